From an optimization exercise on the open Yosys and OpenROAD flow, aimed at a short achievable clock period and few clock cycles per item; shortcuts taken in it are not production practice.
Where RTL was checked, it was by simulation tests only, not by an equivalence proof against the original.
The runs stand in the order in which they began. Some may have run side by side, so a run need not build on the results above it, and the first need not be the original design.
The series may have gaps, and a smaller design here may also do less where the tests do not look.
The RTL of runs 8 and 11 was laid out without a check of its function.

$ cat design/flow/design.v
package yuv_rgb_pkg;
	localparam int BYTE_W = 8;
	localparam int WORD_W = 16;
	localparam int PIXEL_W = 24;
	localparam int PAIRS_PER_ROW = 160;
	localparam int PAIR_IDX_W = $clog2(PAIRS_PER_ROW);
	localparam int IN_DEPTH = 4;
	localparam int IN_PTR_W = $clog2(IN_DEPTH);
	localparam int IN_CNT_W = $clog2(IN_DEPTH + 1);
	localparam int OUT_CREDIT_MAX = 8;
	localparam int OUT_CREDIT_W = $clog2(OUT_CREDIT_MAX + 1);
	localparam int FRAC_W = 16;
	localparam int COEF_Y = 76284;
	localparam int COEF_RV = 104595;
	localparam int COEF_GU = -25624;
	localparam int COEF_GV = -53281;
	localparam int COEF_BU = 132251;
	localparam int TAP_NEAR = 159;
	localparam int TAP_MID = -52;
	localparam int TAP_FAR = 21;
	localparam int Y_OFFSET = 16;
	localparam int C_OFFSET = 128;
	typedef union packed {
		struct packed {
			logic [BYTE_W-1:0] y_even;
			logic [BYTE_W-1:0] y_odd;
		} luma;
		struct packed {
			logic [BYTE_W-1:0] u;
			logic [BYTE_W-1:0] v;
		} chroma;
	} yuv_word_t;
endpackage
module input_fifo (
	input  logic                   Clock,
	input  logic                   resetn,
	input  logic                   in_valid,
	input  yuv_rgb_pkg::yuv_word_t in_word,
	output logic                   in_credit,
	input  logic                   fifo_pop,
	output logic                   fifo_valid,
	output yuv_rgb_pkg::yuv_word_t fifo_word
);
	logic [yuv_rgb_pkg::WORD_W-1:0] mem [0:yuv_rgb_pkg::IN_DEPTH-1];
	logic [yuv_rgb_pkg::IN_PTR_W-1:0] wr_ptr, rd_ptr;
	logic [yuv_rgb_pkg::IN_CNT_W-1:0] count;
	logic [yuv_rgb_pkg::IN_CNT_W-1:0] grant_left;  
	logic grant_started;
	assign fifo_valid = (count != '0);
	assign fifo_word = mem[rd_ptr];
	assign in_credit = fifo_pop | (grant_started & (grant_left != '0));
	always_ff @(posedge Clock) begin
		if (in_valid)
			mem[wr_ptr] <= in_word;  
	end
	always_ff @(posedge Clock or negedge resetn) begin
		if (!resetn) begin
			wr_ptr <= '0;
			rd_ptr <= '0;
			count <= '0;
			grant_left <= yuv_rgb_pkg::IN_CNT_W'(yuv_rgb_pkg::IN_DEPTH);
			grant_started <= 1'b0;
		end else begin
			grant_started <= 1'b1;
			if (grant_started && grant_left != '0 && !fifo_pop)
				grant_left <= grant_left - 1'b1;
			if (in_valid)
				wr_ptr <= (wr_ptr == yuv_rgb_pkg::IN_PTR_W'(yuv_rgb_pkg::IN_DEPTH - 1)) ? '0 : wr_ptr + 1'b1;
			if (fifo_pop)
				rd_ptr <= (rd_ptr == yuv_rgb_pkg::IN_PTR_W'(yuv_rgb_pkg::IN_DEPTH - 1)) ? '0 : rd_ptr + 1'b1;
			case ({in_valid, fifo_pop})
				2'b10: count <= count + 1'b1;
				2'b01: count <= count - 1'b1;
				default: count <= count;
			endcase
		end
	end
endmodule
module conv_ctrl (
	input  logic Clock,
	input  logic resetn,
	input  logic fifo_valid,
	output logic fifo_pop,
	input  logic out_credit,
	output logic luma_load,
	output logic chroma_step,
	output logic row_first,
	output logic flush,
	output logic pair_step
);
	logic expect_chroma;  
	logic [yuv_rgb_pkg::PAIR_IDX_W-1:0] pair_idx;
	logic [1:0] steps_done;  
	logic [1:0] flush_left;
	logic [1:0] cool;  
	logic [yuv_rgb_pkg::OUT_CREDIT_W-1:0] credits;
	logic in_flush;
	logic can_pair;
	logic chroma_pop;
	logic last_pair;
	logic take;
	assign in_flush = (flush_left != 2'd0);
	assign can_pair = (credits >= yuv_rgb_pkg::OUT_CREDIT_W'(2)) && (cool == 2'd0);
	assign last_pair = (pair_idx == yuv_rgb_pkg::PAIR_IDX_W'(yuv_rgb_pkg::PAIRS_PER_ROW - 1));
	always_comb begin
		fifo_pop = 1'b0;
		if (!in_flush && fifo_valid) begin
			if (!expect_chroma)
				fifo_pop = 1'b1;
			else if (steps_done != 2'd3 || can_pair)
				fifo_pop = 1'b1;  
		end
	end
	assign luma_load = fifo_pop & ~expect_chroma;
	assign chroma_pop = fifo_pop & expect_chroma;
	assign flush = in_flush & can_pair;
	assign chroma_step = chroma_pop | flush;
	assign row_first = chroma_pop & (pair_idx == '0);
	assign take = (chroma_pop && steps_done == 2'd3) || flush;
	always_ff @(posedge Clock or negedge resetn) begin
		if (!resetn) begin
			expect_chroma <= 1'b0;
			pair_idx <= '0;
			steps_done <= 2'd0;
			flush_left <= 2'd0;
			cool <= 2'd0;
			credits <= '0;
			pair_step <= 1'b0;
		end else begin
			pair_step <= take;
			if (fifo_pop)
				expect_chroma <= ~expect_chroma;
			if (chroma_pop) begin
				if (last_pair) begin
					pair_idx <= '0;
					steps_done <= 2'd0;
					flush_left <= 2'd3;  
				end else begin
					pair_idx <= pair_idx + 1'b1;
					if (steps_done != 2'd3)
						steps_done <= steps_done + 1'b1;
				end
			end
			if (flush)
				flush_left <= flush_left - 1'b1;
			if (take)
				cool <= 2'd2;
			else if (cool != 2'd0)
				cool <= cool - 1'b1;
			credits <= credits + yuv_rgb_pkg::OUT_CREDIT_W'(out_credit)
				- (take ? yuv_rgb_pkg::OUT_CREDIT_W'(2) : yuv_rgb_pkg::OUT_CREDIT_W'(0));
		end
	end
endmodule
module pair_window (
	input  logic                                  Clock,
	input  logic                                  resetn,
	input  yuv_rgb_pkg::yuv_word_t                fifo_word,
	input  logic                                  luma_load,
	input  logic                                  chroma_step,
	input  logic                                  row_first,
	input  logic                                  flush,
	output logic [5:0][yuv_rgb_pkg::BYTE_W-1:0]   u_taps,
	output logic [5:0][yuv_rgb_pkg::BYTE_W-1:0]   v_taps,
	output logic [yuv_rgb_pkg::WORD_W-1:0]        y_pair
);
	logic [5:0][yuv_rgb_pkg::BYTE_W-1:0] u_win, v_win;
	logic [3:0][yuv_rgb_pkg::WORD_W-1:0] y_dly;
	logic [yuv_rgb_pkg::WORD_W-1:0] luma_hold;
	function automatic logic [6*yuv_rgb_pkg::BYTE_W-1:0] next_window(
		input logic [6*yuv_rgb_pkg::BYTE_W-1:0] win,
		input logic [yuv_rgb_pkg::BYTE_W-1:0] sample,
		input logic fill,
		input logic rep
	);
		logic [yuv_rgb_pkg::BYTE_W-1:0] newest;
		newest = rep ? win[yuv_rgb_pkg::BYTE_W-1:0] : sample;
		if (fill)
			next_window = {6{sample}};
		else
			next_window = {win[5*yuv_rgb_pkg::BYTE_W-1:0], newest};
	endfunction
	always_ff @(posedge Clock or negedge resetn) begin
		if (!resetn) begin
			u_win <= '0;
			v_win <= '0;
			y_dly <= '0;
			luma_hold <= '0;
		end else begin
			if (luma_load)
				luma_hold <= {fifo_word.luma.y_even, fifo_word.luma.y_odd};
			if (chroma_step) begin
				u_win <= next_window(u_win, fifo_word.chroma.u, row_first, flush);
				v_win <= next_window(v_win, fifo_word.chroma.v, row_first, flush);
				y_dly <= {y_dly[2:0], luma_hold};  
			end
		end
	end
	assign u_taps = u_win;
	assign v_taps = v_win;
	assign y_pair = y_dly[3];  
endmodule
module chroma_fir (
	input  logic                                Clock,
	input  logic                                resetn,
	input  logic [5:0][yuv_rgb_pkg::BYTE_W-1:0] u_taps,
	input  logic [5:0][yuv_rgb_pkg::BYTE_W-1:0] v_taps,
	input  logic [yuv_rgb_pkg::WORD_W-1:0]      y_pair,
	input  logic                                pair_step,
	output logic [yuv_rgb_pkg::BYTE_W-1:0]      u_even,
	output logic [yuv_rgb_pkg::BYTE_W-1:0]      v_even,
	output logic [yuv_rgb_pkg::BYTE_W-1:0]      u_odd,
	output logic [yuv_rgb_pkg::BYTE_W-1:0]      v_odd,
	output logic [yuv_rgb_pkg::BYTE_W-1:0]      y_even,
	output logic [yuv_rgb_pkg::BYTE_W-1:0]      y_odd,
	output logic                                pair_valid
);
	function automatic logic [yuv_rgb_pkg::BYTE_W-1:0] interp(input logic [5:0][yuv_rgb_pkg::BYTE_W-1:0] t);
		int acc;
		acc = yuv_rgb_pkg::TAP_FAR * (int'(t[5]) + int'(t[0]))
			+ yuv_rgb_pkg::TAP_MID * (int'(t[4]) + int'(t[1]))
			+ yuv_rgb_pkg::TAP_NEAR * (int'(t[3]) + int'(t[2]));
		acc = (acc + 128) >>> 8;  
		if (acc < 0)
			interp = '0;
		else if (acc > 255)
			interp = '1;
		else
			interp = acc[yuv_rgb_pkg::BYTE_W-1:0];
	endfunction
	always_ff @(posedge Clock or negedge resetn) begin
		if (!resetn)
			pair_valid <= 1'b0;
		else
			pair_valid <= pair_step;
	end
	always_ff @(posedge Clock) begin
		if (pair_step) begin
			u_odd <= interp(u_taps);
			v_odd <= interp(v_taps);
			u_even <= u_taps[3];
			v_even <= v_taps[3];
			y_even <= y_pair[yuv_rgb_pkg::WORD_W-1:yuv_rgb_pkg::BYTE_W];
			y_odd <= y_pair[yuv_rgb_pkg::BYTE_W-1:0];
		end
	end
endmodule
module color_matrix (
	input  logic                             Clock,
	input  logic                             resetn,
	input  logic [yuv_rgb_pkg::BYTE_W-1:0]   u_even,
	input  logic [yuv_rgb_pkg::BYTE_W-1:0]   v_even,
	input  logic [yuv_rgb_pkg::BYTE_W-1:0]   u_odd,
	input  logic [yuv_rgb_pkg::BYTE_W-1:0]   v_odd,
	input  logic [yuv_rgb_pkg::BYTE_W-1:0]   y_even,
	input  logic [yuv_rgb_pkg::BYTE_W-1:0]   y_odd,
	input  logic                             pair_valid,
	output logic                             out_valid,
	output logic [yuv_rgb_pkg::PIXEL_W-1:0]  out_pixel
);
	logic odd_phase;  
	logic [yuv_rgb_pkg::BYTE_W-1:0] sel_y, sel_u, sel_v;
	logic signed [31:0] y_term, u_term, v_term;
	logic signed [31:0] r_sum, g_sum, b_sum;
	function automatic logic [yuv_rgb_pkg::BYTE_W-1:0] clip(input logic signed [31:0] s);
		if (s < 0)
			clip = '0;
		else if (|s[30:yuv_rgb_pkg::FRAC_W+yuv_rgb_pkg::BYTE_W])
			clip = '1;
		else
			clip = s[yuv_rgb_pkg::FRAC_W +: yuv_rgb_pkg::BYTE_W];
	endfunction
	always_comb begin
		sel_y = pair_valid ? y_even : y_odd;
		sel_u = pair_valid ? u_even : u_odd;
		sel_v = pair_valid ? v_even : v_odd;
		y_term = yuv_rgb_pkg::COEF_Y * (int'(sel_y) - yuv_rgb_pkg::Y_OFFSET);
		u_term = int'(sel_u) - yuv_rgb_pkg::C_OFFSET;
		v_term = int'(sel_v) - yuv_rgb_pkg::C_OFFSET;
		r_sum = y_term + yuv_rgb_pkg::COEF_RV * v_term;
		g_sum = y_term + yuv_rgb_pkg::COEF_GU * u_term + yuv_rgb_pkg::COEF_GV * v_term;
		b_sum = y_term + yuv_rgb_pkg::COEF_BU * u_term;
	end
	always_ff @(posedge Clock or negedge resetn) begin
		if (!resetn) begin
			odd_phase <= 1'b0;
			out_valid <= 1'b0;
		end else begin
			odd_phase <= pair_valid;
			out_valid <= pair_valid | odd_phase;
		end
	end
	always_ff @(posedge Clock) begin
		if (pair_valid || odd_phase)
			out_pixel <= {clip(r_sum), clip(g_sum), clip(b_sum)};  
	end
endmodule
module yuv_rgb_top (
	input  logic                            Clock,
	input  logic                            resetn,
	input  logic                            in_valid,
	input  yuv_rgb_pkg::yuv_word_t          in_word,
	output logic                            in_credit,
	output logic                            out_valid,
	output logic [yuv_rgb_pkg::PIXEL_W-1:0] out_pixel,
	input  logic                            out_credit
);
	yuv_rgb_pkg::yuv_word_t fifo_word;
	logic fifo_valid;
	logic fifo_pop;
	logic luma_load, chroma_step, row_first, flush, pair_step;
	logic [5:0][yuv_rgb_pkg::BYTE_W-1:0] u_taps, v_taps;
	logic [yuv_rgb_pkg::WORD_W-1:0] y_pair;
	logic [yuv_rgb_pkg::BYTE_W-1:0] u_even, v_even, u_odd, v_odd, y_even, y_odd;
	logic pair_valid;
	input_fifo u_input_fifo (
		.Clock      (Clock),
		.resetn     (resetn),
		.in_valid   (in_valid),
		.in_word    (in_word),
		.in_credit  (in_credit),
		.fifo_pop   (fifo_pop),
		.fifo_valid (fifo_valid),
		.fifo_word  (fifo_word)
	);
	conv_ctrl u_conv_ctrl (
		.Clock       (Clock),
		.resetn      (resetn),
		.fifo_valid  (fifo_valid),
		.fifo_pop    (fifo_pop),
		.out_credit  (out_credit),
		.luma_load   (luma_load),
		.chroma_step (chroma_step),
		.row_first   (row_first),
		.flush       (flush),
		.pair_step   (pair_step)
	);
	pair_window u_pair_window (
		.Clock       (Clock),
		.resetn      (resetn),
		.fifo_word   (fifo_word),
		.luma_load   (luma_load),
		.chroma_step (chroma_step),
		.row_first   (row_first),
		.flush       (flush),
		.u_taps      (u_taps),
		.v_taps      (v_taps),
		.y_pair      (y_pair)
	);
	chroma_fir u_chroma_fir (
		.Clock      (Clock),
		.resetn     (resetn),
		.u_taps     (u_taps),
		.v_taps     (v_taps),
		.y_pair     (y_pair),
		.pair_step  (pair_step),
		.u_even     (u_even),
		.v_even     (v_even),
		.u_odd      (u_odd),
		.v_odd      (v_odd),
		.y_even     (y_even),
		.y_odd      (y_odd),
		.pair_valid (pair_valid)
	);
	color_matrix u_color_matrix (
		.Clock      (Clock),
		.resetn     (resetn),
		.u_even     (u_even),
		.v_even     (v_even),
		.u_odd      (u_odd),
		.v_odd      (v_odd),
		.y_even     (y_even),
		.y_odd      (y_odd),
		.pair_valid (pair_valid),
		.out_valid  (out_valid),
		.out_pixel  (out_pixel)
	);
endmodule
$ cat design/flow/run.sh
#!/bin/bash
# synth_recipe.tcl (not shown) runs the flow's synth.tcl, then flattens the netlist and writes it again
# the make line also repeats each setting of config.mk as NAME=value (left out here)
make -C /OpenROAD-flow-scripts/flow DESIGN_CONFIG=/design/flow/config.mk WORK_HOME=/design/flow/orfs CLKGATE_MAP_FILE= SYNTH_SCRIPT=/design/flow/synth_recipe.tcl finish
$ cat design/flow/config.mk
export PLATFORM = sky130hd
export DESIGN_NAME = yuv_rgb_top
export DESIGN_NICKNAME = yuv_rgb_top
export VERILOG_FILES = /design/flow/design.v
export SDC_FILE = /design/flow/constraint.sdc
export NUM_CORES = 4
export LEC_CHECK = 0
export CAP_MARGIN = 20
export CORE_MARGIN = 2
export CORE_UTILIZATION = 40
export SLEW_MARGIN = 20
$ cat design/flow/constraint.sdc
create_clock -name core_clock -period 12.0 [get_ports {Clock}]
set_input_delay 2.4000 -clock core_clock [delete_from_list [all_inputs] [get_ports {Clock}]]
set_output_delay 2.4000 -clock core_clock [all_outputs]
set_load 0.01 [all_outputs]
==> results of run 1 <==
## final cells by class
class                           count  area (um2)
Multi-Input combinational cell   2594       27700
Tap cell                         1357        1700
Sequential cell                   346        9340
Fill cell                        9598       56300
Inverter                          885        3320
Clock buffer                       51        1110
Clock inverter                     21         260
Timing Repair Buffer               68         628
## registers in the layout, indices dropped and copies added (netlist names), 16 cells and up
| name | flops |
|---|---|
| u_input_fifo.mem | 64 |
| u_pair_window.y_dly | 64 |
| u_pair_window.u_win | 48 |
| u_pair_window.v_win | 48 |
| u_color_matrix.out_pixel | 24 |
| u_pair_window.luma_hold | 16 |
## placed cells by master, fill, tap and decap left out, drive strengths merged, types with 38 or more instances in the layout
cell type / count
inv: 888
ha: 683
fa: 489
a21oi: 227
dfrtp: 209
nand2: 208
o21ai: 148
edfxtp: 136
xnor2: 118
nor2: 108
mux2: 90
a21o: 56
clkbuf: 51
xor2: 48
clkdlybuf4s50: 44
o21a: 38
## metrics by stage
stage	hold WS (ps)	util, %	cells	worst slack [ps]	area [um2]
2_1_floorplan	374	-	3876	1290	40500
3_3_place_gp	428	42.5	5250	671	42700
3_5_place_dp	431	42.5	5250	577	42700
4_1_cts	447	43.9	5322	554	44000
5_1_grt	453	43.9	5322	39.6	44000
6_report	443	43.9	5322	740	44000
## routing by layer
metal / vias up / wire length (um) / global-route usage (%) / part of all wire (%)
met5: - / 0 / 0 / 0
met4: 0 / 1560 / 3.36 / 1.8
met3: 101 / 2930 / 2.17 / 3.4
met2: 334 / 42200 / 30.2 / 48
met1: 12800 / 40800 / 23.7 / 47
li1: 12800 / - / - / -
## logic make-up (layout without fill, tap and decap cells)
| group | count (synthesis) | count (layout) |
|---|---|---|
| AOI/OAI and AO/OA | 610 | 610 |
| xor gates and xnor gates | 167 | 167 |
| DFF | 346 | 346 |
| buffers and inverters | 936 | 1025 |
| muxes | 125 | 125 |
| and+or+nand+nor | 519 | 519 |
| adders and majority gates | 1172 | 1172 |
| other | 1 | 1 |
## worst max-delay path: cells and delay by family, from the launching register on
family	cells	cell delay (ps)
adder cells (fa/ha/maj)	12	4940
AO/OA/AOI/OAI	10	2820
AND/OR/NAND/NOR	8	1670
buffers and inverters	7	790
flip-flops	1	470
XOR/XNOR	1	260
## final timing paths
| check | from | endpoint | cells past startpoint | slack, ps |
|---|---|---|---|---|
| worst max-delay path | u_chroma_fir.pair_valid | u_color_matrix.out_pixel[9] | 38 | 740 |
| worst min-delay path | u_pair_window.y_dly[56] | u_chroma_fir.y_even[0] | 0 | 440 |
| worst max register to register | u_chroma_fir.pair_valid | u_color_matrix.out_pixel[9] | 38 | 740 |
| worst min register to register | u_pair_window.y_dly[56] | u_chroma_fir.y_even[0] | 0 | 440 |
| max in group asynchronous | resetn | u_pair_window.y_dly[28] | 3 | 8030 |
| min in group asynchronous | resetn | u_conv_ctrl.credits[1] | 1 | 1760 |
==> notes.md, run 1 <==
Root Driver clkbuf_16; Routability Congestion 0.931; Yosys reg bits 346; asr flop ratio synth 60.7%; max_cap viols 0; clk slew on worst S/H paths 60 ps; CP max stage delay 580 ps; RSZ-0062 raised after global routing no; ant diodes 0; Slew @ Worst Pin 983 ps; setup TNS 0 ps; Row Count 116; detailed-route vias per instance 4.89; Tmin final 11260 ps; crit-path max FO 10; die area 104000 um2; clock latency (worst-skew pair) 590 ps; clock tree buffer depth 3; Required @ worst endpoint 12300 ps; Synth top area share 24.2%; Routed Antenna Nets 0; Post-Route WL 87600 um; WS Path Type reg -> reg; iteration count of the initial detailed-routing pass 5; CP dominant cell by count fa_1; Fin. Hold Viols 0; Core Area 100000 um2; Synth area leader fa_1; Max Freq 88.8 MHz; I/O Buffers 45; die height 322 um; # IOs 46; Arr. time, crit path 11560 ps; Die W 322 um; hold_buf cts 0; nets 5126; DR iter-0 viols 1141; first-pass GRT wire length 145000 um; vias in the first global route 27100; H-tree depth 2; CP Capture Type flop; initial antenna violation count 0; Area Growth Syn to Fin 8.72%; Tcrit/Tclk final 93.8%; count of different cell masters after synthesis 88; Avg Cell Area, Syn 10.5 um2; min-delay worst type reg -> reg; vias after detailed routing 26000; Setup Fix Bufs, Post-CTS 0; synthesized-area fraction occupied by xor and xnor cells 3.68%; Resized Gates After CTS 0; TritonCTS Buffers 39; sequential element share of the synthesized area 23.1%; simple-gate area share of the yosys netlist 5.99%; cell with the most instances after synthesis inv_1; critical path's slowest cell fa_1; Synth area leaders fa_1 24%, ha_1 21%, dfrtp_1 13%; outcome finished clean; DRC 0; WL/cell 16.5 um; Synth top cells by count 885 x inv_1, 683 x ha_1, 489 x fa_1, 226 x a21oi_1, 209 x dfrtp_1; Synth Cell Area 40500 um2; endpoints failing setup 0; share of post-route cells with drive strength above 1 6.23%; Adder-Cell Fraction of Synth Area 45.3%; post-synthesis mux area share 3.90%; EDFF count, synth 136; largest net degree at the start of global routing 104; HPWL after detailed placement 74100 um; Slew HR 34.4%; Yosys warning count 5; clk_skew 18.2 ps; grt total ovfl 0; CTS tree done; Post-Synthesis Cells 3876; Main synth FF type dfrtp_1; final max-slew violation count 0; gr usage total 17.5%; compound-gate portion of the synthesized area 9.38%; startpoint types flop; Starting Density 40.4%; largest family of logic cells by synthesized area adder cells; clk sink count 346
Testbench counts, summed over its fixed seeds: cycles 31,080, items 20,480.
Power of run 1 is left out: the tool's default activity adds up to more than one toggle a clock period on the data nets, which glitch-free logic cannot reach.
==> run 2: changes to the inputs <==
==> design/flow/design.v (replaced) <==
package yuv_rgb_pkg;
	localparam int PAIRS_PER_ROW = 160;
	localparam int OUT_DEPTH = 20;
	localparam int OUT_PTR_W = $clog2(OUT_DEPTH);
	localparam int OUT_CNT_W = $clog2(OUT_DEPTH + 1);
	localparam int COEF_Y = 76284;
	localparam int COEF_RV = 104595;
	localparam int COEF_GU = -25624;
	localparam int COEF_GV = -53281;
	localparam int COEF_BU = 132251;
	localparam int K_R = -76284 * 16 - 104595 * 128;
	localparam int K_G = -76284 * 16 + 25624 * 128 + 53281 * 128;
	localparam int K_B = -76284 * 16 - 132251 * 128;
endpackage
module input_fifo (
	input  logic        Clock,
	input  logic        resetn,
	input  logic        in_valid,
	input  logic [15:0] in_word,
	output logic        in_credit,
	input  logic        slot_free,    
	output logic        r_valid,
	output logic [15:0] r_word
);
	localparam int DEPTH = yuv_rgb_pkg::OUT_DEPTH;
	localparam int CW = yuv_rgb_pkg::OUT_CNT_W;
	logic        g_chroma;   
	logic [7:0]  g_pair;     
	logic [CW-1:0] space;    
	logic [3:0]  need;
	logic        grant;
	always_comb begin
		need = 4'd0;
		if (g_chroma) begin
			if (g_pair == 8'(yuv_rgb_pkg::PAIRS_PER_ROW - 1))
				need = 4'd8;
			else if (g_pair >= 8'd3)
				need = 4'd2;
		end
	end
	assign grant = (space >= CW'(need));
	always_ff @(posedge Clock or negedge resetn) begin
		if (!resetn) begin
			r_valid <= 1'b0;
			in_credit <= 1'b0;
			g_chroma <= 1'b0;
			g_pair <= '0;
			space <= CW'(DEPTH);
		end else begin
			r_valid <= in_valid;
			in_credit <= grant;
			if (grant) begin
				g_chroma <= ~g_chroma;
				if (g_chroma)
					g_pair <= (g_pair == 8'(yuv_rgb_pkg::PAIRS_PER_ROW - 1)) ? 8'd0 : g_pair + 8'd1;
			end
			space <= space - (grant ? CW'(need) : CW'(0)) + CW'(slot_free);
		end
	end
	always_ff @(posedge Clock)
		r_word <= in_word;
endmodule
module conv_ctrl (
	input  logic        Clock,
	input  logic        resetn,
	input  logic        c_valid,
	input  logic [23:0] c_pixel,
	input  logic        out_credit,
	output logic        out_valid,
	output logic [23:0] out_pixel,
	output logic        slot_free
);
	localparam int DEPTH = yuv_rgb_pkg::OUT_DEPTH;
	localparam int PW = yuv_rgb_pkg::OUT_PTR_W;
	localparam int CW = yuv_rgb_pkg::OUT_CNT_W;
	logic [23:0] mem [0:DEPTH-1];
	logic [PW-1:0] wr_ptr, rd_ptr;
	logic [CW-1:0] count;
	logic          credit_r;   
	logic [3:0]    credits;    
	logic          send;
	assign send = (count != '0) && (credits != 4'd0 || credit_r);
	assign slot_free = send;
	always_ff @(posedge Clock) begin
		if (c_valid)
			mem[wr_ptr] <= c_pixel;
		if (send)
			out_pixel <= mem[rd_ptr];
	end
	always_ff @(posedge Clock or negedge resetn) begin
		if (!resetn) begin
			wr_ptr <= '0;
			rd_ptr <= '0;
			count <= '0;
			credit_r <= 1'b0;
			credits <= '0;
			out_valid <= 1'b0;
		end else begin
			credit_r <= out_credit;
			credits <= credits + 4'(credit_r) - 4'(send);
			out_valid <= send;
			if (c_valid)
				wr_ptr <= (wr_ptr == PW'(DEPTH - 1)) ? '0 : wr_ptr + 1'b1;
			if (send)
				rd_ptr <= (rd_ptr == PW'(DEPTH - 1)) ? '0 : rd_ptr + 1'b1;
			count <= count + CW'(c_valid) - CW'(send);
		end
	end
endmodule
module pair_window (
	input  logic        Clock,
	input  logic        resetn,
	input  logic        r_valid,
	input  logic [15:0] r_word,
	output logic        x_valid,
	output logic [47:0] x_u,      
	output logic [47:0] x_v,
	output logic [15:0] x_y
);
	logic        chroma;         
	logic [7:0]  pair;
	logic [47:0] win_u, win_v;
	logic [63:0] y_hist;         
	logic [47:0] nwin_u, nwin_v;
	logic [47:0] tail_u, tail_v;
	logic [47:0] tail_y;         
	logic [1:0]  tail_left;
	logic        tail_ph;
	logic        tail_issue;
	logic        c_word, row_first, row_last;
	assign c_word = r_valid & chroma;
	assign row_first = (pair == 8'd0);
	assign row_last = (pair == 8'(yuv_rgb_pkg::PAIRS_PER_ROW - 1));
	assign nwin_u = row_first ? {6{r_word[15:8]}} : {win_u[39:0], r_word[15:8]};
	assign nwin_v = row_first ? {6{r_word[7:0]}} : {win_v[39:0], r_word[7:0]};
	assign tail_issue = (tail_left != 2'd0) & tail_ph;
	always_ff @(posedge Clock or negedge resetn) begin
		if (!resetn) begin
			chroma <= 1'b0;
			pair <= '0;
			tail_left <= 2'd0;
			tail_ph <= 1'b0;
			x_valid <= 1'b0;
		end else begin
			if (r_valid) begin
				chroma <= ~chroma;
				if (chroma)
					pair <= row_last ? 8'd0 : pair + 8'd1;
			end
			if (c_word && row_last) begin
				tail_left <= 2'd3;
				tail_ph <= 1'b0;
			end else if (tail_left != 2'd0) begin
				tail_ph <= ~tail_ph;
				if (tail_ph)
					tail_left <= tail_left - 2'd1;
			end
			x_valid <= (c_word && pair >= 8'd3) || tail_issue;
		end
	end
	always_ff @(posedge Clock) begin
		if (r_valid && !chroma)
			y_hist <= {y_hist[47:0], r_word};
		if (c_word) begin
			win_u <= nwin_u;
			win_v <= nwin_v;
		end
		if (c_word && row_last) begin
			tail_u <= nwin_u;
			tail_v <= nwin_v;
			tail_y <= y_hist[47:0];
		end else if (tail_issue) begin
			tail_u <= {tail_u[39:0], tail_u[7:0]};
			tail_v <= {tail_v[39:0], tail_v[7:0]};
			tail_y <= {tail_y[31:0], 16'h0};
		end
		if (tail_issue) begin
			x_u <= {tail_u[39:0], tail_u[7:0]};
			x_v <= {tail_v[39:0], tail_v[7:0]};
			x_y <= tail_y[47:32];
		end else begin
			x_u <= nwin_u;
			x_v <= nwin_v;
			x_y <= y_hist[63:48];
		end
	end
endmodule
module chroma_fir (
	input  logic        Clock,
	input  logic        resetn,
	input  logic        x_valid,
	input  logic [47:0] x_u,
	input  logic [47:0] x_v,
	input  logic [15:0] x_y,
	output logic        p_valid,
	output logic [7:0]  p_y,
	output logic [7:0]  p_u,
	output logic [7:0]  p_v
);
	logic f1_valid, f2_valid, f3_valid, f4_valid;
	logic [7:0] f1_ye, f1_yo, f1_ue, f1_ve;
	logic [7:0] f2_ye, f2_yo, f2_ue, f2_ve;
	logic [7:0] f3_ye, f3_yo, f3_ue, f3_ve;
	logic [7:0] f4_yo;
	logic [8:0]  f1_s1u, f1_s2u, f1_s3u, f1_s1v, f1_s2v, f1_s3v;
	logic [8:0]  f2_s3u, f2_s3v;
	logic [11:0] f2_pu, f2_pv;    
	logic [12:0] f2_qu, f2_qv;    
	logic [13:0] f2_ru, f2_rv;    
	logic signed [18:0] f3_xu, f3_xv, f3_yu, f3_yv;
	logic signed [18:0] f4_au, f4_av;
	function automatic logic [7:0] clip(input logic signed [18:0] acc);
		if (acc[18])
			clip = 8'h00;
		else if (|acc[17:16])
			clip = 8'hff;
		else
			clip = acc[15:8];
	endfunction
	always_ff @(posedge Clock or negedge resetn) begin
		if (!resetn) begin
			f1_valid <= 1'b0;
			f2_valid <= 1'b0;
			f3_valid <= 1'b0;
			f4_valid <= 1'b0;
			p_valid <= 1'b0;
		end else begin
			f1_valid <= x_valid;
			f2_valid <= f1_valid;
			f3_valid <= f2_valid;
			f4_valid <= f3_valid;
			p_valid <= f3_valid | f4_valid;  
		end
	end
	always_ff @(posedge Clock) begin
		f1_s1u <= 9'(x_u[47:40]) + 9'(x_u[7:0]);
		f1_s2u <= 9'(x_u[39:32]) + 9'(x_u[15:8]);
		f1_s3u <= 9'(x_u[31:24]) + 9'(x_u[23:16]);
		f1_s1v <= 9'(x_v[47:40]) + 9'(x_v[7:0]);
		f1_s2v <= 9'(x_v[39:32]) + 9'(x_v[15:8]);
		f1_s3v <= 9'(x_v[31:24]) + 9'(x_v[23:16]);
		f1_ye <= x_y[15:8];
		f1_yo <= x_y[7:0];
		f1_ue <= x_u[31:24];
		f1_ve <= x_v[31:24];
		f2_pu <= {f1_s3u, 2'b00} + 12'(f1_s3u);
		f2_pv <= {f1_s3v, 2'b00} + 12'(f1_s3v);
		f2_qu <= {f1_s2u, 3'b000} + {f1_s2u, 2'b00} + 13'(f1_s2u);
		f2_qv <= {f1_s2v, 3'b000} + {f1_s2v, 2'b00} + 13'(f1_s2v);
		f2_ru <= {f1_s1u, 4'b0000} + {f1_s1u, 2'b00} + 14'(f1_s1u);
		f2_rv <= {f1_s1v, 4'b0000} + {f1_s1v, 2'b00} + 14'(f1_s1v);
		f2_s3u <= f1_s3u;
		f2_s3v <= f1_s3v;
		f2_ye <= f1_ye;
		f2_yo <= f1_yo;
		f2_ue <= f1_ue;
		f2_ve <= f1_ve;
		f3_xu <= 19'({f2_pu, 5'b00000}) - 19'(f2_s3u) + 19'sd128;
		f3_xv <= 19'({f2_pv, 5'b00000}) - 19'(f2_s3v) + 19'sd128;
		f3_yu <= 19'(f2_ru) - 19'({f2_qu, 2'b00});
		f3_yv <= 19'(f2_rv) - 19'({f2_qv, 2'b00});
		f3_ye <= f2_ye;
		f3_yo <= f2_yo;
		f3_ue <= f2_ue;
		f3_ve <= f2_ve;
		f4_au <= f3_xu + f3_yu;
		f4_av <= f3_xv + f3_yv;
		f4_yo <= f3_yo;
		if (f3_valid) begin
			p_y <= f3_ye;
			p_u <= f3_ue;
			p_v <= f3_ve;
		end else begin
			p_y <= f4_yo;
			p_u <= clip(f4_au);
			p_v <= clip(f4_av);
		end
	end
endmodule
module color_matrix (
	input  logic        Clock,
	input  logic        resetn,
	input  logic        p_valid,
	input  logic [7:0]  p_y,
	input  logic [7:0]  p_u,
	input  logic [7:0]  p_v,
	output logic        c_valid,
	output logic [23:0] c_pixel
);
	logic c1_valid, c2_valid;
	logic signed [26:0] c1_py, c1_pr, c1_pgu, c1_pgv, c1_pb;
	logic signed [26:0] c2_r, c2_g, c2_b;
	function automatic logic signed [26:0] prod(input int coef, input int k, input logic [7:0] x);
		logic signed [26:0] hi, lo;
		hi = '0;
		lo = '0;
		for (int n = 0; n < 16; n++) begin
			if (x[7:4] == 4'(n))
				hi = 27'(coef * n * 16 + k);
			if (x[3:0] == 4'(n))
				lo = 27'(coef * n);
		end
		prod = hi + lo;
	endfunction
	function automatic logic [7:0] clip(input logic signed [26:0] s);
		if (s[26])
			clip = 8'h00;
		else if (|s[25:24])
			clip = 8'hff;
		else
			clip = s[23:16];
	endfunction
	always_ff @(posedge Clock or negedge resetn) begin
		if (!resetn) begin
			c1_valid <= 1'b0;
			c2_valid <= 1'b0;
			c_valid <= 1'b0;
		end else begin
			c1_valid <= p_valid;
			c2_valid <= c1_valid;
			c_valid <= c2_valid;
		end
	end
	always_ff @(posedge Clock) begin
		c1_py <= prod(yuv_rgb_pkg::COEF_Y, 0, p_y);
		c1_pr <= prod(yuv_rgb_pkg::COEF_RV, yuv_rgb_pkg::K_R, p_v);
		c1_pgu <= prod(yuv_rgb_pkg::COEF_GU, yuv_rgb_pkg::K_G, p_u);
		c1_pgv <= prod(yuv_rgb_pkg::COEF_GV, 0, p_v);
		c1_pb <= prod(yuv_rgb_pkg::COEF_BU, yuv_rgb_pkg::K_B, p_u);
		c2_r <= c1_py + c1_pr;
		c2_g <= c1_py + c1_pgu + c1_pgv;
		c2_b <= c1_py + c1_pb;
		c_pixel <= {clip(c2_r), clip(c2_g), clip(c2_b)};
	end
endmodule
module yuv_rgb_top (
	input  logic        Clock,
	input  logic        resetn,
	input  logic        in_valid,
	input  logic [15:0] in_word,
	output logic        in_credit,
	output logic        out_valid,
	output logic [23:0] out_pixel,
	input  logic        out_credit
);
	logic        r_valid;
	logic [15:0] r_word;
	logic        x_valid;
	logic [47:0] x_u, x_v;
	logic [15:0] x_y;
	logic        p_valid;
	logic [7:0]  p_y, p_u, p_v;
	logic        c_valid;
	logic [23:0] c_pixel;
	logic        slot_free;
	input_fifo u_input_fifo (
		.Clock     (Clock),
		.resetn    (resetn),
		.in_valid  (in_valid),
		.in_word   (in_word),
		.in_credit (in_credit),
		.slot_free (slot_free),
		.r_valid   (r_valid),
		.r_word    (r_word)
	);
	pair_window u_pair_window (
		.Clock   (Clock),
		.resetn  (resetn),
		.r_valid (r_valid),
		.r_word  (r_word),
		.x_valid (x_valid),
		.x_u     (x_u),
		.x_v     (x_v),
		.x_y     (x_y)
	);
	chroma_fir u_chroma_fir (
		.Clock   (Clock),
		.resetn  (resetn),
		.x_valid (x_valid),
		.x_u     (x_u),
		.x_v     (x_v),
		.x_y     (x_y),
		.p_valid (p_valid),
		.p_y     (p_y),
		.p_u     (p_u),
		.p_v     (p_v)
	);
	color_matrix u_color_matrix (
		.Clock   (Clock),
		.resetn  (resetn),
		.p_valid (p_valid),
		.p_y     (p_y),
		.p_u     (p_u),
		.p_v     (p_v),
		.c_valid (c_valid),
		.c_pixel (c_pixel)
	);
	conv_ctrl u_conv_ctrl (
		.Clock      (Clock),
		.resetn     (resetn),
		.c_valid    (c_valid),
		.c_pixel    (c_pixel),
		.out_credit (out_credit),
		.out_valid  (out_valid),
		.out_pixel  (out_pixel),
		.slot_free  (slot_free)
	);
endmodule
==> notes.md, run 2 <==
vias after detailed routing 37200 (+43%); Max Freq 231 MHz (+160%); TritonCTS Buffers 157 (+300%); largest register by flop count u_conv_ctrl.mem; clk sink count 1508 (+340%); share of post-route cells with drive strength above 1 10.5% (+4.3 points); Synth top area share 36.4% (+12 points); H-tree depth 4 (+2); clk_skew 33.9 ps (+15.8 ps); Main synth FF type edfxtp_1; grt total ovfl 0 (unchanged); iteration count of the initial detailed-routing pass 5 (unchanged); die area 163000 um2 (+57%); Root Driver clkbuf_16; Core Area 159000 um2 (+58%); WL/cell 17.5 um (+6.6%); outcome finished clean; setup slack, reg-to-reg 7670 ps (+6930 ps); Endpoint, Worst Hold u_chroma_fir.f4_yo[6]; final max-slew violation count 0 (unchanged); cell with the most instances after synthesis edfxtp_1; detailed-route vias per instance 5.06 (+3.6%); gr usage total 16.0% (-1.5 points); asr flop ratio synth 3.85% (-57 points); DRC 0 (unchanged); Row Count 146 (+26%); vias in the first global route 37200 (+37%); endpoints failing setup 0 (unchanged); Tmin final 4330 ps (-6930 ps); Synth area leaders edfxtp_1 36%, dfxtp_1 21%, ha_1 7.1%; Synth top cells by count 776 x edfxtp_1, 674 x dfxtp_1, 374 x nor2_1, 369 x a21oi_1, 364 x nand2_1; Arr. time, crit path 4960 ps (-6600 ps); clock tree buffer depth 3 (unchanged); Avg Cell Area, Syn 12.6 um2 (+21%); sequential element share of the synthesized area 59.7% (+37 points); commonest cells after routing, fill and taps aside 776 x edfxtp_1, 674 x dfxtp_1, 372 x nor2_1; largest net degree at the start of global routing 110 (+5.8%); Synth Cell Area 64000 um2 (+58%); HPWL after detailed placement 82900 um (+12%); Starting Density 40.3% (-0.043 points); Critical R2R Capture u_color_matrix.c1_pgu[24]; max reg flops 480; Tcrit/Tclk final 36.0% (-58 points); WS Path Type reg -> reg; initial antenna violation count 0 (unchanged); crit-path max FO 29 (+19); critical hold path startpoint u_chroma_fir.f3_yo[6]; Fin. Hold Viols 0 (unchanged); first-pass GRT wire length 206000 um (+42%); Resized Gates After CTS 0 (unchanged); hold depth 0 (unchanged); Area Growth Syn to Fin 12.5%; Slew HR 34.4% (about the same); launching point of the worst reg2reg path u_chroma_fir.p_u[0]; Slew @ Worst Pin 984 ps (+1.12 ps); nets 5591 (+9.1%); Yosys reg bits 1508 (+340%); Post-Synthesis Cells 5084 (+31%); Yosys warning count 5 (unchanged); hold_buf cts 0 (unchanged); I/O Buffers 45 (unchanged); Post-Route WL 129000 um (+47%); EDFF count, synth 776 (+470%); setup TNS 0 ps (unchanged); Routability Congestion 0.831 (-11%); # IOs 46 (unchanged); CP Capture Type flop; max_cap viols 0 (unchanged); Required @ worst endpoint 12640 ps (+340 ps); count of different cell masters after synthesis 96 (+9.1%); RSZ-0062 raised after global routing no; Synth area leader edfxtp_1; startpoint types flop; DR iter-0 viols 2330 (+100%); min-delay worst type reg -> reg; Routed Antenna Nets 0 (unchanged); Die W 404 um (+25%); reg2reg path depth 11 (-71%); CTS tree done; commonest non-fill, non-tap cell in the layout edfxtp_1; clk slew on worst S/H paths 60 ps (about the same); die height 404 um (+25%); clock latency (worst-skew pair) 770 ps (+180 ps); Largest regs u_conv_ctrl.mem (480), u_pair_window.y_hist (64); Setup Fix Bufs, Post-CTS 0 (unchanged)
[run 2: changes by cell type after synthesis, moves of 269 or more]
cell | before | now
nor2_1 | 105 | 374
dfxtp_1 | 0 | 674
inv_1 | 885 | 306
ha_1 | 683 | 362
fa_1 | 489 | 66
edfxtp_1 | 136 | 776
[run 2: per-stage QoR]
step / cells / hold slack (ps) / utilization (%) / worst slack, ps / instance area (um2)
4_1_cts: 7348 / 319 / 45.4 / 7720 / 72100
6_report: 7350 / 319 / 45.4 / 7670 / 72100
3_5_place_dp: 7056 / 312 / 42.1 / 7790 / 66800
2_1_floorplan: 5086 / 310 / - / 6440 / 64100
5_1_grt: 7348 / 318 / 45.4 / 7150 / 72100
3_3_place_gp: 7055 / 311 / 42.1 / 7890 / 66800
[run 2: kinds of logic after synthesis]
kind of cell	after synthesis	synth area share, %
buffers and inverters	499	2.97
AO/OA/AOI/OAI	975	9.28
AND/OR/NAND/NOR	1130	8.09
other	2	0.0117
flip-flops	1508	59.7
XOR/XNOR	318	4.35
multiplexers	219	6.37
adder cells (fa/ha/maj)	433	9.21
[run 2: worst max path at each step]
stage,startpoint,cells after the start,to,slack (ps)
after floorplan,u_pair_window.chroma,9,u_pair_window.tail_u[10],6440
after global placement,u_chroma_fir.p_v[3],12,u_color_matrix.c1_pr[23],7890
after detailed placement,u_chroma_fir.p_v[2],14,u_color_matrix.c1_pr[23],7790
after CTS,u_chroma_fir.p_v[2],14,u_color_matrix.c1_pr[23],7720
after global routing,u_chroma_fir.p_u[0],11,u_color_matrix.c1_pgu[24],7150
final,u_chroma_fir.p_u[0],11,u_color_matrix.c1_pgu[24],7670
[run 2: worst max-delay path, stage by stage (launching register included)]
cell and delay, ps:
dfxtp_1 600, nor4_1 850, inv_1 370, ha_1 470, a21oi_1 130, o21ai_0 290
a31oi_1 220, a2111oi_0 620, o31ai_1 160, a21oi_1 230, nor3_1 80, nand2b_1 180
[run 2: layout make-up]
type                    instances  area, um2
fillers                     14100      86700
multi-input cells            3079      24000
inverters                     309       1160
repair buffers                 88        791
clock inverters                70        841
flip-flops and latches       1508      38300
clock buffers                 222       4460
well taps                    2072       2590
diodes                          2       5.00
[run 2: layer usage]
layer  global-route usage, %  up-vias  wire length (um)
met5                       0        -                 0
li1                        -    18300                 -
met1                    21.3    18000             58400
met4                    4.78        0              2950
met3                    2.43      206              5380
met2                    26.8      745             62200
Testbench counts for the RTL of run 2, summed over its fixed seeds: cycles 20,624, items 20,480.
Power of run 2 is not shown: the default activity estimate is doubtful for this run.
==> run 3: changes to the inputs <==
==> design/flow/flow/run.sh (new file) <==
#!/bin/bash
set -euo pipefail
bash standard.sh SETUP_SLACK_MARGIN=9 finish > flow_make.log 2>&1
==> design/flow/standard.sh (new file) <==
#!/bin/bash
# synth_recipe.tcl (not shown) runs the flow's synth.tcl, then flattens the netlist and writes it again
# the make line also repeats each setting of config.mk as NAME=value (left out here)
make -C /OpenROAD-flow-scripts/flow DESIGN_CONFIG=/design/flow/config.mk WORK_HOME=/design/flow/orfs CLKGATE_MAP_FILE= SYNTH_SCRIPT=/design/flow/synth_recipe.tcl "${@:-finish}"
removed: design/flow/run.sh
==> notes.md, run 3 <==
Area Growth Syn to Fin 15.6%; CTS tree done; Yosys warning count 5 (unchanged); CP Capture Type output port; Synth Cell Area 64000 um2 (unchanged); Routability Congestion 0.849 (+2.2%); vias in the first global route 37600 (+1.1%); outcome finished clean; die height 404 um (unchanged); RSZ-0062 raised after global routing yes; Slew HR 30.6% (-3.8 points); startpoint types flop; initial antenna violation count 3 (+3); Core Area 159000 um2 (unchanged); DR iter-0 viols 2523 (+8.3%); critical path launch point u_conv_ctrl.out_pixel[1]; fin area 74100 um2 (+2.7%); hold_buf cts 0 (unchanged); EDFF count, synth 776 (unchanged); setup TNS 0 ps (unchanged); Starting Density 40.3% (unchanged); share of post-route cells with drive strength above 1 16.5% (+6.0 points); min-delay worst type reg -> reg; die area 163000 um2 (unchanged); Die W 404 um (unchanged); cell with the most instances after synthesis edfxtp_1; clock tree buffer depth 3 (unchanged); nets 5715 (+2.2%); I/O Buffers 45 (unchanged); Tcrit/Tclk final 31.7% (-4.3 points); Tmin final 3810 ps (-518 ps); WS Path Type reg -> out; Routed Antenna Nets 0 (unchanged); iteration count of the initial detailed-routing pass 5 (unchanged); critical hold path startpoint u_chroma_fir.f1_ve[5]; Synth area leader edfxtp_1; clk slew on worst S/H paths 60 ps (about the same); grt total ovfl 0 (unchanged); Root Driver clkbuf_16; Synth top area share 36.4% (unchanged); area of the multi-input gates 25000 um2 (+4.1%); Largest regs u_conv_ctrl.mem (480), u_pair_window.y_hist (64); CP bufs+invs 1 (unchanged); sequential element share of the synthesized area 59.7% (unchanged); DRC 0 (unchanged); Row Count 146 (unchanged); Synth area leaders edfxtp_1 36%, dfxtp_1 21%, ha_1 7.1%; Arr. time, crit path 1410 ps (-3550 ps); max_cap viols 0 (unchanged); final max-slew violation count 0 (unchanged); H-tree depth 4 (unchanged); gr usage total 16.2% (+0.29 points); CP max stage delay 450 ps (-400 ps); crit-path max FO 1 (-97%); clk_skew 27.2 ps (-6.71 ps); crit-path cells buf_2; Required @ worst endpoint 9600 ps (-3040 ps); clock latency (worst-skew pair) 790 ps (+20 ps); final core utilization 46.7% (+1.2 points); commonest cells after routing, fill and taps aside 776 x edfxtp_1, 640 x dfxtp_1, 355 x nor2_1; Post-DP Area 66900 um2 (+0.13%); Post-Synthesis Cells 5084 (unchanged); largest register by flop count u_conv_ctrl.mem; Reg area 38400 um2 (+0.27%); Post-Route WL 134000 um (+4.1%); Avg Cell Area, Syn 12.6 um2 (unchanged); TritonCTS Buffers 157 (unchanged); Hold Slack 325 ps (+5.41 ps); # IOs 46 (unchanged); detailed-route vias per instance 5.12 (+1.1%); Yosys reg bits 1508 (unchanged); WL/cell 17.9 um (+2.3%); commonest non-fill, non-tap cell in the layout edfxtp_1; count of different cell masters after synthesis 96 (unchanged); asr flop ratio synth 3.85% (unchanged); Max Freq 263 MHz (+14%); first-pass GRT wire length 209000 um (+1.4%); largest net degree at the start of global routing 98 (-11%); Fin. Hold Viols 0 (unchanged); HPWL after detailed placement 81200 um (-2.0%); Fillers 14100 (-0.50%); clk sink count 1508 (unchanged); critical path's slowest cell edfxtp_1; critical path's top delay family flip-flops; Main synth FF type edfxtp_1; vias after detailed routing 38300 (+2.8%); launching point of the worst reg2reg path u_chroma_fir.p_v[3]; endpoints failing setup 0 (unchanged); Synth top cells by count 776 x edfxtp_1, 674 x dfxtp_1, 374 x nor2_1, 369 x a21oi_1, 364 x nand2_1; max reg flops 480 (unchanged); Slew @ Worst Pin 1040 ps (+57.2 ps)
run 3: cell counts after synthesis:
No cell type changed its count.
run 3: logic make-up after synthesis:
group                      synth area share, %
AOI/OAI and AO/OA                         9.28
and+or+nand+nor                           8.09
buffers and inverters                     2.97
adders and majority gates                 9.21
DFF                                       59.7
muxes                                     6.37
xor gates and xnor gates                  4.35
other                                   0.0117
run 3: layer usage:
layer | global-route usage [%] | up-vias | wire (um)
met2 | 27.4 | 775 | 65200
li1 | - | 18600 | -
met1 | 21.4 | 18700 | 59600
met4 | 5.15 | 0 | 3780
met5 | 0 | - | 0
met3 | 2.62 | 253 | 5550
run 3: repair_timing:
item | 4_1_cts | 5_1_grt
resized for setup | 234 | 165
pin swaps | 37 | 95
gates cloned | 3 | 0
setup buffers | 64 | 59
endpoints found under the setup margin | 348 | 269
run 3: per-stage QoR:
| stage | std cells | worst slack [ps] |
|---|---|---|
| finish | 7473 | 8190 |
| global route | 7471 | 8130 |
| CTS | 7412 | 8120 |
| detailed placement | 7054 | 8000 |
| global placement | 7054 | 8060 |
| floorplan | 5086 | 8840 |
run 3: final timing paths:
| kind | end | cells past startpoint | slack (ps) |
|---|---|---|---|
| max | out_pixel[1] | 1 | 8190 |
| min | u_chroma_fir.f2_ve[5] | 0 | 320 |
| max reg2reg | u_color_matrix.c1_pr[23] | 15 | 8940 |
| min reg2reg | u_chroma_fir.f2_ve[5] | 0 | 320 |
| max in group asynchronous | u_conv_ctrl.rd_ptr[0] | 2 | 9530 |
| min in group asynchronous | u_input_fifo.r_valid | 1 | 1440 |
run 3: final cells by class:
type / count / share of cell area (%)
antenna: 2 / 0.00676
tap: 2072 / 3.50
clock inverter: 66 / 0.858
sequential: 1508 / 51.8
clock buffer: 225 / 6.12
timing repair buffer: 211 / 2.43
multi-input combinational: 3080 / 33.7
inverter: 309 / 1.58
Power of run 3 is not shown: the default activity estimate is doubtful for this run.
==> run 4: changes to the inputs <==
--- a/design/flow/design.v
+++ b/design/flow/design.v
@@ -85,6 +85,5 @@
 		if (c_valid)
 			mem[wr_ptr] <= c_pixel;
-		if (send)
-			out_pixel <= mem[rd_ptr];
+		out_pixel <= mem[rd_ptr];  
 	end
 	always_ff @(posedge Clock or negedge resetn) begin
--- a/design/flow/config.mk
+++ b/design/flow/config.mk
@@ -9,3 +9,5 @@
 export CORE_MARGIN = 2
 export CORE_UTILIZATION = 40
+export CTS_CLUSTER_DIAMETER = 80
+export CTS_CLUSTER_SIZE = 30
 export SLEW_MARGIN = 20
==> notes.md, run 4 <==
setup slack, reg-to-reg 8830 ps (-110 ps); Synth top cells by count 752 x edfxtp_1, 698 x dfxtp_1, 386 x a21oi_1, 377 x nor2_1, 371 x nand2_1; DR iter-0 viols 2589 (+2.6%); max reg flops 480 (unchanged); die height 403 um (-0.29%); outcome finished clean; max_cap viols 0 (unchanged); share of post-route cells with drive strength above 1 17.9% (+1.4 points); Critical R2R Capture u_color_matrix.c1_pgu[24]; commonest non-fill, non-tap cell in the layout edfxtp_1; Routability Congestion 0.809 (-4.8%); crit-path max FO 1 (unchanged); final max-slew violation count 0 (unchanged); Synth Cell Area 63700 um2 (-0.60%); Post-Route WL 133000 um (-0.79%); launching point of the worst reg2reg path u_chroma_fir.p_u[3]; Main synth FF type edfxtp_1; sequential element share of the synthesized area 59.7% (about the same); largest register by flop count u_conv_ctrl.mem; commonest cells after routing, fill and taps aside 752 x edfxtp_1, 644 x dfxtp_1, 361 x nand2_1; WL/cell 18.0 um (+0.27%); # IOs 46 (unchanged); Avg Cell Area, Syn 12.6 um2 (-0.34%); fin area 72700 um2 (-1.8%); Largest regs u_conv_ctrl.mem (480), u_pair_window.y_hist (64); WS Path Type reg -> out; crit-path cells buf_6; critical path's top delay family flip-flops; vias after detailed routing 37700 (-1.5%); clock tree buffer depth 3 (unchanged); reg2reg path depth 15 (unchanged); setup TNS 0 ps (unchanged); HPWL after detailed placement 82700 um (+1.7%); WP depth 1 (unchanged); CP max stage delay 370 ps (-80 ps); clock latency (worst-skew pair) 740 ps (-50 ps); gr usage total 16.0% (-0.24 points); min-delay worst type reg -> reg; Fin. Hold Viols 0 (unchanged); iteration count of the initial detailed-routing pass 5 (unchanged); Core Area 158000 um2 (-0.35%); Synth area leader edfxtp_1; Row Count 146 (unchanged); Tmin final 3620 ps (-189 ps); Required @ worst endpoint 9600 ps (about the same); Area Growth Syn to Fin 14.2%; asr flop ratio synth 3.85% (unchanged); first-pass GRT wire length 205000 um (-1.8%); grt total ovfl 0 (unchanged); count of different cell masters after synthesis 93 (-3.1%); Slew HR 31.9% (+1.4 points); EDFF count, synth 752 (-3.1%); critical path launch point u_conv_ctrl.out_pixel[1]; die area 162000 um2 (-0.59%); Root Driver clkbuf_16; Post-Synthesis Cells 5071 (-0.26%); RSZ-0062 raised after global routing yes; initial antenna violation count 6 (+3); Yosys warning count 5 (unchanged); CP endpoint out_pixel[1]; endpoints failing setup 0 (unchanged); cell with the most instances after synthesis edfxtp_1; Max Freq 276 MHz (+5.2%); clk sink count 1508 (unchanged); H-tree depth 3 (-1); CP Capture Type output port; Starting Density 40.2% (-0.10 points); TritonCTS Buffers 84 (-46%); Slew @ Worst Pin 1020 ps (-20.7 ps); Synth top area share 35.5% (-0.91 points); I/O Buffers 45 (unchanged); startpoint types flop; largest net degree at the start of global routing 94 (-4.1%); clk slew on worst S/H paths 100 ps (+40 ps); CP bufs+invs 1 (unchanged); Synth area leaders edfxtp_1 35%, dfxtp_1 22%, ha_1 7.1%; CTS tree done; DRC 0 (unchanged); hold_buf cts 0 (unchanged); vias in the first global route 36700 (-2.4%); Routed Antenna Nets 0 (unchanged); Yosys reg bits 1508 (unchanged); nets 5698 (-0.30%); Die W 403 um (-0.29%); critical path's slowest cell dfxtp_4; detailed-route vias per instance 5.10 (-0.40%); Arr. time, crit path 1220 ps (-190 ps); Tcrit/Tclk final 30.1% (-1.6 points); Post-DP Area 66600 um2 (-0.45%); clk_skew 27.8 ps (+0.559 ps)
run 4: cell count changes after synthesis, moves of 10 or more:
cell and delta:
or3_1 +14, nand2b_1 +10, a211oi_1 -10, and3_1 -18
nor3_1 +10, edfxtp_1 -24, a31oi_1 -12, dfxtp_1 +24
a21oi_1 +17, a21o_1 -33
run 4: cell families after synthesis:
logic type | share of synthesized area, %
flip-flops | 59.7
AND/OR/NAND/NOR | 8.20
XOR/XNOR | 4.36
multiplexers | 6.51
buffers and inverters | 2.96
adder cells (fa/ha/maj) | 9.24
other | 0.0118
AO/OA/AOI/OAI | 9.03
run 4: metrics by stage:
step	util, %	setup WS (ps)	instances	hold WS (ps)
3_3_place_gp	42.1	7930	7039	310
2_1_floorplan	-	8830	5073	310
4_1_cts	45.0	8310	7314	332
5_1_grt	46.0	8320	7393	331
3_5_place_dp	42.1	7820	7039	312
6_report	46.0	8380	7394	330
run 4: how the worst min path moves through the flow:
stage / from / to / slack [ps] / depth (start not counted)
finish: u_chroma_fir.f3_yo[6] / u_chroma_fir.f4_yo[6] / 330 / 0
CTS: u_chroma_fir.f2_ue[1] / u_chroma_fir.f3_ue[1] / 330 / 0
detailed placement: u_pair_window.x_y[7] / u_chroma_fir.f1_yo[7] / 310 / 0
global placement: u_chroma_fir.f1_yo[6] / u_chroma_fir.f2_yo[6] / 310 / 0
floorplan: u_pair_window.x_y[8] / u_chroma_fir.f1_ye[0] / 310 / 0
global route: u_pair_window.x_y[3] / u_chroma_fir.f1_yo[3] / 330 / 0
run 4: layout make-up:
type,count,area (um2)
clock buffers,90,2190
well taps,2072,2590
fillers,14100,85500
repair buffers,277,2430
diodes,1,2.50
inverters,308,1200
multi-input cells,3071,25100
clock inverters,67,1030
flip-flops and latches,1508,38200
run 4: repair_timing:
item,CTS,global route
gates cloned,4,0
setup buffers,114,79
setup endpoints to repair,371,229
gates resized for setup,307,203
pin swaps,63,125
run 4: metal layers:
layer	up-vias	wire [um]	track usage, %	part of all wire (%)
li1	18400	-	-	-
met1	18400	58900	21.1	44
met2	693	65900	27.7	50
met3	181	4750	1.98	3.6
met4	0	3470	4.49	2.6
met5	-	0	0	0
Testbench counts for the RTL of run 4, summed over its fixed seeds: cycles 20,624, items 20,480.
Power of run 4 is not shown: the default activity estimate is doubtful for this run.
==> run 5: changes to the inputs <==
--- a/design/flow/config.mk
+++ b/design/flow/config.mk
@@ -8,6 +8,4 @@
 export CAP_MARGIN = 20
 export CORE_MARGIN = 2
-export CORE_UTILIZATION = 40
-export CTS_CLUSTER_DIAMETER = 80
-export CTS_CLUSTER_SIZE = 30
+export CORE_UTILIZATION = 70
 export SLEW_MARGIN = 20
==> notes.md, run 5 <==
endpoints failing setup 0 (unchanged); hold_buf cts 0 (unchanged); clk_skew 29.9 ps (+2.05 ps); Synth top cells by count 752 x edfxtp_1, 698 x dfxtp_1, 386 x a21oi_1, 377 x nor2_1, 371 x nand2_1; iteration count of the initial detailed-routing pass 8 (+3); max reg flops 480 (unchanged); crit-path cells buf_6; largest net degree at the start of global routing 93 (-1.1%); startpoint types flop; detailed-route vias per instance 6.07 (+19%); I/O Buffers 45 (unchanged); Avg Cell Area, Syn 12.6 um2 (unchanged); Post-Place Worst Slack 7970 ps (+149 ps); TritonCTS Buffers 148 (+76%); final max-slew violation count 0 (unchanged); largest register by flop count u_conv_ctrl.mem; cell with the most instances after synthesis edfxtp_1; HPWL after detailed placement 84800 um (+2.5%); vias after detailed routing 40100 (+6.4%); Synth Cell Area 63700 um2 (unchanged); critical path's slowest cell dfrtp_2; Largest regs u_conv_ctrl.mem (480), u_pair_window.y_hist (64); min-delay worst type reg -> reg; max_cap viols 0 (unchanged); GR peak layer met2; count of different cell masters after synthesis 93 (unchanged); die height 306 um (-24%); Root Driver clkbuf_16; Tcrit/Tclk final 31.1% (+0.94 points); clock tree buffer depth 3 (unchanged); Fin. Hold Viols 0 (unchanged); first-pass GRT wire length 221000 um (+7.5%); Synth area leaders edfxtp_1 35%, dfxtp_1 22%, ha_1 7.1%; die area 93400 um2 (-42%); initial antenna violation count 4 (-2); Setup WS post-layout 8270 ps (-113 ps); Placed Instances 6144 (-13%); DRC 0 (unchanged); clk sink count 1508 (unchanged); outcome finished clean; non-filler cells in the finished layout 6612 (-11%); Row Count 110 (-25%); CP max stage delay 440 ps (+70 ps); commonest cells after routing, fill and taps aside 752 x edfxtp_1, 645 x dfxtp_1, 359 x nand2_1; Slew HR 32.4% (+0.47 points); GR Layer Usage met2 51.0% (+23 points); # IOs 46 (unchanged); CTS tree done; grt total ovfl 0 (unchanged); clock latency (worst-skew pair) 770 ps (+30 ps); Routed Antenna Nets 0 (unchanged); WL/cell 22.0 um (+22%); Starting Density 70.7% (+30 points); Routability Congestion 0.917 (+13%); grt met1 use 40.6% (+20 points); Slew @ Worst Pin 1010 ps (-12.6 ps); Max Freq 268 MHz (-3.0%); crit-path max FO 1 (unchanged); Die W 306 um (-24%); H-tree depth 4 (+1); Core Area 90000 um2 (-43%); clk slew on worst S/H paths 60 ps (-40 ps); Main synth FF type edfxtp_1; Synth top area share 35.5% (unchanged); Tmin final 3730 ps (+113 ps); commonest non-fill, non-tap cell in the layout edfxtp_1; RSZ-0062 raised after global routing yes; Synth area leader edfxtp_1; Post-Route WL 145000 um (+9.1%); nets 5752 (+0.95%); Required @ worst endpoint 9600 ps (about the same); vias in the first global route 39500 (+7.7%); met3 Usage GRT 5.35% (+3.4 points); CP Capture Type output port; Yosys warning count 5 (unchanged); CP bufs+invs 1 (unchanged); gr usage total 30.7% (+15 points); DR iter-0 viols 3587 (+39%); sequential element share of the synthesized area 59.7% (unchanged); Area Growth Syn to Fin 15.1%; Post-Synthesis Cells 5071 (unchanged); WS Path Type reg -> out; Arr. time, crit path 1330 ps (+110 ps); EDFF count, synth 752 (unchanged); setup TNS 0 ps (unchanged); share of post-route cells with drive strength above 1 18.8% (+0.89 points); asr flop ratio synth 3.85% (unchanged); Yosys reg bits 1508 (unchanged); critical path's top delay family flip-flops
## run 5: cell types whose count changed in the layout (fill, tap and decap cells not counted), moves of 6 or more
| cell | before | now |
|---|---|---|
| clkinv_1 | 1 | 12 |
| inv_6 | 12 | 5 |
| clkbuf_16 | 86 | 150 |
| bufinv_16 | 2 | 13 |
| clkbuf_8 | 2 | 18 |
| clkinv_2 | 3 | 25 |
| inv_12 | 13 | 0 |
| buf_4 | 194 | 181 |
| inv_16 | 9 | 3 |
| clkbuf_1 | 2 | 40 |
## run 5: stage by stage
step                      cell area, um2  utilization, %  hold WS, ps
after floorplan                    64000               -          310
after global placement             65400            72.7          310
after detailed placement           65400            72.7          312
after CTS                          71800            79.7          315
after global routing               73300            81.4          328
final                              73300            81.4          308
## run 5: logic make-up after synthesis
| kind of cell | after synthesis | synth area share, % |
|---|---|---|
| adders and majority gates | 431 | 9.24 |
| xor gates and xnor gates | 316 | 4.36 |
| other | 2 | 0.0118 |
| DFF | 1508 | 59.7 |
| buffers and inverters | 497 | 2.96 |
| AOI/OAI and AO/OA | 948 | 9.03 |
| and+or+nand+nor | 1144 | 8.20 |
| muxes | 225 | 6.51 |
## run 5: worst paths after layout
kind / startpoint / cells past startpoint / end / slack (ps)
hold / removal: u_chroma_fir.f2_yo[2] / 0 / u_chroma_fir.f3_yo[2] / 310
hold reg to reg: u_chroma_fir.f2_yo[2] / 0 / u_chroma_fir.f3_yo[2] / 310
max in group asynchronous: resetn / 1 / u_conv_ctrl.rd_ptr[1] / 9520
setup / recovery: u_conv_ctrl.out_valid / 1 / out_valid / 8270
setup reg to reg: u_input_fifo.g_pair[6] / 14 / u_input_fifo.space[4] / 8800
min in group asynchronous: resetn / 1 / u_input_fifo.r_valid / 1750
## run 5: cell type report
class | count | area, um2
flip-flops and latches | 1508 | 38200
multi-input cells | 3074 | 25200
fillers | 4985 | 16700
clock buffers | 209 | 4160
repair buffers | 264 | 2330
well taps | 1176 | 1470
inverters | 308 | 1200
clock inverters | 68 | 827
diodes | 5 | 12.5
## run 5: layer usage
metal	vias up	part of all wire, %
met2	1645	49
met1	19500	40
met3	355	7.1
met4	0	3.9
met5	-	0
li1	18600	-
## run 5: what timing repair did
| action | CTS | global route |
|---|---|---|
| resized for setup | 298 | 228 |
| gates cloned | 7 | 1 |
| endpoints found under the setup margin | 467 | 361 |
| pin swaps | 55 | 117 |
| hold endpoints to repair | 0 | 0 |
| setup buffers | 97 | 81 |
Power of run 5 is not shown: the default activity estimate is doubtful for this run.
==> run 6: changes to the inputs <==
--- a/design/flow/config.mk
+++ b/design/flow/config.mk
@@ -8,4 +8,4 @@
 export CAP_MARGIN = 20
 export CORE_MARGIN = 2
-export CORE_UTILIZATION = 70
+export CORE_UTILIZATION = 40
 export SLEW_MARGIN = 20
==> notes.md, run 6 <==
Post-Route WL 135000 um (-6.8%); Routed Antenna Nets 0 (unchanged); die area 162000 um2 (+74%); Root Driver clkbuf_16; Post-Place Worst Slack 7820 ps (-149 ps); Synth top cells by count 752 x edfxtp_1, 698 x dfxtp_1, 386 x a21oi_1, 377 x nor2_1, 371 x nand2_1; clock tree buffer depth 3 (unchanged); Avg Cell Area, Syn 12.6 um2 (unchanged); first-pass GRT wire length 209000 um (-5.2%); share of post-route cells with drive strength above 1 19.2% (+0.42 points); I/O Buffers 45 (unchanged); setup TNS 0 ps (unchanged); clk_skew 32.4 ps (+2.55 ps); clock latency (worst-skew pair) 790 ps (+20 ps); DR iter-0 viols 2528 (-30%); Die W 403 um (+32%); largest net degree at the start of global routing 94 (+1.1%); HPWL after detailed placement 82700 um (-2.5%); Tmin final 3680 ps (-52.1 ps); TritonCTS Buffers 159 (+7.4%); CP Capture Type output port; critical path's slowest cell dfrtp_1; sequential element share of the synthesized area 59.7% (unchanged); crit-path max FO 1 (unchanged); Synth area leaders edfxtp_1 35%, dfxtp_1 22%, ha_1 7.1%; asr flop ratio synth 3.85% (unchanged); ant diodes 0 (-5); outcome finished clean; CTS tree done; Synth top area share 35.5% (unchanged); Yosys reg bits 1508 (unchanged); final max-slew violation count 0 (unchanged); CP bufs+invs 1 (unchanged); cell with the most instances after synthesis edfxtp_1; count of different cell masters after synthesis 93 (unchanged); vias in the first global route 37600 (-4.7%); clk sink count 1508 (unchanged); Area Growth Syn to Fin 17.8%; Required @ worst endpoint 9600 ps (about the same); non-filler cells in the finished layout 7530 (+14%); DRC 0 (unchanged); Row Count 146 (+33%); critical path's top delay family flip-flops; gr usage total 16.3% (-14 points); WS Path Type reg -> out; Synth Cell Area 63700 um2 (unchanged); Core Area 158000 um2 (+76%); Fin. Hold Viols 0 (unchanged); initial antenna violation count 3 (-1); WL/cell 18.0 um (-18%); H-tree depth 4 (unchanged); largest register by flop count u_conv_ctrl.mem; crit-path cells buf_6; Max Freq 272 MHz (+1.4%); Yosys warning count 5 (unchanged); vias after detailed routing 38100 (-4.9%); Routability Congestion 0.809 (-12%); RSZ-0062 raised after global routing yes; Slew @ Worst Pin 1040 ps (+36.1 ps); max reg flops 480 (unchanged); commonest non-fill, non-tap cell in the layout edfxtp_1; # IOs 46 (unchanged); detailed-route vias per instance 5.06 (-17%); die height 403 um (+32%); Starting Density 40.2% (-30 points); CP max stage delay 370 ps (-70 ps); endpoints failing setup 0 (unchanged); nets 5770 (+0.31%); Placed Instances 7039 (+15%); Main synth FF type edfxtp_1; commonest cells after routing, fill and taps aside 752 x edfxtp_1, 647 x dfxtp_1, 360 x nand2_1; iteration count of the initial detailed-routing pass 8 (unchanged); grt total ovfl 0 (unchanged); Hold Slack 305 ps (-3.05 ps); max_cap viols 0 (unchanged); Largest regs u_conv_ctrl.mem (480), u_pair_window.y_hist (64); Slew HR 30.4% (-2.0 points); Arr. time, crit path 1280 ps (-50 ps); clk slew on worst S/H paths 60 ps (about the same); Tcrit/Tclk final 30.7% (-0.43 points); min-delay worst type reg -> reg; Post-Synthesis Cells 5071 (unchanged); hold_buf cts 0 (unchanged); Synth area leader edfxtp_1; startpoint types flop; EDFF count, synth 752 (unchanged); Setup WS post-layout 8320 ps (+52.1 ps)
run 6: cell counts after synthesis:
No cell type changed its count.
run 6: per-layer routing:
layer	vias to the layer above	GRT usage, %	part of all wire (%)
li1	18600	-	-
met1	18600	21.2	44
met2	704	28.3	50
met3	217	2.22	3.5
met4	0	5.14	2.4
met5	-	0	0
run 6: cells by family (layout without fill, tap and decap cells):
| family | after synthesis | in the layout | share of synthesized area, % |
|---|---|---|---|
| XOR/XNOR | 316 | 316 | 4.36 |
| other | 2 | 4 | 0.0118 |
| AO/OA/AOI/OAI | 948 | 948 | 9.03 |
| buffers and inverters | 497 | 879 | 2.96 |
| adder cells (fa/ha/maj) | 431 | 431 | 9.24 |
| flip-flops | 1508 | 1508 | 59.7 |
| multiplexers | 225 | 225 | 6.51 |
| AND/OR/NAND/NOR | 1144 | 1147 | 8.20 |
run 6: per-stage QoR:
| stage | utilization (%) | area, um2 |
|---|---|---|
| 6_report | 47.4 | 75000 |
| 5_1_grt | 47.4 | 75000 |
| 4_1_cts | 46.4 | 73400 |
| 3_5_place_dp | 42.1 | 66600 |
| 3_3_place_gp | 42.1 | 66600 |
| 2_1_floorplan | - | 64000 |
run 6: repair_timing:
action	4_1_cts	5_1_grt
setup endpoints to repair	372	195
pin swaps	62	121
gates resized for setup	300	226
setup buffers	104	86
gates cloned	4	0
run 6: path summary, 6_finish.rpt:
check / from / to / slack, ps / cells past startpoint
setup reg to reg: u_chroma_fir.p_v[2] / u_color_matrix.c1_pr[23] / 8830 / 15
hold / removal: u_chroma_fir.f1_ve[7] / u_chroma_fir.f2_ve[7] / 310 / 0
max in group asynchronous: resetn / u_conv_ctrl.rd_ptr[0] / 9520 / 2
setup / recovery: u_conv_ctrl.out_valid / out_valid / 8320 / 1
min in group asynchronous: resetn / u_pair_window.tail_ph / 1530 / 1
hold reg to reg: u_chroma_fir.f1_ve[7] / u_chroma_fir.f2_ve[7] / 310 / 0
run 6: cell type report:
type / count / area (um2)
sequential: 1508 / 38200
tap: 2072 / 2590
timing repair buffer: 274 / 2450
fill: 13900 / 83200
clock inverter: 73 / 950
clock buffer: 224 / 4470
multi-input combinational: 3071 / 25200
inverter: 308 / 1200
Power of run 6 is not shown: the default activity estimate is doubtful for this run.
==> run 7: changes to the inputs <==
--- a/design/flow/config.mk
+++ b/design/flow/config.mk
@@ -9,3 +9,5 @@
 export CORE_MARGIN = 2
 export CORE_UTILIZATION = 40
+export CTS_CLUSTER_DIAMETER = 60
+export CTS_CLUSTER_SIZE = 25
 export SLEW_MARGIN = 20
==> notes.md, run 7 <==
outcome finished clean; WL/cell 18.0 um (+0.17%); I/O Buffers 45 (unchanged); Synth area leader edfxtp_1; H-tree depth 3 (-1); CP Capture Type output port; gr usage total 16.1% (-0.21 points); initial antenna violation count 5 (+2); DRC 0 (unchanged); Required @ worst endpoint 9600 ps (about the same); clk sink count 1508 (unchanged); Tmin final 3640 ps (-36.6 ps); Area Growth Syn to Fin 15.8%; # IOs 46 (unchanged); Post-Synthesis Cells 5071 (unchanged); Synth area leaders edfxtp_1 35%, dfxtp_1 22%, ha_1 7.1%; hold_buf cts 0 (unchanged); Yosys reg bits 1508 (unchanged); iteration count of the initial detailed-routing pass 6 (-2); vias in the first global route 37100 (-1.3%); Slew HR 30.1% (-0.25 points); reg2reg path depth 15 (unchanged); hold depth 0 (unchanged); Root Driver clkbuf_16; final max-slew violation count 0 (unchanged); clk_skew 34.3 ps (+1.93 ps); Synth Cell Area 63700 um2 (unchanged); critical path's top delay family flip-flops; launching point of the worst reg2reg path u_chroma_fir.p_v[3]; CTS tree done; WS Path Type reg -> out; startpoint types flop; commonest non-fill, non-tap cell in the layout edfxtp_1; detailed-route vias per instance 5.08 (+0.22%); Routed Antenna Nets 0 (unchanged); Synth top cells by count 752 x edfxtp_1, 698 x dfxtp_1, 386 x a21oi_1, 377 x nor2_1, 371 x nand2_1; largest net degree at the start of global routing 94 (unchanged); RSZ-0062 raised after global routing yes; non-filler cells in the finished layout 7456 (-0.98%); Largest regs u_conv_ctrl.mem (480), u_pair_window.y_hist (64); commonest cells after routing, fill and taps aside 752 x edfxtp_1, 639 x dfxtp_1, 357 x nand2_1; TritonCTS Buffers 109 (-31%); max reg flops 480 (unchanged); Main synth FF type edfxtp_1; Die W 403 um (unchanged); Arr. time, crit path 1240 ps (-40 ps); Yosys warning count 5 (unchanged); Post-Route WL 134000 um (-0.81%); Row Count 146 (unchanged); clock tree buffer depth 3 (unchanged); first-pass GRT wire length 207000 um (-1.2%); Placed Instances 7039 (unchanged); share of post-route cells with drive strength above 1 19.1% (-0.086 points); Fillers 14000 (+0.43%); sequential element share of the synthesized area 59.7% (unchanged); critical path's slowest cell dfxtp_4; Fin. Hold Viols 0 (unchanged); setup slack, reg-to-reg 8810 ps (-20 ps); Avg Cell Area, Syn 12.6 um2 (unchanged); cell with the most instances after synthesis edfxtp_1; count of different cell masters after synthesis 93 (unchanged); Max Freq 275 MHz (+1.0%); Critical R2R Capture u_color_matrix.c1_pr[22]; Routability Congestion 0.809 (unchanged); EDFF count, synth 752 (unchanged); Starting Density 40.2% (unchanged); HPWL after detailed placement 82700 um (unchanged); crit-path max FO 1 (unchanged); vias after detailed routing 37800 (-0.76%); setup TNS 0 ps (unchanged); max_cap viols 0 (unchanged); largest register by flop count u_conv_ctrl.mem; Synth top area share 35.5% (unchanged); die height 403 um (unchanged); endpoints failing setup 0 (unchanged); Tcrit/Tclk final 30.3% (-0.30 points); Endpoint, Worst Hold u_chroma_fir.f2_ue[6]; die area 162000 um2 (unchanged); grt total ovfl 0 (unchanged); Slew @ Worst Pin 1050 ps (+3.75 ps); critical hold path startpoint u_chroma_fir.f1_ue[6]; Core Area 158000 um2 (unchanged); min-delay worst type reg -> reg; clock latency (worst-skew pair) 750 ps (-40 ps); CP max stage delay 370 ps (about the same); crit-path cells buf_6; DR iter-0 viols 2616 (+3.5%); clk slew on worst S/H paths 90 ps (+30 ps); asr flop ratio synth 3.85% (unchanged); nets 5735 (-0.61%); CP bufs+invs 1 (unchanged)
run 7: cell counts after synthesis:
No cell type changed its count.
run 7: kinds of logic after synthesis:
| logic type | count (synthesis) | synth area share (%) |
|---|---|---|
| other | 2 | 0.0118 |
| XOR/XNOR | 316 | 4.36 |
| flip-flops | 1508 | 59.7 |
| AO/OA/AOI/OAI | 948 | 9.03 |
| multiplexers | 225 | 6.51 |
| buffers and inverters | 497 | 2.96 |
| AND/OR/NAND/NOR | 1144 | 8.20 |
| adder cells (fa/ha/maj) | 431 | 9.24 |
run 7: how the worst max path moves through the flow:
stage | start | to | cells after the start
after global routing | u_conv_ctrl.out_valid | out_valid | 1
after detailed placement | u_chroma_fir.p_u[0] | u_color_matrix.c1_pgu[24] | 14
after floorplan | u_chroma_fir.p_u[1] | u_color_matrix.c1_pgu[24] | 15
after CTS | u_conv_ctrl.out_valid | out_valid | 1
final | u_conv_ctrl.out_pixel[1] | out_pixel[1] | 1
after global placement | u_chroma_fir.p_u[0] | u_color_matrix.c1_pgu[24] | 14
run 7: timing repair:
action | 4_1_cts | 5_1_grt
setup buffers | 116 | 88
endpoints found under the setup margin | 371 | 177
pin swaps | 72 | 118
gates cloned | 4 | 1
resized for setup | 331 | 208
endpoints found under the hold margin | 0 | 0
run 7: stage by stage:
| stage | utilization, % | hold slack [ps] | area, um2 | setup WS [ps] |
|---|---|---|---|---|
| after global routing | 46.6 | 334 | 73800 | 8290 |
| after CTS | 45.6 | 329 | 72200 | 8290 |
| after floorplan | - | 310 | 64000 | 8830 |
| after global placement | 42.1 | 310 | 66600 | 7930 |
| final | 46.6 | 330 | 73800 | 8360 |
| after detailed placement | 42.1 | 312 | 66600 | 7820 |
run 7: metal layers:
metal,track usage (%),wire length (um),vias to the layer above
li1,-,-,18500
met1,21.1,59100,18400
met2,27.7,66100,695
met3,2.47,5130,235
met4,4.61,3820,2
met5,0,13,-
run 7: area by class of cell:
class,count,area (um2),share of cell area [%]
Sequential cell,1508,38200,51.7
Tap cell,2072,2590,3.52
Clock buffer,118,2810,3.82
Multi-Input combinational cell,3071,25200,34.2
Antenna cell,1,2.50,0.00339
Inverter,308,1190,1.62
Clock inverter,89,1220,1.66
Timing Repair Buffer,289,2570,3.49
Power of run 7 is not shown: the default activity estimate is doubtful for this run.
==> run 8: changes to the inputs <==
--- a/design/flow/design.v
+++ b/design/flow/design.v
@@ -1,5 +1,5 @@
 package yuv_rgb_pkg;
 	localparam int PAIRS_PER_ROW = 160;
-	localparam int OUT_DEPTH = 20;
+	localparam int OUT_DEPTH = 8;
 	localparam int OUT_PTR_W = $clog2(OUT_DEPTH);
 	localparam int OUT_CNT_W = $clog2(OUT_DEPTH + 1);
--- a/design/flow/config.mk
+++ b/design/flow/config.mk
@@ -9,5 +9,5 @@
 export CORE_MARGIN = 2
 export CORE_UTILIZATION = 40
-export CTS_CLUSTER_DIAMETER = 60
-export CTS_CLUSTER_SIZE = 25
+export CTS_CLUSTER_DIAMETER = 80
+export CTS_CLUSTER_SIZE = 30
 export SLEW_MARGIN = 20
==> notes.md, run 8 <==
Synth top cells by count 698 x dfxtp_1, 464 x edfxtp_1, 376 x a21oi_1, 369 x nor2_1; TritonCTS Buffers 59 (-46%); largest net degree at the start of global routing 95 (+1.1%); Main synth FF type dfxtp_1; first-pass GRT wire length 167000 um (-19%); Largest regs u_conv_ctrl.mem (192), u_pair_window.y_hist (64); WL/cell 16.1 um (-10%); Synth top area share 26.8% (-8.7 points); Critical R2R Capture u_color_matrix.c1_pb[20]; clk slew on worst S/H paths 110 ps (+20 ps); outcome finished clean; RSZ-0062 raised after global routing yes; startpoint types flop; Post-Route WL 105000 um (-22%); Adder-Cell Fraction of Synth Area 11.2% (+2.0 points); DRC 0 (unchanged); Tcrit/Tclk final 29.8% (-0.52 points); cell with the most instances after synthesis dfxtp_1; CP max stage delay 370 ps (about the same); Die W 365 um (-9.4%); Routability Congestion 0.847 (+4.7%); Area Growth Syn to Fin 13.7%; WP depth 1 (unchanged); detailed-route vias per instance 4.96 (-2.2%); Slew @ Worst Pin 1020 ps (-30.7 ps); Synth area leader dfxtp_1; setup slack, reg-to-reg 8810 ps (about the same); final core utilization 45.8% (-0.79 points); Synth Cell Area 52200 um2 (-18%); clock latency (worst-skew pair) 730 ps (-20 ps); die area 133000 um2 (-18%); simple-gate area share of the yosys netlist 9.53% (+1.3 points); I/O Buffers 45 (unchanged); Core Area 129000 um2 (-18%); critical path's slowest cell dfrtp_1; Tmin final 3580 ps (-62.4 ps); launching point of the worst reg2reg path u_chroma_fir.p_u[3]; CTS tree done; reg2reg path depth 16 (+1); WS Path Type reg -> out; DR iter-0 viols 2356 (-9.9%); vias in the first global route 31200 (-16%); Yosys warning count 5 (unchanged); Post-Synthesis Cells 4595 (-9.4%); crit-path cells buf_2; die height 365 um (-9.4%); Synth area leaders dfxtp_1 27%, edfxtp_1 27%, ha_1 8.6%; Starting Density 40.3% (+0.068 points); Slew HR 32.2% (+2.0 points); setup TNS 0 ps (unchanged); min-delay worst type reg -> reg; Arr. time, crit path 1180 ps (-60 ps); max_cap viols 0 (unchanged); Row Count 132 (-9.6%); CP endpoint out_valid; crit-path max FO 1 (unchanged); critical path's top delay family flip-flops; Fillers 11800 (-15%); commonest non-fill, non-tap cell in the layout dfxtp_1; largest family of logic cells by synthesized area adder cells; HPWL after detailed placement 67600 um (-18%); largest register by flop count u_conv_ctrl.mem; clk sink count 1214 (-19%); count of different cell masters after synthesis 87 (-6.5%); initial antenna violation count 2 (-3); sequential element share of the synthesized area 56.0% (-3.7 points); # IOs 46 (unchanged); share of post-route cells with drive strength above 1 15.0% (-4.1 points); Max Freq 279 MHz (+1.7%); synthesized-area fraction occupied by xor and xnor cells 5.35% (+0.99 points); EDFF count, synth 464 (-38%); compound-gate portion of the synthesized area 10.7% (+1.7 points); H-tree depth 2 (-1); clk_skew 57.2 ps (+22.9 ps); clock tree buffer depth 3 (unchanged); Root Driver clkbuf_16; commonest cells after routing, fill and taps aside 653 x dfxtp_1, 464 x edfxtp_1, 358 x a21oi_1; grt total ovfl 0 (unchanged); Required @ worst endpoint 9600 ps (about the same); iteration count of the initial detailed-routing pass 6 (unchanged); vias after detailed routing 32400 (-14%); CP bufs+invs 1 (unchanged); max reg flops 192 (-60%); hold_buf cts 0 (unchanged); post-synthesis mux area share 3.85% (-2.7 points); final max-slew violation count 0 (unchanged); asr flop ratio synth 4.28% (+0.44 points); Fin. Hold Viols 0 (unchanged); Routed Antenna Nets 0 (unchanged); critical path launch point u_conv_ctrl.out_valid; gr usage total 15.5% (-0.59 points); nets 5174 (-9.8%); Yosys reg bits 1214 (-19%); endpoints failing setup 0 (unchanged); CP Capture Type output port; Avg Cell Area, Syn 11.4 um2 (-9.5%)
## run 8: worst min path at each step
stage	startpoint	end	slack [ps]	cells after the start
floorplan	u_pair_window.x_y[8]	u_chroma_fir.f1_ye[0]	310	0
global placement	u_chroma_fir.f1_ue[3]	u_chroma_fir.f2_ue[3]	310	0
detailed placement	u_chroma_fir.f2_ve[4]	u_chroma_fir.f3_ve[4]	310	0
CTS	u_chroma_fir.f2_ue[3]	u_chroma_fir.f3_ue[3]	330	0
global route	u_chroma_fir.f2_ue[3]	u_chroma_fir.f3_ue[3]	340	0
finish	u_chroma_fir.f2_ue[3]	u_chroma_fir.f3_ue[3]	330	0
## run 8: cell families (layout without fill, tap and decap cells)
kind of cell             count (synthesis)  after routing
multiplexers                           132            132
flip-flops                            1214           1214
AO/OA/AOI/OAI                          927            927
adder cells (fa/ha/maj)                428            428
XOR/XNOR                               319            319
other                                    2              5
AND/OR/NAND/NOR                       1100           1103
buffers and inverters                  473            652
## run 8: routing by layer
metal  vias up  global-route usage [%]  wire, um
li1      16200                       -         -
met1     15500                    21.4     49000
met2       516                    25.9     49900
met3       149                    1.87      3980
met4         0                    4.16      2510
met5         -                       0         0
## run 8: what timing repair did
| action | 4_1_cts | 5_1_grt |
|---|---|---|
| endpoints found under the setup margin | 359 | 177 |
| setup buffers | 103 | 65 |
| cloned | 6 | 1 |
| pin swaps | 63 | 114 |
| hold endpoints to repair | 0 | 0 |
| gates resized for setup | 278 | 196 |
## run 8: stage by stage
stage	setup WS (ps)	area [um2]	hold WS, ps	instances
after floorplan	8960	52500	310	4597
after global placement	7720	54600	310	6236
after detailed placement	7650	54600	312	6236
after CTS	8350	58100	334	6455
after global routing	8350	59300	338	6521
final	8420	59300	332	6522
## run 8: layout make-up
class | count | area (um2) | share of cell area (%)
Sequential cell | 1214 | 29300 | 49.4
Timing Repair Buffer | 233 | 2070 | 3.48
Tap cell | 1742 | 2180 | 3.67
Timing Repair inverter | 1 | 8.76 | 0.0148
Clock inverter | 34 | 534 | 0.900
Inverter | 308 | 1200 | 2.03
Clock buffer | 76 | 1600 | 2.70
Antenna cell | 1 | 2.50 | 0.00422
Multi-Input combinational cell | 2913 | 22400 | 37.8
Power of run 8 is left out: the tool's default activity adds up to more than one toggle a clock period on the data nets, which glitch-free logic cannot reach.
==> run 9: changes to the inputs <==
--- a/design/flow/design.v
+++ b/design/flow/design.v
@@ -1,5 +1,5 @@
 package yuv_rgb_pkg;
 	localparam int PAIRS_PER_ROW = 160;
-	localparam int OUT_DEPTH = 8;
+	localparam int OUT_DEPTH = 20;
 	localparam int OUT_PTR_W = $clog2(OUT_DEPTH);
 	localparam int OUT_CNT_W = $clog2(OUT_DEPTH + 1);
==> design/flow/flow/run.sh (replaced) <==
#!/bin/bash
set -euo pipefail
bash standard.sh SETUP_SLACK_MARGIN=9 \
  "CTS_ARGS=-sink_clustering_enable -repair_clock_nets -sink_clustering_size 30 -sink_clustering_max_diameter 80 -apply_ndr full" \
  finish > flow_make.log 2>&1
--- a/design/flow/config.mk
+++ b/design/flow/config.mk
@@ -9,5 +9,3 @@
 export CORE_MARGIN = 2
 export CORE_UTILIZATION = 40
-export CTS_CLUSTER_DIAMETER = 80
-export CTS_CLUSTER_SIZE = 30
 export SLEW_MARGIN = 20
==> notes.md, run 9 <==
Fin. Hold Viols 0 (unchanged); sequential element share of the synthesized area 59.7% (+3.7 points); I/O Buffers 45 (unchanged); EDFF count, synth 752 (+62%); Post-Synthesis Cells 5071 (+10%); clk sink count 1508 (+24%); clk slew on worst S/H paths 100 ps (about the same); crit-path cells buf_6; Yosys warning count 5 (unchanged); die area 162000 um2 (+22%); Starting Density 40.2% (-0.068 points); setup TNS 0 ps (unchanged); endpoints failing setup 0 (unchanged); Required @ worst endpoint 9600 ps (about the same); vias after detailed routing 37700 (+16%); asr flop ratio synth 3.85% (-0.44 points); grt total ovfl 0 (unchanged); Synth top cells by count 752 x edfxtp_1, 698 x dfxtp_1, 386 x a21oi_1, 377 x nor2_1, 371 x nand2_1; final max-slew violation count 0 (unchanged); Tmin final 3620 ps (+38.3 ps); Area Growth Syn to Fin 14.2%; cell with the most instances after synthesis edfxtp_1; max reg flops 480 (+150%); vias in the first global route 36700 (+17%); DRC 0 (unchanged); Routed Antenna Nets 0 (unchanged); CP bufs+invs 1 (unchanged); DR iter-0 viols 2589 (+9.9%); largest register by flop count u_conv_ctrl.mem; largest net degree at the start of global routing 94 (-1.1%); hold_buf cts 0 (unchanged); Routability Congestion 0.809 (-4.5%); Synth Cell Area 63700 um2 (+22%); Slew @ Worst Pin 1020 ps (+3.49 ps); Synth area leaders edfxtp_1 35%, dfxtp_1 22%, ha_1 7.1%; WL/cell 18.0 um (+11%); first-pass GRT wire length 205000 um (+23%); Row Count 146 (+11%); Main synth FF type edfxtp_1; commonest non-fill, non-tap cell in the layout edfxtp_1; die height 403 um (+10%); Post-Route WL 133000 um (+26%); CP max stage delay 370 ps (about the same); iteration count of the initial detailed-routing pass 5 (-1); Tcrit/Tclk final 30.1% (+0.32 points); share of post-route cells with drive strength above 1 17.9% (+2.8 points); detailed-route vias per instance 5.10 (+2.7%); clock tree buffer depth 3 (unchanged); Avg Cell Area, Syn 12.6 um2 (+11%); HPWL after detailed placement 82700 um (+22%); CP Capture Type output port; # IOs 46 (unchanged); outcome finished clean; commonest cells after routing, fill and taps aside 752 x edfxtp_1, 644 x dfxtp_1, 361 x nand2_1; WS Path Type reg -> out; Synth top area share 35.5% (+8.7 points); Die W 403 um (+10%); CTS tree done; startpoint types flop; Yosys reg bits 1508 (+24%); Core Area 158000 um2 (+22%); clk_skew 27.8 ps (-29.4 ps); Synth area leader edfxtp_1; count of different cell masters after synthesis 93 (+6.9%); nets 5698 (+10%); Arr. time, crit path 1220 ps (+40 ps); gr usage total 16.0% (+0.47 points); Max Freq 276 MHz (-1.1%); H-tree depth 3 (+1); Largest regs u_conv_ctrl.mem (480), u_pair_window.y_hist (64); TritonCTS Buffers 84 (+42%); critical path's slowest cell dfxtp_4; crit-path max FO 1 (unchanged); final core utilization 46.0% (+0.14 points); RSZ-0062 raised after global routing yes; min-delay worst type reg -> reg; Root Driver clkbuf_16; critical path's top delay family flip-flops; clock latency (worst-skew pair) 740 ps (about the same); initial antenna violation count 6 (+4); max_cap viols 0 (unchanged); Slew HR 31.9% (-0.23 points)
[run 9: cell types whose count changed in the layout (fill, tap and decap cells not counted), moves of 10 or more]
| cell | before | now |
|---|---|---|
| a21oi_2 | 13 | 27 |
| edfxtp_1 | 464 | 752 |
| nor2_2 | 19 | 29 |
| o21ai_0 | 188 | 204 |
| nand2_1 | 344 | 361 |
| buf_4 | 148 | 194 |
| clkbuf_1 | 14 | 2 |
| clkbuf_16 | 63 | 86 |
| mux4_2 | 48 | 144 |
[run 9: final timing paths]
check / start / to / slack, ps / cells after the start
min: u_chroma_fir.f3_yo[6] / u_chroma_fir.f4_yo[6] / 330 / 0
min reg2reg: u_chroma_fir.f3_yo[6] / u_chroma_fir.f4_yo[6] / 330 / 0
min in group asynchronous: resetn / u_pair_window.tail_ph / 1580 / 1
max in group asynchronous: resetn / u_conv_ctrl.rd_ptr[1] / 9450 / 2
max: u_conv_ctrl.out_pixel[1] / out_pixel[1] / 8380 / 1
max reg2reg: u_chroma_fir.p_u[3] / u_color_matrix.c1_pgu[24] / 8830 / 15
[run 9: final cells by class]
type	count	area [um2]
clock inverters	67	1030
fillers	14100	85500
repair buffers	277	2430
flip-flops and latches	1508	38200
clock buffers	90	2190
well taps	2072	2590
inverters	308	1200
diodes	1	2.50
multi-input cells	3071	25100
[run 9: routing by layer]
layer  global-route usage, %  vias to the layer above  wire length [um]
met5                       0                        -                 0
met4                    4.49                        0              3470
met3                    1.98                      181              4750
met2                    27.7                      693             65900
met1                    21.1                    18400             58900
li1                        -                    18400                 -
[run 9: what timing repair did]
| item | 4_1_cts | 5_1_grt |
|---|---|---|
| pin swaps | 63 | 125 |
| gates resized for setup | 307 | 203 |
| cloned | 4 | 0 |
| setup endpoints to repair | 371 | 229 |
| setup buffers | 114 | 79 |
[run 9: logic make-up (layout without fill, tap and decap cells)]
| group | count (synthesis) | in the layout | share of synthesized area [%] |
|---|---|---|---|
| XOR/XNOR | 316 | 316 | 4.36 |
| adder cells (fa/ha/maj) | 431 | 431 | 9.24 |
| other | 2 | 5 | 0.0118 |
| buffers and inverters | 497 | 742 | 2.96 |
| AO/OA/AOI/OAI | 948 | 948 | 9.03 |
| AND/OR/NAND/NOR | 1144 | 1147 | 8.20 |
| multiplexers | 225 | 225 | 6.51 |
| flip-flops | 1508 | 1508 | 59.7 |
[run 9: metrics by stage]
stage / hold WS (ps) / cells / setup slack, ps / area, um2
final: 330 / 7394 / 8380 / 72700
after global routing: 331 / 7393 / 8320 / 72700
after CTS: 332 / 7314 / 8310 / 71300
after detailed placement: 312 / 7039 / 7820 / 66600
after global placement: 310 / 7039 / 7930 / 66600
after floorplan: 310 / 5073 / 8830 / 64000
Testbench counts for the RTL of run 9, summed over its fixed seeds: cycles 20,624, items 20,480.
Power of run 9 is not shown: the default activity estimate is doubtful for this run.
==> run 10: changes to the inputs <==
--- a/design/flow/design.v
+++ b/design/flow/design.v
@@ -1,5 +1,5 @@
 package yuv_rgb_pkg;
 	localparam int PAIRS_PER_ROW = 160;
-	localparam int OUT_DEPTH = 20;
+	localparam int OUT_DEPTH = 19;
 	localparam int OUT_PTR_W = $clog2(OUT_DEPTH);
 	localparam int OUT_CNT_W = $clog2(OUT_DEPTH + 1);
@@ -112,5 +112,5 @@
 	input  logic        r_valid,
 	input  logic [15:0] r_word,
-	output logic        x_valid,
+	output logic        x_valid,  
 	output logic [47:0] x_u,      
 	output logic [47:0] x_v,
@@ -140,5 +140,4 @@
 			tail_left <= 2'd0;
 			tail_ph <= 1'b0;
-			x_valid <= 1'b0;
 		end else begin
 			if (r_valid) begin
@@ -155,5 +154,4 @@
 					tail_left <= tail_left - 2'd1;
 			end
-			x_valid <= (c_word && pair >= 8'd3) || tail_issue;
 		end
 	end
@@ -174,14 +172,9 @@
 			tail_y <= {tail_y[31:0], 16'h0};
 		end
-		if (tail_issue) begin
-			x_u <= {tail_u[39:0], tail_u[7:0]};
-			x_v <= {tail_v[39:0], tail_v[7:0]};
-			x_y <= tail_y[47:32];
-		end else begin
-			x_u <= nwin_u;
-			x_v <= nwin_v;
-			x_y <= y_hist[63:48];
-		end
 	end
+	assign x_valid = (c_word && pair >= 8'd3) || tail_issue;
+	assign x_u = tail_issue ? {tail_u[39:0], tail_u[7:0]} : nwin_u;
+	assign x_v = tail_issue ? {tail_v[39:0], tail_v[7:0]} : nwin_v;
+	assign x_y = tail_issue ? tail_y[47:32] : y_hist[63:48];
 endmodule
 module chroma_fir (
==> design/flow/flow/run.sh (replaced) <==
#!/bin/bash
set -euo pipefail
bash standard.sh SETUP_SLACK_MARGIN=9 finish > flow_make.log 2>&1
--- a/design/flow/config.mk
+++ b/design/flow/config.mk
@@ -9,3 +9,5 @@
 export CORE_MARGIN = 2
 export CORE_UTILIZATION = 40
+export CTS_CLUSTER_DIAMETER = 80
+export CTS_CLUSTER_SIZE = 30
 export SLEW_MARGIN = 20
==> notes.md, run 10 <==
Synth Cell Area 60400 um2 (-5.2%); endpoints failing setup 0 (unchanged); DRC 0 (unchanged); Slew HR 39.0% (+7.1 points); min-delay worst type reg -> reg; Synth top cells by count 728 x edfxtp_1, 586 x dfxtp_1, 402 x nand2_1, 389 x nor2_1, 364 x ha_1; HPWL after detailed placement 79700 um (-3.6%); detailed-route vias per instance 5.12 (+0.35%); launching point of the worst reg2reg path u_chroma_fir.p_v[3]; Tmin final 3650 ps (+36.4 ps); crit-path max FO 1 (unchanged); Tcrit/Tclk final 30.5% (+0.30 points); EDFF count, synth 728 (-3.2%); vias in the first global route 36100 (-1.6%); CP bufs+invs 1 (unchanged); Die W 392 um (-2.6%); H-tree depth 3 (unchanged); asr flop ratio synth 4.16% (+0.31 points); Root Driver clkbuf_16; Critical R2R Capture u_color_matrix.c1_pr[22]; Main synth FF type edfxtp_1; Max Freq 274 MHz (-1.0%); RSZ-0062 raised after global routing yes; TritonCTS Buffers 76 (-9.5%); ant diodes 0 (-1); grt met1 use 22.4% (+1.3 points); grt total ovfl 0 (unchanged); final core utilization 47.6% (+1.7 points); CP Capture Type output port; clock tree buffer depth 3 (unchanged); final max-slew violation count 0 (unchanged); Fin. Hold Viols 0 (unchanged); largest net degree at the start of global routing 85 (-9.6%); crit-path cells buf_2; clk_skew 33.6 ps (+5.77 ps); Largest regs u_conv_ctrl.mem (456), u_pair_window.y_hist (64), u_pair_window.tail_y (48); Routability Congestion 0.843 (+4.2%); Endpoint, Worst Hold u_chroma_fir.f3_ye[5]; max reg flops 456 (-5.0%); initial antenna violation count 0 (-6); critical path's top delay family flip-flops; Required @ worst endpoint 9600 ps (about the same); Synth top area share 36.2% (+0.75 points); clock latency (worst-skew pair) 720 ps (-20 ps); CP max stage delay 410 ps (+40 ps); max_cap viols 0 (unchanged); GR peak layer met2; die height 392 um (-2.6%); reg2reg path depth 17 (+2); I/O Buffers 45 (unchanged); clk sink count 1371 (-9.1%); Routed Antenna Nets 0 (unchanged); critical hold path startpoint u_chroma_fir.f2_ye[5]; commonest cells after routing, fill and taps aside 728 x edfxtp_1, 539 x dfxtp_1, 382 x nand2_1; hold depth 0 (unchanged); nets 5675 (-0.40%); startpoint types flop; WS Path Type reg -> out; DR iter-0 viols 2763 (+6.7%); cell with the most instances after synthesis edfxtp_1; count of different cell masters after synthesis 93 (unchanged); outcome finished clean; Row Count 142 (-2.7%); share of post-route cells with drive strength above 1 22.2% (+4.3 points); Post-Synthesis Cells 4935 (-2.7%); Setup WS post-layout 8350 ps (-36.4 ps); setup TNS 0 ps (unchanged); # IOs 46 (unchanged); vias after detailed routing 37400 (-0.88%); iteration count of the initial detailed-routing pass 9 (+4); Starting Density 40.3% (+0.057 points); Post-Place Worst Slack 7350 ps (-471 ps); met3 Usage GRT 2.29% (+0.31 points); Arr. time, crit path 1250 ps (+30 ps); Post-Route WL 133000 um (+0.27%); die area 154000 um2 (-5.1%); Avg Cell Area, Syn 12.2 um2 (-2.6%); Synth area leader edfxtp_1; hold_buf cts 0 (unchanged); WL/cell 18.3 um (+1.5%); critical path's slowest cell dfrtp_1; Yosys warning count 5 (unchanged); Synth area leaders edfxtp_1 36%, dfxtp_1 19%, ha_1 7.5%; gr usage total 16.9% (+0.85 points); Slew @ Worst Pin 907 ps (-113 ps); CTS tree done; sequential element share of the synthesized area 58.0% (-1.7 points); GR Layer Usage met2 29.0% (+1.3 points); Area Growth Syn to Fin 18.2%; commonest non-fill, non-tap cell in the layout edfxtp_1; largest register by flop count u_conv_ctrl.mem; Yosys reg bits 1371 (-9.1%); setup slack, reg-to-reg 8660 ps (-170 ps); clk slew on worst S/H paths 100 ps (about the same); Core Area 150000 um2 (-5.3%); first-pass GRT wire length 204000 um (-0.56%)
run 10: final cells by class:
| cell class | count | area (um2) |
|---|---|---|
| clock buffers | 86 | 2050 |
| clock inverters | 55 | 827 |
| fillers | 13100 | 78400 |
| inverters | 297 | 1130 |
| multi-input cells | 3086 | 25900 |
| flip-flops and latches | 1371 | 35200 |
| well taps | 2016 | 2520 |
| repair buffers | 393 | 3740 |
run 10: worst max-delay path by stage:
stage / from / to / slack (ps) / depth (start not counted)
3_3_place_gp: u_pair_window.pair[6] / u_chroma_fir.f1_s3u[7] / 7480 / 17
5_1_grt: u_conv_ctrl.out_valid / out_valid / 8270 / 1
2_1_floorplan: u_conv_ctrl.wr_ptr[2] / u_conv_ctrl.mem[7][0] / 8190 / 3
6_report: u_conv_ctrl.out_valid / out_valid / 8350 / 1
3_5_place_dp: u_pair_window.pair[6] / u_chroma_fir.f1_s3u[7] / 7350 / 17
4_1_cts: u_conv_ctrl.out_valid / out_valid / 8270 / 1
run 10: per-stage QoR:
stage | instances | area [um2] | hold slack, ps
detailed placement | 6847 | 63300 | 312
global placement | 6847 | 63300 | 311
CTS | 7146 | 68500 | 329
finish | 7304 | 71300 | 327
floorplan | 4937 | 60800 | 310
global route | 7304 | 71300 | 330
run 10: logic make-up (layout without fill, tap and decap cells):
group | Yosys count | after routing | share of synthesized area (%)
DFF | 1371 | 1371 | 58.0
and+or+nand+nor | 1153 | 1159 | 8.70
AOI/OAI and AO/OA | 955 | 955 | 9.59
buffers and inverters | 486 | 831 | 3.05
adders and majority gates | 433 | 433 | 9.78
xor gates and xnor gates | 315 | 315 | 4.57
muxes | 220 | 220 | 6.28
other | 2 | 4 | 0.0124
run 10: timing repair:
action                                  in CTS  in global routing
setup buffers                              143                154
resized for setup                          397                343
pin swaps                                   95                241
gates cloned                                15                  4
endpoints found under the setup margin     449                301
run 10: routing by layer:
metal / wire [um] / part of all wire (%) / up-vias
met2: 66300 / 50 / 697
met5: 0 / 0 / -
li1: - / - / 18100
met3: 5380 / 4.0 / 179
met1: 58700 / 44 / 18400
met4: 3010 / 2.3 / 0
Testbench counts for the RTL of run 10, summed over its fixed seeds: cycles 20,616, items 20,480.
Power of run 10 is not shown: the default activity estimate is doubtful for this run.
==> run 11: changes to the inputs <==
--- a/design/flow/design.v
+++ b/design/flow/design.v
@@ -1,7 +1,7 @@
 package yuv_rgb_pkg;
 	localparam int PAIRS_PER_ROW = 160;
-	localparam int OUT_DEPTH = 19;
-	localparam int OUT_PTR_W = $clog2(OUT_DEPTH);
-	localparam int OUT_CNT_W = $clog2(OUT_DEPTH + 1);
+	localparam int IN_DEPTH = 5;
+	localparam int IN_PTR_W = $clog2(IN_DEPTH);
+	localparam int IN_CNT_W = $clog2(IN_DEPTH + 1);
 	localparam int COEF_Y = 76284;
 	localparam int COEF_RV = 104595;
@@ -19,45 +19,45 @@
 	input  logic [15:0] in_word,
 	output logic        in_credit,
-	input  logic        slot_free,    
-	output logic        r_valid,
-	output logic [15:0] r_word
+	input  logic        fifo_pop,
+	output logic        fifo_valid,
+	output logic [15:0] fifo_word
 );
-	localparam int DEPTH = yuv_rgb_pkg::OUT_DEPTH;
-	localparam int CW = yuv_rgb_pkg::OUT_CNT_W;
-	logic        g_chroma;   
-	logic [7:0]  g_pair;     
-	logic [CW-1:0] space;    
-	logic [3:0]  need;
-	logic        grant;
-	always_comb begin
-		need = 4'd0;
-		if (g_chroma) begin
-			if (g_pair == 8'(yuv_rgb_pkg::PAIRS_PER_ROW - 1))
-				need = 4'd8;
-			else if (g_pair >= 8'd3)
-				need = 4'd2;
-		end
-	end
-	assign grant = (space >= CW'(need));
+	localparam int DEPTH = yuv_rgb_pkg::IN_DEPTH;
+	localparam int PW = yuv_rgb_pkg::IN_PTR_W;
+	localparam int CW = yuv_rgb_pkg::IN_CNT_W;
+	logic          r_valid;
+	logic [15:0]   r_word;
+	logic [15:0]   mem [0:DEPTH-1];
+	logic [PW-1:0] wr_ptr, rd_ptr;
+	logic [CW-1:0] count;
+	logic [CW-1:0] space;   
+	logic          grant;
+	assign grant = (space != '0);
+	assign fifo_valid = (count != '0);
+	assign fifo_word = mem[rd_ptr];
 	always_ff @(posedge Clock or negedge resetn) begin
 		if (!resetn) begin
 			r_valid <= 1'b0;
 			in_credit <= 1'b0;
-			g_chroma <= 1'b0;
-			g_pair <= '0;
 			space <= CW'(DEPTH);
+			wr_ptr <= '0;
+			rd_ptr <= '0;
+			count <= '0;
 		end else begin
 			r_valid <= in_valid;
 			in_credit <= grant;
-			if (grant) begin
-				g_chroma <= ~g_chroma;
-				if (g_chroma)
-					g_pair <= (g_pair == 8'(yuv_rgb_pkg::PAIRS_PER_ROW - 1)) ? 8'd0 : g_pair + 8'd1;
-			end
-			space <= space - (grant ? CW'(need) : CW'(0)) + CW'(slot_free);
+			space <= space - CW'(grant) + CW'(fifo_pop);
+			if (r_valid)
+				wr_ptr <= (wr_ptr == PW'(DEPTH - 1)) ? '0 : wr_ptr + 1'b1;
+			if (fifo_pop)
+				rd_ptr <= (rd_ptr == PW'(DEPTH - 1)) ? '0 : rd_ptr + 1'b1;
+			count <= count + CW'(r_valid) - CW'(fifo_pop);
 		end
 	end
-	always_ff @(posedge Clock)
+	always_ff @(posedge Clock) begin
 		r_word <= in_word;
+		if (r_valid)
+			mem[wr_ptr] <= r_word;
+	end
 endmodule
 module conv_ctrl (
@@ -69,27 +69,17 @@
 	output logic        out_valid,
 	output logic [23:0] out_pixel,
-	output logic        slot_free
+	output logic        adv
 );
-	localparam int DEPTH = yuv_rgb_pkg::OUT_DEPTH;
-	localparam int PW = yuv_rgb_pkg::OUT_PTR_W;
-	localparam int CW = yuv_rgb_pkg::OUT_CNT_W;
-	logic [23:0] mem [0:DEPTH-1];
-	logic [PW-1:0] wr_ptr, rd_ptr;
-	logic [CW-1:0] count;
-	logic          credit_r;   
-	logic [3:0]    credits;    
-	logic          send;
-	assign send = (count != '0) && (credits != 4'd0 || credit_r);
-	assign slot_free = send;
-	always_ff @(posedge Clock) begin
-		if (c_valid)
-			mem[wr_ptr] <= c_pixel;
-		out_pixel <= mem[rd_ptr];  
-	end
+	logic       credit_r;   
+	logic [3:0] credits;    
+	logic       can_send;
+	logic       send;
+	assign can_send = (credits != 4'd0) || credit_r;
+	assign send = c_valid & can_send;
+	assign adv = ~c_valid | can_send;
+	always_ff @(posedge Clock)
+		out_pixel <= c_pixel;  
 	always_ff @(posedge Clock or negedge resetn) begin
 		if (!resetn) begin
-			wr_ptr <= '0;
-			rd_ptr <= '0;
-			count <= '0;
 			credit_r <= 1'b0;
 			credits <= '0;
@@ -99,9 +89,4 @@
 			credits <= credits + 4'(credit_r) - 4'(send);
 			out_valid <= send;
-			if (c_valid)
-				wr_ptr <= (wr_ptr == PW'(DEPTH - 1)) ? '0 : wr_ptr + 1'b1;
-			if (send)
-				rd_ptr <= (rd_ptr == PW'(DEPTH - 1)) ? '0 : rd_ptr + 1'b1;
-			count <= count + CW'(c_valid) - CW'(send);
 		end
 	end
@@ -110,6 +95,8 @@
 	input  logic        Clock,
 	input  logic        resetn,
-	input  logic        r_valid,
+	input  logic        adv,      
+	input  logic        w_valid,  
 	input  logic [15:0] r_word,
+	output logic        w_pop,
 	output logic        x_valid,  
 	output logic [47:0] x_u,      
@@ -128,4 +115,7 @@
 	logic        tail_issue;
 	logic        c_word, row_first, row_last;
+	logic r_valid;
+	assign r_valid = w_valid & adv;
+	assign w_pop = r_valid;
 	assign c_word = r_valid & chroma;
 	assign row_first = (pair == 8'd0);
@@ -133,5 +123,5 @@
 	assign nwin_u = row_first ? {6{r_word[15:8]}} : {win_u[39:0], r_word[15:8]};
 	assign nwin_v = row_first ? {6{r_word[7:0]}} : {win_v[39:0], r_word[7:0]};
-	assign tail_issue = (tail_left != 2'd0) & tail_ph;
+	assign tail_issue = (tail_left != 2'd0) & tail_ph & adv;
 	always_ff @(posedge Clock or negedge resetn) begin
 		if (!resetn) begin
@@ -149,5 +139,5 @@
 				tail_left <= 2'd3;
 				tail_ph <= 1'b0;
-			end else if (tail_left != 2'd0) begin
+			end else if (tail_left != 2'd0 && adv) begin
 				tail_ph <= ~tail_ph;
 				if (tail_ph)
@@ -181,4 +171,5 @@
 	input  logic        Clock,
 	input  logic        resetn,
+	input  logic        adv,
 	input  logic        x_valid,
 	input  logic [47:0] x_u,
@@ -217,5 +208,5 @@
 			f4_valid <= 1'b0;
 			p_valid <= 1'b0;
-		end else begin
+		end else if (adv) begin
 			f1_valid <= x_valid;
 			f2_valid <= f1_valid;
@@ -225,5 +216,5 @@
 		end
 	end
-	always_ff @(posedge Clock) begin
+	always_ff @(posedge Clock) if (adv) begin
 		f1_s1u <= 9'(x_u[47:40]) + 9'(x_u[7:0]);
 		f1_s2u <= 9'(x_u[39:32]) + 9'(x_u[15:8]);
@@ -273,4 +264,5 @@
 	input  logic        Clock,
 	input  logic        resetn,
+	input  logic        adv,
 	input  logic        p_valid,
 	input  logic [7:0]  p_y,
@@ -308,5 +300,5 @@
 			c2_valid <= 1'b0;
 			c_valid <= 1'b0;
-		end else begin
+		end else if (adv) begin
 			c1_valid <= p_valid;
 			c2_valid <= c1_valid;
@@ -314,5 +306,5 @@
 		end
 	end
-	always_ff @(posedge Clock) begin
+	always_ff @(posedge Clock) if (adv) begin
 		c1_py <= prod(yuv_rgb_pkg::COEF_Y, 0, p_y);
 		c1_pr <= prod(yuv_rgb_pkg::COEF_RV, yuv_rgb_pkg::K_R, p_v);
@@ -336,6 +328,7 @@
 	input  logic        out_credit
 );
-	logic        r_valid;
-	logic [15:0] r_word;
+	logic        adv;
+	logic        fifo_valid, fifo_pop;
+	logic [15:0] fifo_word;
 	logic        x_valid;
 	logic [47:0] x_u, x_v;
@@ -345,20 +338,21 @@
 	logic        c_valid;
 	logic [23:0] c_pixel;
-	logic        slot_free;
 	input_fifo u_input_fifo (
-		.Clock     (Clock),
-		.resetn    (resetn),
-		.in_valid  (in_valid),
-		.in_word   (in_word),
-		.in_credit (in_credit),
-		.slot_free (slot_free),
-		.r_valid   (r_valid),
-		.r_word    (r_word)
+		.Clock      (Clock),
+		.resetn     (resetn),
+		.in_valid   (in_valid),
+		.in_word    (in_word),
+		.in_credit  (in_credit),
+		.fifo_pop   (fifo_pop),
+		.fifo_valid (fifo_valid),
+		.fifo_word  (fifo_word)
 	);
 	pair_window u_pair_window (
 		.Clock   (Clock),
 		.resetn  (resetn),
-		.r_valid (r_valid),
-		.r_word  (r_word),
+		.adv     (adv),
+		.w_valid (fifo_valid),
+		.r_word  (fifo_word),
+		.w_pop   (fifo_pop),
 		.x_valid (x_valid),
 		.x_u     (x_u),
@@ -369,4 +363,5 @@
 		.Clock   (Clock),
 		.resetn  (resetn),
+		.adv     (adv),
 		.x_valid (x_valid),
 		.x_u     (x_u),
@@ -381,4 +376,5 @@
 		.Clock   (Clock),
 		.resetn  (resetn),
+		.adv     (adv),
 		.p_valid (p_valid),
 		.p_y     (p_y),
@@ -396,5 +392,5 @@
 		.out_valid  (out_valid),
 		.out_pixel  (out_pixel),
-		.slot_free  (slot_free)
+		.adv        (adv)
 	);
 endmodule
==> notes.md, run 11 <==
Core Area 126000 um2 (-16%); CTS tree done; min-delay worst type reg -> reg; Routability Congestion 0.866 (+2.7%); share of post-route cells with drive strength above 1 24.9% (+2.7 points); vias after detailed routing 33900 (-9.2%); Tcrit/Tclk final 30.4% (about the same); Fillers 10800 (-17%); CP max stage delay 390 ps (-20 ps); Area Growth Syn to Fin 23.4%; non-filler cells in the finished layout 6459 (-12%); nets 5204 (-8.3%); clk sink count 978 (-29%); grt total ovfl 0 (unchanged); outcome finished clean; gr usage total 17.2% (+0.31 points); Post-Synthesis Cells 4366 (-12%); Required @ worst endpoint 9600 ps (about the same); Max Freq 274 MHz (about the same); Largest regs u_input_fifo.mem (80), u_pair_window.y_hist (64), u_pair_window.tail_y (48); first-pass GRT wire length 180000 um (-12%); commonest cells after routing, fill and taps aside 898 x edfxtp_1, 477 x nand2_1, 296 x buf_4; detailed-route vias per instance 5.25 (+2.7%); clock latency (worst-skew pair) 730 ps (about the same); startpoint types flop; die height 361 um (-8.1%); Yosys reg bits 978 (-29%); Post-Route WL 116000 um (-13%); sequential element share of the synthesized area 56.5% (-1.5 points); crit-path cells buf_2; iteration count of the initial detailed-routing pass 7 (-2); Die W 361 um (-8.1%); Slew HR 31.4% (-7.7 points); Row Count 130 (-8.5%); CP bufs+invs 1 (unchanged); endpoints failing setup 0 (unchanged); Synth area leaders edfxtp_1 53%, ha_1 8.7%, xnor2_1 4.1%; RSZ-0062 raised after global routing yes; TritonCTS Buffers 52 (-32%); Main synth FF type edfxtp_1; clock tree buffer depth 3 (unchanged); Synth top cells by count 898 x edfxtp_1, 514 x nand2_1, 373 x o21ai_0, 352 x ha_1, 312 x nor2_1; Placed Instances 5924 (-13%); ant diodes 0 (unchanged); Tmin final 3650 ps (-1.85 ps); cell with the most instances after synthesis edfxtp_1; Synth area leader edfxtp_1; max_cap viols 0 (unchanged); clk slew on worst S/H paths 110 ps (about the same); max reg flops 80 (-82%); critical path's top delay family flip-flops; die area 130000 um2 (-16%); DR iter-0 viols 2335 (-15%); Yosys warning count 5 (unchanged); commonest non-fill, non-tap cell in the layout edfxtp_1; CP Capture Type output port; EDFF count, synth 898 (+23%); # IOs 46 (unchanged); H-tree depth 2 (-1); final max-slew violation count 0 (unchanged); DRC 0 (unchanged); critical path's slowest cell dfrtp_1; WS Path Type reg -> out; count of different cell masters after synthesis 90 (-3.2%); asr flop ratio synth 4.09% (-0.068 points); setup TNS 0 ps (unchanged); Arr. time, crit path 1250 ps (about the same); Synth Cell Area 50900 um2 (-16%); initial antenna violation count 0 (unchanged); WL/cell 18.0 um (-1.6%); Starting Density 40.4% (+0.11 points); Root Driver clkbuf_16; Routed Antenna Nets 0 (unchanged); I/O Buffers 45 (unchanged); clk_skew 93.3 ps (+59.8 ps); HPWL after detailed placement 67800 um (-15%); Avg Cell Area, Syn 11.7 um2 (-4.7%); hold_buf cts 0 (unchanged); Slew @ Worst Pin 1030 ps (+121 ps); vias in the first global route 33100 (-8.2%); Synth top area share 53.0% (+17 points); Fin. Hold Viols 0 (unchanged); largest net degree at the start of global routing 179 (+110%); crit-path max FO 1 (unchanged); largest register by flop count u_input_fifo.mem
run 11: timing repair:
action	CTS	global route
resized for setup	733	372
setup buffers	269	138
pin swaps	233	260
endpoints found under the setup margin	940	424
hold endpoints to repair	0	0
cloned	25	5
run 11: kinds of logic (layout without fill, tap and decap cells):
kind of cell             after synthesis  count (layout)  share of synthesized area [%]
AND/OR/NAND/NOR                     1154            1164                           9.99
AO/OA/AOI/OAI                        983             983                           11.8
flip-flops                           978             978                           56.5
buffers and inverters                462             893                           3.49
adder cells (fa/ha/maj)              424             424                           11.4
XOR/XNOR                             307             307                           5.28
multiplexers                          56              56                           1.53
other                                  2               4                         0.0148
run 11: cell type report:
| class | count | area (um2) | area share, % |
|---|---|---|---|
| tap | 1650 | 2060 | 3.29 |
| multi-input combinational | 2938 | 23800 | 37.9 |
| clock inverter | 35 | 608 | 0.969 |
| clock buffer | 63 | 1430 | 2.27 |
| sequential | 978 | 28800 | 45.8 |
| timing repair buffer | 496 | 4940 | 7.87 |
| inverter | 299 | 1160 | 1.85 |
run 11: per-stage QoR:
stage | utilization, % | setup slack [ps] | instance area, um2 | hold WS (ps)
floorplan | - | 6360 | 51000 | 323
global placement | 42.2 | 6930 | 53100 | 324
detailed placement | 42.2 | 6840 | 53100 | 328
CTS | 47.7 | 8280 | 60000 | 331
global route | 49.9 | 8270 | 62800 | 329
finish | 49.9 | 8350 | 62800 | 332
run 11: final timing paths:
| check | slack [ps] | to | cells after the start | start |
|---|---|---|---|---|
| worst max-delay path | 8350 | in_credit | 1 | u_input_fifo.in_credit |
| worst max register to register | 8390 | u_color_matrix.c1_pb[24] | 18 | u_chroma_fir.p_u[2] |
| worst min register to register | 330 | u_conv_ctrl.out_pixel[23] | 0 | u_color_matrix.c_pixel[23] |
| min in group asynchronous | 1780 | u_input_fifo.count[0] | 1 | resetn |
| max in group asynchronous | 9590 | u_color_matrix.c_valid | 1 | resetn |
| worst min-delay path | 330 | u_conv_ctrl.out_pixel[23] | 0 | u_color_matrix.c_pixel[23] |
run 11: worst register-to-register path: stages, from the launching register on:
cell,delay (ps)
edfxtp_1,430
buf_4,160
buf_6,120
inv_6,70
nand2_2,70
nand2_1,70
a21oi_1,60
a211o_1,300
inv_2,80
fa_2,200
nor2b_1,50
o21ai_1,170
a21boi_1,110
o21a_1,210
nor2_4,150
o311ai_4,130
o311a_1,370
or4_4,460
xor2_1,160
run 11: routing by layer:
metal  routed length [um]  track usage [%]  part of all wire (%)  up-vias
met5                    0                0                     0        -
met1                50100             22.3                    43    16500
li1                     -                -                     -    16400
met3                 4840             2.07                   4.2      190
met4                 3180             4.88                   2.7        0
met2                58000             30.0                    50      757
Power of run 11 is left out: the tool's default activity adds up to more than one toggle a clock period on the data nets, which glitch-free logic cannot reach.
==> run 12: changes to the inputs <==
--- a/design/flow/design.v
+++ b/design/flow/design.v
@@ -1,7 +1,7 @@
 package yuv_rgb_pkg;
 	localparam int PAIRS_PER_ROW = 160;
-	localparam int IN_DEPTH = 5;
-	localparam int IN_PTR_W = $clog2(IN_DEPTH);
-	localparam int IN_CNT_W = $clog2(IN_DEPTH + 1);
+	localparam int OUT_DEPTH = 19;
+	localparam int OUT_PTR_W = $clog2(OUT_DEPTH);
+	localparam int OUT_CNT_W = $clog2(OUT_DEPTH + 1);
 	localparam int COEF_Y = 76284;
 	localparam int COEF_RV = 104595;
@@ -19,44 +19,47 @@
 	input  logic [15:0] in_word,
 	output logic        in_credit,
-	input  logic        fifo_pop,
-	output logic        fifo_valid,
-	output logic [15:0] fifo_word
+	input  logic        slot_free,    
+	output logic        r_valid,
+	output logic [15:0] r_word
 );
-	localparam int DEPTH = yuv_rgb_pkg::IN_DEPTH;
-	localparam int PW = yuv_rgb_pkg::IN_PTR_W;
-	localparam int CW = yuv_rgb_pkg::IN_CNT_W;
-	logic          r_valid;
-	logic [15:0]   r_word;
-	logic [15:0]   mem [0:DEPTH-1];
-	logic [PW-1:0] wr_ptr, rd_ptr;
-	logic [CW-1:0] count;
-	logic [CW-1:0] space;   
-	logic          grant;
-	assign grant = (space != '0);
-	assign fifo_valid = (count != '0);
-	assign fifo_word = mem[rd_ptr];
+	localparam int DEPTH = yuv_rgb_pkg::OUT_DEPTH;
+	localparam int CW = yuv_rgb_pkg::OUT_CNT_W;
+	logic        g_chroma;   
+	logic [7:0]  g_pair;     
+	logic [CW-1:0] space;    
+	logic [3:0]  need;
+	logic        grant;
+	logic        started;    
+	always_comb begin
+		need = 4'd0;
+		if (g_chroma) begin
+			if (g_pair == 8'(yuv_rgb_pkg::PAIRS_PER_ROW - 1))
+				need = 4'd8;
+			else if (g_pair >= 8'd3)
+				need = 4'd2;
+		end
+	end
+	assign grant = started & (space >= CW'(need));
 	always_ff @(posedge Clock or negedge resetn) begin
 		if (!resetn) begin
 			r_valid <= 1'b0;
-			in_credit <= 1'b0;
+			started <= 1'b0;
+			g_chroma <= 1'b0;
+			g_pair <= '0;
 			space <= CW'(DEPTH);
-			wr_ptr <= '0;
-			rd_ptr <= '0;
-			count <= '0;
 		end else begin
 			r_valid <= in_valid;
-			in_credit <= grant;
-			space <= space - CW'(grant) + CW'(fifo_pop);
-			if (r_valid)
-				wr_ptr <= (wr_ptr == PW'(DEPTH - 1)) ? '0 : wr_ptr + 1'b1;
-			if (fifo_pop)
-				rd_ptr <= (rd_ptr == PW'(DEPTH - 1)) ? '0 : rd_ptr + 1'b1;
-			count <= count + CW'(r_valid) - CW'(fifo_pop);
+			started <= 1'b1;
+			if (grant) begin
+				g_chroma <= ~g_chroma;
+				if (g_chroma)
+					g_pair <= (g_pair == 8'(yuv_rgb_pkg::PAIRS_PER_ROW - 1)) ? 8'd0 : g_pair + 8'd1;
+			end
+			space <= space - (grant ? CW'(need) : CW'(0)) + CW'(slot_free);
 		end
 	end
 	always_ff @(posedge Clock) begin
 		r_word <= in_word;
-		if (r_valid)
-			mem[wr_ptr] <= r_word;
+		in_credit <= grant;
 	end
 endmodule
@@ -69,17 +72,27 @@
 	output logic        out_valid,
 	output logic [23:0] out_pixel,
-	output logic        adv
+	output logic        slot_free
 );
-	logic       credit_r;   
-	logic [3:0] credits;    
-	logic       can_send;
-	logic       send;
-	assign can_send = (credits != 4'd0) || credit_r;
-	assign send = c_valid & can_send;
-	assign adv = ~c_valid | can_send;
-	always_ff @(posedge Clock)
-		out_pixel <= c_pixel;  
+	localparam int DEPTH = yuv_rgb_pkg::OUT_DEPTH;
+	localparam int PW = yuv_rgb_pkg::OUT_PTR_W;
+	localparam int CW = yuv_rgb_pkg::OUT_CNT_W;
+	logic [23:0] mem [0:DEPTH-1];
+	logic [PW-1:0] wr_ptr, rd_ptr;
+	logic [CW-1:0] count;
+	logic          credit_r;   
+	logic [3:0]    credits;    
+	logic          send;
+	assign send = (count != '0) && (credits != 4'd0 || credit_r);
+	assign slot_free = send;
+	always_ff @(posedge Clock) begin
+		if (c_valid)
+			mem[wr_ptr] <= c_pixel;
+		out_pixel <= mem[rd_ptr];  
+	end
 	always_ff @(posedge Clock or negedge resetn) begin
 		if (!resetn) begin
+			wr_ptr <= '0;
+			rd_ptr <= '0;
+			count <= '0;
 			credit_r <= 1'b0;
 			credits <= '0;
@@ -89,4 +102,9 @@
 			credits <= credits + 4'(credit_r) - 4'(send);
 			out_valid <= send;
+			if (c_valid)
+				wr_ptr <= (wr_ptr == PW'(DEPTH - 1)) ? '0 : wr_ptr + 1'b1;
+			if (send)
+				rd_ptr <= (rd_ptr == PW'(DEPTH - 1)) ? '0 : rd_ptr + 1'b1;
+			count <= count + CW'(c_valid) - CW'(send);
 		end
 	end
@@ -95,8 +113,6 @@
 	input  logic        Clock,
 	input  logic        resetn,
-	input  logic        adv,      
-	input  logic        w_valid,  
+	input  logic        r_valid,
 	input  logic [15:0] r_word,
-	output logic        w_pop,
 	output logic        x_valid,  
 	output logic [47:0] x_u,      
@@ -115,7 +131,4 @@
 	logic        tail_issue;
 	logic        c_word, row_first, row_last;
-	logic r_valid;
-	assign r_valid = w_valid & adv;
-	assign w_pop = r_valid;
 	assign c_word = r_valid & chroma;
 	assign row_first = (pair == 8'd0);
@@ -123,5 +136,5 @@
 	assign nwin_u = row_first ? {6{r_word[15:8]}} : {win_u[39:0], r_word[15:8]};
 	assign nwin_v = row_first ? {6{r_word[7:0]}} : {win_v[39:0], r_word[7:0]};
-	assign tail_issue = (tail_left != 2'd0) & tail_ph & adv;
+	assign tail_issue = (tail_left != 2'd0) & tail_ph;
 	always_ff @(posedge Clock or negedge resetn) begin
 		if (!resetn) begin
@@ -139,5 +152,5 @@
 				tail_left <= 2'd3;
 				tail_ph <= 1'b0;
-			end else if (tail_left != 2'd0 && adv) begin
+			end else if (tail_left != 2'd0) begin
 				tail_ph <= ~tail_ph;
 				if (tail_ph)
@@ -171,5 +184,4 @@
 	input  logic        Clock,
 	input  logic        resetn,
-	input  logic        adv,
 	input  logic        x_valid,
 	input  logic [47:0] x_u,
@@ -208,5 +220,5 @@
 			f4_valid <= 1'b0;
 			p_valid <= 1'b0;
-		end else if (adv) begin
+		end else begin
 			f1_valid <= x_valid;
 			f2_valid <= f1_valid;
@@ -216,5 +228,5 @@
 		end
 	end
-	always_ff @(posedge Clock) if (adv) begin
+	always_ff @(posedge Clock) begin
 		f1_s1u <= 9'(x_u[47:40]) + 9'(x_u[7:0]);
 		f1_s2u <= 9'(x_u[39:32]) + 9'(x_u[15:8]);
@@ -264,5 +276,4 @@
 	input  logic        Clock,
 	input  logic        resetn,
-	input  logic        adv,
 	input  logic        p_valid,
 	input  logic [7:0]  p_y,
@@ -300,5 +311,5 @@
 			c2_valid <= 1'b0;
 			c_valid <= 1'b0;
-		end else if (adv) begin
+		end else begin
 			c1_valid <= p_valid;
 			c2_valid <= c1_valid;
@@ -306,5 +317,5 @@
 		end
 	end
-	always_ff @(posedge Clock) if (adv) begin
+	always_ff @(posedge Clock) begin
 		c1_py <= prod(yuv_rgb_pkg::COEF_Y, 0, p_y);
 		c1_pr <= prod(yuv_rgb_pkg::COEF_RV, yuv_rgb_pkg::K_R, p_v);
@@ -328,7 +339,6 @@
 	input  logic        out_credit
 );
-	logic        adv;
-	logic        fifo_valid, fifo_pop;
-	logic [15:0] fifo_word;
+	logic        r_valid;
+	logic [15:0] r_word;
 	logic        x_valid;
 	logic [47:0] x_u, x_v;
@@ -338,21 +348,20 @@
 	logic        c_valid;
 	logic [23:0] c_pixel;
+	logic        slot_free;
 	input_fifo u_input_fifo (
-		.Clock      (Clock),
-		.resetn     (resetn),
-		.in_valid   (in_valid),
-		.in_word    (in_word),
-		.in_credit  (in_credit),
-		.fifo_pop   (fifo_pop),
-		.fifo_valid (fifo_valid),
-		.fifo_word  (fifo_word)
+		.Clock     (Clock),
+		.resetn    (resetn),
+		.in_valid  (in_valid),
+		.in_word   (in_word),
+		.in_credit (in_credit),
+		.slot_free (slot_free),
+		.r_valid   (r_valid),
+		.r_word    (r_word)
 	);
 	pair_window u_pair_window (
 		.Clock   (Clock),
 		.resetn  (resetn),
-		.adv     (adv),
-		.w_valid (fifo_valid),
-		.r_word  (fifo_word),
-		.w_pop   (fifo_pop),
+		.r_valid (r_valid),
+		.r_word  (r_word),
 		.x_valid (x_valid),
 		.x_u     (x_u),
@@ -363,5 +372,4 @@
 		.Clock   (Clock),
 		.resetn  (resetn),
-		.adv     (adv),
 		.x_valid (x_valid),
 		.x_u     (x_u),
@@ -376,5 +384,4 @@
 		.Clock   (Clock),
 		.resetn  (resetn),
-		.adv     (adv),
 		.p_valid (p_valid),
 		.p_y     (p_y),
@@ -392,5 +399,5 @@
 		.out_valid  (out_valid),
 		.out_pixel  (out_pixel),
-		.adv        (adv)
+		.slot_free  (slot_free)
 	);
 endmodule
==> notes.md, run 12 <==
outcome finished clean; vias after detailed routing 38100 (+12%); CP endpoint out_valid; largest net degree at the start of global routing 100 (-44%); hold depth 0 (unchanged); detailed-route vias per instance 5.17 (-1.6%); nets 5723 (+10%); clk slew on worst S/H paths 100 ps (about the same); ant diodes 0 (unchanged); asr flop ratio synth 4.15% (+0.065 points); startpoint types flop; Yosys warning count 5 (unchanged); clk_skew 61.9 ps (-31.4 ps); reg2reg path depth 14 (-4); die area 156000 um2 (+20%); Routability Congestion 0.848 (-2.1%); clk sink count 1372 (+40%); WS Path Type reg -> out; initial antenna violation count 3 (+3); launching point of the worst reg2reg path u_chroma_fir.p_y[3]; Synth top cells by count 728 x edfxtp_1, 587 x dfxtp_1, 391 x nand2_1, 385 x nor2_1, 379 x a21oi_1; Root Driver clkbuf_16; Slew @ Worst Pin 992 ps (-36.4 ps); CTS tree done; vias in the first global route 36900 (+11%); setup TNS 0 ps (unchanged); Tcrit/Tclk final 30.6% (+0.16 points); WP depth 1 (unchanged); EDFF count, synth 728 (-19%); Fin. Hold Viols 0 (unchanged); crit-path cells buf_2; clock tree buffer depth 3 (unchanged); critical path's slowest cell dfrtp_1; I/O Buffers 45 (unchanged); Avg Cell Area, Syn 12.1 um2 (+3.9%); Synth top area share 35.8% (-17 points); clock latency (worst-skew pair) 730 ps (about the same); final max-slew violation count 0 (unchanged); H-tree depth 3 (+1); CP max stage delay 420 ps (+30 ps); Area Growth Syn to Fin 16.9%; max reg flops 456 (+470%); sequential element share of the synthesized area 57.5% (+0.91 points); RSZ-0062 raised after global routing yes; critical path launch point u_conv_ctrl.out_valid; Largest regs u_conv_ctrl.mem (456), u_pair_window.y_hist (64), u_pair_window.tail_y (48); setup slack, reg-to-reg 8720 ps (+330 ps); max_cap viols 0 (unchanged); commonest non-fill, non-tap cell in the layout edfxtp_1; Starting Density 40.2% (-0.22 points); hold_buf cts 0 (unchanged); first-pass GRT wire length 208000 um (+16%); Max Freq 272 MHz (-0.52%); TritonCTS Buffers 78 (+50%); Synth area leaders edfxtp_1 36%, dfxtp_1 19%, ha_1 7.5%; commonest cells after routing, fill and taps aside 728 x edfxtp_1, 537 x dfxtp_1, 373 x nand2_1; Main synth FF type edfxtp_1; WL/cell 18.6 um (+3.2%); largest register by flop count u_conv_ctrl.mem; Fillers 13500 (+24%); CP bufs+invs 1 (unchanged); Core Area 152000 um2 (+21%); DRC 0 (unchanged); Required @ worst endpoint 9600 ps (about the same); iteration count of the initial detailed-routing pass 5 (-2); Yosys reg bits 1372 (+40%); Tmin final 3670 ps (+19.2 ps); Die W 394 um (+9.4%); share of post-route cells with drive strength above 1 20.7% (-4.2 points); Post-Synthesis Cells 5037 (+15%); # IOs 46 (unchanged); Synth area leader edfxtp_1; cell with the most instances after synthesis edfxtp_1; Critical R2R Capture u_color_matrix.c1_py[23]; Slew HR 33.9% (+2.5 points); Post-Route WL 137000 um (+18%); CP Capture Type output port; Synth Cell Area 61000 um2 (+20%); count of different cell masters after synthesis 89 (-1.1%); die height 394 um (+9.4%); DR iter-0 viols 2475 (+6.0%); critical path's top delay family flip-flops; endpoints failing setup 0 (unchanged); gr usage total 16.9% (-0.22 points); grt total ovfl 0 (unchanged); Arr. time, crit path 1270 ps (+20 ps); min-delay worst type reg -> reg; Row Count 143 (+10%); Routed Antenna Nets 0 (unchanged); HPWL after detailed placement 82700 um (+22%); crit-path max FO 1 (unchanged)
-- run 12: cell count changes in the layout (fill, tap and decap cells not counted), moves of 57 or more --
cell and delta:
dfxtp_1 +500, edfxtp_1 -170, mux4_2 +104, nand2_1 -104, a21oi_1 +101, nor2_1 +79, buf_4 -73, o21ai_2 -57
-- run 12: logic make-up (layout without fill, tap and decap cells) --
logic type	Yosys count	count (layout)	synth area share, %
mux	224	224	6.28
other cells	2	5	0.0123
fa+ha+maj	434	434	9.70
simple gates	1219	1226	9.22
xor+xnor	307	307	4.41
flops	1372	1372	57.5
buf+inv	485	776	3.02
compound gates	994	994	9.91
-- run 12: worst min-delay path by stage --
stage                               start                     to  slack [ps]
finish              u_chroma_fir.f2_ve[7]  u_chroma_fir.f3_ve[7]         320
floorplan           u_chroma_fir.f1_ue[0]  u_chroma_fir.f2_ue[0]         310
global placement    u_chroma_fir.f2_ve[3]  u_chroma_fir.f3_ve[3]         310
detailed placement  u_chroma_fir.f1_ve[7]  u_chroma_fir.f2_ve[7]         310
global route        u_chroma_fir.f1_yo[6]  u_chroma_fir.f2_yo[6]         330
CTS                 u_chroma_fir.f1_yo[6]  u_chroma_fir.f2_yo[6]         330
-- run 12: timing repair --
item	CTS	global route
resized for setup	423	268
cloned	16	4
pin swaps	100	200
setup buffers	136	108
setup endpoints to repair	501	202
-- run 12: final cells by class --
type,instances,area (um2),area share [%]
Timing Repair Buffer,341,3340,4.68
Clock inverter,56,865,1.21
Tap cell,2030,2540,3.56
Inverter,290,1130,1.59
Multi-Input combinational cell,3190,26200,36.8
Clock buffer,89,2050,2.87
Sequential cell,1372,35200,49.3
-- run 12: per-stage QoR --
stage | utilization (%) | hold slack, ps | instance area (um2) | setup slack [ps] | std cells
after CTS | 45.7 | 328 | 69300 | 8240 | 7256
after global routing | 47.0 | 325 | 71300 | 8240 | 7368
after detailed placement | 42.1 | 312 | 63900 | 7380 | 6959
after global placement | 42.1 | 311 | 63900 | 7460 | 6959
after floorplan | - | 310 | 61400 | 8190 | 5040
final | 47.0 | 324 | 71300 | 8330 | 7368
-- run 12: layer usage --
| layer | up-vias | wire, um | GRT usage [%] |
|---|---|---|---|
| li1 | 18500 | - | - |
| met1 | 18600 | 58900 | 22.1 |
| met2 | 810 | 68300 | 29.3 |
| met3 | 190 | 5920 | 2.54 |
| met4 | 0 | 3500 | 4.61 |
| met5 | - | 0 | 0 |
Testbench counts for the RTL of run 12, summed over its fixed seeds: cycles 20,616, items 20,480.
Power of run 12 is not shown: the default activity estimate is doubtful for this run.
==> run 13: changes to the inputs <==
==> design/flow/flow/run.sh (replaced) <==
#!/bin/bash
set -euo pipefail
bash standard.sh SETUP_SLACK_MARGIN=8.6 finish > flow_make.log 2>&1
==> notes.md, run 13 <==
reg2reg path depth 17 (+3); count of different cell masters after synthesis 89 (unchanged); # IOs 46 (unchanged); Tcrit/Tclk final 30.4% (-0.24 points); Endpoint, Worst Hold u_chroma_fir.f4_yo[3]; WL/cell 17.9 um (-3.7%); share of post-route cells with drive strength above 1 12.4% (-8.3 points); CTS tree done; vias in the first global route 35300 (-4.4%); die height 394 um (unchanged); CP max stage delay 410 ps (about the same); commonest cells after routing, fill and taps aside 728 x edfxtp_1, 551 x dfxtp_1, 387 x nand2_1; TritonCTS Buffers 73 (-6.4%); Slew HR 26.3% (-7.5 points); cell with the most instances after synthesis edfxtp_1; critical hold path startpoint u_chroma_fir.f3_yo[3]; Post-Route WL 128000 um (-6.7%); nets 5502 (-3.9%); Largest regs u_conv_ctrl.mem (456), u_pair_window.y_hist (64), u_pair_window.tail_y (48); min-delay worst type reg -> reg; asr flop ratio synth 4.15% (unchanged); H-tree depth 3 (unchanged); first-pass GRT wire length 199000 um (-4.7%); Starting Density 40.2% (unchanged); critical path's top delay family flip-flops; DR iter-0 viols 2493 (+0.73%); Required @ worst endpoint 9600 ps (about the same); Adder-Cell Fraction of Synth Area 9.70% (unchanged); compound-gate portion of the synthesized area 9.91% (unchanged); detailed-route vias per instance 5.14 (-0.63%); Yosys warning count 5 (unchanged); fin area 67500 um2 (-5.3%); max_cap viols 0 (unchanged); Slew @ Worst Pin 1100 ps (+110 ps); Avg Cell Area, Syn 12.1 um2 (unchanged); Yosys reg bits 1372 (unchanged); hold_buf cts 0 (unchanged); final core utilization 44.5% (-2.5 points); WP depth 1 (unchanged); CP Capture Type output port; post-synthesis mux area share 6.28% (unchanged); Synth area leader edfxtp_1; Post-Place Worst Slack 7420 ps (+36.3 ps); Core Area 152000 um2 (unchanged); setup TNS 0 ps (unchanged); CP bufs+invs 1 (unchanged); Routability Congestion 0.836 (-1.4%); clock tree buffer depth 3 (unchanged); largest family of logic cells by synthesized area compound AO/OA/AOI/OAI gates; Routed Antenna Nets 0 (unchanged); Tmin final 3640 ps (-29.0 ps); critical path's slowest cell dfrtp_1; gr usage total 16.0% (-0.95 points); setup slack, reg-to-reg 8690 ps (-30 ps); commonest non-fill, non-tap cell in the layout edfxtp_1; iteration count of the initial detailed-routing pass 5 (unchanged); die area 156000 um2 (unchanged); Max Freq 275 MHz (+0.80%); Synth Cell Area 61000 um2 (unchanged); clk slew on worst S/H paths 110 ps (about the same); DRC 0 (unchanged); endpoints failing setup 0 (unchanged); largest net degree at the start of global routing 81 (-19%); clock latency (worst-skew pair) 710 ps (-20 ps); crit-path cells buf_6; hold depth 0 (unchanged); Synth top area share 35.8% (unchanged); Critical R2R Capture u_chroma_fir.f1_s2u[8]; max reg flops 456 (unchanged); Area Growth Syn to Fin 10.7%; Synth area leaders edfxtp_1 36%, dfxtp_1 19%, ha_1 7.5%; outcome finished clean; I/O Buffers 45 (unchanged); HPWL after detailed placement 82800 um (+0.11%); Main synth FF type edfxtp_1; launching point of the worst reg2reg path u_pair_window.pair[5]; Root Driver clkbuf_16; crit-path max FO 1 (unchanged); vias after detailed routing 36700 (-3.7%); Arr. time, crit path 1240 ps (-30 ps); final max-slew violation count 0 (unchanged); synthesized-area fraction occupied by xor and xnor cells 4.41% (unchanged); startpoint types flop; Fin. Hold Viols 0 (unchanged); clk sink count 1372 (unchanged); Die W 394 um (unchanged); initial antenna violation count 0 (-3); Post-Synthesis Cells 5037 (unchanged); EDFF count, synth 728 (unchanged); Row Count 143 (unchanged); clk_skew 33.1 ps (-28.8 ps); Setup WS post-layout 8360 ps (+29.0 ps); sequential element share of the synthesized area 57.5% (unchanged); Synth top cells by count 728 x edfxtp_1, 587 x dfxtp_1, 391 x nand2_1, 385 x nor2_1, 379 x a21oi_1; Post-DP Area 63700 um2 (-0.29%); WS Path Type reg -> out; simple-gate area share of the yosys netlist 9.22% (unchanged); RSZ-0062 raised after global routing yes; grt total ovfl 0 (unchanged); largest register by flop count u_conv_ctrl.mem
run 13: cell counts after synthesis:
Identical to the previous run, type by type.
run 13: cell type report:
class | instances | area [um2]
fillers | 13800 | 84200
well taps | 2030 | 2540
diodes | 1 | 2.50
inverters | 290 | 1110
clock inverters | 48 | 749
flip-flops and latches | 1372 | 35100
clock buffers | 85 | 1930
multi-input cells | 3187 | 24800
repair buffers | 128 | 1230
run 13: timing repair:
| item | in CTS | in global routing |
|---|---|---|
| pin swaps | 6 | 18 |
| cloned | 3 | 4 |
| setup endpoints to repair | 330 | 242 |
| setup buffers | 13 | 29 |
| resized for setup | 211 | 123 |
run 13: logic make-up (layout without fill, tap and decap cells):
family | after synthesis | in the layout
simple gates | 1219 | 1223
mux | 224 | 224
buf+inv | 485 | 551
flops | 1372 | 1372
compound gates | 994 | 994
other cells | 2 | 6
fa+ha+maj | 434 | 434
xor+xnor | 307 | 307
run 13: per-stage QoR:
step           hold slack (ps)  cells
2_1_floorplan              310   5040
3_3_place_gp               310   6957
3_5_place_dp               312   6957
4_1_cts                    333   7106
5_1_grt                    337   7140
6_report                   332   7141
run 13: how the worst max path moves through the flow:
stage | start | to | slack, ps
after floorplan | u_conv_ctrl.wr_ptr[2] | u_conv_ctrl.mem[7][0] | 8190
after global placement | u_pair_window.pair[5] | u_chroma_fir.f1_s2u[8] | 7560
after detailed placement | u_pair_window.pair[5] | u_chroma_fir.f1_s2u[8] | 7420
after CTS | u_conv_ctrl.out_valid | out_valid | 8290
after global routing | u_conv_ctrl.out_valid | out_valid | 8300
final | u_conv_ctrl.out_valid | out_valid | 8360
run 13: layer usage:
layer / GRT usage (%) / vias up / wire length (um)
met2: 27.5 / 607 / 62900
met3: 2.16 / 130 / 4540
li1: - / 18000 / -
met4: 3.40 / 0 / 2380
met1: 21.5 / 17900 / 57800
met5: 0 / - / 0
Power of run 13 is not shown: the default activity estimate is doubtful for this run.
==> run 14: changes to the inputs <==
==> design/flow/flow/run.sh (replaced) <==
#!/bin/bash
set -euo pipefail
bash standard.sh SETUP_SLACK_MARGIN=8.4 finish > flow_make.log 2>&1
==> notes.md, run 14 <==
outcome finished clean; asr flop ratio synth 4.15% (unchanged); cell with the most instances after synthesis edfxtp_1; Synth area leader edfxtp_1; min-delay worst type reg -> reg; sequential element share of the synthesized area 57.5% (unchanged); Tcrit/Tclk final 30.3% (-0.081 points); Area Growth Syn to Fin 10.2%; initial antenna violation count 3 (+3); Routability Congestion 0.853 (+2.1%); final max-slew violation count 0 (unchanged); largest net degree at the start of global routing 113 (+40%); CTS tree done; die area 156000 um2 (unchanged); share of post-route cells with drive strength above 1 11.0% (-1.3 points); vias after detailed routing 36500 (-0.40%); Slew HR 31.4% (+5.0 points); endpoints failing setup 0 (unchanged); largest register by flop count u_conv_ctrl.mem; first-pass GRT wire length 198000 um (-0.22%); Post-Place Worst Slack 7660 ps (+244 ps); grt total ovfl 0 (unchanged); DR iter-0 viols 2347 (-5.9%); clk_skew 45.6 ps (+12.5 ps); I/O Buffers 45 (unchanged); Largest regs u_conv_ctrl.mem (456), u_pair_window.y_hist (64), u_pair_window.tail_y (48); Root Driver clkbuf_16; critical path's top delay family flip-flops; Setup WS post-layout 8370 ps (+9.74 ps); TritonCTS Buffers 78 (+6.8%); Avg Cell Area, Syn 12.1 um2 (unchanged); commonest cells after routing, fill and taps aside 728 x edfxtp_1, 552 x dfxtp_1, 388 x nand2_1; # IOs 46 (unchanged); Yosys warning count 5 (unchanged); clk sink count 1372 (unchanged); commonest non-fill, non-tap cell in the layout edfxtp_1; Routed Antenna Nets 0 (unchanged); gr usage total 16.1% (+0.067 points); Die W 394 um (unchanged); Max Freq 275 MHz (+0.27%); EDFF count, synth 728 (unchanged); detailed-route vias per instance 5.13 (-0.20%); vias in the first global route 35300 (+0.21%); Synth area leaders edfxtp_1 36%, dfxtp_1 19%, ha_1 7.5%; CP Capture Type output port; clock tree buffer depth 3 (unchanged); startpoint types flop; Slew @ Worst Pin 1030 ps (-72.8 ps); clock latency (worst-skew pair) 730 ps (+20 ps); nets 5482 (-0.36%); Fin. Hold Viols 0 (unchanged); RSZ-0062 raised after global routing yes; Starting Density 40.2% (unchanged); Synth top cells by count 728 x edfxtp_1, 587 x dfxtp_1, 391 x nand2_1, 385 x nor2_1, 379 x a21oi_1; die height 394 um (unchanged); hold_buf cts 0 (unchanged); Placed Instances 6960 (+0.043%); count of different cell masters after synthesis 89 (unchanged); Synth top area share 35.8% (unchanged); Yosys reg bits 1372 (unchanged); HPWL after detailed placement 82200 um (-0.73%); Row Count 143 (unchanged); WS Path Type reg -> out; max_cap viols 0 (unchanged); Post-Synthesis Cells 5037 (unchanged); Post-Route WL 127000 um (-0.51%); Synth Cell Area 61000 um2 (unchanged); max reg flops 456 (unchanged); crit-path max FO 1 (unchanged); Main synth FF type edfxtp_1; setup TNS 0 ps (unchanged); critical path's slowest cell dfrtp_1; Tmin final 3630 ps (-9.74 ps); clk slew on worst S/H paths 100 ps (about the same); CP bufs+invs 1 (unchanged); Arr. time, crit path 1230 ps (about the same); H-tree depth 3 (unchanged); iteration count of the initial detailed-routing pass 6 (+1); non-filler cells in the finished layout 7127 (-0.20%); Required @ worst endpoint 9600 ps (about the same); CP max stage delay 410 ps (about the same); crit-path cells buf_6; DRC 0 (unchanged); Core Area 152000 um2 (unchanged); WL/cell 17.8 um (-0.31%)
-- run 14: cell types whose count changed in the layout (fill, tap and decap cells not counted), sizes merged --
cell	delta
buf	-22
inv	+15
clkinvlp	-7
clkbuf	+3
clkinv	-2
nand2	-2
bufbuf	+1
-- run 14: repair_timing --
item,CTS,global route
cloned,2,3
pin swaps,0,4
endpoints found under the setup margin,98,75
gates resized for setup,176,65
setup buffers,6,11
-- run 14: final timing paths --
kind                                                  to  slack, ps  depth (start not counted)             startpoint
worst max-delay path                           out_valid       8370                          1  u_conv_ctrl.out_valid
worst max register to register  u_color_matrix.c1_pr[22]       8560                         11    u_chroma_fir.p_v[6]
min in group asynchronous           u_conv_ctrl.credit_r       1780                          1                 resetn
worst min-delay path               u_chroma_fir.f4_yo[7]        290                          0  u_chroma_fir.f3_yo[7]
max in group asynchronous          u_conv_ctrl.rd_ptr[0]       9580                          1                 resetn
worst min register to register     u_chroma_fir.f4_yo[7]        290                          0  u_chroma_fir.f3_yo[7]
-- run 14: logic make-up after synthesis --
logic type               share of synthesized area, %
other                                          0.0123
buffers and inverters                            3.02
flip-flops                                       57.5
multiplexers                                     6.28
adder cells (fa/ha/maj)                          9.70
XOR/XNOR                                         4.41
AO/OA/AOI/OAI                                    9.91
AND/OR/NAND/NOR                                  9.22
-- run 14: per-layer routing --
layer | up-vias | share of wire [%] | GRT usage, % | wire, um
li1 | 18000 | - | - | -
met1 | 17700 | 45 | 21.6 | 57300
met2 | 700 | 48 | 27.3 | 61500
met3 | 172 | 3.9 | 2.27 | 5010
met4 | 0 | 2.4 | 3.98 | 3030
met5 | - | 0 | 0 | 0
-- run 14: layout make-up --
type | instances | area [um2]
diodes | 1 | 2.50
clock buffers | 90 | 2090
clock inverters | 54 | 898
fillers | 13900 | 84500
inverters | 290 | 1090
multi-input cells | 3185 | 24400
flip-flops and latches | 1372 | 35100
well taps | 2030 | 2540
repair buffers | 105 | 1030
-- run 14: stage by stage --
step                hold WS [ps]  utilization (%)  instance area, um2
global placement             311             42.0               63700
detailed placement           312             42.0               63700
floorplan                    310                -               61000
finish                       293             44.3               67200
CTS                          303             44.1               66800
global route                 300             44.3               67200
Power of run 14 is not shown: the default activity estimate is doubtful for this run.

-- re-timing with driven ports --
The results above use ideal ports. As a check the final layouts listed here were re-extracted and re-timed, cells and wires unchanged.
Step 1 sets driving cells, clkbuf_16 on the clock port and buf_2 on the other inputs (assumed; they add their load-dependent delay and slew).
Step 2, shift: input delay + t, output delay - t, t = (earliest + latest rising clock arrival at the registers) / 2. This alone moves slack from input paths to output paths.
a / b / c = no drivers / after step 1 / after step 2; a / b = the first two.
run | shift t [ns] | setup slack, ns | hold slack, ns | worst data-port slew with drivers (ns) | cell pins on the clock port's net
run 1 | 0.645 | 0.740 / 0.740 / 0.740 | 0.443 / 0.443 / 0.443 | 0.05 | 1
run 2 | 0.839 | 7.675 / 7.675 / 7.675 | 0.319 / 0.319 / 0.319 | 0.05 | 1
run 3 | 0.855 | 8.193 / 8.116 / 8.731 | 0.325 / 0.325 / 0.325 | 0.04 | 1
run 4 | 0.796 | 8.382 / 8.306 / 8.703 | 0.330 / 0.330 / 0.330 | 0.04 | 1
run 5 | 0.829 | 8.270 / 8.199 / 8.734 | 0.308 / 0.308 / 0.308 | 0.05 | 1
run 6 | 0.857 | 8.322 / 8.241 / 8.717 | 0.305 / 0.305 / 0.305 | 0.04 | 1
run 7 | 0.811 | 8.358 / 8.282 / 8.733 | 0.330 / 0.330 / 0.330 | 0.04 | 1
run 8 | 0.768 | 8.421 / 8.352 / 8.805 | 0.332 / 0.332 / 0.332 | 0.04 | 1
run 9 | 0.796 | 8.382 / 8.306 / 8.703 | 0.330 / 0.330 / 0.330 | 0.04 | 1
run 10 | 0.772 | 8.346 / 8.275 / 8.621 | 0.327 / 0.327 / 0.327 | 0.05 | 1
run 11 | 0.761 | 8.348 / 8.273 / 8.395 | 0.332 / 0.332 / 0.332 | 0.08 | 1
run 12 | 0.776 | 8.329 / 8.255 / 8.722 | 0.324 / 0.324 / 0.324 | 0.04 | 1
run 13 | 0.765 | 8.358 / 8.288 / 8.692 | 0.332 / 0.332 / 0.332 | 0.05 | 1
run 14 | 0.774 | 8.367 / 8.295 / 8.561 | 0.293 / 0.293 / 0.293 | 0.06 | 1
After both steps setup and hold are still met in every run listed. The worst setup slack also covers recovery checks on asynchronous resets.
